Background: an optimization exercise with open tools, aiming at small area and a short achievable clock period. Do not read the settings as production practice.
Where RTL was checked, it was by simulation tests only, not by an equivalence proof against the original.
Order is by start time. A run may have started before the one above it ended, and the first run may already hold edits.
The series may have gaps, and a smaller design here may also do less where the tests do not look.
Only the layout flow was run in runs 2 to 8, 11, 17, 19 and 26; the RTL was not checked for function there.
Power is estimated from default activity; no workload was simulated.

==> design/flow/run.sh <==
#!/bin/bash
# synth_recipe.tcl (not shown) runs the flow's synth.tcl, then flattens the netlist and writes it again
# the make line also repeats each setting of config.mk as NAME=value (left out here)
make -C /OpenROAD-flow-scripts/flow DESIGN_CONFIG=/design/flow/config.mk WORK_HOME=/design/flow/orfs CLKGATE_MAP_FILE= SYNTH_SCRIPT=/design/flow/synth_recipe.tcl finish
==> design/flow/config.mk <==
export PLATFORM = sky130hd
export DESIGN_NAME = rob_top
export DESIGN_NICKNAME = rob_top
export VERILOG_FILES = /design/flow/design.v
export SDC_FILE = /design/flow/constraint.sdc
export NUM_CORES = 4
export LEC_CHECK = 0
export CAP_MARGIN = 20
export CORE_MARGIN = 2
export CORE_UTILIZATION = 30
export SLEW_MARGIN = 20
==> design/flow/design.v <==
package rob_pkg;
	typedef logic [3:0] tag_t;
	typedef logic [4:0] rob_ptr_t;
	typedef logic [2:0] areg_t;
	typedef logic [31:0] data_t;
	typedef logic [15:0] pc_t;
endpackage
`timescale 1ns/1ps
module rob_top (
	input logic clk,
	input logic reset,
	input logic [1:0] disp_valid,
	input logic [5:0] disp_dst,
	input logic [5:0] disp_src,
	input logic [31:0] disp_pc,
	output logic stall,
	output logic [7:0] alloc_tag,
	output logic [7:0] src_tag,
	output logic [1:0] src_pending,
	output logic [63:0] src_data,
	input logic [1:0] wb_valid,
	input logic [7:0] wb_tag,
	input logic [63:0] wb_data,
	output logic [1:0] out_valid,
	output logic [5:0] out_dst,
	output logic [63:0] out_data,
	output logic [31:0] out_pc
);
	localparam int AW = 19;  
	logic [3:0] head;
	logic [3:0] tail;
	logic [4:0] cnt;
	logic [15:0] done;
	logic [3:0] optr;
	logic [AW-1:0] a_mem0 [8];
	logic [AW-1:0] a_mem1 [8];
	logic [31:0] r_mem0 [8];
	logic [31:0] r_mem1 [8];
	logic [7:0] pend;
	logic [3:0] stag [8];
	logic [31:0] sval [8];
	logic [1:0] acc;
	logic [3:0] tag1;
	assign stall = cnt[4] | (&cnt[3:0]);
	assign acc = disp_valid & {2{~stall}};
	assign tag1 = tail + {3'b0, disp_valid[0]};
	assign alloc_tag = {tag1, tail};
	logic [1:0] a_we;
	logic [2:0] a_off [2];
	logic [AW-1:0] a_wd [2];
	logic [AW-1:0] a_s0, a_s1;
	assign a_s0 = {disp_dst[2:0], disp_pc[15:0]};
	assign a_s1 = {disp_dst[5:3], disp_pc[31:16]};
	always_comb begin
		for (int b = 0; b < 2; b++) begin
			if (tail[0] == b[0]) begin
				a_we[b] = acc[0] | acc[1];
				a_wd[b] = disp_valid[0] ? a_s0 : a_s1;
				a_off[b] = tail[3:1];
			end else begin
				a_we[b] = acc[0] & acc[1];
				a_wd[b] = a_s1;
				a_off[b] = tail[3:1] + {2'b0, tail[0]};
			end
		end
	end
	logic [1:0] w_we;
	logic [2:0] w_off [2];
	logic [31:0] w_wd [2];
	always_comb begin
		for (int b = 0; b < 2; b++) begin
			if (wb_valid[0] && wb_tag[0] == b[0]) begin
				w_we[b] = 1'b1;
				w_off[b] = wb_tag[3:1];
				w_wd[b] = wb_data[31:0];
			end else begin
				w_we[b] = wb_valid[1] && wb_tag[4] == b[0];
				w_off[b] = wb_tag[7:5];
				w_wd[b] = wb_data[63:32];
			end
		end
	end
	logic r0, r1;
	logic [3:0] head1;
	logic [1:0] nret;
	assign head1 = head + 4'd1;
	assign r0 = done[head];
	assign r1 = r0 & done[head1];
	always_comb begin
		logic [2:0] s0, s1;
		s0 = disp_src[2:0];
		s1 = disp_src[5:3];
		src_data[31:0] = sval[s0];
		src_data[63:32] = sval[s1];
		src_tag[3:0] = stag[s0];
		src_pending[0] = pend[s0];
		if (disp_valid[0] && disp_dst[2:0] == s1) begin
			src_tag[7:4] = tail;
			src_pending[1] = 1'b1;
		end else begin
			src_tag[7:4] = stag[s1];
			src_pending[1] = pend[s1];
		end
	end
	always_comb begin
		logic [2:0] o0, o1;
		logic [AW-1:0] ra0, ra1;
		logic [31:0] rr0, rr1;
		o0 = optr[3:1] + {2'b0, optr[0]};
		o1 = optr[3:1];
		ra0 = a_mem0[o0];
		ra1 = a_mem1[o1];
		rr0 = r_mem0[o0];
		rr1 = r_mem1[o1];
		if (optr[0]) begin
			{out_dst[2:0], out_pc[15:0]} = ra1;
			{out_dst[5:3], out_pc[31:16]} = ra0;
			out_data[31:0] = rr1;
			out_data[63:32] = rr0;
		end else begin
			{out_dst[2:0], out_pc[15:0]} = ra0;
			{out_dst[5:3], out_pc[31:16]} = ra1;
			out_data[31:0] = rr0;
			out_data[63:32] = rr1;
		end
	end
	always_ff @(posedge clk) begin
		for (int o = 0; o < 8; o++) begin
			if (a_we[0] && a_off[0] == o[2:0]) a_mem0[o] <= a_wd[0];
			if (a_we[1] && a_off[1] == o[2:0]) a_mem1[o] <= a_wd[1];
			if (w_we[0] && w_off[0] == o[2:0]) r_mem0[o] <= w_wd[0];
			if (w_we[1] && w_off[1] == o[2:0]) r_mem1[o] <= w_wd[1];
		end
	end
	always_ff @(posedge clk) begin
		optr <= head;
	end
	always_ff @(posedge clk) begin
		if (reset) begin
			head <= '0;
			tail <= '0;
			cnt <= '0;
			done <= '0;
			out_valid <= '0;
		end else begin
			head <= head + {3'b0, r0} + {3'b0, r1};
			tail <= tail + {3'b0, acc[0]} + {3'b0, acc[1]};
			cnt <= cnt + {4'b0, acc[0]} + {4'b0, acc[1]} - {4'b0, r0} - {4'b0, r1};
			out_valid <= {r1, r0};
			for (int t = 0; t < 16; t++) begin
				if ((r0 && head == t[3:0]) || (r1 && head1 == t[3:0])) done[t] <= 1'b0;
				if ((wb_valid[0] && wb_tag[3:0] == t[3:0]) || (wb_valid[1] && wb_tag[7:4] == t[3:0])) done[t] <= 1'b1;
			end
		end
	end
	always_ff @(posedge clk) begin
		for (int r = 0; r < 8; r++) begin
			logic b;
			b = stag[r][0];
			if (reset) begin
				pend[r] <= 1'b0;
				sval[r] <= '0;
			end else begin
				if (pend[r] && w_we[b] && w_off[b] == stag[r][3:1]) begin
					pend[r] <= 1'b0;
					sval[r] <= w_wd[b];
				end
				if (acc[0] && disp_dst[2:0] == r[2:0]) begin
					pend[r] <= 1'b1;
					stag[r] <= tail;
				end
				if (acc[1] && disp_dst[5:3] == r[2:0]) begin
					pend[r] <= 1'b1;
					stag[r] <= tag1;
				end
			end
		end
	end
endmodule
==> design/flow/constraint.sdc <==
create_clock -name core_clock -period 7.0 [get_ports {clk}]
set_input_delay 1.4000 -clock core_clock [delete_from_list [all_inputs] [get_ports {clk}]]
set_output_delay 1.4000 -clock core_clock [all_outputs]
set_load 0.01 [all_outputs]
==> impl_metrics.csv, run 1 <==
group,metric,value,unit
route,wl_per_cell,29.13,um
sta,tns,0,ns
yosys,synth_top_cell_by_area,"edfxtp_1",
sta,rsz0062_at_grt,"false",
yosys,synth_top_area_share,46.01,%
run,cap_violations,0,
power,p_switching,4.788,mW
route,drt-total-wl,215.8,mm
sta,timing.slew.headroom,10.32,%
setup_path,reg2regPathDepth,13,
clock_tree,cts-root-buf,"clkbuf_16",
clock_tree,cts.htree.levels,3,
yosys,async_flop_share,0,%
route,vias_per_cell,5.781,
yosys,synth_cells,4737,
clock_tree,clkLatencyLatePin,0.79,ns
yosys,yosysWarnings,11,
setup_path,start_kind,"flip-flop",
clock_tree,post-cts-setup-buffer-count,0,
run_status,status,"complete, no violations",
route,first_pass_iters,6,
yosys,synth_nets,4882,
layout,layout-drive-gt1-share,12.27,%
sta,slew_viol_final,0,
power,clockPowerShare,36.4,%
setup_path,endpoint_kind,"output port",
min_path,hp-class,"reg2reg",
clock_tree,clk_pin_slew_worst_paths,0.06,ns
power,p_comb_share,16.8,%
layout,final_common_cell,"edfxtp_1",
power,p_leak,22.19,nW
clock_tree,clk_path_buf_depth,3,
layout,fillCellCount,17885,
place,gp_congestion,0.9374,
power,intPower,12.21,mW
clock_tree,post_cts_resized,0,
yosys,synth_xor_area_share,0.9134,%
floorplanning,ioPinCount,309,
sta,worst_clock_skew,0.07602,ns
setup_path,worst-r2r-setup-slack,2.81,ns
sta,worst_pin_slew,1.345,ns
route,drtAntennaViolNets,0,
sta,setup_viol_count_final,0,
power,switching_share,28.18,%
yosys,synth_flop_cell,"edfxtp_1",
layout,layout_common_cells,"848 x edfxtp_1, 499 x mux2i_1, 401 x a21oi_1, 362 x nand2_1, 343 x nor2_1",
setup_path,critPathCapture,"out_data[29]",
clock_tree,cts_tree,"done",
place,io_buffers,308,
yosys,synth_comb_area_leader,"compound AO/OA/AOI/OAI gates",
layout,final_area,0.06493,sq mm
place,dp.final_hpwl,142.3,mm
layout,area_delta_synth_final,17.32,%
power,ir_drop,0.2689,mV
yosys,synth_seq_cells,1147,
sta,holdWs,0.4610,ns
floorplanning,rows,157,
floorplanning,start_util,30.20,%
setup_path,r2r_end,"cnt[3]",
yosys,synthMuxAreaShare,14.63,%
yosys,synthSimpleGateAreaFrac,7.341,%
route,drcViolationCount,0,
yosys,syn_avg_cell_area,11.68,sq um
yosys,synth_cell_types,70,
sta,period_needed,6.041,ns
grt,grt_pass1_wl,301.2,mm
grt,antenna_found_initial,26,
grt,grt_usage,22.18,%
setup_path,slowest_stage,"ha_4",
yosys,synth_seq_area_share,56.83,%
layout,num-nets-final,4990,
setup_path,path_max_fanout,52,
floorplanning,core,0.1833,sq mm
power,cellPowerDensity,261.7,mW/mm^2
power,p_seq_share,46.8,%
route,dr.first_iter.drc_count,5973,
yosys,synthAdderAreaFrac,0.5742,%
sta,hold_violations,0,
setup_path,crit_top_cell,"ha_4",
setup_path,reg2reg_from,"head[0]",
floorplanning,die_y,433.5,um
setup_path,slowest_delay,0.73,ns
yosys,synth_edf_count,848,
setup_path,required,5.60,ns
yosys,netlist_area,0.05534,sq mm
clock_tree,cts_made_buffers,112,
grt,grt_max_degree,201,
route,vias,42827,
sta,fin_crit_sh,86.30,%
yosys,synth_compound_area_share,15.77,%
clock_tree,cts_hold_buf,0,
floorplanning,fp.dieW,433.5,um
sta,max_freq,165.5,MHz
setup_path,path_cells,"ha_4 > ha_4 > buf_4 > nand2b_1 > a21oi_1 > a2111oi_0 > o21bai_1 > mux2i_1 > clkdlybuf4s50_1",
grt,grt_overflow,0,
setup_path,startpoint,"optr[0]",
yosys,synth_area_leaders,"edfxtp_1 46%, dfxtp_1 11%, mux2i_1 9.0%, a211oi_1 3.8%, a21oi_1 3.7%",
clock_tree,numClockSinks,1147,
setup_path,critPathArrivalTime,4.64,ns
setup_path,critPathKind,"reg2out",
grt,grt_pass1_vias,40122,
floorplanning,dieArea,0.1879,sq mm
place,placed_area,0.06117,sq mm
## metrics by stage
step | setup WS, ns | cells | power [mW] | utilization, %
2_1_floorplan | 2.530 | 4737 | 9.491 | -
3_3_place_gp | 1.329 | 7194 | 10.86 | 33.38
3_5_place_dp | 1.319 | 7194 | 10.91 | 33.38
4_1_cts | 0.9593 | 7402 | 17.01 | 35.40
5_1_grt | 0.8373 | 7407 | 17.45 | 35.42
6_report | 0.9588 | 7408 | 16.99 | 35.43
## registers in the layout, indices dropped and copies added (netlist names)
| signal | flops |
|---|---|
| a_mem0 | 152 |
| a_mem1 | 152 |
| cnt | 5 |
| done | 16 |
| head | 4 |
| optr | 4 |
| out_valid | 2 |
| pend | 8 |
| r_mem0 | 256 |
| r_mem1 | 256 |
| stag | 32 |
| sval | 256 |
| tail | 4 |
## area by class of cell
type                            count  area, sq um  share of cell area (%)
Clock inverter                     54        611.8                  0.9423
Timing Repair Buffer              451         4254                   6.552
Clock buffer                      154         3104                   4.781
Tap cell                         2464         3083                   4.748
Sequential cell                  1147        31470                   48.46
Inverter                           90        340.3                  0.5242
Multi-Input combinational cell   3043        22060                   33.97
Antenna cell                        5        12.51                 0.01927
## routing by layer
layer	track usage [%]	share of wire, %	vias to the layer above
met4	9.596	4.9	4
met2	35.09	46	2560
met1	28.98	40	21550
met5	0	0.010	-
met3	5.094	9.7	523
li1	-	-	18190
## worst max-delay path: cells and delay by family (launching register included)
family | cells | cell delay [ns]
buffers and inverters | 2 | 1.18
adder cells (fa/ha/maj) | 2 | 0.90
AO/OA/AOI/OAI | 3 | 0.58
multiplexers | 1 | 0.50
flip-flops | 1 | 0.38
AND/OR/NAND/NOR | 1 | 0.30
## cell usage after synthesis, types with 13 or more instances
| cell type | n |
|---|---|
| a211oi_1 | 282 |
| o221ai_1 | 18 |
| a22o_1 | 38 |
| edfxtp_1 | 848 |
| o211ai_1 | 15 |
| a21oi_1 | 407 |
| mux2_2 | 136 |
| buf_2 | 49 |
| a221o_1 | 18 |
| o21bai_1 | 17 |
| nand3_1 | 40 |
| o21a_1 | 22 |
| o22ai_1 | 106 |
| nor2_1 | 374 |
| nor3_1 | 29 |
| a22oi_1 | 38 |
| xnor2_1 | 22 |
| nand2b_1 | 38 |
| or3_1 | 13 |
| nand2_1 | 372 |
| a31oi_1 | 30 |
| xor2_1 | 32 |
| buf_1 | 67 |
| and3_1 | 31 |
| a221oi_1 | 89 |
| ha_1 | 19 |
| mux4_2 | 64 |
| nor2b_1 | 20 |
| mux2i_1 | 499 |
| o22a_1 | 40 |
| o21ai_0 | 114 |
| clkbuf_1 | 330 |
| dfxtp_1 | 299 |
| inv_1 | 85 |
## power groups by stage
stage	Combinational, mW	Clock (mW)	Sequential [mW]
finish	2.86	6.18	7.95
global route	2.99	6.49	7.98
CTS	2.83	6.23	7.95
detailed placement	2.82	0	8.09
global placement	2.78	0	8.08
floorplan	1.45	0	8.04
## kinds of logic after synthesis
group	Yosys count
AOI/OAI and AO/OA	1307
xor gates and xnor gates	56
adders and majority gates	23
buffers and inverters	547
DFF	1147
muxes	704
and+or+nand+nor	953
## how the worst min path moves through the flow
stage / start / end / slack, ns / depth (start not counted)
6_report: head[3] / optr[3] / 0.46 / 0
3_5_place_dp: head[3] / optr[3] / 0.45 / 0
2_1_floorplan: head[2] / optr[2] / 0.33 / 0
3_3_place_gp: head[3] / optr[3] / 0.45 / 0
4_1_cts: head[3] / optr[3] / 0.47 / 0
5_1_grt: head[3] / optr[3] / 0.50 / 0
==> inputs of run 2 (changes only) <==
--- a/design/flow/design.v
+++ b/design/flow/design.v
@@ -32,5 +32,4 @@
 	logic [4:0] cnt;
 	logic [15:0] done;
-	logic [3:0] optr;
 	logic [AW-1:0] a_mem0 [8];
 	logic [AW-1:0] a_mem1 [8];
@@ -103,15 +102,20 @@
 		end
 	end
+	logic [7:0] oh0, oh1;
+	logic osw;
 	always_comb begin
-		logic [2:0] o0, o1;
 		logic [AW-1:0] ra0, ra1;
 		logic [31:0] rr0, rr1;
-		o0 = optr[3:1] + {2'b0, optr[0]};
-		o1 = optr[3:1];
-		ra0 = a_mem0[o0];
-		ra1 = a_mem1[o1];
-		rr0 = r_mem0[o0];
-		rr1 = r_mem1[o1];
-		if (optr[0]) begin
+		ra0 = '0;
+		ra1 = '0;
+		rr0 = '0;
+		rr1 = '0;
+		for (int o = 0; o < 8; o++) begin
+			ra0 = ra0 | ({AW{oh0[o]}} & a_mem0[o]);
+			ra1 = ra1 | ({AW{oh1[o]}} & a_mem1[o]);
+			rr0 = rr0 | ({32{oh0[o]}} & r_mem0[o]);
+			rr1 = rr1 | ({32{oh1[o]}} & r_mem1[o]);
+		end
+		if (osw) begin
 			{out_dst[2:0], out_pc[15:0]} = ra1;
 			{out_dst[5:3], out_pc[31:16]} = ra0;
@@ -126,4 +130,13 @@
 	end
 	always_ff @(posedge clk) begin
+		logic [2:0] o0;
+		o0 = head[3:1] + {2'b0, head[0]};
+		for (int o = 0; o < 8; o++) begin
+			oh0[o] <= o0 == o[2:0];
+			oh1[o] <= head[3:1] == o[2:0];
+		end
+		osw <= head[0];
+	end
+	always_ff @(posedge clk) begin
 		for (int o = 0; o < 8; o++) begin
 			if (a_we[0] && a_off[0] == o[2:0]) a_mem0[o] <= a_wd[0];
@@ -132,7 +145,4 @@
 			if (w_we[1] && w_off[1] == o[2:0]) r_mem1[o] <= w_wd[1];
 		end
-	end
-	always_ff @(posedge clk) begin
-		optr <= head;
 	end
 	always_ff @(posedge clk) begin
@@ -154,16 +164,25 @@
 		end
 	end
+	logic [31:0] w_cap [2];
+	logic [7:0] cap;
+	always_comb begin
+		for (int b = 0; b < 2; b++) begin
+			w_cap[b] = reset ? 32'd0 : w_wd[b];
+		end
+		for (int r = 0; r < 8; r++) begin
+			cap[r] = reset || (pend[r] && w_we[stag[r][0]] && w_off[stag[r][0]] == stag[r][3:1]);
+		end
+	end
 	always_ff @(posedge clk) begin
 		for (int r = 0; r < 8; r++) begin
-			logic b;
-			b = stag[r][0];
+			if (cap[r]) sval[r] <= w_cap[stag[r][0]];
+		end
+	end
+	always_ff @(posedge clk) begin
+		for (int r = 0; r < 8; r++) begin
 			if (reset) begin
 				pend[r] <= 1'b0;
-				sval[r] <= '0;
 			end else begin
-				if (pend[r] && w_we[b] && w_off[b] == stag[r][3:1]) begin
-					pend[r] <= 1'b0;
-					sval[r] <= w_wd[b];
-				end
+				if (cap[r]) pend[r] <= 1'b0;
 				if (acc[0] && disp_dst[2:0] == r[2:0]) begin
 					pend[r] <= 1'b1;
--- a/design/flow/config.mk
+++ b/design/flow/config.mk
@@ -9,3 +9,4 @@
 export CORE_MARGIN = 2
 export CORE_UTILIZATION = 30
+export SETUP_SLACK_MARGIN = 3
 export SLEW_MARGIN = 20
==> impl_metrics.csv, run 2 <==
group,metric,value,unit
clock_tree,clkLatencyLatePin,0.81,ns
yosys,synth_cells,4155,
min_path,hp-class,"reg2reg",
sta,hold_violations,0,
sta,worst_clock_skew,0.09216,ns
grt,grt_usage,22.77,%
setup_path,endpoint_kind,"output port",
setup_path,worst-r2r-setup-slack,3.22,ns
yosys,synth_seq_cells,1160,
route,vias_per_cell,5.798,
setup_path,start_kind,"primary input",
sta,setup_viol_count_final,0,
grt,grt.met3_usage,4.763,%
sta,timing.slew.headroom,30.58,%
grt,grt_pass1_vias,38236,
layout,final_area,0.06920,sq mm
clock_tree,cts.htree.levels,3,
layout,num-nets-final,4812,
floorplanning,fp.dieW,422.8,um
layout,area_delta_synth_final,31.51,%
floorplanning,core,0.1740,sq mm
sta,tns,0,ns
sta,max_freq,234.3,MHz
place,io_buffers,308,
route,drcViolationCount,0,
route,vias,41183,
route,drt-total-wl,213.3,mm
sta,holdWs,0.5067,ns
yosys,syn_avg_cell_area,12.66,sq um
yosys,synth_nets,4300,
route,wl_per_cell,30.04,um
grt,grt_use_met2,36.25,%
floorplanning,rows,153,
yosys,synth_edf_count,1104,
grt,antenna_found_initial,23,
yosys,synth_seq_area_share,65.14,%
setup_path,reg2regPathDepth,15,
min_path,hold_end,"done[4]",
setup_path,r2r_end,"cnt[3]",
clock_tree,numClockSinks,1160,
place,placed_area,0.05821,sq mm
yosys,synth_most_common_cell,"edfxtp_1",
setup_path,required,5.60,ns
yosys,synth_top_area_share,63.00,%
run,cap_violations,0,
place,dp.final_hpwl,126.8,mm
yosys,synth_cell_types,71,
sta,fin_crit_sh,60.98,%
setup_path,path_max_fanout,5,
layout,layout.cells.non_filler,7103,
floorplanning,ioPinCount,309,
clock_tree,clk_pin_slew_worst_paths,0.07,ns
clock_tree,clk_path_buf_depth,3,
clock_tree,cts_tree,"done",
yosys,synth_common_cells,"1,104 x edfxtp_1, 522 x nand2_1, 428 x a22oi_1",
min_path,hold_depth,2,
yosys,synth_flop_cell,"edfxtp_1",
sta,rsz0062_at_grt,"true",
clock_tree,cts_hold_buf,0,
layout,final_common_cell,"edfxtp_1",
grt,top_usage_layer,"met2",
route,first_pass_iters,6,
yosys,async_flop_share,0,%
yosys,yosysWarnings,12,
place,gp_congestion,0.8788,
sta,period_needed,4.268,ns
place,dp_cells,6536,
grt,grt_overflow,0,
yosys,synth_top_cell_by_area,"edfxtp_1",
power,p_leak,23.44,nW
setup_path,critPathArrivalTime,2.87,ns
layout,layout-drive-gt1-share,26.91,%
yosys,synth_area_leaders,"edfxtp_1 63%, a22oi_1 6.1%, nand2_1 3.7%, o21ai_0 3.0%, mux2_2 2.4%",
min_path,hold_start,"done[4]",
sta,slew_viol_final,0,
run_status,status,"complete, no violations",
layout,final_util,39.77,%
yosys,netlist_area,0.05262,sq mm
setup_path,reg2reg_from,"head[1]",
clock_tree,cts_made_buffers,114,
setup_path,critPathKind,"in2out",
grt,grt_pass1_wl,291.5,mm
floorplanning,dieArea,0.1788,sq mm
grt,grt_max_degree,60,
route,drtAntennaViolNets,0,
grt,use_met1,28.08,%
floorplanning,start_util,30.24,%
power,cellPowerDensity,265.3,mW/mm^2
route,dr.first_iter.drc_count,6487,
layout,reg_top3,"r_mem0 (256), r_mem1 (256), sval (256)",
sta,worst_pin_slew,1.041,ns
floorplanning,die_y,422.8,um
power,ir_drop,0.2576,mV
layout,layout_common_cells,"1,104 x edfxtp_1, 501 x nand2_1, 405 x a22oi_1, 290 x o21ai_0, 226 x nor2_1",
clock_tree,cts-root-buf,"clkbuf_16",
-- run 2: critical path, stage by stage --
cell     delay (ns)
buf_16         0.14
buf_12         0.14
nor2b_4        0.14
buf_6          0.12
a22o_1         0.20
a221o_1        0.33
o21ai_2        0.11
a21oi_2        0.13
buf_2          0.16
-- run 2: cell families after synthesis --
logic type | after synthesis | synth area share, %
simple gates | 1097 | 9.312
fa+ha+maj | 23 | 0.6040
mux | 236 | 6.121
xor+xnor | 82 | 1.365
buf+inv | 404 | 3.020
compound gates | 1153 | 14.44
flops | 1160 | 65.14
-- run 2: power breakdown --
part	internal [mW]	switching (mW)
clock	3.62	2.83
combinational	1.28	2.15
sequential	8.26	0.225
total	13.2	5.20
-- run 2: how the worst max path moves through the flow --
stage,start,end,slack (ns)
floorplan,wb_valid[0],r_mem1[0][0],2.69
global placement,disp_src[4],src_data[60],1.28
detailed placement,disp_src[4],src_data[60],1.30
CTS,disp_src[5],src_tag[7],2.76
global route,disp_src[5],src_data[63],2.71
finish,disp_src[5],src_tag[7],2.73
-- run 2: final cells by class --
| cell class | count | area [sq um] |
|---|---|---|
| clock buffers | 152 | 3095 |
| multi-input cells | 2593 | 19080 |
| clock inverters | 64 | 819.5 |
| flip-flops and latches | 1160 | 34350 |
| fillers | 15839 | 104800 |
| inverters | 52 | 266.5 |
| diodes | 11 | 27.53 |
| well taps | 2325 | 2909 |
| repair buffers | 746 | 8656 |
-- run 2: per-stage QoR --
stage | setup slack [ns] | power [mW]
after global placement | 1.279 | 11.52
final | 2.732 | 18.36
after detailed placement | 1.297 | 11.56
after floorplan | 2.687 | 10.03
after CTS | 2.757 | 18.19
after global routing | 2.706 | 18.84
-- run 2: metal layers --
layer	share of wire [%]	vias to the layer above
met5	0.015	-
li1	-	17015
met1	36	20315
met4	7.4	4
met2	46	3131
met3	11	718
-- run 2: repair_timing --
item	in CTS	in global routing
setup buffers	257	42
pin swaps	142	116
resized for setup	937	257
cloned	41	0
setup endpoints to repair	1024	400
==> inputs of run 3 (changes only) <==
--- a/design/flow/config.mk
+++ b/design/flow/config.mk
@@ -8,5 +8,5 @@
 export CAP_MARGIN = 20
 export CORE_MARGIN = 2
-export CORE_UTILIZATION = 30
+export CORE_UTILIZATION = 55
 export SETUP_SLACK_MARGIN = 3
 export SLEW_MARGIN = 20
==> impl_metrics.csv, run 3 <==
group,metric,value,unit
route,first_pass_iters,8,
clock_tree,cts_tree,"done",
grt,antenna_found_initial,12,
yosys,synth_top_area_share,63.00,%
power,cellPowerDensity,272.1,mW/mm^2
clock_tree,cts_made_buffers,117,
route,drt-total-wl,202.0,mm
setup_path,endpoint_kind,"output port",
clock_tree,cts-root-buf,"clkbuf_16",
place,dp.final_hpwl,114.6,mm
yosys,synth_most_common_cell,"edfxtp_1",
sta,slew_viol_final,0,
min_path,hp-class,"reg2reg",
setup_path,critPathArrivalTime,2.97,ns
yosys,synth_seq_area_share,65.14,%
sta,rsz0062_at_grt,"true",
floorplanning,ioPinCount,309,
clock_tree,clkLatencyLatePin,0.73,ns
sta,worst_pin_slew,1.037,ns
setup_path,start_kind,"primary input",
layout,layout-drive-gt1-share,24.27,%
clock_tree,cts.htree.levels,3,
clock_tree,cts_hold_buf,0,
sta,tns,0,ns
power,p_leak,23.14,nW
yosys,netlist_area,0.05262,sq mm
grt,grt_pass1_vias,37981,
yosys,synth_nets,4300,
power,ir_drop,0.2407,mV
place,pre_cts_slack,1.201,ns
floorplanning,start_util,55.46,%
sta,max_freq,229.0,MHz
yosys,synth_flop_cell,"edfxtp_1",
run_status,status,"complete, no violations",
sta,holdWs,0.4989,ns
layout,area_delta_synth_final,26.60,%
sta,fin_crit_sh,62.39,%
layout,multi_input_area,0.01846,sq mm
grt,grt_usage,39.75,%
setup_path,required,5.60,ns
sta,worst_clock_skew,0.04493,ns
route,drtAntennaViolNets,0,
setup_path,critPathKind,"in2out",
yosys,synth_top_cell_by_area,"edfxtp_1",
yosys,synth_edf_count,1104,
yosys,yosysWarnings,12,
yosys,synth_seq_cells,1160,
floorplanning,core,0.09487,sq mm
setup_path,path_max_fanout,6,
route,wl_per_cell,33.52,um
route,vias,41157,
yosys,async_flop_share,0,%
layout,fillCellCount,6544,
layout,num-nets-final,4800,
yosys,synth_cells,4155,
route,drcViolationCount,0,
place,dp_cells,5484,
clock_tree,clk_pin_slew_worst_paths,0.06,ns
floorplanning,rows,113,
sta,setup_viol_count_final,0,
layout,reg_top3,"r_mem0 (256), r_mem1 (256), sval (256)",
sta,fin_ws,2.633,ns
yosys,synth_common_cells,"1,104 x edfxtp_1, 522 x nand2_1, 428 x a22oi_1",
place,io_buffers,308,
layout,layout_common_cells,"1,104 x edfxtp_1, 491 x nand2_1, 419 x a22oi_1, 293 x o21ai_0, 252 x nor2_1",
sta,hold_violations,0,
floorplanning,die_y,313.3,um
sta,timing.slew.headroom,30.80,%
clock_tree,clk_path_buf_depth,3,
grt,grt_max_degree,77,
layout,regArea,0.03434,sq mm
yosys,synth_area_leaders,"edfxtp_1 63%, a22oi_1 6.1%, nand2_1 3.7%, o21ai_0 3.0%, mux2_2 2.4%",
layout,layout.cells.non_filler,6026,
floorplanning,dieArea,0.09816,sq mm
yosys,synth_cell_types,71,
grt,grt_pass1_wl,278.8,mm
clock_tree,numClockSinks,1160,
place,gp_congestion,0.9073,
route,dr.first_iter.drc_count,6326,
grt,grt_overflow,0,
yosys,syn_avg_cell_area,12.66,sq um
route,vias_per_cell,6.830,
power,finalPower,18.12,mW
sta,period_needed,4.367,ns
layout,final_common_cell,"edfxtp_1",
run,cap_violations,0,
floorplanning,fp.dieW,313.3,um
## run 3: cell counts after synthesis
No cell type changed its count.
## run 3: what timing repair did
| action | CTS | global route |
|---|---|---|
| gates cloned | 37 | 7 |
| pin swaps | 121 | 84 |
| endpoints found under the setup margin | 939 | 332 |
| setup buffers | 213 | 60 |
| resized for setup | 806 | 211 |
## run 3: through the flow
step	utilization [%]	cell area (sq um)
finish	70.22	66620
global route	70.20	66600
global placement	60.06	56980
detailed placement	60.08	57000
floorplan	-	52710
CTS	68.83	65300
## run 3: cell type report
| cell class | instances | share of cell area [%] |
|---|---|---|
| Tap cell | 1265 | 2.376 |
| Inverter | 52 | 0.3644 |
| Multi-Input combinational cell | 2598 | 27.71 |
| Sequential cell | 1160 | 51.56 |
| Antenna cell | 7 | 0.02630 |
| Clock buffer | 146 | 4.667 |
| Clock inverter | 72 | 1.039 |
| Timing Repair Buffer | 726 | 12.26 |
## run 3: power breakdown
group          internal, mW  switching [mW]  total [mW]  leakage [nW]
combinational          1.25            2.11        3.36          10.6
clock                  3.58            2.72        6.30          1.84
sequential             8.26           0.209        8.47          10.7
total                  13.1            5.03        18.1          23.1
## run 3: per-layer routing
metal / vias to the layer above / global-route usage (%) / part of all wire (%)
met5: - / 0 / 0.028
met2: 3296 / 60.49 / 44
li1: 16978 / - / -
met4: 8 / 18.31 / 5.9
met3: 738 / 8.873 / 13
met1: 20137 / 55.03 / 36
## run 3: worst max-delay path, cell delays in order
cell	delay, ns
buf_16	0.13
buf_16	0.15
buf_4	0.15
buf_4	0.14
mux2i_1	0.19
o2bb2ai_1	0.12
a221o_1	0.32
o21ai_2	0.11
a21oi_2	0.11
buf_2	0.14
## run 3: final timing paths
| kind | start | end | slack, ns | depth (start not counted) |
|---|---|---|---|---|
| setup reg to reg | head[0] | cnt[3] | 3.27 | 15 |
| setup / recovery | disp_src[4] | src_tag[7] | 2.63 | 10 |
| hold reg to reg | head[0] | osw | 0.50 | 0 |
| hold / removal | head[0] | osw | 0.50 | 0 |
## run 3: logic make-up after synthesis
logic type / Yosys count / synth area share, %
xor gates and xnor gates: 82 / 1.365
buffers and inverters: 404 / 3.020
muxes: 236 / 6.121
and+or+nand+nor: 1097 / 9.312
DFF: 1160 / 65.14
adders and majority gates: 23 / 0.6040
AOI/OAI and AO/OA: 1153 / 14.44
==> inputs of run 4 (changes only) <==
--- a/design/flow/design.v
+++ b/design/flow/design.v
@@ -64,18 +64,8 @@
 		end
 	end
-	logic [1:0] w_we;
-	logic [2:0] w_off [2];
 	logic [31:0] w_wd [2];
 	always_comb begin
 		for (int b = 0; b < 2; b++) begin
-			if (wb_valid[0] && wb_tag[0] == b[0]) begin
-				w_we[b] = 1'b1;
-				w_off[b] = wb_tag[3:1];
-				w_wd[b] = wb_data[31:0];
-			end else begin
-				w_we[b] = wb_valid[1] && wb_tag[4] == b[0];
-				w_off[b] = wb_tag[7:5];
-				w_wd[b] = wb_data[63:32];
-			end
+			w_wd[b] = (wb_valid[0] && wb_tag[0] == b[0]) ? wb_data[31:0] : wb_data[63:32];
 		end
 	end
@@ -87,17 +77,25 @@
 	assign r1 = r0 & done[head1];
 	always_comb begin
-		logic [2:0] s0, s1;
-		s0 = disp_src[2:0];
-		s1 = disp_src[5:3];
-		src_data[31:0] = sval[s0];
-		src_data[63:32] = sval[s1];
-		src_tag[3:0] = stag[s0];
-		src_pending[0] = pend[s0];
-		if (disp_valid[0] && disp_dst[2:0] == s1) begin
+		logic [7:0] d0, d1;
+		logic fwd;
+		for (int r = 0; r < 8; r++) begin
+			d0[r] = disp_src[2:0] == r[2:0];
+			d1[r] = disp_src[5:3] == r[2:0];
+		end
+		src_data = '0;
+		src_tag = '0;
+		src_pending = '0;
+		for (int r = 0; r < 8; r++) begin
+			src_data[31:0] = src_data[31:0] | ({32{d0[r]}} & sval[r]);
+			src_data[63:32] = src_data[63:32] | ({32{d1[r]}} & sval[r]);
+			src_tag[3:0] = src_tag[3:0] | ({4{d0[r]}} & stag[r]);
+			src_tag[7:4] = src_tag[7:4] | ({4{d1[r]}} & stag[r]);
+			src_pending[0] = src_pending[0] | (d0[r] & pend[r]);
+			src_pending[1] = src_pending[1] | (d1[r] & pend[r]);
+		end
+		fwd = disp_valid[0] && disp_dst[2:0] == disp_src[5:3];
+		if (fwd) begin
 			src_tag[7:4] = tail;
 			src_pending[1] = 1'b1;
-		end else begin
-			src_tag[7:4] = stag[s1];
-			src_pending[1] = pend[s1];
 		end
 	end
@@ -142,6 +140,6 @@
 			if (a_we[0] && a_off[0] == o[2:0]) a_mem0[o] <= a_wd[0];
 			if (a_we[1] && a_off[1] == o[2:0]) a_mem1[o] <= a_wd[1];
-			if (w_we[0] && w_off[0] == o[2:0]) r_mem0[o] <= w_wd[0];
-			if (w_we[1] && w_off[1] == o[2:0]) r_mem1[o] <= w_wd[1];
+			if ((wb_valid[0] && wb_tag[3:0] == {o[2:0], 1'b0}) || (wb_valid[1] && wb_tag[7:4] == {o[2:0], 1'b0})) r_mem0[o] <= w_wd[0];
+			if ((wb_valid[0] && wb_tag[3:0] == {o[2:0], 1'b1}) || (wb_valid[1] && wb_tag[7:4] == {o[2:0], 1'b1})) r_mem1[o] <= w_wd[1];
 		end
 	end
@@ -171,5 +169,5 @@
 		end
 		for (int r = 0; r < 8; r++) begin
-			cap[r] = reset || (pend[r] && w_we[stag[r][0]] && w_off[stag[r][0]] == stag[r][3:1]);
+			cap[r] = reset || (pend[r] && ((wb_valid[0] && wb_tag[3:0] == stag[r]) || (wb_valid[1] && wb_tag[7:4] == stag[r])));
 		end
 	end
--- a/design/flow/config.mk
+++ b/design/flow/config.mk
@@ -8,5 +8,5 @@
 export CAP_MARGIN = 20
 export CORE_MARGIN = 2
-export CORE_UTILIZATION = 55
+export CORE_UTILIZATION = 40
 export SETUP_SLACK_MARGIN = 3
 export SLEW_MARGIN = 20
==> impl_metrics.csv, run 4 <==
group,metric,value,unit
power,p_seq_share,46.8,%
clock_tree,cts_made_buffers,117,
yosys,synth_common_cells,"1,104 x edfxtp_1, 490 x a22oi_1, 364 x nand2_1",
power,clockPowerShare,35.5,%
min_path,hp-class,"reg2reg",
yosys,synth_nets,4067,
sta,rsz0062_at_grt,"true",
setup_path,path_buf_inv,6,
sta,hold_violations,0,
sta,fin_ws,2.326,ns
clock_tree,clkLatencyLatePin,0.81,ns
power,finalPower,18.21,mW
setup_path,crit_top_cell,"buf_6",
floorplanning,die_y,362.4,um
setup_path,start_kind,"primary input",
power,ir_drop,0.2600,mV
sta,timing.slew.headroom,18.50,%
grt,grt_pass1_vias,38032,
setup_path,path_cells,"buf_12 > clkinvlp_4 > buf_6 > and2_4 > buf_4 > buf_6 > a22oi_2 > nand4_1 > buf_2",
yosys,synth_top_area_share,64.51,%
place,pre_cts_slack,0.8952,ns
setup_path,slowest_stage,"nand4_1",
setup_path,cp_top_family,"buffers and inverters",
layout,layout_common_cells,"1,104 x edfxtp_1, 447 x a22oi_1, 355 x nand2_1, 278 x o21ai_0, 218 x buf_4",
route,vias_per_cell,6.529,
place,dp.final_hpwl,120.4,mm
yosys,synth_area_leaders,"edfxtp_1 65%, a22oi_1 7.2%, o21ai_0 3.1%, mux2_2 3.0%, nand2_1 2.7%",
floorplanning,dieArea,0.1314,sq mm
grt,antenna_found_initial,17,
power,p_leak,22.45,nW
floorplanning,ioPinCount,309,
power,p_comb_share,17.6,%
sta,worst_pin_slew,1.218,ns
sta,worst_clock_skew,0.04574,ns
run,cap_violations,0,
route,dr.first_iter.drc_count,7167,
floorplanning,fp.dieW,362.4,um
clock_tree,cts-root-buf,"clkbuf_16",
yosys,yosysWarnings,11,
floorplanning,rows,131,
setup_path,critPathArrivalTime,3.27,ns
route,drcViolationCount,0,
yosys,async_flop_share,0,%
power,cellPowerDensity,274.9,mW/mm^2
route,drt-total-wl,211.5,mm
layout,layout-drive-gt1-share,26.25,%
sta,holdWs,0.4957,ns
yosys,synth_top_cell_by_area,"edfxtp_1",
clock_tree,clk_path_buf_depth,3,
route,wl_per_cell,34.01,um
grt,grt_pass1_wl,287.8,mm
setup_path,worst-r2r-setup-slack,3.16,ns
yosys,syn_avg_cell_area,13.10,sq um
layout,reg_top3,"r_mem0 (256), r_mem1 (256), sval (256)",
power,switching_share,28.06,%
layout,num-nets-final,4597,
yosys,netlist_area,0.05139,sq mm
power,intPower,13.10,mW
floorplanning,start_util,40.30,%
route,vias,40605,
setup_path,path_max_fanout,7,
grt,grt_usage,30.80,%
setup_path,endpoint_kind,"output port",
layout,final_common_cell,"edfxtp_1",
clock_tree,cts.htree.levels,3,
grt,grt_max_degree,69,
yosys,synth_cells,3922,
clock_tree,cts_tree,"done",
yosys,synth_cell_types,71,
yosys,synth_flop_cell,"edfxtp_1",
floorplanning,core,0.1275,sq mm
sta,slew_viol_final,0,
sta,max_freq,214.0,MHz
grt,grt_overflow,0,
yosys,synth_most_common_cell,"edfxtp_1",
run_status,status,"complete, no violations",
yosys,synth_edf_count,1104,
route,drtAntennaViolNets,0,
yosys,synth_seq_cells,1160,
route,first_pass_iters,14,
yosys,synth_seq_area_share,66.69,%
place,gp_congestion,0.9789,
clock_tree,numClockSinks,1160,
sta,fin_crit_sh,66.77,%
sta,tns,0,ns
place,io_buffers,308,
sta,setup_viol_count_final,0,
sta,period_needed,4.674,ns
layout,area_delta_synth_final,28.93,%
power,p_switching,5.110,mW
setup_path,required,5.60,ns
setup_path,slowest_delay,0.47,ns
setup_path,critPathKind,"in2out",
clock_tree,clk_pin_slew_worst_paths,0.06,ns
## run 4: cell types whose count changed in the layout (fill, tap and decap cells not counted), moves of 20 or more
cell,delta
nand2_1,-136
nor2_1,-85
buf_6,+43
mux4_2,-39
a22oi_2,+34
a22oi_1,+28
a21oi_1,-27
a222oi_1,+23
nor2_4,-23
mux2_2,+22
nor2_2,+20
## run 4: tightest hold or removal path, stage by stage (launching register included)
cell and delay, ns:
dfxtp_1 0.31, o21ai_0 0.07, o31ai_1 0.06
## run 4: final cells by class
cell class                 count  area (sq um)
antenna                        5         12.51
clock buffer                 143          3077
clock inverter                76         863.3
fill                       10534         61260
inverter                      40         177.7
multi-input combinational   2388         17510
sequential                  1160         34340
tap                         1662          2079
timing repair buffer         744          8198
timing repair inverter         1         7.507
## run 4: what timing repair did
action,4_1_cts,5_1_grt
gates resized for setup,908,196
endpoints found under the setup margin,263,231
pin swaps,144,130
hold buffers,0,0
cloned,45,1
setup buffers,219,61
## run 4: metrics by stage
| step | util, % | area (sq um) | std cells |
|---|---|---|---|
| 3_3_place_gp | 44.28 | 56470 | 5666 |
| 4_1_cts | 50.99 | 65030 | 6151 |
| 5_1_grt | 51.95 | 66250 | 6215 |
| 2_1_floorplan | - | 51580 | 3922 |
| 6_report | 51.96 | 66260 | 6219 |
| 3_5_place_dp | 44.32 | 56520 | 5668 |
## run 4: power groups by stage
| stage | Sequential, mW | Clock [mW] | Combinational [mW] |
|---|---|---|---|
| after floorplan | 8.54 | 0 | 1.43 |
| after global placement | 8.64 | 0 | 2.77 |
| after detailed placement | 8.65 | 0 | 2.79 |
| after CTS | 8.50 | 6.48 | 3.03 |
| after global routing | 8.55 | 6.77 | 3.34 |
| final | 8.53 | 6.47 | 3.21 |
## run 4: metal layers
| metal | wire length (um) | GRT usage (%) | part of all wire (%) |
|---|---|---|---|
| met5 | 222 | 0.4070 | 0.10 |
| met4 | 12670 | 15.25 | 6.0 |
| met3 | 28730 | 9.124 | 14 |
| met2 | 91030 | 45.80 | 43 |
| met1 | 78860 | 41.03 | 37 |
## run 4: cells by family after synthesis
group / count (synthesis) / share of synthesized area [%]
buf+inv: 379 / 2.868
fa+ha+maj: 23 / 0.6184
flops: 1160 / 66.69
simple gates: 881 / 8.083
mux: 220 / 5.052
compound gates: 1162 / 15.04
xor+xnor: 97 / 1.653
## run 4: final timing paths
path,start,to,cells past startpoint
worst max-delay path,disp_src[2],src_data[24],9
worst min-delay path,done[7],done[7],2
worst max register to register,head[0],cnt[3],16
worst min register to register,done[7],done[7],2
==> inputs of run 5 (changes only) <==
--- a/design/flow/config.mk
+++ b/design/flow/config.mk
@@ -6,4 +6,5 @@
 export NUM_CORES = 4
 export LEC_CHECK = 0
+export ABC_AREA = 1
 export CAP_MARGIN = 20
 export CORE_MARGIN = 2
==> impl_metrics.csv, run 5 <==
group,metric,value,unit
setup_path,critPathKind,"in2out",
yosys,async_flop_share,0,%
floorplanning,die_y,364.7,um
yosys,synth_seq_area_share,65.86,%
yosys,synth_area_leaders,"edfxtp_1 64%, nand2_1 11%, o21ai_0 4.2%, dfxtp_1 2.2%, a221oi_1 2.1%",
grt,grt_usage,29.27,%
power,cellPowerDensity,298.2,mW/mm^2
grt,grt_overflow,0,
setup_path,required,5.60,ns
yosys,yosysWarnings,11,
sta,period_needed,4.305,ns
route,vias,42585,
layout,final_common_cell,"nand2_1",
setup_path,critPathArrivalTime,2.91,ns
clock_tree,clk_path_buf_depth,3,
sta,tns,0,ns
sta,timing.slew.headroom,18.07,%
place,io_buffers,308,
route,drcViolationCount,0,
sta,rsz0062_at_grt,"true",
clock_tree,cts_hold_buf,0,
yosys,synth_seq_cells,1160,
sta,setup_viol_count_final,0,
floorplanning,dieArea,0.1330,sq mm
sta,max_freq,232.3,MHz
clock_tree,cts_tree,"done",
sta,worst_clock_skew,0.05194,ns
sta,fin_crit_sh,61.50,%
yosys,synth_edf_count,1104,
grt,grt_pass1_vias,39093,
route,vias_per_cell,5.877,
route,drtAntennaViolNets,0,
route,dr.first_iter.drc_count,5742,
layout,area_delta_synth_final,28.79,%
yosys,synth_nets,5012,
floorplanning,ioPinCount,309,
place,pre_cts_slack,1.058,ns
clock_tree,cts_made_buffers,117,
clock_tree,cts-root-buf,"clkbuf_16",
min_path,hp-class,"reg2reg",
route,first_pass_iters,8,
layout,layout-drive-gt1-share,20.89,%
yosys,synth_top_area_share,63.70,%
yosys,synth_cells,4867,
grt,grt_pass1_wl,279.3,mm
yosys,synth_most_common_cell,"nand2_1",
setup_path,endpoint_kind,"output port",
power,ir_drop,0.2506,mV
setup_path,path_max_fanout,9,
sta,fin_ws,2.695,ns
yosys,netlist_area,0.05204,sq mm
route,wl_per_cell,27.89,um
floorplanning,start_util,40.24,%
layout,num-nets-final,5547,
clock_tree,clk_pin_slew_worst_paths,0.06,ns
floorplanning,core,0.1293,sq mm
sta,hold_violations,0,
clock_tree,cts.htree.levels,3,
yosys,synth_cell_types,53,
place,dp.final_hpwl,118.0,mm
run_status,status,"complete, no violations",
grt,antenna_found_initial,10,
place,gp_congestion,0.9493,
yosys,syn_avg_cell_area,10.69,sq um
route,drt-total-wl,202.1,mm
setup_path,start_kind,"primary input",
grt,grt_max_degree,88,
layout,reg_top3,"r_mem0 (256), r_mem1 (256), sval (256)",
yosys,synth_flop_cell,"edfxtp_1",
layout,layout_common_cells,"1,427 x nand2_1, 1,104 x edfxtp_1, 402 x o21ai_0, 273 x inv_1, 259 x buf_4",
yosys,synth_top_cell_by_area,"edfxtp_1",
yosys,synth_common_cells,"1,469 x nand2_1, 1,104 x edfxtp_1, 437 x o21ai_0",
power,p_leak,24.28,nW
clock_tree,clkLatencyLatePin,0.77,ns
sta,worst_pin_slew,1.216,ns
floorplanning,rows,132,
sta,slew_viol_final,0,
clock_tree,numClockSinks,1160,
run,cap_violations,0,
floorplanning,fp.dieW,364.7,um
## run 5: path summary, 6_finish.rpt
| path | startpoint | to | slack (ns) | depth (start not counted) |
|---|---|---|---|---|
| setup / recovery | disp_src[2] | src_data[25] | 2.69 | 11 |
| hold / removal | head[0] | osw | 0.52 | 0 |
| setup reg to reg | tail[0] | a_mem1[5][16] | 3.21 | 8 |
| hold reg to reg | head[0] | osw | 0.52 | 0 |
## run 5: area by class of cell
class / count / area (sq um)
fillers: 11069 / 62290
flip-flops and latches: 1160 / 34340
multi-input cells: 3075 / 17570
repair buffers: 730 / 7725
clock buffers: 146 / 3058
well taps: 1742 / 2180
inverters: 311 / 1395
clock inverters: 72 / 655.6
repair inverters: 7 / 88.84
diodes: 3 / 7.507
## run 5: cell families (layout without fill, tap and decap cells)
| logic type | after synthesis | count (layout) | share of synthesized area (%) |
|---|---|---|---|
| AOI/OAI and AO/OA | 998 | 1001 | 11.56 |
| DFF | 1160 | 1160 | 65.86 |
| adders and majority gates | 23 | 23 | 0.6107 |
| buffers and inverters | 635 | 1266 | 4.986 |
| and+or+nand+nor | 2002 | 2002 | 16.12 |
| muxes | 16 | 16 | 0.3077 |
| xor gates and xnor gates | 33 | 33 | 0.5554 |
| other | 0 | 3 | 0 |
## run 5: critical path: stages
cell and delay (ns):
buf_12 0.12, inv_8 0.05, nand3_4 0.07, buf_12 0.13
clkinvlp_4 0.14, buf_12 0.19, buf_12 0.13, buf_4 0.13
a22oi_2 0.17, nand3_2 0.18, buf_6 0.18
## run 5: where the power goes
part	total [mW]	switching [mW]	internal (mW)
clock	6.16	2.79	3.38
sequential	8.68	0.272	8.41
combinational	5.14	3.38	1.77
total	20.0	6.44	13.5
## run 5: repair_timing
item | CTS | global route
resized for setup | 899 | 340
pin swaps | 148 | 132
setup endpoints to repair | 241 | 243
gates cloned | 23 | 11
setup buffers | 190 | 84
## run 5: stage by stage
step                      hold slack [ns]  utilization, %  cell area, sq um  cells  power, mW
after floorplan                    0.3985               -             52070   4867      10.97
after global placement             0.4973           44.16             57110   6716      13.32
after detailed placement           0.5017           44.17             57120   6717      13.38
after CTS                          0.5133           50.15             64850   7148      19.74
after global routing               0.5281           51.82             67020   7243      20.66
final                              0.5151           51.83             67020   7246      19.99
## run 5: metal layers
layer	up-vias	share of wire (%)	GRT usage, %
met3	543	13	7.864
met2	2842	43	43.46
met1	20789	39	40.32
met5	-	0.015	0
li1	18407	-	-
met4	4	4.6	12.68
==> inputs of run 6 (changes only) <==
--- a/design/flow/config.mk
+++ b/design/flow/config.mk
@@ -9,5 +9,5 @@
 export CAP_MARGIN = 20
 export CORE_MARGIN = 2
-export CORE_UTILIZATION = 40
-export SETUP_SLACK_MARGIN = 3
+export CORE_UTILIZATION = 50
+export SETUP_SLACK_MARGIN = 2.5
 export SLEW_MARGIN = 20
==> impl_metrics.csv, run 6 <==
group,metric,value,unit
setup_path,path_buf_inv,6,
sta,hold_violations,0,
grt,grt_pass1_wl,261.7,mm
clock_tree,cts_hold_buf,0,
min_path,hold_depth,2,
place,gp_congestion,0.9928,
sta,worst_pin_slew,1.358,ns
route,vias,40567,
route,dr.first_iter.drc_count,5826,
grt,grt_overflow,0,
clock_tree,clk_path_buf_depth,3,
clock_tree,cts_made_buffers,117,
yosys,synth_top_cell_by_area,"edfxtp_1",
floorplanning,core,0.1033,sq mm
setup_path,critPathKind,"in2out",
route,wl_per_cell,27.59,um
route,wl_met3,22.63,mm
setup_path,slowest_delay,0.51,ns
route,vias_per_cell,6.089,
run,cap_violations,0,
layout,area_delta_synth_final,19.51,%
power,p_leak,22.25,nW
clock_tree,clk_pin_slew_worst_paths,0.06,ns
power,finalPower,19.91,mW
yosys,synth_cells,4867,
sta,slew_viol_final,0,
setup_path,required,5.60,ns
yosys,synth_common_cells,"1,469 x nand2_1, 1,104 x edfxtp_1, 437 x o21ai_0",
setup_path,startpoint,"disp_src[2]",
route,highest_layer,"met5",
min_path,hold_end,"pend[4]",
yosys,yosysWarnings,11,
setup_path,reg2regPathDepth,19,
layout,final_common_cell,"nand2_1",
setup_path,critPathArrivalTime,3.21,ns
yosys,synth_area_leaders,"edfxtp_1 64%, nand2_1 11%, o21ai_0 4.2%, dfxtp_1 2.2%, a221oi_1 2.1%",
clock_tree,cts.htree.levels,3,
sta,fin_crit_sh,65.91,%
setup_path,endpoint_kind,"output port",
grt,antenna_found_initial,7,
floorplanning,dieArea,0.1067,sq mm
sta,holdWs,0.5000,ns
route,drcViolationCount,0,
yosys,netlist_area,0.05204,sq mm
route,drtAntennaViolNets,0,
floorplanning,ioPinCount,309,
clock_tree,cts-root-buf,"clkbuf_16",
setup_path,r2r_end,"cnt[3]",
setup_path,start_kind,"primary input",
floorplanning,die_y,326.6,um
yosys,syn_avg_cell_area,10.69,sq um
clock_tree,cts_tree,"done",
yosys,synth_seq_area_share,65.86,%
route,dr_wl_met2,81.00,mm
sta,tns,0,ns
sta,period_needed,4.614,ns
layout,reg_top3,"r_mem0 (256), r_mem1 (256), sval (256)",
setup_path,cp_top_family,"buffers and inverters",
setup_path,path_max_fanout,8,
sta,timing.slew.headroom,8.860,%
power,ir_drop,0.2753,mV
place,dp.final_hpwl,115.4,mm
sta,setup_viol_count_final,0,
place,io_buffers,308,
min_path,hold_start,"pend[4]",
yosys,synth_edf_count,1104,
setup_path,worst-r2r-setup-slack,2.87,ns
yosys,async_flop_share,0,%
min_path,hp-class,"reg2reg",
yosys,synth_nets,5012,
layout,layout_common_cells,"1,460 x nand2_1, 1,104 x edfxtp_1, 425 x o21ai_0, 275 x inv_1, 222 x clkdlybuf4s50_1",
floorplanning,rows,118,
power,cellPowerDensity,320.1,mW/mm^2
yosys,synth_seq_cells,1160,
sta,worst_clock_skew,0.04142,ns
yosys,synth_flop_cell,"edfxtp_1",
setup_path,path_cells,"buf_4 > inv_2 > nand3_1 > buf_6 > clkinvlp_4 > buf_4 > a221oi_1 > nand2_1 > clkdlybuf4s50_1",
yosys,synth_top_area_share,63.70,%
run_status,status,"complete, no violations",
setup_path,crit_top_cell,"buf_4",
grt,grt_usage,33.81,%
route,drt-total-wl,183.8,mm
setup_path,reg2reg_from,"head[0]",
grt,grt_max_degree,103,
floorplanning,fp.dieW,326.6,um
route,first_pass_iters,7,
clock_tree,clkLatencyLatePin,0.74,ns
yosys,synth_cell_types,53,
floorplanning,start_util,50.36,%
setup_path,slowest_stage,"clkdlybuf4s50_1",
layout,num-nets-final,5326,
yosys,synth_most_common_cell,"nand2_1",
route,wl_met1,73.17,mm
grt,grt_pass1_vias,37439,
clock_tree,numClockSinks,1160,
sta,max_freq,216.8,MHz
sta,rsz0062_at_grt,"true",
layout,layout-drive-gt1-share,10.97,%
## run 6: cell counts after synthesis
No cell type changed its count.
## run 6: cells by family after synthesis
logic type	synth area share, %
AND/OR/NAND/NOR	16.12
flip-flops	65.86
AO/OA/AOI/OAI	11.56
buffers and inverters	4.986
XOR/XNOR	0.5554
adder cells (fa/ha/maj)	0.6107
multiplexers	0.3077
## run 6: layer usage
| layer | vias up | global-route usage, % |
|---|---|---|
| met3 | 441 | 7.518 |
| met4 | 2 | 12.57 |
| li1 | 17950 | - |
| met1 | 19564 | 48.14 |
| met2 | 2610 | 51.08 |
| met5 | - | 0 |
## run 6: worst reg2reg max path: cells and delay by family (launching register included)
family	cells	cell delay, ns
adder cells (fa/ha/maj)	6	1.92
AND/OR/NAND/NOR	6	1.06
buffers and inverters	5	0.48
flip-flops	1	0.29
XOR/XNOR	1	0.14
AO/OA/AOI/OAI	1	0.09
## run 6: where the power goes
part | switching (mW) | internal (mW) | total [mW]
logic | 3.13 | 1.70 | 4.82
clock network | 2.74 | 3.70 | 6.44
registers | 0.240 | 8.41 | 8.65
total | 6.11 | 13.8 | 19.9
## run 6: stage by stage
stage / setup slack (ns) / cell area, sq um / instances / utilization [%]
after global routing: 2.297 / 62180 / 6658 / 60.17
final: 2.387 / 62190 / 6662 / 60.18
after global placement: 1.180 / 56570 / 6348 / 54.74
after floorplan: 2.853 / 52040 / 4867 / -
after detailed placement: 1.125 / 56580 / 6348 / 54.75
after CTS: 2.347 / 61700 / 6627 / 59.70
## run 6: worst max-delay path by stage
stage                              end  slack [ns]  cells after the start
final                     src_data[18]        2.39                      9
after global placement    src_data[29]        1.18                     10
after floorplan           r_mem1[0][0]        2.85                      7
after detailed placement  src_data[29]        1.12                     10
after CTS                   src_tag[5]        2.35                      8
after global routing      src_data[18]        2.30                      9
## run 6: final cells by class
type	count	area, sq um
Clock inverter	73	863.3
Sequential cell	1160	34330
Multi-Input combinational cell	3072	15800
Tap cell	1380	1727
Inverter	311	1279
Clock buffer	142	3053
Antenna cell	5	12.51
Fill cell	8474	41160
Timing Repair Buffer	518	5121
Timing Repair inverter	1	8.758
## run 6: timing repair
| item | in CTS | in global routing |
|---|---|---|
| gates cloned | 7 | 2 |
| setup endpoints to repair | 180 | 86 |
| setup buffers | 57 | 26 |
| resized for setup | 251 | 67 |
| pin swaps | 38 | 34 |
==> inputs of run 7 (changes only) <==
--- a/design/flow/config.mk
+++ b/design/flow/config.mk
@@ -9,5 +9,7 @@
 export CAP_MARGIN = 20
 export CORE_MARGIN = 2
-export CORE_UTILIZATION = 50
-export SETUP_SLACK_MARGIN = 2.5
+export CORE_UTILIZATION = 55
+export CTS_CLUSTER_DIAMETER = 60
+export CTS_CLUSTER_SIZE = 20
+export SETUP_SLACK_MARGIN = 2.75
 export SLEW_MARGIN = 20
==> impl_metrics.csv, run 7 <==
group,metric,value,unit
yosys,synth_most_common_cell,"nand2_1",
power,ir_drop,0.1895,mV
floorplanning,fp.dieW,311.6,um
grt,grt_pass1_wl,261.0,mm
yosys,netlist_area,0.05204,sq mm
sta,tns,0,ns
sta,worst_clock_skew,0.02086,ns
power,finalPower,18.93,mW
yosys,synth_edf_count,1104,
route,drcViolationCount,0,
clock_tree,cts_tree,"done",
route,dr.first_iter.drc_count,5998,
layout,num-nets-final,5342,
setup_path,cp.depth,9,
clock_tree,cts-root-buf,"clkbuf_16",
setup_path,reg2regPathDepth,18,
grt,grt_usage,37.14,%
floorplanning,ioPinCount,309,
yosys,yosysWarnings,11,
setup_path,critPathCapture,"src_data[44]",
yosys,synth_top_area_share,63.70,%
grt,grt_pass1_vias,37058,
yosys,synth_area_leaders,"edfxtp_1 64%, nand2_1 11%, o21ai_0 4.2%, dfxtp_1 2.2%, a221oi_1 2.1%",
floorplanning,rows,112,
clock_tree,clk_pin_slew_worst_paths,0.07,ns
clock_tree,cts_hold_buf,0,
place,dp.final_hpwl,112.5,mm
clock_tree,cts_made_buffers,91,
clock_tree,cts.htree.levels,3,
grt,grt.met3_usage,8.306,%
sta,max_freq,230.8,MHz
setup_path,path_max_fanout,6,
layout,diodes,0,
run_status,status,"complete, no violations",
setup_path,required,5.60,ns
route,drt-total-wl,183.6,mm
power,cellPowerDensity,304.6,mW/mm^2
sta,period_needed,4.333,ns
layout,layout_common_cells,"1,456 x nand2_1, 1,104 x edfxtp_1, 418 x o21ai_0, 278 x inv_1, 190 x clkdlybuf4s50_1",
setup_path,cp_top_family,"buffers and inverters",
setup_path,slowest_delay,0.27,ns
place,gp_congestion,0.9625,
place,io_buffers,308,
setup_path,start_kind,"primary input",
sta,setup_viol_count_final,0,
route,vias,40801,
yosys,syn_avg_cell_area,10.69,sq um
sta,slew_viol_final,0,
yosys,synth_top_cell_by_area,"edfxtp_1",
setup_path,endpoint_kind,"output port",
grt,grt_max_degree,103,
grt,grt_overflow,0,
clock_tree,clkLatencyLatePin,0.70,ns
setup_path,crit_top_cell,"buf_12",
yosys,synth_flop_cell,"edfxtp_1",
layout,final_area,0.06214,sq mm
setup_path,slowest_stage,"a221oi_1",
route,wl_per_cell,28.15,um
layout,final_common_cell,"nand2_1",
setup_path,r2r_end,"cnt[3]",
place,placed_area,0.05640,sq mm
floorplanning,start_util,55.60,%
setup_path,critPathArrivalTime,2.93,ns
run,cap_violations,0,
setup_path,path_buf_inv,6,
setup_path,reg2reg_from,"head[0]",
grt,grt_use_met2,56.77,%
yosys,synth_common_cells,"1,469 x nand2_1, 1,104 x edfxtp_1, 437 x o21ai_0",
grt,top_usage_layer,"met2",
layout,layout-drive-gt1-share,13.78,%
sta,timing.slew.headroom,17.23,%
setup_path,worst-r2r-setup-slack,2.98,ns
grt,use_met1,52.31,%
sta,fin_crit_sh,61.90,%
yosys,synth_seq_area_share,65.86,%
yosys,async_flop_share,0,%
power,p_leak,22.30,nW
setup_path,startpoint,"disp_src[5]",
yosys,synth_seq_cells,1160,
route,vias_per_cell,6.257,
min_path,hold_start,"head[0]",
layout,area_delta_synth_final,19.41,%
yosys,synth_cells,4867,
sta,rsz0062_at_grt,"true",
setup_path,critPathKind,"in2out",
clock_tree,numClockSinks,1160,
yosys,synth_nets,5012,
layout,reg_top3,"r_mem0 (256), r_mem1 (256), sval (256)",
clock_tree,clk_path_buf_depth,3,
route,drtAntennaViolNets,0,
yosys,synth_cell_types,53,
route,first_pass_iters,7,
floorplanning,die_y,311.6,um
setup_path,path_cells,"buf_12 > nand3_4 > buf_12 > clkinvlp_4 > buf_4 > buf_12 > a221oi_1 > nand4_1 > clkdlybuf4s15_1",
floorplanning,core,0.09361,sq mm
grt,antenna_found_initial,6,
min_path,hp-class,"reg2reg",
sta,worst_pin_slew,1.233,ns
sta,hold_violations,0,
floorplanning,dieArea,0.09710,sq mm
[run 7: power breakdown]
group | switching, mW | internal (mW)
combinational | 3.20 | 1.71
sequential | 0.253 | 8.40
clock | 2.67 | 2.71
[run 7: worst min-delay path by stage]
stage	endpoint	cells past startpoint
after floorplan	osw	0
after global placement	pend[4]	2
after detailed placement	pend[4]	2
after CTS	pend[4]	2
after global routing	osw	0
final	osw	0
[run 7: final cells by class]
| cell class | count | area (sq um) |
|---|---|---|
| clock buffers | 100 | 2385 |
| clock inverters | 63 | 653.1 |
| fillers | 7154 | 31470 |
| inverters | 311 | 1310 |
| multi-input cells | 3072 | 16260 |
| flip-flops and latches | 1160 | 34340 |
| well taps | 1254 | 1569 |
| repair buffers | 559 | 5614 |
| repair inverters | 2 | 17.52 |
[run 7: cells by family after synthesis]
| logic type | Yosys count | share of synthesized area, % |
|---|---|---|
| xor+xnor | 33 | 0.5554 |
| simple gates | 2002 | 16.12 |
| fa+ha+maj | 23 | 0.6107 |
| flops | 1160 | 65.86 |
| compound gates | 998 | 11.56 |
| buf+inv | 635 | 4.986 |
| mux | 16 | 0.3077 |
[run 7: timing repair]
item	CTS	global route
setup buffers	101	34
gates cloned	5	3
gates resized for setup	458	170
endpoints found under the setup margin	205	130
pin swaps	66	58
[run 7: stage by stage]
step	std cells	hold WS, ns	util (%)	setup slack (ns)
2_1_floorplan	4867	0.3985	-	2.853
6_report	6521	0.5030	66.39	2.667
3_3_place_gp	6213	0.4892	60.22	0.9571
5_1_grt	6521	0.5137	66.39	2.632
4_1_cts	6483	0.5038	65.52	2.617
3_5_place_dp	6214	0.4916	60.25	0.9812
[run 7: per-layer routing]
layer	part of all wire, %	vias to the layer above
met5	0.011	-
met1	39	19712
met3	12	419
met4	4.2	4
li1	-	17957
met2	44	2709
==> inputs of run 8 (changes only) <==
--- a/design/flow/config.mk
+++ b/design/flow/config.mk
@@ -10,6 +10,6 @@
 export CORE_MARGIN = 2
 export CORE_UTILIZATION = 55
-export CTS_CLUSTER_DIAMETER = 60
-export CTS_CLUSTER_SIZE = 20
+export CTS_CLUSTER_DIAMETER = 100
+export CTS_CLUSTER_SIZE = 30
 export SETUP_SLACK_MARGIN = 2.75
 export SLEW_MARGIN = 20
==> impl_metrics.csv, run 8 <==
group,metric,value,unit
sta,worst_pin_slew,1.221,ns
route,vias,40431,
yosys,synth_area_leaders,"edfxtp_1 64%, nand2_1 11%, o21ai_0 4.2%, dfxtp_1 2.2%, a221oi_1 2.1%",
sta,worst_clock_skew,0.06122,ns
sta,timing.slew.headroom,18.05,%
layout,layout-drive-gt1-share,11.91,%
yosys,synth_cell_types,53,
yosys,async_flop_share,0,%
yosys,synth_nets,5012,
route,first_pass_iters,7,
place,gp_congestion,0.9625,
power,ir_drop,0.2000,mV
min_path,hold_start,"pend[4]",
setup_path,critPathKind,"in2out",
grt,grt_overflow,0,
sta,slew_viol_final,0,
grt,grt_pass1_wl,259.3,mm
sta,setup_viol_count_final,0,
floorplanning,core,0.09361,sq mm
layout,reg_top3,"r_mem0 (256), r_mem1 (256), sval (256)",
floorplanning,die_y,311.6,um
yosys,synth_common_cells,"1,469 x nand2_1, 1,104 x edfxtp_1, 437 x o21ai_0",
layout,fillCellCount,7318,
grt,grt_max_degree,103,
yosys,synth_top_cell_by_area,"edfxtp_1",
sta,tns,0,ns
clock_tree,cts.htree.levels,2,
yosys,yosysWarnings,11,
min_path,hold_depth,2,
yosys,synth_seq_area_share,65.86,%
clock_tree,cts_made_buffers,47,
place,io_buffers,308,
floorplanning,rows,112,
grt,antenna_found_initial,7,
layout,layout.cells.non_filler,6421,
place,dp.final_hpwl,112.5,mm
floorplanning,fp.dieW,311.6,um
power,finalPower,17.00,mW
yosys,synth_flop_cell,"edfxtp_1",
sta,hold_violations,0,
route,drt-total-wl,183.3,mm
route,wl_per_cell,28.55,um
yosys,synth_top_area_share,63.70,%
clock_tree,clk_path_buf_depth,3,
route,dr.first_iter.drc_count,6093,
place,placed_area,0.05640,sq mm
layout,final_common_cell,"nand2_1",
sta,max_freq,231.5,MHz
clock_tree,cts-root-buf,"clkbuf_16",
yosys,netlist_area,0.05204,sq mm
setup_path,required,5.60,ns
layout,num-nets-final,5288,
layout,area_delta_synth_final,16.06,%
route,vias_per_cell,6.297,
sta,rsz0062_at_grt,"true",
sta,period_needed,4.320,ns
min_path,hp-class,"reg2reg",
setup_path,path_max_fanout,6,
run_status,status,"complete, no violations",
setup_path,reg2regPathDepth,18,
sta,fin_crit_sh,61.71,%
min_path,hold_end,"pend[4]",
power,p_leak,21.41,nW
setup_path,r2r_end,"cnt[3]",
route,drtAntennaViolNets,0,
layout,layout_common_cells,"1,454 x nand2_1, 1,104 x edfxtp_1, 414 x o21ai_0, 278 x inv_1, 195 x clkdlybuf4s50_1",
floorplanning,ioPinCount,309,
setup_path,reg2reg_from,"head[0]",
layout,final_area,0.06040,sq mm
yosys,synth_seq_cells,1160,
yosys,synth_edf_count,1104,
clock_tree,clk_pin_slew_worst_paths,0.11,ns
clock_tree,cts_tree,"done",
setup_path,critPathArrivalTime,2.92,ns
floorplanning,start_util,55.60,%
clock_tree,numClockSinks,1160,
yosys,synth_most_common_cell,"nand2_1",
setup_path,endpoint_kind,"output port",
grt,grt_usage,36.89,%
setup_path,worst-r2r-setup-slack,3.08,ns
floorplanning,dieArea,0.09710,sq mm
power,cellPowerDensity,281.4,mW/mm^2
grt,grt_pass1_vias,36403,
yosys,synth_cells,4867,
route,drcViolationCount,0,
yosys,syn_avg_cell_area,10.69,sq um
clock_tree,clkLatencyLatePin,0.68,ns
setup_path,start_kind,"primary input",
run,cap_violations,0,
place,dp_cells,6214,
## run 8: cell counts after synthesis
No cell type changed its count.
## run 8: how the worst max path moves through the flow
stage	start	endpoint	slack [ns]	depth (start not counted)
2_1_floorplan	wb_tag[0]	r_mem1[0][0]	2.85	7
6_report	disp_src[5]	src_data[40]	2.68	10
3_5_place_dp	disp_src[5]	src_tag[5]	0.98	9
4_1_cts	disp_src[5]	src_data[45]	2.68	9
5_1_grt	disp_src[3]	src_data[61]	2.65	10
3_3_place_gp	disp_src[5]	src_tag[5]	0.96	9
## run 8: area by class of cell
cell class	count	area, sq um	area share (%)
antenna	2	5.005	0.008286
clock buffer	58	1217	2.016
clock inverter	13	155.1	0.2569
inverter	311	1306	2.163
multi-input combinational	3072	16270	26.94
sequential	1160	34340	56.85
tap	1254	1569	2.598
timing repair buffer	549	5519	9.137
timing repair inverter	2	17.52	0.02900
## run 8: timing repair
item | CTS | global route
endpoints found under the setup margin | 211 | 132
pin swaps | 58 | 56
hold buffers | 0 | 0
hold endpoints to repair | 0 | 0
setup buffers | 91 | 33
gates cloned | 6 | 3
gates resized for setup | 444 | 159
## run 8: power breakdown
part | switching, mW | leakage [nW] | internal [mW] | total (mW)
registers | 0.252 | 10.7 | 8.39 | 8.64
clock network | 2.14 | 0.665 | 1.28 | 3.43
logic | 3.20 | 10.0 | 1.72 | 4.93
## run 8: stage by stage
step	setup slack [ns]	util, %	hold slack (ns)
4_1_cts	2.682	63.69	0.5088
2_1_floorplan	2.853	-	0.3985
6_report	2.680	64.52	0.5087
5_1_grt	2.654	64.52	0.5311
3_5_place_dp	0.9812	60.25	0.4916
3_3_place_gp	0.9571	60.22	0.4892
## run 8: cells by family (layout without fill, tap and decap cells)
| group | count (synthesis) | after routing | synth area share, % |
|---|---|---|---|
| and+or+nand+nor | 2002 | 2002 | 16.12 |
| DFF | 1160 | 1160 | 65.86 |
| AOI/OAI and AO/OA | 998 | 998 | 11.56 |
| buffers and inverters | 635 | 933 | 4.986 |
| xor gates and xnor gates | 33 | 33 | 0.5554 |
| adders and majority gates | 23 | 23 | 0.6107 |
| muxes | 16 | 16 | 0.3077 |
| other | 0 | 2 | 0 |
## run 8: metal layers
metal,up-vias,GRT usage [%],wire length [um]
li1,17780,-,-
met2,2772,56.49,80330
met1,19413,52.84,71410
met4,4,13.16,8833
met3,462,7.267,22730
met5,-,0,26
## run 8: critical path, stage by stage
cell,delay [ns]
buf_12,0.11
clkinv_8,0.08
nand3_4,0.07
buf_12,0.12
clkinvlp_4,0.14
buf_12,0.17
clkbuf_16,0.16
a22oi_1,0.16
nand3_1,0.15
dlygate4sd2_1,0.32
==> inputs of run 9 (changes only) <==
--- a/design/flow/design.v
+++ b/design/flow/design.v
@@ -41,5 +41,6 @@
 	logic [1:0] acc;
 	logic [3:0] tag1;
-	assign stall = cnt[4] | (&cnt[3:0]);
+	logic stall_q;
+	assign stall = stall_q;
 	assign acc = disp_valid & {2{~stall}};
 	assign tag1 = tail + {3'b0, disp_valid[0]};
@@ -72,6 +73,4 @@
 	logic r0, r1;
 	logic [3:0] head1;
-	logic [1:0] nret;
-	assign head1 = head + 4'd1;
 	assign r0 = done[head];
 	assign r1 = r0 & done[head1];
@@ -144,15 +143,36 @@
 		end
 	end
+	logic [4:0] cnt_nxt;
+	logic stall_nxt;
+	always_comb begin
+		logic [4:0] cand [5];
+		logic [2:0] d;
+		for (int k = 0; k < 5; k++) begin
+			cand[k] = cnt + 5'(k) - 5'd2;
+		end
+		d = 3'd2 + {2'b0, acc[0]} + {2'b0, acc[1]} - {2'b0, r0} - {2'b0, r1};
+		cnt_nxt = cand[d];
+		stall_nxt = cnt_nxt[4] | (&cnt_nxt[3:0]);
+	end
 	always_ff @(posedge clk) begin
 		if (reset) begin
 			head <= '0;
+			head1 <= 4'd1;
 			tail <= '0;
 			cnt <= '0;
+			stall_q <= 1'b0;
 			done <= '0;
 			out_valid <= '0;
 		end else begin
-			head <= head + {3'b0, r0} + {3'b0, r1};
+			if (r1) begin
+				head <= head + 4'd2;
+				head1 <= head + 4'd3;
+			end else if (r0) begin
+				head <= head1;
+				head1 <= head + 4'd2;
+			end
 			tail <= tail + {3'b0, acc[0]} + {3'b0, acc[1]};
-			cnt <= cnt + {4'b0, acc[0]} + {4'b0, acc[1]} - {4'b0, r0} - {4'b0, r1};
+			cnt <= cnt_nxt;
+			stall_q <= stall_nxt;
 			out_valid <= {r1, r0};
 			for (int t = 0; t < 16; t++) begin
@@ -162,17 +182,16 @@
 		end
 	end
-	logic [31:0] w_cap [2];
+	logic [7:0] m0, m1;
 	logic [7:0] cap;
 	always_comb begin
-		for (int b = 0; b < 2; b++) begin
-			w_cap[b] = reset ? 32'd0 : w_wd[b];
-		end
-		for (int r = 0; r < 8; r++) begin
-			cap[r] = reset || (pend[r] && ((wb_valid[0] && wb_tag[3:0] == stag[r]) || (wb_valid[1] && wb_tag[7:4] == stag[r])));
-		end
-	end
-	always_ff @(posedge clk) begin
-		for (int r = 0; r < 8; r++) begin
-			if (cap[r]) sval[r] <= w_cap[stag[r][0]];
+		for (int r = 0; r < 8; r++) begin
+			m0[r] = !reset && wb_valid[0] && wb_tag[3:0] == stag[r];
+			m1[r] = !reset && wb_valid[1] && wb_tag[7:4] == stag[r];
+			cap[r] = reset || (pend[r] && (m0[r] || m1[r]));
+		end
+	end
+	always_ff @(posedge clk) begin
+		for (int r = 0; r < 8; r++) begin
+			if (cap[r]) sval[r] <= ({32{m0[r]}} & wb_data[31:0]) | ({32{m1[r]}} & wb_data[63:32]);
 		end
 	end
--- a/design/flow/config.mk
+++ b/design/flow/config.mk
@@ -10,6 +10,6 @@
 export CORE_MARGIN = 2
 export CORE_UTILIZATION = 55
-export CTS_CLUSTER_DIAMETER = 100
-export CTS_CLUSTER_SIZE = 30
+export CTS_CLUSTER_DIAMETER = 80
+export CTS_CLUSTER_SIZE = 25
 export SETUP_SLACK_MARGIN = 2.75
 export SLEW_MARGIN = 20
==> impl_metrics.csv, run 9 <==
group,metric,value,unit
run_status,status,"complete, no violations",
layout,fillCellCount,7213,
clock_tree,clkLatencyLatePin,0.69,ns
grt,grt_overflow,0,
setup_path,critPathKind,"in2out",
route,drcViolationCount,0,
floorplanning,start_util,55.31,%
clock_tree,cts_hold_buf,0,
power,ir_drop,0.2160,mV
yosys,synth_edf_count,1104,
place,gp_congestion,0.9713,
setup_path,start_kind,"primary input",
power,p_leak,21.82,nW
yosys,synth_cell_types,53,
yosys,synth_area_leaders,"edfxtp_1 65%, nand2_1 8.8%, o22ai_1 4.3%, o21ai_0 2.6%, a221oi_1 2.4%",
grt,grt_pass1_wl,264.7,mm
clock_tree,cts.htree.levels,2,
sta,period_needed,4.339,ns
run,cap_violations,0,
route,drtAntennaViolNets,0,
sta,slew_viol_final,0,
min_path,hold_start,"pend[0]",
route,drt-total-wl,189.6,mm
place,dp.final_hpwl,113.0,mm
yosys,synth_most_common_cell,"nand2_1",
floorplanning,dieArea,0.09589,sq mm
power,cellPowerDensity,274.6,mW/mm^2
power,p_switching,5.365,mW
route,wl_met1,71.76,mm
route,vias,41046,
route,dr.first_iter.drc_count,6375,
sta,fin_crit_sh,61.99,%
route,highest_layer,"met5",
sta,hold_violations,0,
setup_path,required,5.60,ns
floorplanning,die_y,309.7,um
clock_tree,cts-root-buf,"clkbuf_16",
sta,timing.slew.headroom,18.57,%
power,switching_share,31.93,%
setup_path,reg2reg_from,"head[0]",
yosys,synth_seq_area_share,66.89,%
floorplanning,core,0.09291,sq mm
layout,layout-drive-gt1-share,15.20,%
setup_path,slowest_stage,"a221oi_2",
power,p_seq_share,51.0,%
setup_path,path_cells,"buf_8 > nor2_4 > nand2_4 > buf_12 > clkinvlp_4 > buf_6 > a221oi_2 > nand4_1 > buf_2",
sta,worst_clock_skew,0.01935,ns
power,p_comb_share,26.5,%
route,dr_wl_met2,83.78,mm
floorplanning,rows,112,
yosys,netlist_area,0.05139,sq mm
clock_tree,numClockSinks,1165,
floorplanning,ioPinCount,309,
setup_path,reg2regPathDepth,21,
power,clockPowerShare,22.5,%
setup_path,worst-r2r-setup-slack,3.16,ns
min_path,hold_end,"pend[0]",
layout,final_common_cell,"nand2_1",
layout,area_delta_synth_final,19.10,%
yosys,synth_seq_cells,1165,
yosys,synth_flop_cell,"edfxtp_1",
route,first_pass_iters,6,
sta,worst_pin_slew,1.209,ns
clock_tree,clk_pin_slew_worst_paths,0.10,ns
grt,grt_usage,38.67,%
yosys,syn_avg_cell_area,11.27,sq um
place,io_buffers,308,
route,wl_per_cell,30.34,um
yosys,synth_nets,4707,
sta,setup_viol_count_final,0,
yosys,synth_top_cell_by_area,"edfxtp_1",
power,intPower,11.44,mW
setup_path,r2r_end,"stall_q",
min_path,hold_depth,2,
setup_path,critPathArrivalTime,2.94,ns
route,wl_met3,23.60,mm
sta,tns,0,ns
clock_tree,clk_path_buf_depth,3,
layout,reg_top3,"r_mem0 (256), r_mem1 (256), sval (256)",
yosys,synth_common_cells,"1,201 x nand2_1, 1,104 x edfxtp_1, 355 x o22ai_1",
setup_path,endpoint_kind,"output port",
yosys,synth_cells,4559,
sta,max_freq,230.5,MHz
sta,rsz0062_at_grt,"true",
grt,antenna_found_initial,4,
yosys,yosysWarnings,11,
yosys,async_flop_share,0,%
layout,layout_common_cells,"1,191 x nand2_1, 1,104 x edfxtp_1, 332 x o22ai_1, 253 x inv_1, 223 x o21ai_0",
route,vias_per_cell,6.567,
yosys,synth_top_area_share,64.51,%
grt,grt_pass1_vias,37542,
clock_tree,cts_tree,"done",
setup_path,path_max_fanout,9,
clock_tree,cts_made_buffers,56,
setup_path,slowest_delay,0.24,ns
min_path,hp-class,"reg2reg",
layout,num-nets-final,5113,
floorplanning,fp.dieW,309.7,um
grt,grt_max_degree,96,
power,finalPower,16.80,mW
## run 9: cell count changes in the layout (fill, tap and decap cells not counted), moves of 34 or more
cell	previous run	this run
clkinv_1	2	36
buf_4	164	217
nand2_1	1454	1191
o21ai_0	414	223
o22ai_1	73	332
o21ai_1	98	35
## run 9: critical path: cells and delay by family
family | cells | cell delay (ns)
and+or+nand+nor | 3 | 0.38
buffers and inverters | 5 | 0.89
AOI/OAI and AO/OA | 1 | 0.24
## run 9: what timing repair did
action                                  CTS  global route
endpoints found under the hold margin     0             0
resized for setup                       530           207
pin swaps                                87            75
setup buffers                           111            52
gates cloned                             11             5
endpoints found under the setup margin  200           191
## run 9: routing by layer
metal	GRT usage (%)	up-vias
met2	58.97	3005
met4	18.00	2
met1	53.03	19838
met3	8.771	647
met5	0	-
li1	-	17554
## run 9: layout make-up
class                           instances  area (sq um)  area share [%]
Sequential cell                      1165         34440           56.28
Inverter                              321          1364           2.228
Tap cell                             1254          1569           2.564
Antenna cell                            1         2.502        0.004089
Multi-Input combinational cell       2802         16030           26.19
Timing Repair Buffer                  615          6098           9.965
Clock buffer                           73          1475           2.410
Timing Repair inverter                  4         40.04         0.06542
Clock inverter                         15         181.4          0.2964
## run 9: power by group through the flow
stage	registers [mW]	logic, mW	clock network [mW]
final	8.56	4.46	3.78
after global routing	8.60	4.74	4.01
after CTS	8.55	4.35	3.80
after detailed placement	8.73	4.08	0
after global placement	8.72	4.05	0
after floorplan	8.60	2.06	0
## run 9: how the worst max path moves through the flow
stage | startpoint | end | slack, ns
after floorplan | disp_valid[0] | a_mem1[2][0] | 2.55
final | disp_src[0] | src_data[30] | 2.66
after global placement | disp_src[3] | src_tag[5] | 1.10
after detailed placement | disp_src[3] | src_data[45] | 1.05
after CTS | disp_src[4] | src_data[45] | 2.62
after global routing | disp_src[2] | src_data[31] | 2.64
## run 9: logic make-up after synthesis
kind of cell | count (synthesis) | synth area share (%)
XOR/XNOR | 19 | 0.3238
multiplexers | 16 | 0.3117
flip-flops | 1165 | 66.89
buffers and inverters | 595 | 4.780
AO/OA/AOI/OAI | 1030 | 13.01
adder cells (fa/ha/maj) | 26 | 0.6477
AND/OR/NAND/NOR | 1708 | 14.03
## run 9: per-stage QoR
stage               area [sq um]  std cells  hold slack [ns]  util [%]  setup slack (ns)
finish                     61200       6250           0.5413     65.87             2.661
global route               61200       6250           0.5879     65.87             2.638
CTS                        60140       6191           0.5462     64.73             2.620
detailed placement         56140       5981           0.5292     60.43             1.052
global placement           56120       5980           0.5244     60.40             1.104
floorplan                  51390       4559           0.3944         -             2.552
==> inputs of run 10 (changes only) <==
==> design/flow/flow/run.sh (new file) <==
#!/bin/bash
# The standard layout, with plain buffers (instead of the default delay-cell
# buffer) as the port buffers.
set -euo pipefail
bash standard.sh "BUFFER_PORTS_ARGS=-buffer_cell sky130_fd_sc_hd__buf_2" finish > make.log 2>&1
==> design/flow/standard.sh (new file) <==
#!/bin/bash
# synth_recipe.tcl (not shown) runs the flow's synth.tcl, then flattens the netlist and writes it again
# the make line also repeats each setting of config.mk as NAME=value (left out here)
make -C /OpenROAD-flow-scripts/flow DESIGN_CONFIG=/design/flow/config.mk WORK_HOME=/design/flow/orfs CLKGATE_MAP_FILE= SYNTH_SCRIPT=/design/flow/synth_recipe.tcl "${@:-finish}"
removed: design/flow/run.sh
==> impl_metrics.csv, run 10 <==
group,metric,value,unit
sta,max_freq,228.5,MHz
setup_path,endpoint_kind,"output port",
sta,worst_pin_slew,1.187,ns
floorplanning,dieArea,0.09589,sq mm
setup_path,slowest_stage,"a221oi_1",
layout,layout_common_cells,"1,187 x nand2_1, 1,104 x edfxtp_1, 339 x o22ai_1, 303 x buf_2, 251 x inv_1",
layout,layout-drive-gt1-share,17.08,%
min_path,hp-class,"reg2reg",
floorplanning,fp.dieW,309.7,um
sta,worst_clock_skew,0.02361,ns
yosys,synth_seq_area_share,66.89,%
power,cellPowerDensity,278.5,mW/mm^2
setup_path,crit_top_cell,"buf_6",
clock_tree,numClockSinks,1165,
clock_tree,clk_path_buf_depth,3,
place,gp_congestion,0.9665,
yosys,synth_seq_cells,1165,
route,wl_per_cell,29.77,um
route,vias_per_cell,6.549,
yosys,synth_top_cell_by_area,"edfxtp_1",
layout,fillCellCount,7512,
route,drt-total-wl,182.8,mm
route,dr.first_iter.drc_count,5952,
floorplanning,start_util,55.31,%
clock_tree,cts_made_buffers,55,
place,placed_area,0.05448,sq mm
setup_path,required,5.60,ns
sta,hold_violations,0,
run,cap_violations,0,
place,dp.final_hpwl,110.4,mm
run_status,status,"complete, no violations",
sta,period_needed,4.377,ns
sta,rsz0062_at_grt,"true",
yosys,async_flop_share,0,%
place,io_buffers,308,
yosys,netlist_area,0.05139,sq mm
yosys,synth_top_area_share,64.51,%
floorplanning,rows,112,
grt,grt_overflow,0,
sta,timing.slew.headroom,20.55,%
clock_tree,clk_pin_slew_worst_paths,0.10,ns
layout,reg_top3,"r_mem0 (256), r_mem1 (256), sval (256)",
yosys,synth_area_leaders,"edfxtp_1 65%, nand2_1 8.8%, o22ai_1 4.3%, o21ai_0 2.6%, a221oi_1 2.4%",
grt,grt_pass1_wl,254.5,mm
floorplanning,die_y,309.7,um
yosys,synth_cells,4559,
floorplanning,ioPinCount,309,
layout,final_area,0.05815,sq mm
setup_path,slowest_delay,0.31,ns
yosys,synth_edf_count,1104,
route,drcViolationCount,0,
sta,fin_crit_sh,62.52,%
layout,final_util,62.59,%
power,ir_drop,0.2104,mV
sta,tns,0,ns
setup_path,cp_top_family,"buffers and inverters",
grt,grt_pass1_vias,36326,
clock_tree,cts.htree.levels,2,
setup_path,path_max_fanout,10,
floorplanning,core,0.09291,sq mm
clock_tree,cts_hold_buf,0,
setup_path,critPathKind,"in2out",
yosys,synth_most_common_cell,"nand2_1",
yosys,yosysWarnings,11,
yosys,synth_flop_cell,"edfxtp_1",
route,drtAntennaViolNets,0,
power,p_leak,20.43,nW
clock_tree,cts-root-buf,"clkbuf_16",
route,first_pass_iters,9,
setup_path,critPathArrivalTime,2.98,ns
setup_path,path_cells,"buf_6 > inv_6 > nand3_4 > inv_16 > buf_6 > buf_4 > a221oi_1 > o2111ai_1 > buf_2",
yosys,syn_avg_cell_area,11.27,sq um
clock_tree,cts_tree,"done",
grt,grt_usage,36.95,%
sta,slew_viol_final,0,
setup_path,path_buf_inv,6,
clock_tree,clkLatencyLatePin,0.71,ns
route,vias,40227,
yosys,synth_common_cells,"1,201 x nand2_1, 1,104 x edfxtp_1, 355 x o22ai_1",
yosys,synth_nets,4707,
layout,num-nets-final,5002,
layout,final_common_cell,"nand2_1",
setup_path,start_kind,"primary input",
grt,antenna_found_initial,2,
layout,area_delta_synth_final,13.16,%
sta,setup_viol_count_final,0,
grt,grt_max_degree,97,
yosys,synth_cell_types,53,
-- run 10: area by class of cell --
type | count | area [sq um] | area share [%]
Timing Repair inverter | 4 | 35.03 | 0.06025
Antenna cell | 5 | 12.51 | 0.02152
Tap cell | 1254 | 1569 | 2.698
Sequential cell | 1165 | 34430 | 59.22
Clock buffer | 71 | 1456 | 2.505
Multi-Input combinational cell | 2801 | 15560 | 26.77
Inverter | 321 | 1363 | 2.343
Timing Repair Buffer | 506 | 3553 | 6.111
Clock inverter | 15 | 161.4 | 0.2776
-- run 10: power breakdown --
part,internal [mW],switching (mW)
combinational,1.09,2.80
sequential,8.32,0.266
clock,1.51,2.21
-- run 10: path summary, 6_finish.rpt --
check | cells after the start | end | slack, ns | start
worst min register to register | 2 | pend[1] | 0.56 | pend[1]
worst max-delay path | 9 | src_data[60] | 2.62 | disp_src[5]
worst max register to register | 21 | stall_q | 3.12 | head[0]
worst min-delay path | 2 | pend[1] | 0.56 | pend[1]
-- run 10: timing repair --
action / 4_1_cts / 5_1_grt
setup buffers: 33 / 39
endpoints found under the setup margin: 163 / 101
resized for setup: 177 / 94
endpoints found under the hold margin: 0 / 0
gates cloned: 8 / 4
pin swaps: 20 / 44
-- run 10: worst reg2reg max path, delay by kind of cell, from the launching register on --
| kind | cells | cell delay, ns |
|---|---|---|
| DFF | 1 | 0.78 |
| adders and majority gates | 3 | 0.78 |
| buffers and inverters | 5 | 0.59 |
| and+or+nand+nor | 13 | 1.65 |
-- run 10: per-layer routing --
metal | track usage [%] | vias up | wire, um
met4 | 15.30 | 0 | 9224
met2 | 56.21 | 2914 | 79900
met5 | 0 | - | 0
met1 | 52.13 | 19469 | 71960
met3 | 7.623 | 565 | 21760
li1 | - | 17279 | -
-- run 10: cell families after synthesis --
kind of cell,share of synthesized area [%]
xor+xnor,0.3238
flops,66.89
simple gates,14.03
buf+inv,4.780
fa+ha+maj,0.6477
compound gates,13.01
mux,0.3117
-- run 10: stage by stage --
| stage | total power, mW | instances | hold WS [ns] | setup WS (ns) |
|---|---|---|---|---|
| 2_1_floorplan | 10.65 | 4559 | 0.3944 | 2.552 |
| 6_report | 16.19 | 6142 | 0.5576 | 2.623 |
| 4_1_cts | 16.05 | 6091 | 0.5494 | 2.681 |
| 3_3_place_gp | 12.34 | 5962 | 0.5260 | 1.955 |
| 5_1_grt | 16.75 | 6138 | 0.6033 | 2.631 |
| 3_5_place_dp | 12.38 | 5964 | 0.5333 | 1.911 |
==> inputs of run 11 (changes only) <==
--- a/design/flow/design.v
+++ b/design/flow/design.v
@@ -147,11 +147,25 @@
 	always_comb begin
 		logic [4:0] cand [5];
-		logic [2:0] d;
+		logic [4:0] t [3];
+		logic [4:0] st;
+		logic [2:0] ts;
 		for (int k = 0; k < 5; k++) begin
 			cand[k] = cnt + 5'(k) - 5'd2;
-		end
-		d = 3'd2 + {2'b0, acc[0]} + {2'b0, acc[1]} - {2'b0, r0} - {2'b0, r1};
-		cnt_nxt = cand[d];
-		stall_nxt = cnt_nxt[4] | (&cnt_nxt[3:0]);
+			st[k] = cand[k][4] | (&cand[k][3:0]);
+		end
+		for (int k = 0; k < 3; k++) begin
+			t[k] = r1 ? cand[k] : (r0 ? cand[k + 1] : cand[k + 2]);
+			ts[k] = r1 ? st[k] : (r0 ? st[k + 1] : st[k + 2]);
+		end
+		if (acc[0] && acc[1]) begin
+			cnt_nxt = t[2];
+			stall_nxt = ts[2];
+		end else if (acc[0] || acc[1]) begin
+			cnt_nxt = t[1];
+			stall_nxt = ts[1];
+		end else begin
+			cnt_nxt = t[0];
+			stall_nxt = ts[0];
+		end
 	end
 	always_ff @(posedge clk) begin
@@ -186,6 +200,6 @@
 	always_comb begin
 		for (int r = 0; r < 8; r++) begin
-			m0[r] = !reset && wb_valid[0] && wb_tag[3:0] == stag[r];
-			m1[r] = !reset && wb_valid[1] && wb_tag[7:4] == stag[r];
+			m0[r] = wb_valid[0] && wb_tag[3:0] == stag[r];
+			m1[r] = wb_valid[1] && wb_tag[7:4] == stag[r];
 			cap[r] = reset || (pend[r] && (m0[r] || m1[r]));
 		end
@@ -193,5 +207,5 @@
 	always_ff @(posedge clk) begin
 		for (int r = 0; r < 8; r++) begin
-			if (cap[r]) sval[r] <= ({32{m0[r]}} & wb_data[31:0]) | ({32{m1[r]}} & wb_data[63:32]);
+			if (cap[r]) sval[r] <= ({32{m0[r] && !reset}} & wb_data[31:0]) | ({32{m1[r] && !reset}} & wb_data[63:32]);
 		end
 	end
==> impl_metrics.csv, run 11 <==
group,metric,value,unit
clock_tree,cts_tree,"done",
clock_tree,cts_made_buffers,57,
floorplanning,core,0.09291,sq mm
grt,grt_usage,38.07,%
place,dp_cells,6026,
place,gp_congestion,0.9665,
yosys,synth_edf_count,1104,
yosys,synth_flop_cell,"edfxtp_1",
yosys,synth_most_common_cell,"nand2_1",
place,io_buffers,308,
power,ir_drop,0.2121,mV
run,cap_violations,0,
route,drcViolationCount,0,
yosys,synth_area_leaders,"edfxtp_1 65%, nand2_1 8.3%, o22ai_1 4.3%, a221oi_1 3.2%, o21ai_0 2.9%",
route,vias,40678,
yosys,synth_compound_area_share,13.28,%
clock_tree,clkLatencyLatePin,0.74,ns
yosys,synth_cells,4608,
clock_tree,numClockSinks,1165,
layout,layout-drive-gt1-share,16.96,%
yosys,synth_seq_area_share,66.92,%
route,wl_per_cell,30.24,um
grt,grt_pass1_wl,260.6,mm
grt,grt_pass1_vias,37139,
yosys,synthMuxAreaShare,0.3118,%
layout,area_delta_synth_final,15.18,%
route,drtAntennaViolNets,0,
yosys,syn_avg_cell_area,11.15,sq um
power,cellPowerDensity,286.4,mW/mm^2
setup_path,reg2regPathDepth,8,
sta,hold_violations,0,
route,vias_per_cell,6.549,
layout,layout_common_cells,"1,118 x nand2_1, 1,104 x edfxtp_1, 329 x o22ai_1, 300 x buf_2, 264 x inv_1",
clock_tree,clk_pin_slew_worst_paths,0.10,ns
setup_path,required,5.60,ns
floorplanning,fp.dieW,309.6,um
grt,grt_max_degree,65,
yosys,synth_seq_cells,1165,
sta,worst_pin_slew,1.218,ns
setup_path,endpoint_kind,"output port",
setup_path,critPathArrivalTime,2.97,ns
yosys,yosysWarnings,12,
sta,slew_viol_final,0,
layout,num-nets-final,5074,
floorplanning,start_util,55.29,%
yosys,synth_comb_area_leader,"simple AND/OR/NAND/NOR gates",
yosys,synth_cell_types,47,
floorplanning,rows,112,
sta,rsz0062_at_grt,"true",
route,first_pass_iters,7,
yosys,netlist_area,0.05137,sq mm
yosys,synthSimpleGateAreaFrac,13.42,%
sta,setup_viol_count_final,0,
min_path,hold_depth,2,
yosys,synth_top_cell_by_area,"edfxtp_1",
yosys,synth_common_cells,"1,135 x nand2_1, 1,104 x edfxtp_1, 350 x o22ai_1",
grt,antenna_found_initial,7,
sta,tns,0,ns
clock_tree,clk_path_buf_depth,3,
sta,worst_clock_skew,0.04948,ns
setup_path,path_max_fanout,5,
power,p_leak,20.98,nW
clock_tree,cts.htree.levels,2,
setup_path,slowest_delay,0.22,ns
setup_path,path_cells,"buf_12 > clkinvlp_4 > nand2_4 > buf_12 > clkinvlp_4 > buf_8 > buf_6 > nand2_2 > nand4_1 > buf_2",
power,finalPower,16.94,mW
floorplanning,dieArea,0.09586,sq mm
route,drt-total-wl,187.8,mm
sta,fin_crit_sh,62.46,%
layout,reg_top3,"r_mem0 (256), r_mem1 (256), sval (256)",
sta,max_freq,228.7,MHz
route,dr.first_iter.drc_count,6158,
floorplanning,ioPinCount,309,
yosys,async_flop_share,0,%
setup_path,start_kind,"primary input",
layout,final_common_cell,"nand2_1",
clock_tree,cts-root-buf,"clkbuf_16",
yosys,synth_xor_area_share,0.5286,%
sta,period_needed,4.372,ns
grt,grt_overflow,0,
floorplanning,die_y,309.6,um
yosys,synth_nets,4758,
yosys,synthAdderAreaFrac,0.6966,%
run_status,status,"complete, no violations",
place,dp.final_hpwl,113.9,mm
setup_path,slowest_stage,"clkinvlp_4",
setup_path,critPathKind,"in2out",
layout,layout.cells.non_filler,6211,
min_path,hp-class,"reg2reg",
yosys,synth_top_area_share,64.54,%
sta,timing.slew.headroom,17.94,%
## run 11: changes by cell type after synthesis, moves of 23 or more
cell	delta
a221oi_1	+46
a21oi_1	+50
a22oi_1	-45
nand2_1	-66
clkbuf_1	+65
clkinv_1	+38
buf_2	-57
a211oi_1	-27
nor2_1	+72
o21ai_0	+33
nand3_1	-23
## run 11: cell type report
type	instances	area (sq um)
flip-flops and latches	1165	34420
multi-input cells	2809	15740
diodes	3	7.507
clock buffers	74	1554
fillers	7410	33740
clock inverters	15	242.7
repair buffers	533	4204
well taps	1254	1569
inverters	358	1433
## run 11: through the flow
step           area, sq um  setup slack [ns]  hold slack (ns)  utilization, %
3_3_place_gp         54690             1.698           0.4911           58.86
3_5_place_dp         54700             1.692           0.4940           58.87
6_report             59170             2.628           0.5096           63.68
4_1_cts              57920             2.656           0.5076           62.34
5_1_grt              59160             2.634           0.5255           63.67
2_1_floorplan        51370             2.857           0.4170               -
## run 11: repair_timing
| action | CTS | global route |
|---|---|---|
| cloned | 10 | 10 |
| pin swaps | 18 | 63 |
| setup endpoints to repair | 169 | 107 |
| hold buffers | 0 | 0 |
| gates resized for setup | 166 | 141 |
| setup buffers | 41 | 32 |
## run 11: cells by family (layout without fill, tap and decap cells)
logic type	count (synthesis)	count (layout)
simple gates	1662	1662
mux	16	16
xor+xnor	31	31
flops	1165	1165
fa+ha+maj	28	28
buf+inv	635	980
other cells	0	3
compound gates	1071	1072
## run 11: layer usage
layer,wire (um),vias up,global-route usage [%],share of wire [%]
met1,71110,19578,52.27,38
met5,38,-,0,0.020
li1,-,17510,-,-
met3,23850,659,9.195,13
met4,11470,6,18.95,6.1
met2,81350,2925,57.01,43
## run 11: worst paths after layout
path | from | end | slack (ns)
max | disp_src[2] | src_data[10] | 2.63
max reg2reg | tail[0] | a_mem1[5][9] | 3.38
min | done[12] | done[12] | 0.51
min reg2reg | done[12] | done[12] | 0.51
## run 11: critical path: cells and delay by family
family | cells | cell delay [ns]
buffers and inverters | 7 | 1.16
and+or+nand+nor | 3 | 0.39
## run 11: report_power, final
group | internal, mW | switching [mW] | total, mW
Clock | 1.69 | 2.30 | 3.99
Sequential | 8.39 | 0.274 | 8.66
Combinational | 1.24 | 3.05 | 4.29
Total | 11.3 | 5.63 | 16.9
==> inputs of run 12 (changes only) <==
--- a/design/flow/design.v
+++ b/design/flow/design.v
@@ -147,25 +147,11 @@
 	always_comb begin
 		logic [4:0] cand [5];
-		logic [4:0] t [3];
-		logic [4:0] st;
-		logic [2:0] ts;
+		logic [2:0] d;
 		for (int k = 0; k < 5; k++) begin
 			cand[k] = cnt + 5'(k) - 5'd2;
-			st[k] = cand[k][4] | (&cand[k][3:0]);
-		end
-		for (int k = 0; k < 3; k++) begin
-			t[k] = r1 ? cand[k] : (r0 ? cand[k + 1] : cand[k + 2]);
-			ts[k] = r1 ? st[k] : (r0 ? st[k + 1] : st[k + 2]);
-		end
-		if (acc[0] && acc[1]) begin
-			cnt_nxt = t[2];
-			stall_nxt = ts[2];
-		end else if (acc[0] || acc[1]) begin
-			cnt_nxt = t[1];
-			stall_nxt = ts[1];
-		end else begin
-			cnt_nxt = t[0];
-			stall_nxt = ts[0];
-		end
+		end
+		d = 3'd2 + {2'b0, acc[0]} + {2'b0, acc[1]} - {2'b0, r0} - {2'b0, r1};
+		cnt_nxt = cand[d];
+		stall_nxt = cnt_nxt[4] | (&cnt_nxt[3:0]);
 	end
 	always_ff @(posedge clk) begin
@@ -200,6 +186,6 @@
 	always_comb begin
 		for (int r = 0; r < 8; r++) begin
-			m0[r] = wb_valid[0] && wb_tag[3:0] == stag[r];
-			m1[r] = wb_valid[1] && wb_tag[7:4] == stag[r];
+			m0[r] = !reset && wb_valid[0] && wb_tag[3:0] == stag[r];
+			m1[r] = !reset && wb_valid[1] && wb_tag[7:4] == stag[r];
 			cap[r] = reset || (pend[r] && (m0[r] || m1[r]));
 		end
@@ -207,5 +193,5 @@
 	always_ff @(posedge clk) begin
 		for (int r = 0; r < 8; r++) begin
-			if (cap[r]) sval[r] <= ({32{m0[r] && !reset}} & wb_data[31:0]) | ({32{m1[r] && !reset}} & wb_data[63:32]);
+			if (cap[r]) sval[r] <= ({32{m0[r]}} & wb_data[31:0]) | ({32{m1[r]}} & wb_data[63:32]);
 		end
 	end
--- a/design/flow/config.mk
+++ b/design/flow/config.mk
@@ -9,5 +9,5 @@
 export CAP_MARGIN = 20
 export CORE_MARGIN = 2
-export CORE_UTILIZATION = 55
+export CORE_UTILIZATION = 70
 export CTS_CLUSTER_DIAMETER = 80
 export CTS_CLUSTER_SIZE = 25
==> impl_metrics.csv, run 12 <==
group,metric,value,unit
floorplanning,die_y,274.9,um
clock_tree,cts_hold_buf,0,
sta,fin_crit_sh,61.98,%
floorplanning,dieArea,0.07559,sq mm
route,vias_per_cell,7.099,
clock_tree,numClockSinks,1165,
power,cellPowerDensity,281.4,mW/mm^2
route,drtAntennaViolNets,0,
route,wl_per_cell,29.74,um
layout,layout-drive-gt1-share,15.27,%
yosys,synth_seq_cells,1165,
route,vias,41187,
clock_tree,clk_path_buf_depth,3,
setup_path,reg2reg_from,"tail[0]",
power,p_leak,20.10,nW
clock_tree,cts.htree.levels,2,
clock_tree,clk_pin_slew_worst_paths,0.10,ns
yosys,synth_cell_types,53,
floorplanning,fp.dieW,274.9,um
setup_path,worst-r2r-setup-slack,3.05,ns
yosys,synth_top_cell_by_area,"edfxtp_1",
layout,area_delta_synth_final,10.69,%
floorplanning,ioPinCount,309,
yosys,synth_flop_cell,"edfxtp_1",
run,cap_violations,0,
route,dr.first_iter.drc_count,7678,
route,first_pass_iters,7,
sta,tns,0,ns
setup_path,path_max_fanout,7,
sta,rsz0062_at_grt,"true",
setup_path,start_kind,"primary input",
setup_path,critPathCapture,"src_data[53]",
grt,grt_pass1_wl,244.2,mm
sta,max_freq,230.5,MHz
yosys,synth_area_leaders,"edfxtp_1 65%, nand2_1 8.8%, o22ai_1 4.3%, o21ai_0 2.6%, a221oi_1 2.4%",
setup_path,endpoint_kind,"output port",
setup_path,r2r_end,"a_mem0[6][0]",
place,gp_congestion,0.9933,
place,dp.final_hpwl,105.6,mm
min_path,hp-class,"reg2reg",
route,drt-total-wl,172.6,mm
yosys,syn_avg_cell_area,11.27,sq um
setup_path,critPathArrivalTime,2.94,ns
place,io_buffers,308,
yosys,synth_seq_area_share,66.89,%
yosys,yosysWarnings,11,
grt,grt_pass1_vias,37912,
grt,grt_overflow,0,
sta,hold_violations,0,
run_status,status,"complete, no violations",
yosys,synth_nets,4707,
setup_path,critPathKind,"in2out",
floorplanning,rows,99,
yosys,synth_top_area_share,64.51,%
yosys,netlist_area,0.05139,sq mm
clock_tree,clkLatencyLatePin,0.68,ns
yosys,async_flop_share,0,%
sta,period_needed,4.338,ns
yosys,synth_common_cells,"1,201 x nand2_1, 1,104 x edfxtp_1, 355 x o22ai_1",
sta,worst_pin_slew,1.197,ns
min_path,hold_depth,2,
setup_path,required,5.60,ns
grt,antenna_found_initial,8,
layout,num-nets-final,4958,
sta,slew_viol_final,0,
grt,grt_max_degree,79,
yosys,synth_most_common_cell,"nand2_1",
layout,reg_top3,"r_mem0 (256), r_mem1 (256), sval (256)",
clock_tree,cts_tree,"done",
grt,grt_usage,44.65,%
clock_tree,cts-root-buf,"clkbuf_16",
setup_path,startpoint,"disp_src[4]",
layout,layout_common_cells,"1,194 x nand2_1, 1,104 x edfxtp_1, 342 x o22ai_1, 301 x buf_2, 257 x inv_1",
sta,worst_clock_skew,0.01986,ns
layout,final_util,78.10,%
yosys,synth_edf_count,1104,
sta,setup_viol_count_final,0,
layout,final_common_cell,"nand2_1",
clock_tree,cts_made_buffers,54,
layout,fillCellCount,4533,
setup_path,reg2regPathDepth,8,
route,drcViolationCount,0,
floorplanning,core,0.07283,sq mm
yosys,synth_cells,4559,
floorplanning,start_util,70.55,%
power,ir_drop,0.2745,mV
sta,timing.slew.headroom,19.34,%
==> run 12: where the power goes <==
group / switching, mW / internal (mW) / total (mW)
logic: 2.70 / 1.04 / 3.74
registers: 0.296 / 8.33 / 8.62
clock network: 2.15 / 1.49 / 3.64
total: 5.15 / 10.9 / 16.0
==> run 12: logic make-up after synthesis <==
| kind of cell | count (synthesis) | share of synthesized area [%] |
|---|---|---|
| AO/OA/AOI/OAI | 1030 | 13.01 |
| XOR/XNOR | 19 | 0.3238 |
| adder cells (fa/ha/maj) | 26 | 0.6477 |
| buffers and inverters | 595 | 4.780 |
| flip-flops | 1165 | 66.89 |
| multiplexers | 16 | 0.3117 |
| AND/OR/NAND/NOR | 1708 | 14.03 |
==> run 12: area by class of cell <==
cell class / count / area (sq um) / share of cell area [%]
clock buffer: 70 / 1411 / 2.481
timing repair inverter: 6 / 51.30 / 0.09019
tap: 959 / 1200 / 2.109
sequential: 1165 / 34420 / 60.52
inverter: 321 / 1371 / 2.411
timing repair buffer: 461 / 2970 / 5.222
clock inverter: 10 / 153.9 / 0.2706
multi-input combinational: 2801 / 15280 / 26.86
antenna: 9 / 22.52 / 0.03959
==> run 12: timing repair <==
action,CTS,global route
gates cloned,7,4
endpoints found under the setup margin,139,82
setup buffers,31,13
pin swaps,15,15
hold endpoints to repair,0,0
gates resized for setup,100,64
==> run 12: worst min path at each step <==
stage	endpoint	slack, ns	start
2_1_floorplan	osw	0.39	head[0]
3_3_place_gp	pend[0]	0.52	pend[0]
3_5_place_dp	pend[6]	0.53	pend[6]
4_1_cts	pend[1]	0.54	pend[1]
5_1_grt	pend[6]	0.56	pend[6]
6_report	pend[1]	0.54	pend[1]
==> run 12: through the flow <==
step           std cells  hold WS [ns]  power (mW)  worst slack (ns)  area [sq um]
3_5_place_dp        5657        0.5276       12.25             1.939         54000
5_1_grt             5799        0.5603       16.46             2.709         56870
3_3_place_gp        5655        0.5153       12.15             1.983         53980
2_1_floorplan       4559        0.3944       10.65             2.552         51390
6_report            5802        0.5424       16.01             2.662         56880
4_1_cts             5775        0.5431       15.77             2.735         56370
==> run 12: critical path, stage by stage <==
cell and delay, ns:
buf_8 0.13, inv_8 0.05, nand3_4 0.17, clkinvlp_4 0.22, buf_12 0.20, a211oi_1 0.28
o2111ai_1 0.25, buf_2 0.21
==> run 12: routing by layer <==
layer | GRT usage (%) | part of all wire, %
met5 | 0 | 0.053
met4 | 22.99 | 6.3
met3 | 12.76 | 17
met2 | 66.34 | 43
met1 | 60.88 | 34
==> inputs of run 13 (changes only) <==
==> design/flow/flow/run.sh (replaced) <==
#!/bin/bash
# The standard layout, with plain buffers (instead of the default delay-cell
# buffer) as the port buffers, and each group of ports placed on the side of
# the die nearest the logic it connects to (flow/io.tcl).
set -euo pipefail
bash standard.sh "BUFFER_PORTS_ARGS=-buffer_cell sky130_fd_sc_hd__buf_2" "IO_CONSTRAINTS=$PWD/flow/io.tcl" finish > make.log 2>&1
==> design/flow/flow/io.tcl (new file) <==
# Port placement: each group of ports on the side nearest the logic it feeds.
proc bus {name lo hi} {
  set l {}
  for {set i $lo} {$i <= $hi} {incr i} { lappend l "${name}\[$i\]" }
  return $l
}
# source lookup: dispatch selects and the lookup results
set_io_pin_constraint -region left:* -pin_names [concat \
  [bus disp_src 0 5] [bus disp_dst 0 5] [bus disp_valid 0 1] \
  [bus src_data 0 63] [bus src_tag 0 7] [bus src_pending 0 1] [bus alloc_tag 0 7] stall]
# writeback: into the rename values and the result banks
set_io_pin_constraint -region bottom:* -pin_names [concat \
  [bus wb_data 0 63] [bus wb_tag 0 7] [bus wb_valid 0 1] reset]
# retirement report
set_io_pin_constraint -region right:* -pin_names [concat \
  [bus out_data 0 63] [bus out_pc 0 31] [bus out_dst 0 5] [bus out_valid 0 1]]
# dispatch payload
set_io_pin_constraint -region top:* -pin_names [concat [bus disp_pc 0 31]]
--- a/design/flow/config.mk
+++ b/design/flow/config.mk
@@ -6,8 +6,9 @@
 export NUM_CORES = 4
 export LEC_CHECK = 0
-export ABC_AREA = 1
+export ABC_AREA = 0
+export ABC_CLOCK_PERIOD_IN_PS = 2500
 export CAP_MARGIN = 20
 export CORE_MARGIN = 2
-export CORE_UTILIZATION = 70
+export CORE_UTILIZATION = 55
 export CTS_CLUSTER_DIAMETER = 80
 export CTS_CLUSTER_SIZE = 25
==> impl_metrics.csv, run 13 <==
group,metric,value,unit
place,io_buffers,308,
setup_path,slowest_delay,0.39,ns
yosys,synth_common_cells,"1,104 x edfxtp_1, 689 x a22oi_1, 298 x clkbuf_1",
yosys,synth_seq_area_share,67.97,%
clock_tree,cts_hold_buf,0,
setup_path,critPathArrivalTime,2.91,ns
floorplanning,start_util,55.33,%
yosys,synthAdderAreaFrac,0.6582,%
yosys,yosysWarnings,11,
floorplanning,dieArea,0.09438,sq mm
sta,setup_viol_count_final,0,
power,ir_drop,0.2018,mV
route,drtAntennaViolNets,0,
yosys,synth_nets,3769,
floorplanning,fp.dieW,307.2,um
sta,slew_viol_final,0,
setup_path,cp_top_family,"buffers and inverters",
yosys,synth_area_leaders,"edfxtp_1 66%, a22oi_1 10%, a22o_1 4.6%, dfxtp_1 2.4%, clkbuf_1 2.2%",
clock_tree,cts-root-buf,"clkbuf_16",
run_status,status,"complete, no violations",
setup_path,start_kind,"primary input",
min_path,hp-class,"reg2reg",
min_path,hold_start,"head[0]",
grt,grt_pass1_vias,34346,
route,vias_per_cell,7.475,
clock_tree,clk_pin_slew_worst_paths,0.10,ns
clock_tree,cts_tree,"done",
route,first_pass_iters,9,
power,p_leak,18.32,nW
place,placed_area,0.05349,sq mm
route,drcViolationCount,0,
setup_path,worst-r2r-setup-slack,3.00,ns
sta,holdWs,0.4436,ns
clock_tree,cts.htree.levels,2,
layout,num-nets-final,3914,
run,cap_violations,0,
layout,layout_common_cells,"1,104 x edfxtp_1, 667 x a22oi_1, 301 x buf_2, 265 x a22o_1, 167 x nand2_1",
yosys,synth_top_area_share,65.56,%
grt,grt_usage,40.20,%
sta,timing.slew.headroom,22.12,%
yosys,syn_avg_cell_area,13.96,sq um
yosys,synth_top_cell_by_area,"edfxtp_1",
grt,grt_pass1_wl,266.4,mm
setup_path,slowest_stage,"nand4_1",
setup_path,path_cells,"buf_6 > nor3b_4 > buf_4 > buf_6 > a22oi_1 > nand4_1 > buf_2",
floorplanning,rows,111,
yosys,synth_most_common_cell,"edfxtp_1",
setup_path,critPathKind,"in2out",
grt,grt_overflow,0,
grt,antenna_found_initial,39,
sta,period_needed,4.312,ns
yosys,synth_seq_cells,1165,
yosys,async_flop_share,0,%
setup_path,crit_top_cell,"buf_6",
floorplanning,die_y,307.2,um
floorplanning,ioPinCount,309,
yosys,synth_cell_types,70,
sta,tns,0,ns
yosys,synth_edf_count,1104,
yosys,netlist_area,0.05057,sq mm
setup_path,reg2reg_from,"head[0]",
place,dp.final_hpwl,123.4,mm
yosys,synth_cells,3621,
setup_path,path_max_fanout,12,
floorplanning,core,0.09139,sq mm
yosys,synth_xor_area_share,1.663,%
sta,worst_clock_skew,0.03118,ns
layout,fillCellCount,6857,
setup_path,required,5.60,ns
route,wl_per_cell,39.24,um
sta,hold_violations,0,
layout,reg_top3,"r_mem0 (256), r_mem1 (256), sval (256)",
yosys,synth_flop_cell,"edfxtp_1",
sta,worst_pin_slew,1.168,ns
yosys,synth_comb_area_leader,"compound AO/OA/AOI/OAI gates",
layout,layout-drive-gt1-share,19.49,%
yosys,synthSimpleGateAreaFrac,6.708,%
setup_path,startpoint,"disp_src[4]",
place,gp_congestion,1.010,
power,cellPowerDensity,265.4,mW/mm^2
route,vias,37482,
route,dr.first_iter.drc_count,7089,
layout,final_area,0.05639,sq mm
layout,final_common_cell,"edfxtp_1",
yosys,synthMuxAreaShare,2.222,%
clock_tree,clkLatencyLatePin,0.71,ns
layout,area_delta_synth_final,11.52,%
clock_tree,numClockSinks,1165,
clock_tree,clk_path_buf_depth,3,
sta,max_freq,231.9,MHz
grt,grt_max_degree,104,
yosys,synth_compound_area_share,17.92,%
clock_tree,cts_made_buffers,58,
setup_path,endpoint_kind,"output port",
route,drt-total-wl,196.8,mm
sta,rsz0062_at_grt,"true",
setup_path,path_buf_inv,4,
sta,fin_crit_sh,61.59,%
[run 13: cell types whose count changed after synthesis, moves of 95 or more]
| cell | before | now |
|---|---|---|
| a221oi_1 | 143 | 11 |
| a22o_1 | 28 | 265 |
| a22oi_1 | 58 | 689 |
| buf_2 | 97 | 2 |
| clkbuf_1 | 134 | 298 |
| inv_1 | 262 | 20 |
| nand2_1 | 1201 | 172 |
| nand3_1 | 175 | 28 |
| o21ai_0 | 267 | 29 |
| o22ai_1 | 355 | 9 |
[run 13: cell type report]
class	count	area, sq um	area share (%)
tap	1186	1484	2.631
inverter	21	82.58	0.1464
clock inverter	19	279.0	0.4948
antenna	27	67.56	0.1198
clock buffer	76	1540	2.731
sequential	1165	34440	61.08
timing repair buffer	435	3049	5.407
multi-input combinational	2085	15450	27.39
[run 13: path summary, 6_finish.rpt]
path,cells after the start,to
setup / recovery,7,src_data[55]
hold / removal,0,osw
setup reg to reg,12,stall_q
hold reg to reg,0,osw
[run 13: metrics by stage]
step                      setup slack, ns  total power, mW  util [%]  cells
after floorplan                     1.801            9.742         -   3621
after global placement              1.937            10.91     58.49   4851
after detailed placement            2.080            10.96     58.53   4853
after CTS                           2.738            14.82     60.87   4965
after global routing                2.700            15.32     61.69   5006
final                               2.688            14.97     61.71   5014
[run 13: where the power goes]
group	leakage [nW]	internal (mW)	switching, mW
Clock	0.872	1.69	2.30
Sequential	10.8	8.17	0.245
Combinational	6.65	0.752	1.81
Total	18.3	10.6	4.36
[run 13: cell families (layout without fill, tap and decap cells)]
| family | count (synthesis) | in the layout |
|---|---|---|
| flip-flops | 1165 | 1165 |
| other | 0 | 27 |
| AO/OA/AOI/OAI | 1205 | 1205 |
| adder cells (fa/ha/maj) | 26 | 26 |
| buffers and inverters | 373 | 551 |
| XOR/XNOR | 96 | 96 |
| multiplexers | 94 | 94 |
| AND/OR/NAND/NOR | 662 | 664 |
[run 13: worst reg2reg max path: stages, from the launching register on]
cell	delay (ns)
dfxtp_4	0.45
mux4_1	0.58
and3_1	0.29
nor4_4	0.37
a21oi_1	0.16
ha_1	0.35
ha_1	0.19
ha_2	0.37
or3b_2	0.53
o22a_1	0.24
o31ai_1	0.20
o31ai_1	0.11
o41ai_1	0.07
[run 13: layer usage]
layer	track usage, %	vias to the layer above	wire length, um
met3	15.01	555	30840
li1	-	14931	-
met2	57.95	3192	83880
met5	0	-	91
met1	54.84	18790	71760
met4	17.28	14	10210
[run 13: repair_timing]
action,4_1_cts,5_1_grt
pin swaps,15,20
gates cloned,2,5
resized for setup,49,72
hold endpoints to repair,0,0
setup buffers,15,17
setup endpoints to repair,82,225
==> inputs of run 14 (changes only) <==
==> design/flow/flow/run.sh (replaced) <==
#!/bin/bash
# The standard layout, with plain buffers (instead of the default delay-cell
# buffer) as the port buffers.
set -euo pipefail
bash standard.sh "BUFFER_PORTS_ARGS=-buffer_cell sky130_fd_sc_hd__buf_2" finish > make.log 2>&1
--- a/design/flow/config.mk
+++ b/design/flow/config.mk
@@ -7,8 +7,7 @@
 export LEC_CHECK = 0
 export ABC_AREA = 0
-export ABC_CLOCK_PERIOD_IN_PS = 2500
 export CAP_MARGIN = 20
 export CORE_MARGIN = 2
-export CORE_UTILIZATION = 55
+export CORE_UTILIZATION = 70
 export CTS_CLUSTER_DIAMETER = 80
 export CTS_CLUSTER_SIZE = 25
removed: design/flow/flow/io.tcl
==> impl_metrics.csv, run 14 <==
group,metric,value,unit
clock_tree,cts.htree.levels,2,
floorplanning,start_util,70.74,%
setup_path,slowest_delay,0.54,ns
route,dr.first_iter.drc_count,7424,
power,intPower,10.34,mW
setup_path,required,5.60,ns
yosys,synth_nets,3769,
yosys,async_flop_share,0,%
sta,period_needed,4.297,ns
sta,timing.slew.headroom,19.71,%
yosys,synth_seq_cells,1165,
yosys,synth_edf_count,1104,
floorplanning,ioPinCount,309,
yosys,synth_cells,3621,
setup_path,path_max_fanout,88,
yosys,yosysWarnings,11,
route,vias_per_cell,7.949,
floorplanning,dieArea,0.07441,sq mm
clock_tree,clk_path_buf_depth,3,
clock_tree,cts-root-buf,"clkbuf_16",
sta,worst_clock_skew,0.02258,ns
yosys,synth_area_leaders,"edfxtp_1 66%, a22oi_1 10%, a22o_1 4.6%, dfxtp_1 2.4%, clkbuf_1 2.2%",
yosys,synth_top_cell_by_area,"edfxtp_1",
clock_tree,clk_pin_slew_worst_paths,0.10,ns
layout,area_delta_synth_final,8.915,%
route,drt-total-wl,168.0,mm
place,dp.final_hpwl,100.9,mm
power,switching_share,27.51,%
clock_tree,cts_tree,"done",
setup_path,critPathArrivalTime,2.90,ns
floorplanning,die_y,272.8,um
yosys,netlist_area,0.05057,sq mm
yosys,synth_seq_area_share,67.97,%
floorplanning,core,0.07149,sq mm
sta,worst_pin_slew,1.192,ns
place,gp_congestion,0.9957,
sta,setup_viol_count_final,0,
power,cellPowerDensity,259.0,mW/mm^2
run_status,status,"complete, no violations",
sta,fin_crit_sh,61.39,%
min_path,hp-class,"reg2reg",
yosys,synth_cell_types,70,
sta,tns,0,ns
power,finalPower,14.27,mW
route,wl_per_cell,35.68,um
power,clockPowerShare,25.1,%
layout,fillCellCount,4209,
floorplanning,fp.dieW,272.8,um
power,p_switching,3.924,mW
run,cap_violations,0,
clock_tree,numClockSinks,1165,
power,p_seq_share,58.9,%
place,io_buffers,308,
grt,grt_max_degree,89,
clock_tree,clkLatencyLatePin,0.68,ns
layout,num-nets-final,3881,
yosys,synth_common_cells,"1,104 x edfxtp_1, 689 x a22oi_1, 298 x clkbuf_1",
route,first_pass_iters,10,
clock_tree,cts_made_buffers,54,
grt,grt_pass1_wl,238.2,mm
sta,rsz0062_at_grt,"true",
route,vias,37418,
power,p_comb_share,16.0,%
grt,grt_pass1_vias,35730,
setup_path,endpoint_kind,"output port",
setup_path,start_kind,"flip-flop",
yosys,synth_most_common_cell,"edfxtp_1",
grt,grt_usage,44.18,%
layout,reg_top3,"r_mem0 (256), r_mem1 (256), sval (256)",
layout,layout_common_cells,"1,104 x edfxtp_1, 689 x a22oi_1, 304 x buf_2, 265 x a22o_1, 170 x nand2_1",
yosys,synth_flop_cell,"edfxtp_1",
layout,layout-drive-gt1-share,17.75,%
setup_path,slowest_stage,"buf_6",
setup_path,path_cells,"clkinv_2 > buf_6 > nor2_1 > a21oi_1 > buf_2",
yosys,synth_top_area_share,65.56,%
route,drcViolationCount,0,
route,drtAntennaViolNets,0,
power,p_leak,17.93,nW
sta,max_freq,232.7,MHz
grt,grt_overflow,0,
setup_path,critPathKind,"reg2out",
yosys,syn_avg_cell_area,13.96,sq um
power,ir_drop,0.2480,mV
layout,final_common_cell,"edfxtp_1",
sta,hold_violations,0,
floorplanning,rows,98,
sta,slew_viol_final,0,
grt,antenna_found_initial,20,
[run 14: cell counts after synthesis]
No cell type changed its count.
[run 14: stage by stage]
stage	utilization [%]	cell area [sq um]	hold slack, ns	cells	worst slack (ns)
6_report	77.04	55080	0.4808	4707	2.703
4_1_cts	76.76	54870	0.4918	4693	2.748
3_3_place_gp	74.21	53050	0.5165	4612	1.933
3_5_place_dp	74.27	53090	0.5260	4612	2.033
2_1_floorplan	-	50640	0.3831	3621	1.801
5_1_grt	77.01	55050	0.4771	4697	2.612
[run 14: logic make-up (layout without fill, tap and decap cells)]
kind of cell	after synthesis	in the layout	share of synthesized area (%)
muxes	94	94	2.222
other	0	11	0
DFF	1165	1165	67.97
and+or+nand+nor	662	664	6.708
AOI/OAI and AO/OA	1205	1205	17.92
xor gates and xnor gates	96	96	1.663
buffers and inverters	373	496	2.858
adders and majority gates	26	26	0.6582
[run 14: cell type report]
type                       count  area, sq um  share of cell area [%]
multi-input combinational   2085        15300                   27.78
clock inverter                10        145.1                  0.2635
timing repair buffer         406         2522                   4.580
inverter                      21        80.08                  0.1454
clock buffer                  59         1391                   2.526
antenna                       11        27.53                 0.04998
tap                          950         1189                   2.158
sequential                  1165        34420                   62.50
[run 14: per-layer routing]
| layer | vias to the layer above | routed length (um) | GRT usage, % |
|---|---|---|---|
| li1 | 14802 | - | - |
| met1 | 18036 | 55370 | 59.60 |
| met2 | 3803 | 74000 | 65.33 |
| met3 | 747 | 28930 | 15.62 |
| met4 | 30 | 9446 | 19.95 |
| met5 | - | 207 | 0 |
[run 14: timing repair]
| item | 4_1_cts | 5_1_grt |
|---|---|---|
| gates resized for setup | 37 | 34 |
| setup endpoints to repair | 114 | 57 |
| setup buffers | 10 | 2 |
| hold buffers | 0 | 0 |
| gates cloned | 2 | 1 |
| pin swaps | 4 | 3 |
[run 14: path summary, 6_finish.rpt]
path         startpoint            to  slack (ns)  cells past startpoint
max reg2reg     head[1]       stall_q        2.89                     12
max                 osw  out_data[62]        2.70                      5
min reg2reg     head[0]           osw        0.48                      0
min             head[0]           osw        0.48                      0
[run 14: critical path, delay by kind of cell (launching register included)]
family	cells	cell delay (ns)
compound gates	1	0.47
flops	1	0.49
buf+inv	3	1.04
simple gates	1	0.14
[run 14: power by group through the flow]
stage                     clock (mW)  sequential, mW  combinational (mW)
after floorplan                    0            8.46                1.29
after global placement             0            8.52                2.10
after detailed placement           0            8.55                2.18
after CTS                       3.54            8.39                2.20
after global routing            3.76            8.43                2.39
final                           3.58            8.40                2.28
==> inputs of run 15 (changes only) <==
--- a/design/flow/config.mk
+++ b/design/flow/config.mk
@@ -12,4 +12,4 @@
 export CTS_CLUSTER_DIAMETER = 80
 export CTS_CLUSTER_SIZE = 25
-export SETUP_SLACK_MARGIN = 2.75
+export SETUP_SLACK_MARGIN = 3.1
 export SLEW_MARGIN = 20
==> impl_metrics.csv, run 15 <==
group,metric,value,unit
clock_tree,cts_made_buffers,55,
min_path,hold_start,"done[7]",
yosys,synth_seq_area_share,67.97,%
yosys,synth_seq_cells,1165,
clock_tree,cts_hold_buf,0,
run_status,status,"complete, no violations",
min_path,hold_end,"done[7]",
sta,fin_crit_sh,62.47,%
setup_path,reg2regPathDepth,13,
sta,max_freq,228.7,MHz
clock_tree,cts.htree.levels,2,
yosys,async_flop_share,0,%
route,drt-total-wl,185.6,mm
sta,period_needed,4.373,ns
grt,grt_pass1_wl,251.5,mm
route,drtAntennaViolNets,0,
grt,grt_overflow,0,
yosys,synth_top_area_share,65.56,%
setup_path,r2r_end,"stall_q",
layout,layout_common_cells,"1,104 x edfxtp_1, 560 x a22oi_1, 302 x buf_2, 265 x a22o_1, 164 x nand2_1",
clock_tree,cts_tree,"done",
floorplanning,core,0.07149,sq mm
clock_tree,clk_path_buf_depth,3,
place,io_buffers,308,
setup_path,start_kind,"primary input",
layout,reg_top3,"r_mem0 (256), r_mem1 (256), sval (256)",
layout,layout.cells.non_filler,4836,
setup_path,cp_top_family,"simple AND/OR/NAND/NOR gates",
yosys,netlist_area,0.05057,sq mm
yosys,synth_most_common_cell,"edfxtp_1",
setup_path,path_cells,"buf_12 > and3_4 > clkbuf_16 > a22oi_2 > nand4_1 > buf_2",
layout,final_common_cell,"edfxtp_1",
route,first_pass_iters,22,
route,vias_per_cell,8.234,
place,dp.final_hpwl,103.6,mm
yosys,synth_top_cell_by_area,"edfxtp_1",
sta,hold_violations,0,
floorplanning,start_util,70.74,%
grt,grt_max_degree,85,
clock_tree,numClockSinks,1165,
place,gp_congestion,0.9917,
sta,slew_viol_final,0,
power,cellPowerDensity,252.1,mW/mm^2
place,dp_cells,4612,
setup_path,endpoint_kind,"output port",
clock_tree,cts-root-buf,"clkbuf_16",
setup_path,path_buf_inv,3,
yosys,synth_flop_cell,"edfxtp_1",
min_path,hold_depth,2,
setup_path,critPathKind,"in2out",
clock_tree,clkLatencyLatePin,0.70,ns
setup_path,critPathArrivalTime,2.97,ns
layout,num-nets-final,4005,
sta,rsz0062_at_grt,"true",
setup_path,slowest_stage,"nand4_1",
power,ir_drop,0.2608,mV
route,drcViolationCount,0,
grt,antenna_found_initial,11,
yosys,syn_avg_cell_area,13.96,sq um
layout,area_delta_synth_final,15.30,%
yosys,synth_cells,3621,
floorplanning,fp.dieW,272.8,um
floorplanning,ioPinCount,309,
run,cap_violations,0,
clock_tree,clk_pin_slew_worst_paths,0.09,ns
grt,grt_usage,46.92,%
setup_path,worst-r2r-setup-slack,3.20,ns
sta,setup_viol_count_final,0,
sta,worst_clock_skew,0.04220,ns
route,dr.first_iter.drc_count,8106,
setup_path,path_max_fanout,8,
sta,tns,0,ns
setup_path,slowest_delay,0.47,ns
floorplanning,die_y,272.8,um
sta,worst_pin_slew,1.144,ns
yosys,synth_common_cells,"1,104 x edfxtp_1, 689 x a22oi_1, 298 x clkbuf_1",
layout,layout-drive-gt1-share,24.63,%
grt,grt_pass1_vias,37094,
route,vias,39819,
yosys,synth_edf_count,1104,
yosys,synth_cell_types,70,
route,wl_per_cell,38.39,um
sta,timing.slew.headroom,23.72,%
yosys,yosysWarnings,11,
power,p_leak,19.09,nW
yosys,synth_nets,3769,
floorplanning,dieArea,0.07441,sq mm
setup_path,required,5.60,ns
min_path,hp-class,"reg2reg",
yosys,synth_area_leaders,"edfxtp_1 66%, a22oi_1 10%, a22o_1 4.6%, dfxtp_1 2.4%, clkbuf_1 2.2%",
setup_path,reg2reg_from,"head[0]",
floorplanning,rows,98,
[run 15: metrics by stage]
| stage | area (sq um) | total power, mW | worst slack (ns) | util (%) | hold WS [ns] |
|---|---|---|---|---|---|
| 2_1_floorplan | 50870 | 9.752 | 2.872 | - | 0.3831 |
| 3_3_place_gp | 53070 | 10.64 | 2.026 | 74.24 | 0.5148 |
| 3_5_place_dp | 53170 | 10.75 | 1.975 | 74.38 | 0.5417 |
| 4_1_cts | 56900 | 14.36 | 2.973 | 79.59 | 0.5592 |
| 5_1_grt | 58280 | 14.93 | 2.704 | 81.52 | 0.5773 |
| 6_report | 58300 | 14.70 | 2.627 | 81.56 | 0.5540 |
[run 15: repair_timing]
| item | 4_1_cts | 5_1_grt |
|---|---|---|
| gates cloned | 22 | 19 |
| endpoints found under the hold margin | 0 | 0 |
| resized for setup | 231 | 121 |
| setup buffers | 53 | 43 |
| setup endpoints to repair | 234 | 119 |
| pin swaps | 79 | 81 |
[run 15: layout make-up]
cell class	instances	area [sq um]
Inverter	21	86.33
Clock inverter	11	183.9
Clock buffer	63	1428
Sequential cell	1165	34430
Fill cell	3636	13180
Tap cell	950	1189
Timing Repair Buffer	530	4825
Antenna cell	12	30.03
Multi-Input combinational cell	2084	16140
[run 15: metal layers]
metal / global-route usage [%] / up-vias / wire, um
met4: 24.28 / 6 / 14860
met5: 0 / - / 38
li1: - / 15061 / -
met3: 17.15 / 1171 / 32730
met1: 61.38 / 19068 / 58680
met2: 69.58 / 4513 / 79330
[run 15: report_power, final]
part	total, mW	internal, mW	switching (mW)
Combinational	2.55	0.842	1.71
Clock	3.73	1.53	2.20
Sequential	8.43	8.18	0.248
[run 15: worst register-to-register path, cell delays in order (launching register included)]
cell and delay (ns):
dfxtp_4 0.42, buf_4 0.14, mux4_2 0.52, and3_4 0.24, nor4_4 0.37, a21oi_1 0.10, ha_1 0.35, ha_4 0.18
ha_4 0.34, or3b_4 0.18, a21boi_0 0.09, o21a_1 0.19, o31ai_1 0.41, o41ai_2 0.16
[run 15: logic make-up (layout without fill, tap and decap cells)]
| logic type | count (synthesis) | count (layout) | synth area share [%] |
|---|---|---|---|
| buffers and inverters | 373 | 625 | 2.858 |
| other | 0 | 12 | 0 |
| adders and majority gates | 26 | 26 | 0.6582 |
| and+or+nand+nor | 662 | 663 | 6.708 |
| AOI/OAI and AO/OA | 1205 | 1205 | 17.92 |
| xor gates and xnor gates | 96 | 96 | 1.663 |
| muxes | 94 | 94 | 2.222 |
| DFF | 1165 | 1165 | 67.97 |
[run 15: worst max-delay path by stage]
stage               cells after the start      endpoint   startpoint
finish                                  6  src_data[18]  disp_src[2]
detailed placement                      6  src_data[61]  disp_src[3]
floorplan                               4  r_mem0[5][0]    wb_tag[3]
global route                            7  src_data[18]  disp_src[1]
CTS                                     8    src_tag[4]  disp_src[5]
global placement                        6  src_data[61]  disp_src[3]
==> inputs of run 16 (changes only) <==
--- a/design/flow/config.mk
+++ b/design/flow/config.mk
@@ -7,9 +7,10 @@
 export LEC_CHECK = 0
 export ABC_AREA = 0
+export ABC_CLOCK_PERIOD_IN_PS = 2500
 export CAP_MARGIN = 20
 export CORE_MARGIN = 2
-export CORE_UTILIZATION = 70
+export CORE_UTILIZATION = 55
 export CTS_CLUSTER_DIAMETER = 80
 export CTS_CLUSTER_SIZE = 25
-export SETUP_SLACK_MARGIN = 3.1
+export SETUP_SLACK_MARGIN = 2.75
 export SLEW_MARGIN = 20
==> impl_metrics.csv, run 16 <==
group,metric,value,unit
route,drtAntennaViolNets,0,
power,ir_drop,0.2350,mV
run_status,status,"complete, no violations",
setup_path,required,5.60,ns
sta,holdWs,0.4612,ns
grt,grt_overflow,0,
setup_path,critPathKind,"reg2out",
place,dp.final_hpwl,106.2,mm
grt,grt_pass1_wl,249.8,mm
layout,layout_common_cells,"1,104 x edfxtp_1, 689 x a22oi_1, 302 x buf_2, 265 x a22o_1, 170 x nand2_1",
sta,max_freq,236.1,MHz
grt,grt_max_degree,87,
place,io_buffers,308,
floorplanning,die_y,307.2,um
layout,fillCellCount,6935,
floorplanning,fp.dieW,307.2,um
sta,setup_viol_count_final,0,
yosys,synth_most_common_cell,"edfxtp_1",
yosys,synth_nets,3769,
setup_path,start_kind,"flip-flop",
yosys,synth_flop_cell,"edfxtp_1",
yosys,syn_avg_cell_area,13.96,sq um
route,vias_per_cell,7.310,
floorplanning,dieArea,0.09438,sq mm
sta,timing.slew.headroom,31.60,%
floorplanning,start_util,55.33,%
clock_tree,numClockSinks,1165,
yosys,synth_seq_area_share,67.97,%
layout,final_common_cell,"edfxtp_1",
yosys,async_flop_share,0,%
setup_path,endpoint_kind,"output port",
clock_tree,cts-root-buf,"clkbuf_16",
sta,tns,0,ns
sta,worst_pin_slew,1.024,ns
floorplanning,rows,111,
yosys,synth_common_cells,"1,104 x edfxtp_1, 689 x a22oi_1, 298 x clkbuf_1",
floorplanning,core,0.09139,sq mm
layout,num-nets-final,3903,
clock_tree,cts_tree,"done",
setup_path,slowest_stage,"nand4_1",
route,vias,36418,
min_path,hp-class,"reg2reg",
sta,slew_viol_final,0,
sta,worst_clock_skew,0.02390,ns
route,dr.first_iter.drc_count,5692,
grt,antenna_found_initial,14,
power,p_leak,18.20,nW
setup_path,slowest_delay,0.59,ns
route,drcViolationCount,0,
route,drt-total-wl,178.4,mm
clock_tree,clk_pin_slew_worst_paths,0.10,ns
run,cap_violations,0,
yosys,synth_cells,3621,
sta,period_needed,4.235,ns
yosys,synth_top_cell_by_area,"edfxtp_1",
sta,fin_crit_sh,60.49,%
route,wl_per_cell,35.80,um
power,cellPowerDensity,263.5,mW/mm^2
yosys,synth_seq_cells,1165,
layout,reg_top3,"r_mem0 (256), r_mem1 (256), sval (256)",
yosys,yosysWarnings,11,
yosys,synth_top_area_share,65.56,%
grt,grt_pass1_vias,35336,
sta,hold_violations,0,
place,gp_congestion,0.9397,
setup_path,path_max_fanout,51,
yosys,synth_edf_count,1104,
setup_path,path_cells,"a22oi_1 > nand4_1 > nor2_1 > a21oi_1 > buf_2",
grt,grt_usage,36.64,%
yosys,synth_cell_types,70,
setup_path,critPathArrivalTime,2.83,ns
route,first_pass_iters,8,
clock_tree,cts.htree.levels,2,
layout,layout-drive-gt1-share,18.43,%
sta,rsz0062_at_grt,"true",
clock_tree,cts_made_buffers,58,
clock_tree,clk_path_buf_depth,3,
clock_tree,clkLatencyLatePin,0.69,ns
yosys,synth_area_leaders,"edfxtp_1 66%, a22oi_1 10%, a22o_1 4.6%, dfxtp_1 2.4%, clkbuf_1 2.2%",
layout,area_delta_synth_final,10.51,%
yosys,netlist_area,0.05057,sq mm
floorplanning,ioPinCount,309,
run 16: cell type report:
class | instances | area [sq um] | area share (%)
timing repair buffer | 425 | 2733 | 4.890
multi-input combinational | 2084 | 15250 | 27.29
inverter | 21 | 80.08 | 0.1433
clock buffer | 65 | 1520 | 2.721
antenna | 15 | 37.54 | 0.06717
tap | 1186 | 1484 | 2.656
sequential | 1165 | 34440 | 61.64
clock inverter | 21 | 332.8 | 0.5956
run 16: path summary, 6_finish.rpt:
check,from,endpoint,slack [ns],cells after the start
min,head[0],osw,0.46,0
max,oh0[6],out_data[12],2.77,5
max reg2reg,head[0],stall_q,2.86,12
min reg2reg,head[0],osw,0.46,0
run 16: through the flow:
| stage | worst slack, ns | utilization (%) | total power, mW | cells | area (sq um) |
|---|---|---|---|---|---|
| after global routing | 2.684 | 61.11 | 15.14 | 4969 | 55850 |
| after CTS | 2.756 | 60.85 | 14.70 | 4956 | 55610 |
| after floorplan | 1.801 | - | 9.742 | 3621 | 50640 |
| final | 2.765 | 61.15 | 14.72 | 4982 | 55880 |
| after detailed placement | 2.131 | 58.45 | 10.78 | 4848 | 53420 |
| after global placement | 2.199 | 58.44 | 10.71 | 4848 | 53410 |
run 16: what timing repair did:
| item | 4_1_cts | 5_1_grt |
|---|---|---|
| pin swaps | 6 | 4 |
| setup buffers | 21 | 9 |
| gates resized for setup | 30 | 19 |
| gates cloned | 1 | 1 |
| hold buffers | 0 | 0 |
| endpoints found under the setup margin | 81 | 35 |
run 16: where the power goes:
part           internal (mW)  leakage (nW)  switching [mW]
Clock                   1.78         0.898            2.23
Sequential              8.17          10.8           0.231
Combinational          0.725          6.50            1.58
run 16: worst max-delay path: cells and delay by family, from the launching register on:
kind | cells | cell delay, ns
buffers and inverters | 1 | 0.19
AOI/OAI and AO/OA | 2 | 0.38
and+or+nand+nor | 2 | 0.90
DFF | 1 | 0.57
run 16: kinds of logic (layout without fill, tap and decap cells):
group                      after synthesis  count (layout)  share of synthesized area (%)
DFF                                   1165            1165                          67.97
and+or+nand+nor                        662             663                          6.708
other                                    0              15                              0
AOI/OAI and AO/OA                     1205            1205                          17.92
buffers and inverters                  373             532                          2.858
adders and majority gates               26              26                         0.6582
muxes                                   94              94                          2.222
xor gates and xnor gates                96              96                          1.663
run 16: routing by layer:
layer  track usage, %  vias to the layer above  share of wire (%)
met5           0.2067                        -              0.026
met4            13.62                        6                4.0
met3            7.542                      464                 12
met2            57.40                     2636                 46
met1            50.94                    18448                 38
li1                 -                    14864                  -
==> inputs of run 17 (changes only) <==
--- a/design/flow/design.v
+++ b/design/flow/design.v
@@ -30,5 +30,5 @@
 	logic [3:0] head;
 	logic [3:0] tail;
-	logic [4:0] cnt;
+	logic [15:0] occ;
 	logic [15:0] done;
 	logic [AW-1:0] a_mem0 [8];
@@ -41,6 +41,5 @@
 	logic [1:0] acc;
 	logic [3:0] tag1;
-	logic stall_q;
-	assign stall = stall_q;
+	assign stall = occ[14];
 	assign acc = disp_valid & {2{~stall}};
 	assign tag1 = tail + {3'b0, disp_valid[0]};
@@ -143,15 +142,17 @@
 		end
 	end
-	logic [4:0] cnt_nxt;
-	logic stall_nxt;
-	always_comb begin
-		logic [4:0] cand [5];
-		logic [2:0] d;
-		for (int k = 0; k < 5; k++) begin
-			cand[k] = cnt + 5'(k) - 5'd2;
-		end
-		d = 3'd2 + {2'b0, acc[0]} + {2'b0, acc[1]} - {2'b0, r0} - {2'b0, r1};
-		cnt_nxt = cand[d];
-		stall_nxt = cnt_nxt[4] | (&cnt_nxt[3:0]);
+	logic [15:0] occ_nxt;
+	always_comb begin
+		logic [19:0] ext;
+		logic [15:0] t [3];
+		ext = {2'b00, occ, 2'b11};
+		for (int k = 0; k < 3; k++) begin
+			for (int i = 0; i < 16; i++) begin
+				t[k][i] = r1 ? ext[i + 4 - k] : (r0 ? ext[i + 3 - k] : ext[i + 2 - k]);
+			end
+		end
+		if (acc[0] && acc[1]) occ_nxt = t[2];
+		else if (acc[0] || acc[1]) occ_nxt = t[1];
+		else occ_nxt = t[0];
 	end
 	always_ff @(posedge clk) begin
@@ -160,6 +161,5 @@
 			head1 <= 4'd1;
 			tail <= '0;
-			cnt <= '0;
-			stall_q <= 1'b0;
+			occ <= '0;
 			done <= '0;
 			out_valid <= '0;
@@ -173,6 +173,5 @@
 			end
 			tail <= tail + {3'b0, acc[0]} + {3'b0, acc[1]};
-			cnt <= cnt_nxt;
-			stall_q <= stall_nxt;
+			occ <= occ_nxt;
 			out_valid <= {r1, r0};
 			for (int t = 0; t < 16; t++) begin
==> design/flow/flow/run.sh (replaced) <==
#!/bin/bash
# The standard layout, with plain buffers (instead of the default delay-cell
# buffer) as the port buffers, and the data ports placed by bit slice on the sides of
# the die (flow/io.tcl).
set -euo pipefail
bash standard.sh "BUFFER_PORTS_ARGS=-buffer_cell sky130_fd_sc_hd__buf_2" "IO_CONSTRAINTS=$PWD/flow/io.tcl" finish > make.log 2>&1
==> design/flow/flow/io.tcl (new file) <==
# Port placement by bit slice: the ports of bit k of both slots sit next to
# each other, so each bit's storage and read/write logic can stay local.
set l {}
for {set k 0} {$k < 32} {incr k} {
  set j [expr {$k + 32}]
  lappend l "src_data\[$k\]" "src_data\[$j\]" "wb_data\[$k\]" "wb_data\[$j\]"
}
set_io_pin_constraint -region left:* -group -order -pin_names $l
set l {}
for {set k 0} {$k < 32} {incr k} {
  set j [expr {$k + 32}]
  lappend l "out_data\[$k\]" "out_data\[$j\]"
}
for {set k 0} {$k < 16} {incr k} {
  set j [expr {$k + 16}]
  lappend l "out_pc\[$k\]" "out_pc\[$j\]" "disp_pc\[$k\]" "disp_pc\[$j\]"
}
set_io_pin_constraint -region right:* -group -order -pin_names $l
==> impl_metrics.csv, run 17 <==
group,metric,value,unit
run_status,status,"complete, no violations",
clock_tree,numClockSinks,1175,
run,cap_violations,0,
layout,layout_common_cells,"1,104 x edfxtp_1, 691 x a22oi_1, 301 x buf_2, 266 x a22o_1, 165 x nor2_1",
layout,num-nets-final,3917,
sta,period_needed,4.261,ns
grt,top_usage_layer,"met2",
yosys,synth_seq_area_share,67.81,%
yosys,synth_cell_types,69,
grt,grt_pass1_wl,262.5,mm
clock_tree,cts_made_buffers,57,
sta,setup_viol_count_final,0,
grt,grt.met3_usage,11.83,%
yosys,synth_nets,3748,
layout,final_common_cell,"edfxtp_1",
grt,antenna_found_initial,35,
sta,hold_violations,0,
min_path,hp-class,"reg2reg",
grt,grt_max_degree,103,
setup_path,critPathKind,"in2out",
yosys,synth_most_common_cell,"edfxtp_1",
sta,rsz0062_at_grt,"true",
clock_tree,clk_path_buf_depth,3,
yosys,syn_avg_cell_area,14.14,sq um
route,vias,36915,
sta,timing.slew.headroom,29.98,%
place,gp_congestion,0.9058,
floorplanning,rows,111,
layout,area_delta_synth_final,11.37,%
yosys,async_flop_share,0,%
grt,grt_use_met2,59.84,%
grt,grt_pass1_vias,34444,
sta,worst_clock_skew,0.02486,ns
yosys,synth_top_cell_by_area,"edfxtp_1",
clock_tree,cts.htree.levels,2,
floorplanning,start_util,55.54,%
yosys,yosysWarnings,11,
yosys,synth_flop_cell,"edfxtp_1",
floorplanning,fp.dieW,308.5,um
yosys,synth_top_area_share,65.02,%
yosys,synth_seq_cells,1175,
layout,fillCellCount,6856,
place,dp.final_hpwl,115.0,mm
power,ir_drop,0.1727,mV
route,dr.first_iter.drc_count,5495,
clock_tree,cts-root-buf,"clkbuf_16",
clock_tree,clkLatencyLatePin,0.71,ns
setup_path,required,5.60,ns
setup_path,endpoint_kind,"output port",
floorplanning,core,0.09180,sq mm
route,drcViolationCount,0,
yosys,synth_common_cells,"1,104 x edfxtp_1, 691 x a22oi_1, 269 x clkbuf_1",
grt,grt_usage,39.24,%
route,vias_per_cell,7.297,
clock_tree,clk_pin_slew_worst_paths,0.11,ns
clock_tree,cts_hold_buf,0,
sta,slew_viol_final,0,
floorplanning,ioPinCount,309,
clock_tree,cts_tree,"done",
route,drt-total-wl,189.9,mm
layout,layout-drive-gt1-share,20.08,%
power,cellPowerDensity,256.4,mW/mm^2
yosys,synth_area_leaders,"edfxtp_1 65%, a22oi_1 10%, a22o_1 4.6%, dfxtp_1 2.8%, mux2_2 2.5%",
setup_path,path_max_fanout,33,
grt,grt_overflow,0,
sta,tns,0,ns
grt,use_met1,52.19,%
layout,reg_top3,"r_mem0 (256), r_mem1 (256), sval (256)",
route,first_pass_iters,7,
setup_path,critPathArrivalTime,2.86,ns
sta,worst_pin_slew,1.048,ns
sta,max_freq,234.7,MHz
layout,final_util,61.86,%
setup_path,start_kind,"primary input",
power,p_leak,18.49,nW
route,drtAntennaViolNets,0,
setup_path,worst-r2r-setup-slack,3.72,ns
route,wl_per_cell,37.54,um
sta,fin_crit_sh,60.87,%
floorplanning,dieArea,0.09516,sq mm
yosys,synth_edf_count,1104,
floorplanning,die_y,308.5,um
place,io_buffers,308,
yosys,netlist_area,0.05099,sq mm
yosys,synth_cells,3607,
run 17: kinds of logic (layout without fill, tap and decap cells):
logic type / after synthesis / after routing / synth area share (%)
AOI/OAI and AO/OA: 1228 / 1228 / 18.13
xor gates and xnor gates: 95 / 95 / 1.632
adders and majority gates: 19 / 19 / 0.4810
buffers and inverters: 381 / 575 / 2.876
DFF: 1175 / 1175 / 67.81
muxes: 135 / 135 / 3.121
other: 0 / 11 / 0
and+or+nand+nor: 574 / 578 / 5.953
run 17: power by group:
part / switching [mW] / leakage (nW) / internal [mW]
clock: 2.28 / 0.842 / 1.61
sequential: 0.196 / 10.9 / 8.17
combinational: 1.62 / 6.70 / 0.684
total: 4.09 / 18.5 / 10.5
run 17: layer usage:
metal	wire length (um)	up-vias
li1	-	14955
met1	69250	18474
met3	25000	570
met4	10680	44
met2	84690	2872
met5	283	-
run 17: final cells by class:
cell class / instances / area, sq um / share of cell area, %
clock inverter: 14 / 239.0 / 0.4208
inverter: 28 / 106.4 / 0.1873
timing repair buffer: 459 / 3279 / 5.775
clock buffer: 74 / 1510 / 2.659
multi-input combinational: 2055 / 15430 / 27.17
sequential: 1175 / 34640 / 61.00
tap: 1243 / 1555 / 2.739
antenna: 11 / 27.53 / 0.04847
run 17: path summary, 6_finish.rpt:
kind / startpoint / to / cells after the start
worst max-delay path: disp_src[1] / src_data[16] / 6
worst min-delay path: pend[6] / pend[6] / 2
worst max register to register: head1[1] / occ[10] / 6
worst min register to register: pend[6] / pend[6] / 2
run 17: worst max-delay path, cell delays in order:
cell and delay [ns]:
buf_4 0.23, and3b_2 0.33, buf_12 0.26, a22oi_1 0.15
nand4_1 0.24, buf_2 0.18
run 17: what timing repair did:
action | in CTS | in global routing
gates cloned | 6 | 0
resized for setup | 60 | 13
setup endpoints to repair | 148 | 57
pin swaps | 15 | 4
setup buffers | 48 | 8
run 17: stage by stage:
stage / cell area [sq um] / std cells / total power [mW] / hold slack (ns) / setup WS (ns)
after floorplan: 51050 / 3607 / 9.586 / 0.3831 / 2.706
after global placement: 53860 / 4898 / 10.64 / 0.4872 / 2.140
after detailed placement: 53860 / 4898 / 10.69 / 0.4895 / 2.111
after CTS: 56580 / 5040 / 14.51 / 0.5055 / 2.750
after global routing: 56760 / 5049 / 14.94 / 0.5470 / 2.741
final: 56790 / 5059 / 14.56 / 0.5176 / 2.739
==> inputs of run 18 (changes only) <==
--- a/design/flow/design.v
+++ b/design/flow/design.v
@@ -30,5 +30,5 @@
 	logic [3:0] head;
 	logic [3:0] tail;
-	logic [15:0] occ;
+	logic [4:0] cnt;
 	logic [15:0] done;
 	logic [AW-1:0] a_mem0 [8];
@@ -41,5 +41,6 @@
 	logic [1:0] acc;
 	logic [3:0] tag1;
-	assign stall = occ[14];
+	logic stall_q;
+	assign stall = stall_q;
 	assign acc = disp_valid & {2{~stall}};
 	assign tag1 = tail + {3'b0, disp_valid[0]};
@@ -142,17 +143,15 @@
 		end
 	end
-	logic [15:0] occ_nxt;
-	always_comb begin
-		logic [19:0] ext;
-		logic [15:0] t [3];
-		ext = {2'b00, occ, 2'b11};
-		for (int k = 0; k < 3; k++) begin
-			for (int i = 0; i < 16; i++) begin
-				t[k][i] = r1 ? ext[i + 4 - k] : (r0 ? ext[i + 3 - k] : ext[i + 2 - k]);
-			end
-		end
-		if (acc[0] && acc[1]) occ_nxt = t[2];
-		else if (acc[0] || acc[1]) occ_nxt = t[1];
-		else occ_nxt = t[0];
+	logic [4:0] cnt_nxt;
+	logic stall_nxt;
+	always_comb begin
+		logic [4:0] cand [5];
+		logic [2:0] d;
+		for (int k = 0; k < 5; k++) begin
+			cand[k] = cnt + 5'(k) - 5'd2;
+		end
+		d = 3'd2 + {2'b0, acc[0]} + {2'b0, acc[1]} - {2'b0, r0} - {2'b0, r1};
+		cnt_nxt = cand[d];
+		stall_nxt = cnt_nxt[4] | (&cnt_nxt[3:0]);
 	end
 	always_ff @(posedge clk) begin
@@ -161,5 +160,6 @@
 			head1 <= 4'd1;
 			tail <= '0;
-			occ <= '0;
+			cnt <= '0;
+			stall_q <= 1'b0;
 			done <= '0;
 			out_valid <= '0;
@@ -173,5 +173,6 @@
 			end
 			tail <= tail + {3'b0, acc[0]} + {3'b0, acc[1]};
-			occ <= occ_nxt;
+			cnt <= cnt_nxt;
+			stall_q <= stall_nxt;
 			out_valid <= {r1, r0};
 			for (int t = 0; t < 16; t++) begin
==> design/flow/flow/run.sh (replaced) <==
#!/bin/bash
# The standard layout, with plain buffers (instead of the default delay-cell
# buffer) as the port buffers.
set -euo pipefail
bash standard.sh "BUFFER_PORTS_ARGS=-buffer_cell sky130_fd_sc_hd__buf_2" finish > make.log 2>&1
--- a/design/flow/config.mk
+++ b/design/flow/config.mk
@@ -7,5 +7,4 @@
 export LEC_CHECK = 0
 export ABC_AREA = 0
-export ABC_CLOCK_PERIOD_IN_PS = 2500
 export CAP_MARGIN = 20
 export CORE_MARGIN = 2
@@ -13,4 +12,4 @@
 export CTS_CLUSTER_DIAMETER = 80
 export CTS_CLUSTER_SIZE = 25
-export SETUP_SLACK_MARGIN = 2.75
+export SETUP_SLACK_MARGIN = 2.6
 export SLEW_MARGIN = 20
removed: design/flow/flow/io.tcl
==> impl_metrics.csv, run 18 <==
group,metric,value,unit
clock_tree,cts-root-buf,"clkbuf_16",
floorplanning,core,0.09139,sq mm
setup_path,endpoint_kind,"output port",
layout,num-nets-final,3878,
run_status,status,"complete, no violations",
yosys,yosysWarnings,11,
yosys,synth_area_leaders,"edfxtp_1 66%, a22oi_1 10%, a22o_1 4.6%, dfxtp_1 2.4%, clkbuf_1 2.2%",
setup_path,r2r_end,"stall_q",
setup_path,required,5.60,ns
grt,grt_pass1_wl,245.7,mm
run,cap_violations,0,
layout,fillCellCount,7027,
clock_tree,clk_pin_slew_worst_paths,0.09,ns
layout,final_common_cell,"edfxtp_1",
power,p_leak,17.98,nW
sta,worst_clock_skew,0.03777,ns
setup_path,crit_top_cell,"buf_2",
grt,grt_usage,36.11,%
yosys,synthSimpleGateAreaFrac,6.708,%
yosys,synth_top_area_share,65.56,%
grt,grt_overflow,0,
min_path,hp-class,"reg2reg",
layout,area_delta_synth_final,9.603,%
yosys,synth_edf_count,1104,
sta,rsz0062_at_grt,"true",
grt,grt_pass1_vias,35047,
setup_path,slowest_delay,0.27,ns
route,dr.first_iter.drc_count,5529,
yosys,synth_common_cells,"1,104 x edfxtp_1, 689 x a22oi_1, 298 x clkbuf_1",
yosys,synth_nets,3769,
yosys,synth_comb_area_leader,"compound AO/OA/AOI/OAI gates",
sta,hold_violations,0,
yosys,synth_most_common_cell,"edfxtp_1",
power,ir_drop,0.2188,mV
setup_path,worst-r2r-setup-slack,2.79,ns
layout,reg_top3,"r_mem0 (256), r_mem1 (256), sval (256)",
setup_path,reg2reg_from,"head[0]",
setup_path,slowest_stage,"a22oi_1",
setup_path,reg2regPathDepth,12,
sta,period_needed,4.374,ns
route,drtAntennaViolNets,0,
sta,timing.slew.headroom,22.37,%
clock_tree,numClockSinks,1165,
floorplanning,start_util,55.33,%
power,cellPowerDensity,263.0,mW/mm^2
sta,max_freq,228.6,MHz
grt,grt_max_degree,73,
route,vias_per_cell,7.317,
yosys,netlist_area,0.05057,sq mm
floorplanning,die_y,307.2,um
route,vias,36286,
yosys,synth_top_cell_by_area,"edfxtp_1",
layout,layout_common_cells,"1,104 x edfxtp_1, 689 x a22oi_1, 307 x buf_2, 265 x a22o_1, 170 x nand2_1",
place,io_buffers,308,
floorplanning,rows,111,
route,first_pass_iters,6,
yosys,synth_compound_area_share,17.92,%
setup_path,critPathKind,"in2out",
floorplanning,dieArea,0.09438,sq mm
sta,worst_pin_slew,1.165,ns
clock_tree,clk_path_buf_depth,3,
clock_tree,cts_made_buffers,57,
setup_path,critPathCapture,"src_data[59]",
place,dp.final_hpwl,104.7,mm
place,gp_congestion,0.9447,
route,drcViolationCount,0,
yosys,synth_cells,3621,
clock_tree,clkLatencyLatePin,0.70,ns
setup_path,path_max_fanout,9,
layout,layout-drive-gt1-share,17.80,%
floorplanning,fp.dieW,307.2,um
yosys,syn_avg_cell_area,13.96,sq um
yosys,synth_seq_area_share,67.97,%
setup_path,start_kind,"primary input",
route,wl_per_cell,35.44,um
yosys,synthAdderAreaFrac,0.6582,%
yosys,synthMuxAreaShare,2.222,%
sta,fin_crit_sh,62.49,%
setup_path,startpoint,"disp_src[4]",
yosys,synth_seq_cells,1165,
yosys,synth_xor_area_share,1.663,%
yosys,synth_cell_types,70,
clock_tree,cts_tree,"done",
floorplanning,ioPinCount,309,
sta,slew_viol_final,0,
clock_tree,cts.htree.levels,2,
setup_path,path_cells,"buf_2 > nand2_2 > nor2_4 > buf_12 > buf_4 > a22oi_1 > nand4_1 > buf_2",
layout,final_area,0.05542,sq mm
yosys,async_flop_share,0,%
setup_path,critPathArrivalTime,2.97,ns
min_path,hold_depth,0,
place,placed_area,0.05333,sq mm
grt,antenna_found_initial,19,
yosys,synth_flop_cell,"edfxtp_1",
route,drt-total-wl,175.7,mm
sta,holdWs,0.4860,ns
sta,tns,0,ns
sta,setup_viol_count_final,0,
[run 18: cell count changes after synthesis, sizes merged, moves of 11 or more]
cell    before  now
a211o       16    0
o211ai      14    2
buf         83   53
clkbuf     270  299
mux2       112   83
nor2       184  172
o21a         0   11
nand2       76  172
[run 18: through the flow]
stage          total power, mW  setup WS (ns)  cells  util [%]
2_1_floorplan            9.741          1.801   3621         -
3_3_place_gp             10.69          2.285   4842     58.33
3_5_place_dp             10.77          2.203   4842     58.35
4_1_cts                  14.52          2.588   4938     60.42
5_1_grt                  14.97          2.554   4951     60.63
6_report                 14.57          2.626   4959     60.65
[run 18: cell type report]
cell class              count  area [sq um]  area share [%]
inverters                  21         80.08          0.1445
clock inverters            22         260.3          0.4696
diodes                     15         37.54         0.06773
well taps                1186          1484           2.677
clock buffers              65          1478           2.666
multi-input cells        2084         15240           27.51
flip-flops and latches   1165         34440           62.14
repair buffers            401          2401           4.332
[run 18: logic make-up (layout without fill, tap and decap cells)]
group                    count (synthesis)  count (layout)
AO/OA/AOI/OAI                         1205            1205
adder cells (fa/ha/maj)                 26              26
buffers and inverters                  373             509
flip-flops                            1165            1165
XOR/XNOR                                96              96
other                                    0              15
multiplexers                            94              94
AND/OR/NAND/NOR                        662             663
[run 18: power breakdown]
group,internal (mW),switching (mW),total (mW)
clock,1.63,2.24,3.87
combinational,0.719,1.58,2.30
sequential,8.17,0.233,8.40
[run 18: how the worst min path moves through the flow]
stage	from	endpoint	slack (ns)
3_3_place_gp	pend[1]	pend[1]	0.52
4_1_cts	done[5]	done[5]	0.55
2_1_floorplan	head[0]	osw	0.38
5_1_grt	head[0]	osw	0.51
3_5_place_dp	pend[1]	pend[1]	0.53
6_report	head[0]	osw	0.49
[run 18: timing repair]
item,in CTS,in global routing
cloned,1,0
hold buffers,0,0
setup endpoints to repair,112,38
setup buffers,8,5
resized for setup,18,13
pin swaps,4,2
[run 18: worst max-delay path: cells and delay by family]
family / cells / cell delay, ns
simple gates: 3 / 0.57
compound gates: 1 / 0.27
buf+inv: 4 / 0.72
[run 18: per-layer routing]
layer / GRT usage, % / share of wire, % / up-vias
met1: 49.66 / 38 / 18358
met2: 56.00 / 46 / 2589
met3: 8.795 / 12 / 516
met4: 13.77 / 4.0 / 18
li1: - / - / 14805
met5: 0 / 0.064 / -
==> inputs of run 19 (changes only) <==
--- a/design/flow/design.v
+++ b/design/flow/design.v
@@ -30,5 +30,5 @@
 	logic [3:0] head;
 	logic [3:0] tail;
-	logic [4:0] cnt;
+	logic [15:0] occ;
 	logic [15:0] done;
 	logic [AW-1:0] a_mem0 [8];
@@ -41,6 +41,5 @@
 	logic [1:0] acc;
 	logic [3:0] tag1;
-	logic stall_q;
-	assign stall = stall_q;
+	assign stall = occ[14];
 	assign acc = disp_valid & {2{~stall}};
 	assign tag1 = tail + {3'b0, disp_valid[0]};
@@ -143,15 +142,17 @@
 		end
 	end
-	logic [4:0] cnt_nxt;
-	logic stall_nxt;
-	always_comb begin
-		logic [4:0] cand [5];
-		logic [2:0] d;
-		for (int k = 0; k < 5; k++) begin
-			cand[k] = cnt + 5'(k) - 5'd2;
-		end
-		d = 3'd2 + {2'b0, acc[0]} + {2'b0, acc[1]} - {2'b0, r0} - {2'b0, r1};
-		cnt_nxt = cand[d];
-		stall_nxt = cnt_nxt[4] | (&cnt_nxt[3:0]);
+	logic [15:0] occ_nxt;
+	always_comb begin
+		logic [19:0] ext;
+		logic [15:0] t [3];
+		ext = {2'b00, occ, 2'b11};
+		for (int k = 0; k < 3; k++) begin
+			for (int i = 0; i < 16; i++) begin
+				t[k][i] = r1 ? ext[i + 4 - k] : (r0 ? ext[i + 3 - k] : ext[i + 2 - k]);
+			end
+		end
+		if (acc[0] && acc[1]) occ_nxt = t[2];
+		else if (acc[0] || acc[1]) occ_nxt = t[1];
+		else occ_nxt = t[0];
 	end
 	always_ff @(posedge clk) begin
@@ -160,6 +161,5 @@
 			head1 <= 4'd1;
 			tail <= '0;
-			cnt <= '0;
-			stall_q <= 1'b0;
+			occ <= '0;
 			done <= '0;
 			out_valid <= '0;
@@ -173,6 +173,5 @@
 			end
 			tail <= tail + {3'b0, acc[0]} + {3'b0, acc[1]};
-			cnt <= cnt_nxt;
-			stall_q <= stall_nxt;
+			occ <= occ_nxt;
 			out_valid <= {r1, r0};
 			for (int t = 0; t < 16; t++) begin
--- a/design/flow/config.mk
+++ b/design/flow/config.mk
@@ -7,4 +7,5 @@
 export LEC_CHECK = 0
 export ABC_AREA = 0
+export ABC_CLOCK_PERIOD_IN_PS = 2500
 export CAP_MARGIN = 20
 export CORE_MARGIN = 2
@@ -12,4 +13,4 @@
 export CTS_CLUSTER_DIAMETER = 80
 export CTS_CLUSTER_SIZE = 25
-export SETUP_SLACK_MARGIN = 2.6
+export SETUP_SLACK_MARGIN = 2.75
 export SLEW_MARGIN = 20
==> impl_metrics.csv, run 19 <==
group,metric,value,unit
run_status,status,"complete, no violations",
layout,num-nets-final,3862,
yosys,synth_flop_cell,"edfxtp_1",
sta,max_freq,230.8,MHz
sta,tns,0,ns
power,p_leak,18.10,nW
setup_path,slowest_stage,"a22o_1",
setup_path,slowest_delay,0.28,ns
setup_path,path_max_fanout,37,
place,io_buffers,308,
clock_tree,clk_pin_slew_worst_paths,0.09,ns
power,ir_drop,0.2186,mV
route,first_pass_iters,9,
yosys,synth_edf_count,1104,
setup_path,endpoint_kind,"output port",
yosys,synth_top_cell_by_area,"edfxtp_1",
floorplanning,rows,111,
clock_tree,clkLatencyLatePin,0.69,ns
power,cellPowerDensity,254.1,mW/mm^2
setup_path,path_cells,"buf_4 > and3b_1 > buf_12 > a22o_1 > a221oi_1 > a31oi_1 > buf_2",
layout,layout-drive-gt1-share,18.97,%
grt,grt_max_degree,76,
layout,fillCellCount,7002,
setup_path,start_kind,"primary input",
yosys,synth_top_area_share,65.02,%
sta,setup_viol_count_final,0,
route,drt-total-wl,167.8,mm
yosys,synth_seq_area_share,67.81,%
layout,layout_common_cells,"1,104 x edfxtp_1, 690 x a22oi_1, 303 x buf_2, 266 x a22o_1, 165 x nor2_1",
yosys,synth_most_common_cell,"edfxtp_1",
sta,slew_viol_final,0,
route,dr.first_iter.drc_count,5442,
sta,hold_violations,0,
layout,final_util,60.99,%
route,drcViolationCount,0,
sta,period_needed,4.332,ns
layout,reg_top3,"r_mem0 (256), r_mem1 (256), sval (256)",
floorplanning,die_y,308.5,um
grt,grt_overflow,0,
yosys,netlist_area,0.05099,sq mm
clock_tree,clk_path_buf_depth,3,
setup_path,cp_top_family,"compound AO/OA/AOI/OAI gates",
min_path,hp-class,"reg2reg",
setup_path,critPathArrivalTime,2.93,ns
route,vias_per_cell,7.098,
setup_path,required,5.60,ns
sta,worst_pin_slew,1.110,ns
yosys,synth_cells,3607,
yosys,synth_seq_cells,1175,
yosys,yosysWarnings,11,
floorplanning,dieArea,0.09516,sq mm
floorplanning,fp.dieW,308.5,um
clock_tree,cts_made_buffers,57,
floorplanning,core,0.09180,sq mm
yosys,synth_nets,3748,
floorplanning,ioPinCount,309,
sta,rsz0062_at_grt,"true",
run,cap_violations,0,
sta,worst_clock_skew,0.03429,ns
layout,final_common_cell,"edfxtp_1",
route,vias,35495,
route,wl_per_cell,33.56,um
setup_path,critPathKind,"in2out",
clock_tree,cts-root-buf,"clkbuf_16",
yosys,async_flop_share,0,%
grt,grt_pass1_wl,237.0,mm
grt,grt_usage,34.39,%
floorplanning,start_util,55.54,%
grt,antenna_found_initial,18,
layout,area_delta_synth_final,9.808,%
place,dp.final_hpwl,97.65,mm
setup_path,path_buf_inv,3,
sta,fin_crit_sh,61.89,%
clock_tree,cts.htree.levels,2,
yosys,synth_area_leaders,"edfxtp_1 65%, a22oi_1 10%, a22o_1 4.6%, dfxtp_1 2.8%, mux2_2 2.5%",
grt,grt_pass1_vias,34805,
clock_tree,cts_tree,"done",
yosys,synth_common_cells,"1,104 x edfxtp_1, 691 x a22oi_1, 269 x clkbuf_1",
sta,timing.slew.headroom,25.99,%
yosys,syn_avg_cell_area,14.14,sq um
clock_tree,numClockSinks,1175,
yosys,synth_cell_types,69,
route,drtAntennaViolNets,0,
place,gp_congestion,0.9222,
==> run 19: cell count changes in the layout (fill, tap and decap cells not counted), sizes merged, moves of 9 or more <==
cell | before | now
dfxtp | 61 | 71
nand2 | 172 | 76
mux2i | 5 | 15
o21a | 11 | 0
a31oi | 11 | 20
o211ai | 2 | 14
a211o | 0 | 16
nor2 | 173 | 187
mux2 | 83 | 112
==> run 19: what timing repair did <==
item / in CTS / in global routing
endpoints found under the setup margin: 75 / 36
setup buffers: 6 / 3
gates resized for setup: 40 / 17
hold buffers: 0 / 0
cloned: 3 / 2
pin swaps: 4 / 3
==> run 19: per-stage QoR <==
step | worst slack [ns] | hold WS, ns | area (sq um) | power (mW) | instances
global route | 2.611 | 0.5398 | 55950 | 14.63 | 4987
floorplan | 2.706 | 0.3831 | 51050 | 9.586 | 3607
finish | 2.668 | 0.5113 | 55990 | 14.23 | 5001
global placement | 2.141 | 0.4938 | 53800 | 10.44 | 4891
detailed placement | 2.138 | 0.4984 | 53800 | 10.49 | 4891
CTS | 2.751 | 0.5107 | 55790 | 14.23 | 4981
==> run 19: power by group <==
part           total (mW)  switching, mW  internal, mW  leakage, nW
Sequential           8.38          0.212          8.17         10.9
Clock                3.84           2.20          1.65        0.840
Combinational        2.00           1.35         0.644         6.32
==> run 19: worst reg2reg max path: stages, from the launching register on <==
cell     delay, ns
dfxtp_1       0.76
mux4_2        0.65
a22o_1        0.29
or2_2         0.68
nor2_1        0.31
a21oi_1       0.10
a221o_1       0.40
==> run 19: per-layer routing <==
layer	up-vias	share of wire [%]	global-route usage [%]
li1	14855	-	-
met1	17885	37	44.50
met2	2348	49	57.83
met3	395	10	6.665
met4	12	3.6	12.68
met5	-	0.043	0
==> run 19: area by class of cell <==
type                       instances  area, sq um  share of cell area, %
tap                             1243         1555                  2.778
inverter                          28        110.1                 0.1967
clock buffer                      61         1463                  2.612
sequential                      1175        34630                  61.86
timing repair buffer             405         2547                  4.550
antenna                           15        37.54                0.06704
multi-input combinational       2054        15380                  27.48
clock inverter                    20        257.7                 0.4603
==> run 19: worst paths after layout <==
path / to / slack, ns / depth (start not counted) / from
setup / recovery: src_tag[4] / 2.67 / 7 / disp_src[4]
hold / removal: pend[1] / 0.51 / 2 / pend[1]
setup reg to reg: occ[6] / 3.69 / 6 / head[0]
hold reg to reg: pend[1] / 0.51 / 2 / pend[1]
==> run 19: cells by family after synthesis <==
| group | synth area share [%] |
|---|---|
| xor+xnor | 1.632 |
| buf+inv | 2.876 |
| compound gates | 18.13 |
| fa+ha+maj | 0.4810 |
| simple gates | 5.953 |
| mux | 3.121 |
| flops | 67.81 |
==> inputs of run 20 (changes only) <==
--- a/design/flow/design.v
+++ b/design/flow/design.v
@@ -30,5 +30,5 @@
 	logic [3:0] head;
 	logic [3:0] tail;
-	logic [15:0] occ;
+	logic [4:0] cnt;
 	logic [15:0] done;
 	logic [AW-1:0] a_mem0 [8];
@@ -41,5 +41,6 @@
 	logic [1:0] acc;
 	logic [3:0] tag1;
-	assign stall = occ[14];
+	logic stall_q;
+	assign stall = stall_q;
 	assign acc = disp_valid & {2{~stall}};
 	assign tag1 = tail + {3'b0, disp_valid[0]};
@@ -142,17 +143,15 @@
 		end
 	end
-	logic [15:0] occ_nxt;
-	always_comb begin
-		logic [19:0] ext;
-		logic [15:0] t [3];
-		ext = {2'b00, occ, 2'b11};
-		for (int k = 0; k < 3; k++) begin
-			for (int i = 0; i < 16; i++) begin
-				t[k][i] = r1 ? ext[i + 4 - k] : (r0 ? ext[i + 3 - k] : ext[i + 2 - k]);
-			end
-		end
-		if (acc[0] && acc[1]) occ_nxt = t[2];
-		else if (acc[0] || acc[1]) occ_nxt = t[1];
-		else occ_nxt = t[0];
+	logic [4:0] cnt_nxt;
+	logic stall_nxt;
+	always_comb begin
+		logic [4:0] cand [5];
+		logic [2:0] d;
+		for (int k = 0; k < 5; k++) begin
+			cand[k] = cnt + 5'(k) - 5'd2;
+		end
+		d = 3'd2 + {2'b0, acc[0]} + {2'b0, acc[1]} - {2'b0, r0} - {2'b0, r1};
+		cnt_nxt = cand[d];
+		stall_nxt = cnt_nxt[4] | (&cnt_nxt[3:0]);
 	end
 	always_ff @(posedge clk) begin
@@ -161,5 +160,6 @@
 			head1 <= 4'd1;
 			tail <= '0;
-			occ <= '0;
+			cnt <= '0;
+			stall_q <= 1'b0;
 			done <= '0;
 			out_valid <= '0;
@@ -173,5 +173,6 @@
 			end
 			tail <= tail + {3'b0, acc[0]} + {3'b0, acc[1]};
-			occ <= occ_nxt;
+			cnt <= cnt_nxt;
+			stall_q <= stall_nxt;
 			out_valid <= {r1, r0};
 			for (int t = 0; t < 16; t++) begin
==> design/flow/flow/run.sh (replaced) <==
#!/bin/bash
# The standard layout, with plain buffers (instead of the default delay-cell
# buffer) as the port buffers.
set -euo pipefail
bash standard.sh "BUFFER_PORTS_ARGS=-buffer_cell sky130_fd_sc_hd__buf_1" finish > make.log 2>&1
--- a/design/flow/config.mk
+++ b/design/flow/config.mk
@@ -7,10 +7,9 @@
 export LEC_CHECK = 0
 export ABC_AREA = 0
-export ABC_CLOCK_PERIOD_IN_PS = 2500
 export CAP_MARGIN = 20
 export CORE_MARGIN = 2
-export CORE_UTILIZATION = 55
+export CORE_UTILIZATION = 60
 export CTS_CLUSTER_DIAMETER = 80
 export CTS_CLUSTER_SIZE = 25
-export SETUP_SLACK_MARGIN = 2.75
+export SETUP_SLACK_MARGIN = 3.0
 export SLEW_MARGIN = 20
==> impl_metrics.csv, run 20 <==
group,metric,value,unit
run_status,status,"complete, no violations",
route,wl_per_cell,38.19,um
setup_path,path_cells,"buf_16 > and3b_4 > buf_12 > buf_16 > a22oi_2 > nand4_1 > buf_2",
clock_tree,cts_hold_buf,0,
setup_path,r2r_end,"stall_q",
route,drt-total-wl,190.0,mm
power,cellPowerDensity,251.0,mW/mm^2
power,finalPower,14.58,mW
route,vias_per_cell,7.646,
clock_tree,clk_pin_slew_worst_paths,0.10,ns
setup_path,critPathArrivalTime,2.80,ns
layout,layout_common_cells,"1,104 x edfxtp_1, 605 x a22oi_1, 265 x a22o_1, 232 x buf_1, 164 x nand2_1",
yosys,synth_area_leaders,"edfxtp_1 66%, a22oi_1 10%, a22o_1 4.6%, dfxtp_1 2.4%, clkbuf_1 2.2%",
power,ir_drop,0.2134,mV
floorplanning,fp.dieW,294.3,um
grt,grt_usage,41.51,%
setup_path,path_max_fanout,6,
yosys,async_flop_share,0,%
yosys,synth_cells,3621,
sta,fin_ws,2.797,ns
setup_path,start_kind,"primary input",
power,p_leak,18.53,nW
clock_tree,cts.htree.levels,2,
yosys,synth_seq_area_share,67.97,%
route,first_pass_iters,10,
sta,worst_clock_skew,0.03314,ns
grt,grt_max_degree,83,
sta,tns,0,ns
clock_tree,cts_tree,"done",
yosys,syn_avg_cell_area,13.96,sq um
route,drcViolationCount,0,
min_path,hp-class,"reg2reg",
place,dp.final_hpwl,103.4,mm
layout,final_common_cell,"edfxtp_1",
grt,grt_pass1_wl,255.8,mm
clock_tree,clk_path_buf_depth,3,
min_path,hold_end,"done[7]",
route,dr_wl_met2,82.91,mm
place,dp_cells,4741,
sta,worst_pin_slew,1.196,ns
layout,regArea,0.03444,sq mm
setup_path,path_buf_inv,4,
layout,layout-drive-gt1-share,17.39,%
setup_path,worst-r2r-setup-slack,3.19,ns
layout,area_delta_synth_final,14.83,%
yosys,synth_common_cells,"1,104 x edfxtp_1, 689 x a22oi_1, 298 x clkbuf_1",
floorplanning,start_util,60.52,%
setup_path,crit_top_cell,"buf_16",
run,cap_violations,0,
sta,max_freq,237.9,MHz
yosys,netlist_area,0.05057,sq mm
floorplanning,rows,106,
route,highest_layer,"met5",
layout,reg_top3,"r_mem0 (256), r_mem1 (256), sval (256)",
sta,fin_crit_sh,60.04,%
setup_path,startpoint,"disp_src[5]",
min_path,hold_start,"done[7]",
yosys,synth_edf_count,1104,
grt,grt_overflow,0,
sta,hold_violations,0,
yosys,synth_flop_cell,"edfxtp_1",
clock_tree,clkLatencyLatePin,0.68,ns
min_path,hold_depth,2,
layout,multi_input_area,0.01582,sq mm
setup_path,critPathKind,"in2out",
place,pre_cts_slack,1.921,ns
grt,antenna_found_initial,15,
yosys,synth_top_area_share,65.56,%
clock_tree,cts-root-buf,"clkbuf_16",
route,drtAntennaViolNets,0,
route,wl_met3,30.15,mm
yosys,synth_nets,3769,
yosys,synth_most_common_cell,"edfxtp_1",
place,io_buffers,308,
setup_path,required,5.60,ns
floorplanning,dieArea,0.08662,sq mm
setup_path,reg2reg_from,"head[0]",
setup_path,slowest_stage,"nand4_1",
clock_tree,numClockSinks,1165,
yosys,synth_seq_cells,1165,
yosys,yosysWarnings,11,
sta,period_needed,4.203,ns
setup_path,cp_top_family,"buffers and inverters",
sta,slew_viol_final,0,
setup_path,reg2regPathDepth,12,
yosys,synth_cell_types,70,
layout,num-nets-final,4015,
clock_tree,cts_made_buffers,55,
layout,layout.cells.non_filler,4976,
floorplanning,core,0.08356,sq mm
yosys,synth_top_cell_by_area,"edfxtp_1",
route,vias,38047,
floorplanning,ioPinCount,309,
place,gp_congestion,0.9494,
setup_path,endpoint_kind,"output port",
grt,grt_pass1_vias,35796,
floorplanning,die_y,294.3,um
route,dr.first_iter.drc_count,6512,
layout,fillCellCount,5660,
sta,timing.slew.headroom,20.26,%
sta,setup_viol_count_final,0,
setup_path,slowest_delay,0.33,ns
route,wl_met1,67.63,mm
sta,rsz0062_at_grt,"true",
==> run 20: changes by cell type in the layout (fill, tap and decap cells not counted), moves of 23 or more <==
cell | previous run | this run
nand2_1 | 72 | 164
buf_1 | 0 | 232
buf_4 | 77 | 100
buf_6 | 3 | 28
mux2_2 | 112 | 83
a22oi_1 | 690 | 605
buf_2 | 303 | 51
a22oi_2 | 1 | 84
buf_16 | 0 | 24
buf_12 | 17 | 56
==> run 20: worst reg2reg max path: stages (launching register included) <==
cell	delay (ns)
dfxtp_4	0.43
mux4_2	0.51
and3_2	0.28
nor4_4	0.35
a21oi_1	0.11
ha_1	0.32
ha_1	0.22
ha_4	0.30
or3b_2	0.53
o22a_1	0.23
o31ai_1	0.22
o31ai_1	0.12
o41ai_1	0.08
==> run 20: report_power, final <==
| group | internal [mW] | total, mW | switching (mW) |
|---|---|---|---|
| registers | 8.17 | 8.41 | 0.233 |
| logic | 0.789 | 2.48 | 1.69 |
| clock network | 1.52 | 3.69 | 2.17 |
==> run 20: metrics by stage <==
| step | hold slack [ns] | cell area (sq um) | util, % |
|---|---|---|---|
| after floorplan | 0.3831 | 50750 | - |
| after global placement | 0.5175 | 52890 | 63.30 |
| after detailed placement | 0.5383 | 52900 | 63.31 |
| after CTS | 0.4721 | 56670 | 67.82 |
| after global routing | 0.5756 | 58070 | 69.49 |
| final | 0.5526 | 58070 | 69.50 |
==> run 20: how the worst max path moves through the flow <==
stage | slack [ns] | depth (start not counted) | end
final | 2.80 | 7 | src_data[61]
after global routing | 2.81 | 7 | src_data[61]
after CTS | 2.90 | 7 | src_tag[4]
after detailed placement | 1.92 | 6 | src_data[6]
after global placement | 1.95 | 6 | src_data[6]
after floorplan | 1.85 | 5 | done[2]
==> run 20: layout make-up <==
| cell class | count | area share [%] |
|---|---|---|
| Antenna cell | 3 | 0.01293 |
| Tap cell | 1080 | 2.327 |
| Sequential cell | 1165 | 59.31 |
| Inverter | 21 | 0.1465 |
| Timing Repair Buffer | 539 | 8.186 |
| Clock buffer | 68 | 2.471 |
| Multi-Input combinational cell | 2085 | 27.25 |
| Clock inverter | 15 | 0.2952 |
==> run 20: routing by layer <==
| layer | vias to the layer above | GRT usage (%) |
|---|---|---|
| li1 | 15093 | - |
| met1 | 18893 | 58.15 |
| met2 | 3387 | 61.44 |
| met3 | 654 | 12.07 |
| met4 | 20 | 16.74 |
| met5 | - | 0 |
==> run 20: timing repair <==
action                     CTS  global route
resized for setup          196           173
cloned                      24            19
setup endpoints to repair  179           202
pin swaps                   47            66
setup buffers               69            37
==> run 20: cells by family (layout without fill, tap and decap cells) <==
kind of cell             count (synthesis)  after routing  share of synthesized area, %
AO/OA/AOI/OAI                         1205           1205                         17.92
flip-flops                            1165           1165                         67.97
AND/OR/NAND/NOR                        662            664                         6.708
buffers and inverters                  373            643                         2.858
XOR/XNOR                                96             96                         1.663
multiplexers                            94             94                         2.222
adder cells (fa/ha/maj)                 26             26                        0.6582
other                                    0              3                             0
==> inputs of run 21 (changes only) <==
--- a/design/flow/config.mk
+++ b/design/flow/config.mk
@@ -12,4 +12,4 @@
 export CTS_CLUSTER_DIAMETER = 80
 export CTS_CLUSTER_SIZE = 25
-export SETUP_SLACK_MARGIN = 3.0
+export SETUP_SLACK_MARGIN = 2.9
 export SLEW_MARGIN = 20
==> impl_metrics.csv, run 21 <==
group,metric,value,unit
run_status,status,"complete, no violations",
layout,reg_top3,"r_mem0 (256), r_mem1 (256), sval (256)",
yosys,synth_top_cell_by_area,"edfxtp_1",
grt,antenna_found_initial,10,
sta,timing.slew.headroom,26.04,%
yosys,synth_cells,3621,
yosys,synth_most_common_cell,"edfxtp_1",
sta,worst_pin_slew,1.109,ns
clock_tree,cts_made_buffers,57,
power,ir_drop,0.2180,mV
route,drt-total-wl,182.3,mm
layout,area_delta_synth_final,11.15,%
clock_tree,clk_pin_slew_worst_paths,0.08,ns
clock_tree,cts-root-buf,"clkbuf_16",
setup_path,worst-r2r-setup-slack,3.01,ns
route,vias,37461,
setup_path,endpoint_kind,"output port",
sta,slew_viol_final,0,
power,intPower,10.45,mW
route,dr.first_iter.drc_count,6072,
grt,grt_pass1_wl,250.8,mm
grt,grt_overflow,0,
layout,layout_common_cells,"1,104 x edfxtp_1, 681 x a22oi_1, 284 x buf_1, 265 x a22o_1, 165 x nand2_1",
power,p_switching,4.088,mW
yosys,synth_cell_types,70,
sta,fin_ws,2.849,ns
yosys,synth_top_area_share,65.56,%
sta,tns,0,ns
sta,hold_violations,0,
yosys,synth_seq_area_share,67.97,%
setup_path,required,5.60,ns
floorplanning,fp.dieW,294.3,um
setup_path,crit_top_cell,"buf_12",
place,io_buffers,308,
layout,layout-drive-gt1-share,12.54,%
setup_path,critPathArrivalTime,2.75,ns
setup_path,path_cells,"buf_12 > and3b_4 > buf_12 > clkbuf_16 > a22oi_1 > nand4_1 > clkbuf_2",
grt,grt_pass1_vias,35356,
min_path,hp-class,"reg2reg",
yosys,synth_edf_count,1104,
setup_path,start_kind,"primary input",
route,drtAntennaViolNets,0,
layout,layout.cells.non_filler,4908,
clock_tree,clk_path_buf_depth,3,
power,p_seq_share,57.8,%
place,gp_congestion,0.9442,
power,switching_share,28.13,%
yosys,synth_flop_cell,"edfxtp_1",
place,dp.final_hpwl,104.4,mm
floorplanning,start_util,60.52,%
setup_path,slowest_delay,0.28,ns
yosys,synth_common_cells,"1,104 x edfxtp_1, 689 x a22oi_1, 298 x clkbuf_1",
setup_path,critPathKind,"in2out",
yosys,synth_area_leaders,"edfxtp_1 66%, a22oi_1 10%, a22o_1 4.6%, dfxtp_1 2.4%, clkbuf_1 2.2%",
sta,rsz0062_at_grt,"true",
clock_tree,clkLatencyLatePin,0.67,ns
sta,setup_viol_count_final,0,
run,cap_violations,0,
power,clockPowerShare,26.0,%
yosys,yosysWarnings,11,
place,pre_cts_slack,1.967,ns
power,p_comb_share,16.3,%
route,wl_per_cell,37.14,um
power,cellPowerDensity,258.6,mW/mm^2
setup_path,path_buf_inv,4,
setup_path,slowest_stage,"nand4_1",
yosys,synth_nets,3769,
floorplanning,dieArea,0.08662,sq mm
yosys,syn_avg_cell_area,13.96,sq um
place,dp_cells,4745,
setup_path,path_max_fanout,10,
sta,worst_clock_skew,0.02752,ns
layout,fillCellCount,5902,
floorplanning,ioPinCount,309,
clock_tree,cts_tree,"done",
grt,grt_max_degree,73,
clock_tree,numClockSinks,1165,
layout,final_common_cell,"edfxtp_1",
route,vias_per_cell,7.633,
route,first_pass_iters,7,
floorplanning,core,0.08356,sq mm
grt,grt_usage,40.50,%
clock_tree,cts.htree.levels,2,
sta,max_freq,240.9,MHz
sta,fin_crit_sh,59.30,%
floorplanning,die_y,294.3,um
power,p_leak,17.68,nW
layout,num-nets-final,3944,
route,drcViolationCount,0,
floorplanning,rows,106,
yosys,netlist_area,0.05057,sq mm
yosys,synth_seq_cells,1165,
sta,period_needed,4.151,ns
setup_path,cp_top_family,"buffers and inverters",
yosys,async_flop_share,0,%
==> run 21: cell counts after synthesis <==
Identical to the previous run, type by type.
==> run 21: cell type report <==
type,instances,area (sq um),share of cell area (%)
repair buffers,464,3221,5.730
well taps,1080,1351,2.404
diodes,8,20.02,0.03562
flip-flops and latches,1165,34440,61.28
clock buffers,63,1449,2.578
clock inverters,20,220.2,0.3918
inverters,21,80.08,0.1425
multi-input cells,2087,15420,27.44
==> run 21: worst reg2reg max path, stage by stage, from the launching register on <==
cell and delay [ns]:
dfxtp_4 0.42, mux4_2 0.53, and3_2 0.29, nor4_4 0.30, buf_6 0.21, a21oi_1 0.09, ha_1 0.31, ha_1 0.18
ha_2 0.37, or3b_2 0.54, o22a_1 0.21, o31ai_1 0.24, o31ai_2 0.13, o41ai_2 0.07
==> run 21: cell families (layout without fill, tap and decap cells) <==
group	count (synthesis)	after routing	share of synthesized area [%]
AOI/OAI and AO/OA	1205	1205	17.92
and+or+nand+nor	662	666	6.708
buffers and inverters	373	568	2.858
DFF	1165	1165	67.97
muxes	94	94	2.222
other	0	8	0
xor gates and xnor gates	96	96	1.663
adders and majority gates	26	26	0.6582
==> run 21: stage by stage <==
stage | area [sq um] | hold slack [ns] | util, % | power (mW)
after detailed placement | 52930 | 0.5289 | 63.35 | 10.72
final | 56210 | 0.5432 | 67.27 | 14.53
after global routing | 56190 | 0.5594 | 67.24 | 14.90
after global placement | 52920 | 0.5106 | 63.33 | 10.64
after CTS | 55420 | 0.4837 | 66.33 | 14.40
after floorplan | 50700 | 0.3831 | - | 9.745
==> run 21: timing repair <==
item | CTS | global route
pin swaps | 9 | 16
resized for setup | 94 | 51
endpoints found under the setup margin | 145 | 87
gates cloned | 7 | 9
setup buffers | 26 | 29
hold buffers | 0 | 0
==> run 21: path summary, 6_finish.rpt <==
path | end | start | cells after the start
min | done[5] | done[5] | 2
min reg2reg | done[5] | done[5] | 2
max reg2reg | stall_q | head[0] | 13
max | src_data[61] | disp_src[5] | 7
==> run 21: power by group through the flow <==
stage	sequential, mW	combinational, mW	clock, mW
floorplan	8.46	1.29	0
global placement	8.54	2.11	0
detailed placement	8.56	2.17	0
CTS	8.39	2.24	3.77
global route	8.42	2.48	4.00
finish	8.39	2.37	3.77
==> run 21: per-layer routing <==
layer	global-route usage [%]	up-vias	wire (um)
li1	-	14951	-
met1	56.24	18741	66180
met2	61.77	3160	82030
met3	10.37	593	25910
met4	15.72	16	7974
met5	0.8508	-	183
==> inputs of run 22 (changes only) <==
--- a/design/flow/config.mk
+++ b/design/flow/config.mk
@@ -9,5 +9,5 @@
 export CAP_MARGIN = 20
 export CORE_MARGIN = 2
-export CORE_UTILIZATION = 60
+export CORE_UTILIZATION = 65
 export CTS_CLUSTER_DIAMETER = 80
 export CTS_CLUSTER_SIZE = 25
==> impl_metrics.csv, run 22 <==
group,metric,value,unit
layout,num-nets-final,3934,
route,drt-total-wl,176.6,mm
grt,grt_overflow,0,
setup_path,path_max_fanout,23,
layout,reg_top3,"r_mem0 (256), r_mem1 (256), sval (256)",
grt,grt_pass1_vias,35844,
yosys,synth_seq_area_share,67.97,%
yosys,synth_top_cell_by_area,"edfxtp_1",
route,vias_per_cell,7.771,
grt,grt_usage,42.29,%
layout,area_delta_synth_final,10.74,%
floorplanning,core,0.07721,sq mm
floorplanning,rows,102,
min_path,hold_start,"head[0]",
clock_tree,clkLatencyLatePin,0.72,ns
yosys,synth_most_common_cell,"edfxtp_1",
sta,fin_crit_sh,59.77,%
sta,worst_clock_skew,0.07031,ns
clock_tree,clk_pin_slew_worst_paths,0.10,ns
yosys,netlist_area,0.05057,sq mm
sta,tns,0,ns
setup_path,slowest_stage,"nand4_1",
sta,period_needed,4.184,ns
layout,final_util,72.53,%
grt,grt_pass1_wl,247.4,mm
clock_tree,cts.htree.levels,2,
route,drtAntennaViolNets,0,
clock_tree,cts_made_buffers,57,
place,gp_congestion,0.9662,
power,finalPower,14.45,mW
sta,setup_viol_count_final,0,
setup_path,endpoint_kind,"output port",
setup_path,startpoint,"disp_src[0]",
yosys,synth_cells,3621,
route,vias,37791,
yosys,synth_edf_count,1104,
yosys,syn_avg_cell_area,13.96,sq um
sta,timing.slew.headroom,19.74,%
run,cap_violations,0,
power,cellPowerDensity,258.1,mW/mm^2
floorplanning,die_y,282.9,um
setup_path,critPathArrivalTime,2.78,ns
layout,final_common_cell,"edfxtp_1",
route,dr.first_iter.drc_count,6554,
sta,max_freq,239.0,MHz
yosys,synth_flop_cell,"edfxtp_1",
yosys,async_flop_share,0,%
sta,hold_violations,0,
clock_tree,clk_path_buf_depth,3,
floorplanning,ioPinCount,309,
route,first_pass_iters,9,
clock_tree,cts_tree,"done",
setup_path,path_cells,"buf_4 > nor3b_4 > buf_4 > buf_12 > a22oi_2 > nand4_1 > buf_2",
yosys,synth_cell_types,70,
yosys,synth_nets,3769,
layout,layout-drive-gt1-share,12.61,%
floorplanning,start_util,65.49,%
yosys,yosysWarnings,11,
clock_tree,cts-root-buf,"clkbuf_16",
sta,slew_viol_final,0,
route,wl_per_cell,36.32,um
grt,grt_max_degree,87,
grt,antenna_found_initial,23,
yosys,synth_common_cells,"1,104 x edfxtp_1, 689 x a22oi_1, 298 x clkbuf_1",
setup_path,start_kind,"primary input",
route,drcViolationCount,0,
sta,holdWs,0.4579,ns
setup_path,critPathKind,"in2out",
place,dp.final_hpwl,101.8,mm
power,ir_drop,0.2809,mV
setup_path,crit_top_cell,"buf_4",
sta,rsz0062_at_grt,"true",
layout,fillCellCount,5016,
yosys,synth_seq_cells,1165,
setup_path,required,5.60,ns
clock_tree,numClockSinks,1165,
yosys,synth_area_leaders,"edfxtp_1 66%, a22oi_1 10%, a22o_1 4.6%, dfxtp_1 2.4%, clkbuf_1 2.2%",
place,io_buffers,308,
power,p_leak,17.63,nW
sta,worst_pin_slew,1.200,ns
setup_path,slowest_delay,0.31,ns
floorplanning,dieArea,0.08004,sq mm
yosys,synth_top_area_share,65.56,%
floorplanning,fp.dieW,282.9,um
setup_path,reg2reg_from,"head[0]",
layout,layout_common_cells,"1,104 x edfxtp_1, 669 x a22oi_1, 278 x buf_1, 265 x a22o_1, 167 x nand2_1",
min_path,hp-class,"reg2reg",
run_status,status,"complete, no violations",
[run 22: cell counts after synthesis]
Identical to the previous run, type by type.
[run 22: worst max-delay path: cells and delay by family]
kind | cells | cell delay (ns)
buf+inv | 4 | 0.76
compound gates | 1 | 0.14
simple gates | 2 | 0.46
[run 22: per-layer routing]
layer	share of wire [%]	global-route usage (%)
met1	34	56.83
met2	45	64.88
met3	15	11.58
met4	5.6	19.52
met5	0.079	0
[run 22: cell type report]
class	count	area [sq um]	share of cell area (%)
sequential	1165	34440	61.51
multi-input combinational	2083	15390	27.49
timing repair buffer	458	3074	5.490
clock buffer	62	1445	2.581
tap	1040	1301	2.324
clock inverter	19	221.5	0.3955
inverter	21	83.83	0.1497
antenna	15	37.54	0.06703
[run 22: what timing repair did]
item	CTS	global route
endpoints found under the setup margin	123	159
resized for setup	79	66
pin swaps	12	20
setup buffers	36	17
cloned	5	5
hold buffers	0	0
[run 22: power by group]
part | total [mW] | switching, mW | internal [mW]
clock network | 3.75 | 2.22 | 1.53
registers | 8.40 | 0.229 | 8.17
logic | 2.30 | 1.59 | 0.700
[run 22: through the flow]
| step | instances | cell area [sq um] | worst slack, ns |
|---|---|---|---|
| finish | 4863 | 56000 | 2.816 |
| floorplan | 3621 | 50700 | 1.801 |
| detailed placement | 4704 | 52860 | 1.715 |
| CTS | 4826 | 55430 | 2.885 |
| global route | 4854 | 55980 | 2.816 |
| global placement | 4704 | 52860 | 1.866 |
[run 22: cells by family (layout without fill, tap and decap cells)]
kind of cell	count (synthesis)	after routing	share of synthesized area, %
AO/OA/AOI/OAI	1205	1205	17.92
XOR/XNOR	96	96	1.663
adder cells (fa/ha/maj)	26	26	0.6582
buffers and inverters	373	560	2.858
flip-flops	1165	1165	67.97
multiplexers	94	94	2.222
other	0	15	0
AND/OR/NAND/NOR	662	662	6.708
[run 22: path summary, 6_finish.rpt]
path                       end  slack [ns]  cells past startpoint
setup / recovery  src_data[26]        2.82                      7
hold / removal             osw        0.46                      0
setup reg to reg       stall_q        3.04                     12
hold reg to reg            osw        0.46                      0
==> inputs of run 23 (changes only) <==
--- a/design/flow/config.mk
+++ b/design/flow/config.mk
@@ -9,7 +9,8 @@
 export CAP_MARGIN = 20
 export CORE_MARGIN = 2
-export CORE_UTILIZATION = 65
+export CORE_UTILIZATION = 60
 export CTS_CLUSTER_DIAMETER = 80
 export CTS_CLUSTER_SIZE = 25
+export GPL_ROUTABILITY_DRIVEN = 0
 export SETUP_SLACK_MARGIN = 2.9
 export SLEW_MARGIN = 20
==> impl_metrics.csv, run 23 <==
group,metric,value,unit
place,io_buffers,308,
power,ir_drop,0.2441,mV
yosys,synth_top_cell_by_area,"edfxtp_1",
floorplanning,rows,106,
sta,max_freq,236.8,MHz
setup_path,critPathArrivalTime,2.82,ns
setup_path,path_cells,"buf_16 > buf_12 > nor3b_4 > buf_6 > buf_8 > a22oi_1 > nand4_1 > clkbuf_2",
yosys,synth_seq_area_share,67.97,%
floorplanning,die_y,294.3,um
floorplanning,start_util,60.52,%
layout,layout_common_cells,"1,104 x edfxtp_1, 667 x a22oi_1, 273 x buf_1, 265 x a22o_1, 165 x nand2_1",
clock_tree,clk_pin_slew_worst_paths,0.10,ns
sta,rsz0062_at_grt,"true",
run,cap_violations,0,
setup_path,path_max_fanout,16,
grt,grt_usage,40.57,%
yosys,synth_nets,3769,
min_path,hp-class,"reg2reg",
clock_tree,cts-root-buf,"clkbuf_16",
yosys,synth_top_area_share,65.56,%
yosys,synth_common_cells,"1,104 x edfxtp_1, 689 x a22oi_1, 298 x clkbuf_1",
clock_tree,cts.htree.levels,2,
place,dp.final_hpwl,103.6,mm
floorplanning,dieArea,0.08662,sq mm
grt,antenna_found_initial,12,
yosys,yosysWarnings,11,
yosys,netlist_area,0.05057,sq mm
sta,holdWs,0.5608,ns
sta,setup_viol_count_final,0,
setup_path,cp.depth,8,
sta,worst_pin_slew,1.080,ns
yosys,synth_area_leaders,"edfxtp_1 66%, a22oi_1 10%, a22o_1 4.6%, dfxtp_1 2.4%, clkbuf_1 2.2%",
layout,layout-drive-gt1-share,13.57,%
clock_tree,cts_made_buffers,56,
route,dr.first_iter.drc_count,5953,
sta,worst_clock_skew,0.02600,ns
power,clockPowerShare,25.6,%
floorplanning,core,0.08356,sq mm
setup_path,required,5.60,ns
layout,num-nets-final,3964,
layout,reg_top3,"r_mem0 (256), r_mem1 (256), sval (256)",
setup_path,start_kind,"primary input",
yosys,synth_cell_types,70,
yosys,synth_most_common_cell,"edfxtp_1",
route,vias_per_cell,7.595,
floorplanning,fp.dieW,294.3,um
floorplanning,ioPinCount,309,
setup_path,reg2regPathDepth,13,
setup_path,cp_top_family,"buffers and inverters",
clock_tree,cts_tree,"done",
setup_path,path_buf_inv,5,
yosys,synth_seq_cells,1165,
power,p_comb_share,16.2,%
grt,grt_use_met2,61.03,%
sta,timing.slew.headroom,27.85,%
route,first_pass_iters,8,
sta,period_needed,4.224,ns
setup_path,endpoint_kind,"output port",
power,cellPowerDensity,256.0,mW/mm^2
yosys,synth_edf_count,1104,
power,switching_share,27.85,%
clock_tree,clk_path_buf_depth,3,
clock_tree,numClockSinks,1165,
sta,tns,0,ns
run_status,status,"complete, no violations",
route,vias,37412,
power,p_switching,4.020,mW
grt,top_usage_layer,"met2",
yosys,synth_cells,3621,
setup_path,critPathKind,"in2out",
layout,area_delta_synth_final,11.54,%
grt,grt_overflow,0,
grt,grt.met3_usage,12.78,%
yosys,async_flop_share,0,%
grt,grt_pass1_wl,251.0,mm
setup_path,slowest_delay,0.24,ns
sta,hold_violations,0,
sta,fin_crit_sh,60.34,%
layout,final_common_cell,"edfxtp_1",
min_path,hold_depth,2,
grt,use_met1,55.00,%
yosys,synth_flop_cell,"edfxtp_1",
route,drcViolationCount,0,
power,p_leak,17.80,nW
sta,slew_viol_final,0,
clock_tree,clkLatencyLatePin,0.66,ns
grt,grt_pass1_vias,35417,
power,intPower,10.42,mW
setup_path,slowest_stage,"nor3b_4",
yosys,syn_avg_cell_area,13.96,sq um
route,drtAntennaViolNets,0,
route,wl_per_cell,36.85,um
grt,grt_max_degree,77,
power,p_seq_share,58.2,%
route,drt-total-wl,181.5,mm
==> run 23: cell counts after synthesis <==
No cell type changed its count.
==> run 23: tightest hold or removal path, stage by stage, from the launching register on <==
cell and delay, ns:
dfxtp_1 0.34, a21oi_1 0.13, a311oi_1 0.06
==> run 23: area by class of cell <==
type | instances | area [sq um]
Timing Repair Buffer | 485 | 3393
Antenna cell | 8 | 20.02
Fill cell | 5848 | 27150
Multi-Input combinational cell | 2087 | 15490
Tap cell | 1080 | 1351
Clock inverter | 16 | 186.4
Inverter | 21 | 81.33
Sequential cell | 1165 | 34440
Clock buffer | 64 | 1431
==> run 23: metrics by stage <==
stage                     instance area, sq um  power [mW]  worst slack (ns)  utilization [%]  cells
final                                    56400       14.44             2.776            67.50   4926
after global routing                     56380       14.81             2.750            67.48   4919
after detailed placement                 52890       10.70             1.861            63.30   4742
after floorplan                          50700       9.745             1.801                -   3621
after CTS                                55750       14.32             2.874            66.72   4888
after global placement                   52890       10.64             1.967            63.30   4742
==> run 23: timing repair <==
item | 4_1_cts | 5_1_grt
hold buffers | 0 | 0
pin swaps | 20 | 29
setup buffers | 58 | 26
cloned | 8 | 4
endpoints found under the setup margin | 107 | 149
resized for setup | 119 | 71
==> run 23: cells by family after synthesis <==
logic type	after synthesis	share of synthesized area (%)
AO/OA/AOI/OAI	1205	17.92
XOR/XNOR	96	1.663
adder cells (fa/ha/maj)	26	0.6582
buffers and inverters	373	2.858
flip-flops	1165	67.97
multiplexers	94	2.222
AND/OR/NAND/NOR	662	6.708
==> run 23: layer usage <==
metal  vias up  wire length [um]
li1      14990                 -
met1     18565             64460
met2      3208             80620
met3       639             27300
met4        10              9102
met5         -                63
==> run 23: worst paths after layout <==
check / from / end / slack [ns]
min: done[7] / done[7] / 0.56
max: disp_src[5] / src_data[55] / 2.78
min reg2reg: done[7] / done[7] / 0.56
max reg2reg: head[0] / stall_q / 2.90
==> run 23: power by group through the flow <==
stage	Clock (mW)	Combinational (mW)	Sequential (mW)
after global placement	0	2.10	8.54
after floorplan	0	1.29	8.46
after detailed placement	0	2.14	8.56
after CTS	3.69	2.24	8.39
after global routing	3.92	2.46	8.43
final	3.69	2.35	8.40
==> inputs of run 24 (changes only) <==
--- a/design/flow/config.mk
+++ b/design/flow/config.mk
@@ -10,7 +10,6 @@
 export CORE_MARGIN = 2
 export CORE_UTILIZATION = 60
-export CTS_CLUSTER_DIAMETER = 80
-export CTS_CLUSTER_SIZE = 25
-export GPL_ROUTABILITY_DRIVEN = 0
+export CTS_CLUSTER_DIAMETER = 60
+export CTS_CLUSTER_SIZE = 20
 export SETUP_SLACK_MARGIN = 2.9
 export SLEW_MARGIN = 20
==> impl_metrics.csv, run 24 <==
group,metric,value,unit
run_status,status,"complete, no violations",
yosys,syn_avg_cell_area,13.96,sq um
grt,grt_max_degree,73,
min_path,hp-class,"reg2reg",
yosys,synth_seq_cells,1165,
route,vias_per_cell,7.579,
floorplanning,rows,106,
setup_path,required,5.60,ns
setup_path,endpoint_kind,"output port",
setup_path,critPathArrivalTime,2.75,ns
clock_tree,cts-root-buf,"clkbuf_16",
sta,fin_crit_sh,59.24,%
power,finalPower,15.80,mW
clock_tree,numClockSinks,1165,
sta,timing.slew.headroom,25.10,%
route,wl_per_cell,36.61,um
layout,fillCellCount,5825,
sta,worst_clock_skew,0.03558,ns
floorplanning,start_util,60.52,%
yosys,synth_top_cell_by_area,"edfxtp_1",
floorplanning,core,0.08356,sq mm
sta,setup_viol_count_final,0,
yosys,async_flop_share,0,%
setup_path,path_max_fanout,10,
floorplanning,fp.dieW,294.3,um
yosys,synth_edf_count,1104,
clock_tree,cts_tree,"done",
route,vias,37613,
yosys,synth_seq_area_share,67.97,%
route,drtAntennaViolNets,0,
run,cap_violations,0,
sta,fin_ws,2.853,ns
route,dr.first_iter.drc_count,6186,
grt,grt_pass1_vias,35677,
sta,max_freq,241.2,MHz
grt,grt_usage,40.67,%
clock_tree,cts_made_buffers,84,
sta,rsz0062_at_grt,"true",
grt,grt_overflow,0,
yosys,synth_cells,3621,
yosys,synth_cell_types,70,
layout,layout-drive-gt1-share,13.53,%
grt,antenna_found_initial,8,
sta,period_needed,4.147,ns
sta,hold_violations,0,
setup_path,critPathKind,"in2out",
sta,slew_viol_final,0,
yosys,synth_most_common_cell,"edfxtp_1",
clock_tree,cts.htree.levels,3,
place,io_buffers,308,
layout,final_common_cell,"edfxtp_1",
power,cellPowerDensity,276.4,mW/mm^2
place,gp_congestion,0.9442,
clock_tree,clk_pin_slew_worst_paths,0.06,ns
route,drcViolationCount,0,
clock_tree,clkLatencyLatePin,0.67,ns
layout,area_delta_synth_final,13.04,%
yosys,synth_nets,3769,
yosys,synth_top_area_share,65.56,%
power,ir_drop,0.2742,mV
grt,grt_pass1_wl,251.9,mm
layout,num-nets-final,3962,
layout,layout_common_cells,"1,104 x edfxtp_1, 686 x a22oi_1, 281 x buf_1, 265 x a22o_1, 165 x nand2_1",
place,pre_cts_slack,1.967,ns
power,p_leak,18.14,nW
place,dp.final_hpwl,104.4,mm
sta,holdWs,0.5409,ns
clock_tree,clk_path_buf_depth,3,
yosys,synth_common_cells,"1,104 x edfxtp_1, 689 x a22oi_1, 298 x clkbuf_1",
sta,worst_pin_slew,1.123,ns
layout,reg_top3,"r_mem0 (256), r_mem1 (256), sval (256)",
floorplanning,die_y,294.3,um
yosys,synth_flop_cell,"edfxtp_1",
sta,tns,0,ns
yosys,netlist_area,0.05057,sq mm
floorplanning,dieArea,0.08662,sq mm
floorplanning,ioPinCount,309,
route,drt-total-wl,181.7,mm
yosys,synth_area_leaders,"edfxtp_1 66%, a22oi_1 10%, a22o_1 4.6%, dfxtp_1 2.4%, clkbuf_1 2.2%",
route,first_pass_iters,8,
yosys,yosysWarnings,11,
setup_path,start_kind,"primary input",
layout,final_util,68.41,%
[run 24: where the power goes]
group / total (mW) / switching (mW) / internal (mW)
combinational: 2.34 / 1.64 / 0.702
sequential: 8.40 / 0.226 / 8.17
clock: 5.06 / 2.58 / 2.48
total: 15.8 / 4.45 / 11.4
[run 24: through the flow]
step	std cells	area [sq um]
global placement	4744	52920
floorplan	3621	50700
detailed placement	4745	52930
global route	4954	57140
finish	4963	57160
CTS	4924	56570
[run 24: cell type report]
type                       instances  area [sq um]  share of cell area, %
sequential                      1165         34440                  60.26
clock inverter                    53         631.9                  1.105
tap                             1080          1351                  2.364
multi-input combinational       2087         15390                  26.92
timing repair buffer             455          3078                  5.385
inverter                          21         81.33                 0.1423
clock buffer                      93          2167                  3.791
antenna                            9         22.52                0.03940
[run 24: final timing paths]
kind               start      endpoint  slack, ns  cells past startpoint
max          disp_src[3]  src_data[50]       2.85                      7
min              done[5]       done[5]       0.54                      2
max reg2reg     head1[0]       stall_q       3.04                     12
min reg2reg      done[5]       done[5]       0.54                      2
[run 24: critical path, stage by stage]
cell      delay [ns]
buf_12          0.14
and3b_4         0.42
buf_12          0.19
buf_12          0.13
a22oi_1         0.06
nand4_1         0.21
clkbuf_2        0.17
[run 24: metal layers]
metal	vias to the layer above	global-route usage [%]	wire length, um
met4	12	15.56	7659
met1	18873	55.89	66480
met5	-	2.552	334
met2	3113	62.09	81640
met3	580	11.07	25600
li1	15035	-	-
[run 24: what timing repair did]
item | CTS | global route
setup buffers | 26 | 22
endpoints found under the hold margin | 0 | 0
gates resized for setup | 95 | 46
pin swaps | 10 | 11
endpoints found under the setup margin | 138 | 105
hold buffers | 0 | 0
gates cloned | 7 | 7
[run 24: cells by family (layout without fill, tap and decap cells)]
| kind of cell | Yosys count | in the layout | share of synthesized area (%) |
|---|---|---|---|
| AOI/OAI and AO/OA | 1205 | 1205 | 17.92 |
| DFF | 1165 | 1165 | 67.97 |
| xor gates and xnor gates | 96 | 96 | 1.663 |
| adders and majority gates | 26 | 26 | 0.6582 |
| buffers and inverters | 373 | 622 | 2.858 |
| muxes | 94 | 94 | 2.222 |
| other | 0 | 9 | 0 |
| and+or+nand+nor | 662 | 666 | 6.708 |
==> inputs of run 25 (changes only) <==
--- a/design/flow/config.mk
+++ b/design/flow/config.mk
@@ -8,8 +8,9 @@
 export ABC_AREA = 0
 export CAP_MARGIN = 20
+export CORE_ASPECT_RATIO = 0.5
 export CORE_MARGIN = 2
 export CORE_UTILIZATION = 60
-export CTS_CLUSTER_DIAMETER = 60
-export CTS_CLUSTER_SIZE = 20
+export CTS_CLUSTER_DIAMETER = 80
+export CTS_CLUSTER_SIZE = 25
 export SETUP_SLACK_MARGIN = 2.9
 export SLEW_MARGIN = 20
==> impl_metrics.csv, run 25 <==
group,metric,value,unit
run_status,status,"complete, no violations",
floorplanning,core,0.08361,sq mm
clock_tree,clk_path_buf_depth,3,
layout,final_area,0.05574,sq mm
yosys,synth_seq_area_share,67.97,%
sta,hold_violations,0,
grt,grt_max_degree,95,
route,vias_per_cell,7.449,
sta,fin_crit_sh,59.92,%
route,drcViolationCount,0,
route,dr.first_iter.drc_count,6411,
yosys,async_flop_share,0,%
min_path,hp-class,"reg2reg",
setup_path,critPathArrivalTime,2.79,ns
layout,layout_common_cells,"1,104 x edfxtp_1, 685 x a22oi_1, 283 x buf_1, 265 x a22o_1, 164 x nand2_1",
setup_path,start_kind,"primary input",
route,drt-total-wl,175.0,mm
yosys,synth_top_area_share,65.56,%
sta,max_freq,238.4,MHz
yosys,synth_common_cells,"1,104 x edfxtp_1, 689 x a22oi_1, 298 x clkbuf_1",
floorplanning,die_y,209.3,um
yosys,synth_cell_types,70,
yosys,synth_top_cell_by_area,"edfxtp_1",
yosys,synth_seq_cells,1165,
place,io_buffers,308,
sta,tns,0,ns
route,vias,36755,
clock_tree,cts-root-buf,"clkbuf_16",
clock_tree,cts_made_buffers,52,
clock_tree,cts_tree,"done",
setup_path,path_cells,"buf_2 > xnor2_1 > nand4_1 > buf_4 > a31oi_1 > clkbuf_2",
grt,grt_pass1_wl,244.7,mm
power,finalPower,14.22,mW
floorplanning,rows,75,
layout,fillCellCount,6010,
place,gp_congestion,1.007,
layout,area_delta_synth_final,10.23,%
grt,antenna_found_initial,15,
route,first_pass_iters,6,
grt,grt_pass1_vias,34317,
grt,grt.met3_usage,10.09,%
yosys,synth_flop_cell,"edfxtp_1",
clock_tree,numClockSinks,1165,
grt,top_usage_layer,"met2",
yosys,synth_nets,3769,
setup_path,endpoint_kind,"output port",
setup_path,path_buf_inv,3,
setup_path,slowest_delay,0.34,ns
grt,grt_usage,39.16,%
place,placed_area,0.05306,sq mm
grt,use_met1,54.69,%
layout,reg_top3,"r_mem0 (256), r_mem1 (256), sval (256)",
yosys,synth_edf_count,1104,
sta,slew_viol_final,0,
sta,worst_pin_slew,1.124,ns
yosys,syn_avg_cell_area,13.96,sq um
yosys,synth_cells,3621,
power,cellPowerDensity,255.2,mW/mm^2
route,wl_per_cell,35.47,um
layout,final_common_cell,"edfxtp_1",
layout,num-nets-final,3934,
floorplanning,dieArea,0.08676,sq mm
run,cap_violations,0,
floorplanning,fp.dieW,414.6,um
layout,final_util,66.66,%
sta,setup_viol_count_final,0,
clock_tree,cts_hold_buf,0,
floorplanning,start_util,60.48,%
setup_path,path_max_fanout,9,
yosys,netlist_area,0.05057,sq mm
yosys,synth_most_common_cell,"edfxtp_1",
setup_path,required,5.60,ns
clock_tree,clkLatencyLatePin,0.69,ns
grt,grt_overflow,0,
power,ir_drop,0.2142,mV
setup_path,slowest_stage,"buf_2",
clock_tree,cts.htree.levels,2,
setup_path,critPathKind,"in2out",
floorplanning,ioPinCount,309,
grt,grt_use_met2,59.66,%
route,drtAntennaViolNets,0,
sta,timing.slew.headroom,25.08,%
sta,rsz0062_at_grt,"true",
sta,period_needed,4.194,ns
sta,worst_clock_skew,0.03931,ns
yosys,yosysWarnings,11,
layout,layout-drive-gt1-share,11.85,%
clock_tree,clk_pin_slew_worst_paths,0.10,ns
yosys,synth_area_leaders,"edfxtp_1 66%, a22oi_1 10%, a22o_1 4.6%, dfxtp_1 2.4%, clkbuf_1 2.2%",
place,dp.final_hpwl,101.2,mm
power,p_leak,17.47,nW
setup_path,cp_top_family,"buffers and inverters",
## run 25: cell counts after synthesis
Identical to the previous run, type by type.
## run 25: power by group
group	internal, mW	switching [mW]	total, mW
combinational	0.697	1.58	2.28
clock	1.39	2.15	3.54
sequential	8.17	0.234	8.41
total	10.3	3.97	14.2
## run 25: logic make-up after synthesis
| logic type | count (synthesis) | share of synthesized area [%] |
|---|---|---|
| compound gates | 1205 | 17.92 |
| flops | 1165 | 67.97 |
| simple gates | 662 | 6.708 |
| buf+inv | 373 | 2.858 |
| xor+xnor | 96 | 1.663 |
| mux | 94 | 2.222 |
| fa+ha+maj | 26 | 0.6582 |
## run 25: path summary, 6_finish.rpt
check                    end  slack, ns         from  depth (start not counted)
setup reg to reg     stall_q       3.14      head[0]                         12
hold reg to reg          osw       0.47      head[0]                          0
hold / removal           osw       0.47      head[0]                          0
setup / recovery  src_tag[7]       2.81  disp_dst[2]                          6
## run 25: stage by stage
| stage | hold WS [ns] | instances | setup slack [ns] |
|---|---|---|---|
| 2_1_floorplan | 0.3831 | 3621 | 1.801 |
| 3_3_place_gp | 0.5213 | 4789 | 1.887 |
| 3_5_place_dp | 0.5372 | 4791 | 1.786 |
| 4_1_cts | 0.4858 | 4907 | 2.887 |
| 5_1_grt | 0.4817 | 4933 | 2.825 |
| 6_report | 0.4740 | 4934 | 2.806 |
## run 25: cell type report
type,instances,area [sq um],area share (%)
antenna,13,32.53,0.05836
multi-input combinational,2088,15370,27.58
timing repair buffer,458,2983,5.352
tap,1116,1396,2.505
clock buffer,68,1361,2.442
sequential,1165,34440,61.78
clock inverter,5,72.57,0.1302
inverter,21,81.33,0.1459
## run 25: worst register-to-register path, cell delays in order, from the launching register on
cell and delay [ns]:
dfxtp_4 0.44, mux4_1 0.61, and3_2 0.30, nor4_4 0.34, a21oi_1 0.11, ha_1 0.32
ha_1 0.22, ha_4 0.30, or3b_2 0.52, o22a_1 0.21, o31ai_1 0.20, o31ai_1 0.12
o41ai_1 0.07
## run 25: layer usage
layer  vias up  part of all wire, %
met1     18433                   37
li1      14934                    -
met2      2893                   45
met5         -                0.011
met3       491                   14
met4         4                  4.0
## run 25: repair_timing
action                     4_1_cts  5_1_grt
setup endpoints to repair      167      175
cloned                           9        0
setup buffers                   34       14
pin swaps                        9        9
resized for setup               82       52
==> inputs of run 26 (changes only) <==
--- a/design/flow/design.v
+++ b/design/flow/design.v
@@ -30,5 +30,5 @@
 	logic [3:0] head;
 	logic [3:0] tail;
-	logic [4:0] cnt;
+	logic [15:0] occ;
 	logic [15:0] done;
 	logic [AW-1:0] a_mem0 [8];
@@ -41,6 +41,5 @@
 	logic [1:0] acc;
 	logic [3:0] tag1;
-	logic stall_q;
-	assign stall = stall_q;
+	assign stall = occ[14];
 	assign acc = disp_valid & {2{~stall}};
 	assign tag1 = tail + {3'b0, disp_valid[0]};
@@ -143,15 +142,17 @@
 		end
 	end
-	logic [4:0] cnt_nxt;
-	logic stall_nxt;
-	always_comb begin
-		logic [4:0] cand [5];
-		logic [2:0] d;
-		for (int k = 0; k < 5; k++) begin
-			cand[k] = cnt + 5'(k) - 5'd2;
-		end
-		d = 3'd2 + {2'b0, acc[0]} + {2'b0, acc[1]} - {2'b0, r0} - {2'b0, r1};
-		cnt_nxt = cand[d];
-		stall_nxt = cnt_nxt[4] | (&cnt_nxt[3:0]);
+	logic [15:0] occ_nxt;
+	always_comb begin
+		logic [19:0] ext;
+		logic [15:0] t [3];
+		ext = {2'b00, occ, 2'b11};
+		for (int k = 0; k < 3; k++) begin
+			for (int i = 0; i < 16; i++) begin
+				t[k][i] = r1 ? ext[i + 4 - k] : (r0 ? ext[i + 3 - k] : ext[i + 2 - k]);
+			end
+		end
+		if (acc[0] && acc[1]) occ_nxt = t[2];
+		else if (acc[0] || acc[1]) occ_nxt = t[1];
+		else occ_nxt = t[0];
 	end
 	always_ff @(posedge clk) begin
@@ -160,6 +161,5 @@
 			head1 <= 4'd1;
 			tail <= '0;
-			cnt <= '0;
-			stall_q <= 1'b0;
+			occ <= '0;
 			done <= '0;
 			out_valid <= '0;
@@ -173,6 +173,5 @@
 			end
 			tail <= tail + {3'b0, acc[0]} + {3'b0, acc[1]};
-			cnt <= cnt_nxt;
-			stall_q <= stall_nxt;
+			occ <= occ_nxt;
 			out_valid <= {r1, r0};
 			for (int t = 0; t < 16; t++) begin
--- a/design/flow/config.mk
+++ b/design/flow/config.mk
@@ -8,5 +8,5 @@
 export ABC_AREA = 0
 export CAP_MARGIN = 20
-export CORE_ASPECT_RATIO = 0.5
+export CORE_ASPECT_RATIO = 0.7
 export CORE_MARGIN = 2
 export CORE_UTILIZATION = 60
==> impl_metrics.csv, run 26 <==
group,metric,value,unit
clock_tree,numClockSinks,1175,
power,cellPowerDensity,252.3,mW/mm^2
setup_path,slowest_stage,"bufbuf_16",
yosys,synth_flop_cell,"edfxtp_1",
yosys,synth_seq_area_share,67.81,%
yosys,netlist_area,0.05099,sq mm
yosys,synth_cells,3607,
layout,final_area,0.05650,sq mm
setup_path,endpoint_kind,"output port",
layout,final_common_cell,"edfxtp_1",
setup_path,cp_top_family,"buffers and inverters",
sta,hold_violations,0,
layout,num-nets-final,3918,
sta,worst_clock_skew,0.04215,ns
sta,setup_viol_count_final,0,
place,dp_cells,4788,
clock_tree,cts.htree.levels,2,
setup_path,path_cells,"buf_4 > nor3b_4 > bufbuf_16 > a22oi_1 > nand4_1 > buf_1",
yosys,yosysWarnings,11,
setup_path,critPathKind,"in2out",
run_status,status,"complete, no violations",
floorplanning,fp.dieW,352.4,um
sta,tns,0,ns
setup_path,start_kind,"primary input",
sta,worst_pin_slew,1.143,ns
grt,grt_pass1_vias,34797,
sta,holdWs,0.5287,ns
clock_tree,clk_pin_slew_worst_paths,0.09,ns
place,gp_congestion,0.9086,
yosys,synth_top_cell_by_area,"edfxtp_1",
layout,layout_common_cells,"1,104 x edfxtp_1, 682 x a22oi_1, 278 x buf_1, 266 x a22o_1, 165 x nor2_1",
route,drcViolationCount,0,
grt,grt_max_degree,64,
route,wl_per_cell,35.59,um
setup_path,path_buf_inv,3,
route,vias_per_cell,7.510,
place,io_buffers,308,
floorplanning,rows,89,
clock_tree,cts-root-buf,"clkbuf_16",
sta,max_freq,241.5,MHz
grt,antenna_found_initial,11,
route,first_pass_iters,11,
min_path,hp-class,"reg2reg",
layout,reg_top3,"r_mem0 (256), r_mem1 (256), sval (256)",
clock_tree,cts_made_buffers,54,
clock_tree,clk_path_buf_depth,3,
place,dp.final_hpwl,101.8,mm
layout,layout-drive-gt1-share,13.01,%
sta,rsz0062_at_grt,"true",
power,p_leak,17.75,nW
layout,area_delta_synth_final,10.82,%
run,cap_violations,0,
power,finalPower,14.25,mW
clock_tree,cts_hold_buf,0,
clock_tree,clkLatencyLatePin,0.70,ns
floorplanning,start_util,60.57,%
grt,grt_overflow,0,
floorplanning,core,0.08419,sq mm
yosys,synth_nets,3748,
floorplanning,dieArea,0.08737,sq mm
setup_path,slowest_delay,0.40,ns
sta,timing.slew.headroom,23.59,%
place,placed_area,0.05331,sq mm
sta,fin_crit_sh,59.15,%
setup_path,path_max_fanout,18,
setup_path,critPathArrivalTime,2.74,ns
floorplanning,die_y,247.9,um
floorplanning,ioPinCount,309,
clock_tree,cts_tree,"done",
route,vias,37182,
sta,period_needed,4.141,ns
power,ir_drop,0.2682,mV
yosys,synth_area_leaders,"edfxtp_1 65%, a22oi_1 10%, a22o_1 4.6%, dfxtp_1 2.8%, mux2_2 2.5%",
yosys,synth_top_area_share,65.02,%
yosys,synth_common_cells,"1,104 x edfxtp_1, 691 x a22oi_1, 269 x clkbuf_1",
yosys,async_flop_share,0,%
yosys,synth_seq_cells,1175,
layout,layout.cells.non_filler,4951,
grt,grt_pass1_wl,243.6,mm
sta,slew_viol_final,0,
route,dr.first_iter.drc_count,6171,
setup_path,required,5.60,ns
grt,grt_usage,38.57,%
yosys,syn_avg_cell_area,14.14,sq um
yosys,synth_edf_count,1104,
yosys,synth_cell_types,69,
route,drt-total-wl,176.2,mm
yosys,synth_most_common_cell,"edfxtp_1",
route,drtAntennaViolNets,0,
run 26: changes by cell type in the layout (fill, tap and decap cells not counted), sizes merged, moves of 9 or more:
cell,change
a211o,+16
a31oi,+9
clkbuf,+9
dfxtp,+10
mux2,+29
mux2i,+10
nand2,-96
nor2,+11
o211ai,+12
o21a,-11
run 26: through the flow:
step | setup WS [ns] | util, %
after floorplan | 2.893 | -
after global placement | 1.969 | 63.33
after detailed placement | 1.858 | 63.33
after CTS | 2.866 | 66.49
after global routing | 2.838 | 67.10
final | 2.859 | 67.12
run 26: per-layer routing:
layer | wire, um | GRT usage, % | up-vias
li1 | - | - | 14974
met1 | 67300 | 56.19 | 18542
met2 | 76290 | 56.32 | 3121
met3 | 26190 | 11.29 | 535
met4 | 6177 | 12.12 | 10
met5 | 234 | 0 | -
run 26: cells by family (layout without fill, tap and decap cells):
| kind of cell | after synthesis | in the layout | share of synthesized area [%] |
|---|---|---|---|
| compound gates | 1228 | 1228 | 18.13 |
| other cells | 0 | 10 | 0 |
| fa+ha+maj | 19 | 19 | 0.4810 |
| buf+inv | 381 | 575 | 2.876 |
| simple gates | 574 | 577 | 5.953 |
| xor+xnor | 95 | 95 | 1.632 |
| mux | 135 | 135 | 3.121 |
| flops | 1175 | 1175 | 67.81 |
run 26: worst paths after layout:
kind               startpoint     endpoint  slack (ns)  cells after the start
setup / recovery  disp_src[0]  src_data[3]        2.86                      6
hold / removal        done[8]      done[8]        0.53                      2
setup reg to reg     head1[1]       occ[7]        3.79                      6
hold reg to reg       done[8]      done[8]        0.53                      2
run 26: worst min-delay path, stage by stage (launching register included):
cell and delay, ns:
dfxtp_1 0.33, o211ai_1 0.08, a21oi_1 0.07
run 26: report_power, final:
part | leakage, nW | internal [mW] | switching [mW] | total (mW)
Sequential | 10.9 | 8.17 | 0.191 | 8.36
Combinational | 6.04 | 0.638 | 1.56 | 2.20
Clock | 0.767 | 1.52 | 2.17 | 3.69
run 26: cell type report:
type / instances / area, sq um
timing repair buffer: 464 / 3189
antenna: 10 / 25.02
fill: 5948 / 27680
clock buffer: 75 / 1453
tap: 1137 / 1423
inverter: 28 / 117.6
multi-input combinational: 2054 / 15510
sequential: 1175 / 34630
clock inverter: 8 / 148.9
run 26: timing repair:
| item | CTS | global route |
|---|---|---|
| resized for setup | 103 | 57 |
| setup buffers | 36 | 19 |
| pin swaps | 14 | 15 |
| cloned | 12 | 3 |
| endpoints found under the setup margin | 160 | 157 |
==> inputs of run 27 (changes only) <==
--- a/design/flow/design.v
+++ b/design/flow/design.v
@@ -30,5 +30,5 @@
 	logic [3:0] head;
 	logic [3:0] tail;
-	logic [15:0] occ;
+	logic [4:0] cnt;
 	logic [15:0] done;
 	logic [AW-1:0] a_mem0 [8];
@@ -41,5 +41,6 @@
 	logic [1:0] acc;
 	logic [3:0] tag1;
-	assign stall = occ[14];
+	logic stall_q;
+	assign stall = stall_q;
 	assign acc = disp_valid & {2{~stall}};
 	assign tag1 = tail + {3'b0, disp_valid[0]};
@@ -142,17 +143,15 @@
 		end
 	end
-	logic [15:0] occ_nxt;
-	always_comb begin
-		logic [19:0] ext;
-		logic [15:0] t [3];
-		ext = {2'b00, occ, 2'b11};
-		for (int k = 0; k < 3; k++) begin
-			for (int i = 0; i < 16; i++) begin
-				t[k][i] = r1 ? ext[i + 4 - k] : (r0 ? ext[i + 3 - k] : ext[i + 2 - k]);
-			end
-		end
-		if (acc[0] && acc[1]) occ_nxt = t[2];
-		else if (acc[0] || acc[1]) occ_nxt = t[1];
-		else occ_nxt = t[0];
+	logic [4:0] cnt_nxt;
+	logic stall_nxt;
+	always_comb begin
+		logic [4:0] cand [5];
+		logic [2:0] d;
+		for (int k = 0; k < 5; k++) begin
+			cand[k] = cnt + 5'(k) - 5'd2;
+		end
+		d = 3'd2 + {2'b0, acc[0]} + {2'b0, acc[1]} - {2'b0, r0} - {2'b0, r1};
+		cnt_nxt = cand[d];
+		stall_nxt = cnt_nxt[4] | (&cnt_nxt[3:0]);
 	end
 	always_ff @(posedge clk) begin
@@ -161,5 +160,6 @@
 			head1 <= 4'd1;
 			tail <= '0;
-			occ <= '0;
+			cnt <= '0;
+			stall_q <= 1'b0;
 			done <= '0;
 			out_valid <= '0;
@@ -173,5 +173,6 @@
 			end
 			tail <= tail + {3'b0, acc[0]} + {3'b0, acc[1]};
-			occ <= occ_nxt;
+			cnt <= cnt_nxt;
+			stall_q <= stall_nxt;
 			out_valid <= {r1, r0};
 			for (int t = 0; t < 16; t++) begin
==> design/flow/flow/run.sh (replaced) <==
#!/bin/bash
# The standard layout, with plain buffers (instead of the default delay-cell
# buffer) as the port buffers, and a clock tree built without dummy loads.
set -euo pipefail
bash standard.sh "BUFFER_PORTS_ARGS=-buffer_cell sky130_fd_sc_hd__buf_1" \
  "CTS_ARGS=-sink_clustering_enable -repair_clock_nets -sink_clustering_size 25 -sink_clustering_max_diameter 80 -dont_use_dummy_load" \
  finish > make.log 2>&1
==> impl_metrics.csv, run 27 <==
group,metric,value,unit
run_status,status,"complete, no violations",
power,cellPowerDensity,253.1,mW/mm^2
route,wl_met3,25.81,mm
setup_path,cp_top_family,"buffers and inverters",
clock_tree,clk_path_buf_depth,3,
floorplanning,rows,89,
setup_path,slowest_stage,"a22oi_1",
clock_tree,clk_pin_slew_worst_paths,0.10,ns
power,p_leak,17.56,nW
sta,fin_crit_sh,59.64,%
clock_tree,clkLatencyLatePin,0.68,ns
yosys,synth_cell_types,70,
sta,slew_viol_final,0,
route,highest_layer,"met5",
layout,fillCellCount,5913,
setup_path,path_max_fanout,8,
route,vias_per_cell,7.470,
grt,grt_pass1_wl,240.6,mm
yosys,synth_most_common_cell,"edfxtp_1",
yosys,syn_avg_cell_area,13.96,sq um
floorplanning,core,0.08385,sq mm
clock_tree,cts-root-buf,"clkbuf_16",
power,ir_drop,0.2189,mV
yosys,yosysWarnings,11,
grt,grt_usage,38.52,%
yosys,synth_flop_cell,"edfxtp_1",
layout,layout-drive-gt1-share,12.25,%
setup_path,path_cells,"buf_16 > nor3b_4 > buf_12 > buf_16 > buf_4 > a22oi_1 > nand4_1 > buf_1",
place,io_buffers,308,
floorplanning,start_util,60.31,%
route,first_pass_iters,10,
place,gp_congestion,0.9272,
yosys,synth_edf_count,1104,
yosys,synth_nets,3769,
yosys,async_flop_share,0,%
sta,rsz0062_at_grt,"true",
sta,hold_violations,0,
setup_path,critPathArrivalTime,2.77,ns
clock_tree,cts_made_buffers,54,
route,dr.first_iter.drc_count,6289,
clock_tree,cts_tree,"done",
setup_path,endpoint_kind,"output port",
setup_path,crit_top_cell,"buf_16",
layout,final_common_cell,"edfxtp_1",
floorplanning,die_y,246.9,um
sta,period_needed,4.175,ns
yosys,synth_seq_area_share,67.97,%
power,finalPower,14.16,mW
route,vias,36945,
layout,num-nets-final,3946,
sta,tns,0,ns
yosys,synth_cells,3621,
layout,area_delta_synth_final,10.60,%
setup_path,worst-r2r-setup-slack,3.07,ns
setup_path,required,5.60,ns
setup_path,critPathKind,"in2out",
layout,layout_common_cells,"1,104 x edfxtp_1, 681 x a22oi_1, 281 x buf_1, 265 x a22o_1, 164 x nand2_1",
grt,grt_pass1_vias,35049,
route,wl_per_cell,35.15,um
setup_path,path_buf_inv,5,
clock_tree,cts.htree.levels,2,
yosys,synth_common_cells,"1,104 x edfxtp_1, 689 x a22oi_1, 298 x clkbuf_1",
route,drt-total-wl,173.8,mm
place,pre_cts_slack,1.954,ns
place,dp.final_hpwl,99.62,mm
sta,worst_pin_slew,1.134,ns
sta,worst_clock_skew,0.09471,ns
clock_tree,numClockSinks,1165,
sta,max_freq,239.5,MHz
run,cap_violations,0,
min_path,hp-class,"reg2reg",
floorplanning,dieArea,0.08665,sq mm
yosys,netlist_area,0.05057,sq mm
sta,setup_viol_count_final,0,
floorplanning,ioPinCount,309,
yosys,synth_top_area_share,65.56,%
route,dr_wl_met2,75.52,mm
sta,timing.slew.headroom,23.63,%
yosys,synth_area_leaders,"edfxtp_1 66%, a22oi_1 10%, a22o_1 4.6%, dfxtp_1 2.4%, clkbuf_1 2.2%",
grt,grt_overflow,0,
grt,grt_max_degree,103,
setup_path,start_kind,"primary input",
route,drcViolationCount,0,
yosys,synth_seq_cells,1165,
grt,antenna_found_initial,9,
sta,fin_ws,2.825,ns
yosys,synth_top_cell_by_area,"edfxtp_1",
setup_path,slowest_delay,0.28,ns
layout,reg_top3,"r_mem0 (256), r_mem1 (256), sval (256)",
route,drtAntennaViolNets,0,
route,wl_met1,65.42,mm
floorplanning,fp.dieW,351.0,um
clock_tree,cts_hold_buf,0,
==> run 27: cell types whose count changed after synthesis, sizes merged, moves of 9 or more <==
cell / change
buf: -30
mux2: -29
dfxtp: -10
o211ai: -12
a211o: -16
a31oi: -9
nand2: +96
mux2i: -10
clkbuf: +29
nor2: -12
o21a: +11
==> run 27: timing repair <==
action,4_1_cts,5_1_grt
pin swaps,12,9
setup endpoints to repair,98,103
setup buffers,34,20
cloned,9,8
resized for setup,85,49
==> run 27: worst reg2reg max path: cells and delay by family (launching register included) <==
kind	cells	cell delay, ns
buffers and inverters	1	0.21
AND/OR/NAND/NOR	3	1.12
flip-flops	1	0.42
multiplexers	1	0.53
adder cells (fa/ha/maj)	3	0.86
AO/OA/AOI/OAI	5	0.74
==> run 27: logic make-up after synthesis <==
logic type / after synthesis / synth area share [%]
AOI/OAI and AO/OA: 1205 / 17.92
DFF: 1165 / 67.97
and+or+nand+nor: 662 / 6.708
buffers and inverters: 373 / 2.858
xor gates and xnor gates: 96 / 1.663
muxes: 94 / 2.222
adders and majority gates: 26 / 0.6582
==> run 27: area by class of cell <==
type / count / area (sq um) / share of cell area (%)
Antenna cell: 13 / 32.53 / 0.05817
Clock buffer: 54 / 1351 / 2.416
Inverter: 21 / 80.08 / 0.1432
Multi-Input combinational cell: 2088 / 15400 / 27.54
Sequential cell: 1165 / 34430 / 61.56
Tap cell: 1137 / 1423 / 2.544
Timing Repair Buffer: 468 / 3206 / 5.732
==> run 27: report_power, final <==
part | switching [mW] | internal [mW]
registers | 0.220 | 8.17
logic | 1.64 | 0.705
clock network | 2.04 | 1.38
==> run 27: metrics by stage <==
step / util (%) / cells / hold slack, ns / instance area (sq um)
global placement: 63.21 / 4806 / 0.5299 / 53000
CTS: 65.86 / 4903 / 0.4791 / 55220
finish: 66.70 / 4946 / 0.5403 / 55920
global route: 66.67 / 4939 / 0.5700 / 55910
detailed placement: 63.21 / 4806 / 0.5373 / 53000
floorplan: - / 3621 / 0.3831 / 50700
==> run 27: path summary, 6_finish.rpt <==
kind	endpoint	cells after the start	start
setup reg to reg	stall_q	13	head[0]
hold reg to reg	oh1[0]	1	head[3]
hold / removal	oh1[0]	1	head[3]
setup / recovery	src_data[50]	8	disp_src[4]
==> run 27: per-layer routing <==
| layer | global-route usage, % | vias up |
|---|---|---|
| met5 | 0 | - |
| met2 | 56.37 | 3185 |
| met4 | 13.34 | 6 |
| met1 | 55.81 | 18264 |
| li1 | - | 14928 |
| met3 | 10.62 | 562 |
==> inputs of run 28 (changes only) <==
==> design/flow/flow/run.sh (replaced) <==
#!/bin/bash
# The standard layout, with plain buffers (instead of the default delay-cell
# buffer) as the port buffers.
set -euo pipefail
bash standard.sh "BUFFER_PORTS_ARGS=-buffer_cell sky130_fd_sc_hd__buf_1" finish > make.log 2>&1
==> impl_metrics.csv, run 28 <==
group,metric,value,unit
sta,timing.slew.headroom,24.19,%
yosys,syn_avg_cell_area,13.96,sq um
sta,setup_viol_count_final,0,
route,drt-total-wl,175.3,mm
setup_path,critPathArrivalTime,2.73,ns
power,switching_share,27.98,%
clock_tree,cts-root-buf,"clkbuf_16",
grt,grt_usage,38.56,%
floorplanning,die_y,246.9,um
clock_tree,cts_made_buffers,54,
sta,period_needed,4.125,ns
sta,worst_clock_skew,0.02415,ns
min_path,hold_start,"done[7]",
setup_path,critPathKind,"in2out",
floorplanning,core,0.08385,sq mm
yosys,async_flop_share,0,%
route,vias_per_cell,7.487,
route,drcViolationCount,0,
setup_path,required,5.60,ns
route,wl_per_cell,35.28,um
yosys,synth_seq_area_share,67.97,%
setup_path,path_max_fanout,11,
yosys,synth_top_cell_by_area,"edfxtp_1",
floorplanning,fp.dieW,351.0,um
route,first_pass_iters,7,
place,io_buffers,308,
layout,area_delta_synth_final,10.98,%
run_status,status,"complete, no violations",
route,drtAntennaViolNets,0,
power,intPower,10.34,mW
clock_tree,numClockSinks,1165,
floorplanning,dieArea,0.08665,sq mm
floorplanning,ioPinCount,309,
power,p_seq_share,58.5,%
sta,hold_violations,0,
power,cellPowerDensity,255.7,mW/mm^2
power,finalPower,14.35,mW
floorplanning,start_util,60.31,%
grt,grt_overflow,0,
yosys,yosysWarnings,11,
sta,worst_pin_slew,1.125,ns
setup_path,r2r_end,"stall_q",
yosys,synth_cells,3621,
layout,layout-drive-gt1-share,12.47,%
place,dp_cells,4806,
min_path,hold_depth,2,
route,dr.first_iter.drc_count,6192,
layout,num-nets-final,3948,
sta,tns,0,ns
grt,grt_max_degree,103,
layout,layout_common_cells,"1,104 x edfxtp_1, 680 x a22oi_1, 280 x buf_1, 265 x a22o_1, 164 x nand2_1",
clock_tree,clkLatencyLatePin,0.68,ns
place,gp_congestion,0.9272,
sta,fin_ws,2.875,ns
route,vias,37210,
sta,rsz0062_at_grt,"true",
power,ir_drop,0.2380,mV
yosys,synth_cell_types,70,
min_path,hp-class,"reg2reg",
setup_path,worst-r2r-setup-slack,3.00,ns
yosys,synth_edf_count,1104,
yosys,synth_most_common_cell,"edfxtp_1",
power,p_comb_share,16.4,%
grt,grt_pass1_vias,35060,
power,p_switching,4.015,mW
setup_path,reg2regPathDepth,13,
yosys,netlist_area,0.05057,sq mm
yosys,synth_top_area_share,65.56,%
setup_path,endpoint_kind,"output port",
clock_tree,cts.htree.levels,2,
floorplanning,rows,89,
sta,slew_viol_final,0,
grt,antenna_found_initial,6,
yosys,synth_area_leaders,"edfxtp_1 66%, a22oi_1 10%, a22o_1 4.6%, dfxtp_1 2.4%, clkbuf_1 2.2%",
yosys,synth_flop_cell,"edfxtp_1",
yosys,synth_nets,3769,
layout,reg_top3,"r_mem0 (256), r_mem1 (256), sval (256)",
layout,final_common_cell,"edfxtp_1",
clock_tree,clk_pin_slew_worst_paths,0.09,ns
clock_tree,cts_tree,"done",
layout,layout.cells.non_filler,4970,
power,clockPowerShare,25.1,%
place,dp.final_hpwl,99.62,mm
min_path,hold_end,"done[7]",
power,p_leak,17.65,nW
sta,max_freq,242.4,MHz
run,cap_violations,0,
yosys,synth_seq_cells,1165,
grt,grt_pass1_wl,240.9,mm
setup_path,start_kind,"primary input",
setup_path,reg2reg_from,"head[0]",
sta,fin_crit_sh,58.93,%
place,pre_cts_slack,1.954,ns
clock_tree,clk_path_buf_depth,3,
yosys,synth_common_cells,"1,104 x edfxtp_1, 689 x a22oi_1, 298 x clkbuf_1",
-- run 28: cell counts after synthesis --
No cell type changed its count.
-- run 28: kinds of logic (layout without fill, tap and decap cells) --
kind of cell               after synthesis  count (layout)  share of synthesized area [%]
xor gates and xnor gates                96              96                          1.663
DFF                                   1165            1165                          67.97
adders and majority gates               26              26                         0.6582
and+or+nand+nor                        662             667                          6.708
other                                    0               8                              0
AOI/OAI and AO/OA                     1205            1205                          17.92
buffers and inverters                  373             572                          2.858
muxes                                   94              94                          2.222
-- run 28: cell type report --
type                       count  area [sq um]
clock inverter                 9         117.6
timing repair buffer         470          3227
tap                         1137          1423
clock buffer                  72          1419
sequential                  1165         34430
fill                        5914         27730
antenna                        8         20.02
multi-input combinational   2088         15400
inverter                      21         80.08
-- run 28: metrics by stage --
step | cell area [sq um] | util, % | hold slack (ns)
2_1_floorplan | 50700 | - | 0.3831
3_3_place_gp | 53000 | 63.21 | 0.5299
3_5_place_dp | 53000 | 63.21 | 0.5373
4_1_cts | 55410 | 66.08 | 0.4895
5_1_grt | 56110 | 66.91 | 0.5823
6_report | 56120 | 66.92 | 0.5569
-- run 28: worst max-delay path: stages --
cell and delay (ns):
buf_16 0.13, nor3b_4 0.31, buf_12 0.18, a22o_1 0.17, a221oi_2 0.04, a31oi_1 0.28, buf_2 0.20
-- run 28: worst max path at each step --
stage	to	slack, ns	start	cells after the start
finish	src_tag[4]	2.87	disp_src[3]	7
global placement	src_tag[0]	2.02	disp_src[1]	6
detailed placement	src_data[31]	1.95	disp_src[1]	6
floorplan	r_mem0[5][0]	1.80	wb_tag[3]	4
global route	stall_q	2.86	head[0]	13
CTS	src_data[60]	2.89	disp_src[5]	7
-- run 28: power by group through the flow --
stage / Combinational (mW) / Clock [mW] / Sequential, mW
after global placement: 2.12 / 0 / 8.53
after global routing: 2.48 / 3.82 / 8.42
final: 2.36 / 3.60 / 8.39
after floorplan: 1.29 / 0 / 8.46
after detailed placement: 2.17 / 0 / 8.55
after CTS: 2.24 / 3.59 / 8.39
-- run 28: per-layer routing --
layer	up-vias	share of wire, %	track usage, %
li1	14960	-	-
met1	18341	37	55.96
met2	3332	43	56.58
met3	575	15	10.37
met4	2	4.0	13.15
met5	-	0.0086	0
-- run 28: repair_timing --
item / CTS / global route
hold buffers: 0 / 0
setup buffers: 34 / 22
pin swaps: 12 / 10
endpoints found under the setup margin: 100 / 109
gates resized for setup: 85 / 52
cloned: 9 / 8
==> inputs of run 29 (changes only) <==
--- a/design/flow/config.mk
+++ b/design/flow/config.mk
@@ -15,2 +15,3 @@
 export SETUP_SLACK_MARGIN = 2.9
 export SLEW_MARGIN = 20
+export TNS_END_PERCENT = 20
==> impl_metrics.csv, run 29 <==
group,metric,value,unit
yosys,synth_seq_cells,1165,
grt,grt_pass1_wl,241.2,mm
layout,num-nets-final,3943,
clock_tree,cts_made_buffers,53,
sta,worst_clock_skew,0.02211,ns
place,dp.final_hpwl,99.54,mm
sta,period_needed,4.176,ns
place,gp_congestion,0.9508,
yosys,synth_nets,3769,
yosys,synthSimpleGateAreaFrac,6.708,%
yosys,synth_seq_area_share,67.97,%
setup_path,endpoint_kind,"output port",
clock_tree,cts_tree,"done",
floorplanning,dieArea,0.08665,sq mm
floorplanning,die_y,246.9,um
route,vias_per_cell,7.454,
yosys,synth_top_area_share,65.56,%
sta,worst_pin_slew,1.128,ns
power,switching_share,27.70,%
setup_path,critPathKind,"in2out",
grt,grt_overflow,0,
yosys,netlist_area,0.05057,sq mm
place,io_buffers,308,
sta,rsz0062_at_grt,"true",
route,dr.first_iter.drc_count,6327,
min_path,hold_start,"done[6]",
floorplanning,core,0.08385,sq mm
sta,slew_viol_final,0,
yosys,synth_compound_area_share,17.92,%
yosys,synth_comb_area_leader,"compound AO/OA/AOI/OAI gates",
power,p_comb_share,16.1,%
setup_path,reg2reg_from,"head[0]",
layout,final_common_cell,"edfxtp_1",
power,p_leak,17.63,nW
yosys,synthMuxAreaShare,2.222,%
setup_path,start_kind,"primary input",
yosys,syn_avg_cell_area,13.96,sq um
yosys,synth_most_common_cell,"edfxtp_1",
sta,max_freq,239.5,MHz
power,p_seq_share,58.3,%
sta,timing.slew.headroom,24.56,%
power,intPower,10.43,mW
clock_tree,numClockSinks,1165,
floorplanning,ioPinCount,309,
power,finalPower,14.43,mW
route,drtAntennaViolNets,0,
setup_path,path_max_fanout,9,
yosys,yosysWarnings,11,
setup_path,startpoint,"disp_src[4]",
yosys,synth_cell_types,70,
run_status,status,"complete, no violations",
grt,grt_pass1_vias,35651,
place,pre_cts_slack,1.873,ns
clock_tree,clkLatencyLatePin,0.67,ns
grt,grt_max_degree,81,
power,cellPowerDensity,257.4,mW/mm^2
clock_tree,cts-root-buf,"clkbuf_16",
layout,layout_common_cells,"1,104 x edfxtp_1, 678 x a22oi_1, 285 x buf_1, 265 x a22o_1, 170 x nand2_1",
layout,layout-drive-gt1-share,12.04,%
power,p_switching,3.997,mW
route,drt-total-wl,175.4,mm
clock_tree,cts.htree.levels,2,
route,drcViolationCount,0,
power,ir_drop,0.2505,mV
route,wl_per_cell,35.32,um
yosys,synth_common_cells,"1,104 x edfxtp_1, 689 x a22oi_1, 298 x clkbuf_1",
clock_tree,clk_pin_slew_worst_paths,0.10,ns
setup_path,required,5.60,ns
clock_tree,cts_hold_buf,0,
route,vias,37015,
sta,fin_ws,2.824,ns
yosys,synth_top_cell_by_area,"edfxtp_1",
setup_path,critPathArrivalTime,2.78,ns
layout,area_delta_synth_final,10.85,%
sta,holdWs,0.5586,ns
yosys,async_flop_share,0,%
sta,tns,0,ns
grt,antenna_found_initial,10,
power,clockPowerShare,25.5,%
yosys,synth_flop_cell,"edfxtp_1",
yosys,synth_area_leaders,"edfxtp_1 66%, a22oi_1 10%, a22o_1 4.6%, dfxtp_1 2.4%, clkbuf_1 2.2%",
yosys,synth_edf_count,1104,
route,first_pass_iters,7,
grt,grt_usage,38.54,%
layout,reg_top3,"r_mem0 (256), r_mem1 (256), sval (256)",
floorplanning,start_util,60.31,%
sta,fin_crit_sh,59.65,%
yosys,synthAdderAreaFrac,0.6582,%
sta,hold_violations,0,
run,cap_violations,0,
floorplanning,fp.dieW,351.0,um
sta,setup_viol_count_final,0,
yosys,synth_xor_area_share,1.663,%
min_path,hp-class,"reg2reg",
clock_tree,clk_path_buf_depth,3,
floorplanning,rows,89,
yosys,synth_cells,3621,
## run 29: worst paths after layout
path	endpoint	slack, ns	cells after the start
hold reg to reg	done[6]	0.56	2
hold / removal	done[6]	0.56	2
setup reg to reg	stall_q	3.07	13
setup / recovery	src_data[45]	2.82	8
## run 29: layout make-up
type | instances | area, sq um
well taps | 1137 | 1423
clock buffers | 73 | 1423
multi-input cells | 2084 | 15340
diodes | 8 | 20.02
flip-flops and latches | 1165 | 34430
inverters | 21 | 83.83
clock inverters | 8 | 155.1
repair buffers | 470 | 3177
fillers | 5913 | 27800
## run 29: logic make-up after synthesis
| logic type | count (synthesis) |
|---|---|
| buf+inv | 373 |
| flops | 1165 |
| simple gates | 662 |
| mux | 94 |
| fa+ha+maj | 26 |
| compound gates | 1205 |
| xor+xnor | 96 |
## run 29: power groups by stage
| stage | clock [mW] | sequential [mW] | combinational (mW) |
|---|---|---|---|
| after global routing | 3.92 | 8.44 | 2.46 |
| after detailed placement | 0 | 8.57 | 2.15 |
| after floorplan | 0 | 8.46 | 1.28 |
| after CTS | 3.68 | 8.41 | 2.21 |
| final | 3.69 | 8.41 | 2.33 |
| after global placement | 0 | 8.55 | 2.10 |
## run 29: repair_timing
action / 4_1_cts / 5_1_grt
setup buffers: 31 / 26
resized for setup: 77 / 65
endpoints found under the setup margin: 171 / 174
pin swaps: 8 / 10
gates cloned: 9 / 1
endpoints found under the hold margin: 0 / 0
## run 29: metrics by stage
step | util, % | std cells | area (sq um)
after CTS | 66.11 | 4931 | 55440
after floorplan | - | 3621 | 50580
after detailed placement | 63.19 | 4810 | 52980
after global routing | 66.85 | 4965 | 56050
final | 66.85 | 4966 | 56060
after global placement | 63.18 | 4810 | 52980
## run 29: routing by layer
metal | track usage [%] | share of wire [%]
met5 | 2.098 | 0.14
met4 | 13.90 | 4.0
met3 | 11.13 | 15
met2 | 56.79 | 44
met1 | 54.71 | 37
## run 29: critical path: stages
cell	delay, ns
buf_6	0.13
and3b_2	0.27
buf_12	0.16
buf_6	0.16
buf_4	0.16
a22oi_2	0.18
nand4_1	0.13
buf_2	0.17
==> inputs of run 30 (changes only) <==
--- a/design/flow/config.mk
+++ b/design/flow/config.mk
@@ -13,5 +13,5 @@
 export CTS_CLUSTER_DIAMETER = 80
 export CTS_CLUSTER_SIZE = 25
-export SETUP_SLACK_MARGIN = 2.9
+export SETUP_SLACK_MARGIN = 3.0
 export SLEW_MARGIN = 20
 export TNS_END_PERCENT = 20
==> impl_metrics.csv, run 30 <==
group,metric,value,unit
sta,setup_viol_count_final,0,
clock_tree,cts_tree,"done",
yosys,synth_nets,3769,
run_status,status,"complete, no violations",
floorplanning,die_y,246.9,um
setup_path,critPathKind,"in2out",
route,vias,37592,
layout,area_delta_synth_final,12.11,%
yosys,synth_edf_count,1104,
setup_path,path_cells,"buf_16 > and3b_4 > buf_12 > a22o_1 > a221oi_2 > a31oi_1 > buf_2",
sta,rsz0062_at_grt,"true",
grt,grt_pass1_vias,35153,
floorplanning,ioPinCount,309,
yosys,async_flop_share,0,%
sta,worst_clock_skew,0.03153,ns
sta,worst_pin_slew,1.160,ns
yosys,synth_area_leaders,"edfxtp_1 66%, a22oi_1 10%, a22o_1 4.6%, dfxtp_1 2.4%, clkbuf_1 2.2%",
clock_tree,clk_path_buf_depth,3,
clock_tree,cts.htree.levels,2,
floorplanning,core,0.08385,sq mm
yosys,netlist_area,0.05057,sq mm
place,gp_congestion,0.9559,
run,cap_violations,0,
yosys,synth_seq_area_share,67.97,%
yosys,yosysWarnings,11,
clock_tree,clkLatencyLatePin,0.70,ns
yosys,synth_cell_types,70,
setup_path,start_kind,"primary input",
sta,hold_violations,0,
power,p_switching,4.009,mW
layout,final_area,0.05669,sq mm
power,switching_share,27.95,%
grt,grt_overflow,0,
grt,antenna_found_initial,11,
min_path,hp-class,"reg2reg",
place,dp.final_hpwl,99.33,mm
setup_path,endpoint_kind,"output port",
yosys,synth_top_area_share,65.56,%
route,drt-total-wl,180.2,mm
yosys,synth_cells,3621,
sta,fin_crit_sh,58.78,%
grt,grt_max_degree,68,
route,drtAntennaViolNets,0,
yosys,synth_most_common_cell,"edfxtp_1",
layout,fillCellCount,5844,
route,vias_per_cell,7.524,
clock_tree,numClockSinks,1165,
power,cellPowerDensity,253.0,mW/mm^2
setup_path,required,5.60,ns
power,clockPowerShare,24.7,%
yosys,synth_seq_cells,1165,
setup_path,critPathArrivalTime,2.71,ns
clock_tree,cts_hold_buf,0,
place,io_buffers,308,
route,first_pass_iters,9,
clock_tree,clk_pin_slew_worst_paths,0.10,ns
setup_path,slowest_stage,"and3b_4",
yosys,synth_flop_cell,"edfxtp_1",
layout,reg_top3,"r_mem0 (256), r_mem1 (256), sval (256)",
setup_path,path_max_fanout,6,
floorplanning,fp.dieW,351.0,um
clock_tree,cts_made_buffers,53,
power,intPower,10.33,mW
place,placed_area,0.05298,sq mm
layout,layout.cells.non_filler,4996,
setup_path,slowest_delay,0.36,ns
power,finalPower,14.34,mW
yosys,synth_common_cells,"1,104 x edfxtp_1, 689 x a22oi_1, 298 x clkbuf_1",
layout,layout_common_cells,"1,104 x edfxtp_1, 665 x a22oi_1, 276 x buf_1, 265 x a22o_1, 170 x nand2_1",
floorplanning,start_util,60.31,%
power,ir_drop,0.3374,mV
power,p_comb_share,16.9,%
grt,grt_pass1_wl,243.8,mm
layout,final_common_cell,"edfxtp_1",
sta,period_needed,4.114,ns
power,p_seq_share,58.4,%
floorplanning,dieArea,0.08665,sq mm
sta,timing.slew.headroom,22.65,%
sta,tns,0,ns
floorplanning,rows,89,
sta,slew_viol_final,0,
route,dr.first_iter.drc_count,6604,
yosys,synth_top_cell_by_area,"edfxtp_1",
route,drcViolationCount,0,
layout,num-nets-final,3974,
grt,grt_usage,39.23,%
yosys,syn_avg_cell_area,13.96,sq um
sta,max_freq,243.1,MHz
clock_tree,cts-root-buf,"clkbuf_16",
power,p_leak,17.89,nW
layout,layout-drive-gt1-share,13.48,%
place,dp_cells,4810,
route,wl_per_cell,36.07,um
==> run 30: routing by layer <==
metal | part of all wire [%] | track usage [%]
met1 | 37 | 57.31
met5 | 0.0072 | 0
met4 | 3.7 | 12.45
met3 | 16 | 11.40
met2 | 43 | 56.98
==> run 30: power groups by stage <==
stage | registers, mW | clock network [mW] | logic, mW
floorplan | 8.46 | 0 | 1.28
global placement | 8.52 | 0 | 2.13
CTS | 8.38 | 3.55 | 2.29
global route | 8.40 | 3.79 | 2.54
finish | 8.37 | 3.54 | 2.43
detailed placement | 8.54 | 0 | 2.18
==> run 30: final timing paths <==
kind / startpoint / to / slack [ns] / depth (start not counted)
setup / recovery: disp_src[4] / src_tag[4] / 2.89 / 7
hold / removal: done[6] / done[6] / 0.56 / 2
setup reg to reg: head[0] / stall_q / 3.08 / 13
hold reg to reg: done[6] / done[6] / 0.56 / 2
==> run 30: through the flow <==
step	hold slack, ns	setup slack [ns]	utilization, %
3_5_place_dp	0.5426	1.938	63.19
6_report	0.5558	2.886	67.61
4_1_cts	0.4794	2.772	66.90
3_3_place_gp	0.5313	1.981	63.19
5_1_grt	0.5774	2.868	67.59
2_1_floorplan	0.3831	1.850	-
==> run 30: area by class of cell <==
cell class                 count  area (sq um)  area share, %
clock inverter                 9         111.4         0.1964
inverter                      21         92.59         0.1633
multi-input combinational   2083         15460          27.27
tap                         1137          1423          2.509
clock buffer                  69          1386          2.445
timing repair buffer         502          3765          6.641
antenna                       10         25.02        0.04414
sequential                  1165         34430          60.73
==> run 30: repair_timing <==
item | CTS | global route
endpoints found under the setup margin | 204 | 402
setup buffers | 52 | 28
gates resized for setup | 161 | 41
cloned | 18 | 0
pin swaps | 37 | 7
==> run 30: critical path, delay by kind of cell <==
kind | cells | cell delay, ns
AO/OA/AOI/OAI | 3 | 0.48
buffers and inverters | 3 | 0.47
AND/OR/NAND/NOR | 1 | 0.36
==> run 30: kinds of logic after synthesis <==
kind of cell,share of synthesized area (%)
mux,2.222
compound gates,17.92
simple gates,6.708
buf+inv,2.858
fa+ha+maj,0.6582
xor+xnor,1.663
flops,67.97

## separate check: timing with driven ports
The results above use ideal ports. As a check the final layouts listed here were re-extracted and re-timed, cells and wires unchanged.
Step 1: set_driving_cell puts a clkbuf_16 on clk and a buf_2 on each other input, an assumption about the parent block.
Step 2 times the ports against the registers' clock, not the clock port: input delays grow and output delays shrink by t, the midpoint of the rising clock arrivals with the driver on.
Three values: no drivers, after step 1, after step 2; two values: the first two.
| run | shift t [ns] | setup WS [ns] | worst setup path after step 2 |
|---|---|---|---|
| run 1 | 0.843 | 0.959 / 0.870 / 1.289 | input to output |
| run 2 | 0.854 | 2.732 / 2.395 / 2.082 | input to register |
| run 3 | 0.784 | 2.633 / 2.380 / 2.297 | input to register |
| run 4 | 0.848 | 2.326 / 2.255 / 2.195 | input to register |
| run 5 | 0.833 | 2.695 / 2.589 / 2.199 | input to register |
| run 6 | 0.792 | 2.386 / 2.363 / 2.007 | input to register |
| run 7 | 0.760 | 2.667 / 2.518 / 2.201 | input to register |
| run 8 | 0.728 | 2.680 / 2.593 / 2.172 | input to register |
| run 9 | 0.754 | 2.661 / 2.587 / 2.116 | input to register |
| run 10 | 0.761 | 2.623 / 2.531 / 2.297 | input to register |
| run 11 | 0.796 | 2.628 / 2.563 / 2.409 | input to register |
| run 12 | 0.744 | 2.662 / 2.563 / 2.203 | input to register |
| run 13 | 0.757 | 2.688 / 2.605 / 2.201 | input to register |
| run 14 | 0.739 | 2.703 / 2.631 / 2.218 | input to register |
| run 15 | 0.750 | 2.627 / 2.526 / 2.471 | input to register |
| run 16 | 0.754 | 2.765 / 2.691 / 2.410 | input to register |
| run 17 | 0.754 | 2.739 / 2.559 / 2.555 | input to register |
| run 18 | 0.752 | 2.626 / 2.603 / 2.462 | input to register |
| run 19 | 0.735 | 2.668 / 2.642 / 2.565 | input to register |
| run 20 | 0.730 | 2.797 / 2.649 / 2.539 | input to register |
| run 21 | 0.734 | 2.849 / 2.753 / 2.296 | input to register |
| run 22 | 0.758 | 2.816 / 2.735 / 2.177 | input to register |
| run 23 | 0.724 | 2.776 / 2.664 / 2.327 | input to register |
| run 24 | 0.730 | 2.853 / 2.788 / 2.233 | input to register |
| run 25 | 0.755 | 2.806 / 2.783 / 2.272 | input to register |
| run 26 | 0.736 | 2.859 / 2.774 / 2.317 | input to register |
| run 27 | 0.708 | 2.825 / 2.716 / 2.426 | input to register |
| run 28 | 0.737 | 2.875 / 2.780 / 2.406 | input to register |
| run 29 | 0.729 | 2.824 / 2.775 / 2.403 | input to register |
| run 30 | 0.750 | 2.886 / 2.755 / 2.261 | input to register |
After both steps every run listed still meets setup and hold. The setup slack of run 2, which loses most, moves by -0.337 ns with the drivers and by -0.650 ns with both steps.
